Background: an optimization exercise with open tools, aiming at small area, a short achievable clock period and few clock cycles. Do not read the settings as production practice.
At most, simulation tests tie the RTL to the original design; equivalence was not proved.
Order is by start time. A run may have started before the one above it ended, and the first run may already hold edits.
Not every run is shown, and edits may drop behaviour that the tests do not exercise.
For run 2, only the layout was checked, not whether the RTL still works.

==> design/flow/design.v <==
package ccm_pkg;
    localparam int REG_W     = 15;
    localparam int CFG_IDX_W = 3;
    localparam logic [CFG_IDX_W-1:0] CFG_MIN_HEIGHT  = 3'd0;
    localparam logic [CFG_IDX_W-1:0] CFG_MAX_HEIGHT  = 3'd1;
    localparam logic [CFG_IDX_W-1:0] CFG_MAX_WIDTH_X = 3'd2;
    localparam logic [CFG_IDX_W-1:0] CFG_MAX_WIDTH_Y = 3'd3;
    localparam logic [CFG_IDX_W-1:0] CFG_BOX_SEED    = 3'd4;
    localparam logic [REG_W-1:0] RST_MIN_HEIGHT  = 15'd100;
    localparam logic [REG_W-1:0] RST_MAX_HEIGHT  = 15'd400;
    localparam logic [REG_W-1:0] RST_MAX_WIDTH_X = 15'd300;
    localparam logic [REG_W-1:0] RST_MAX_WIDTH_Y = 15'd300;
    localparam logic [REG_W-1:0] RST_BOX_SEED    = 15'd10000;
    typedef enum logic [1:0] {
        BC_LOW  = 2'd0,
        BC_MID  = 2'd1,
        BC_HIGH = 2'd2
    } bearing_class_t;
endpackage
import ccm_pkg::*;
module cluster_cone_midpoint #(
    parameter int COORD_WIDTH = 16
) (
    input  logic                                       clk,
    input  logic                                       rst_n,
    input  logic                                       cfg_wr_en,
    input  logic [ccm_pkg::CFG_IDX_W-1:0]              cfg_wr_index,
    input  logic [ccm_pkg::REG_W-1:0]                  cfg_wr_data,
    input  logic                                       s_tvalid,
    output logic                                       s_tready,
    input  logic [((3*COORD_WIDTH+7)/8)*8-1:0]         s_tdata,   
    input  logic                                       s_tuser,   
    input  logic                                       s_tlast,   
    output logic                                       m_tvalid,
    input  logic                                       m_tready,
    output logic [((3*COORD_WIDTH+7)/8)*8-1:0]         m_tdata    
);
    localparam int W      = COORD_WIDTH;
    localparam int DATA_W = ((3*COORD_WIDTH+7)/8)*8;
    localparam int BW     = (COORD_WIDTH > REG_W + 1) ? COORD_WIDTH : REG_W + 1;
    logic [REG_W-1:0] min_height_reg, max_height_reg;
    logic [REG_W-1:0] max_width_x_reg, max_width_y_reg;
    logic [REG_W-1:0] box_seed_reg;
    logic                in_valid_reg;
    logic signed [W-1:0] in_x_reg, in_y_reg, in_z_reg;
    logic                in_first_reg, in_last_reg;
    logic                 cluster_open_reg, cluster_open_next;
    logic signed [BW-1:0] box_min_x_reg, box_max_x_reg, box_min_x_next, box_max_x_next;
    logic signed [BW-1:0] box_min_y_reg, box_max_y_reg, box_min_y_next, box_max_y_next;
    logic signed [BW-1:0] box_min_z_reg, box_max_z_reg, box_min_z_next, box_max_z_next;
    logic signed [W-1:0]  best0_x_reg, best0_y_reg, best0_x_next, best0_y_next;
    logic signed [W-1:0]  best1_x_reg, best1_y_reg, best1_x_next, best1_y_next;
    logic                 best0_valid_reg, best1_valid_reg, best0_valid_next, best1_valid_next;
    logic signed [W-1:0]  cluster_low_reg, cluster_low_next;
    logic signed [W-1:0]  frame_low_reg, frame_low_next;
    logic                out_valid_reg, out_valid_next;
    logic signed [W-1:0] out_x_reg, out_y_reg, out_z_reg;
    logic signed [W-1:0] out_x_next, out_y_next;
    logic process;
    assign process  = in_valid_reg && (!out_valid_reg || m_tready);
    assign s_tready = !in_valid_reg || process;
    assign m_tvalid = out_valid_reg;
    assign m_tdata  = DATA_W'({out_z_reg, out_y_reg, out_x_reg});
    function automatic logic [1:0] bclass(input logic signed [W-1:0] x,
                                              input logic signed [W-1:0] y);
        logic [1:0] c;
        if (y[W-1])
            c = BC_LOW;
        else if ((y == '0) && !x[W-1])
            c = BC_MID;
        else
            c = BC_HIGH;
        bclass = c;
    endfunction
    function automatic logic bearing_above(input logic signed [W-1:0] ax,
                                           input logic signed [W-1:0] ay,
                                           input logic signed [W-1:0] bx,
                                           input logic signed [W-1:0] by);
        logic [1:0] ca, cb;
        logic signed [2*W-1:0] p, q;
        logic r;
        ca = bclass(ax, ay);
        cb = bclass(bx, by);
        p  = bx * ay;
        q  = by * ax;
        if (ca != cb)
            r = (ca > cb);
        else if (ca == BC_MID)
            r = 1'b0;
        else
            r = (p > q);
        bearing_above = r;
    endfunction
    always_ff @(posedge clk or negedge rst_n)
    begin
        if (!rst_n)
        begin
            min_height_reg  <= RST_MIN_HEIGHT;
            max_height_reg  <= RST_MAX_HEIGHT;
            max_width_x_reg <= RST_MAX_WIDTH_X;
            max_width_y_reg <= RST_MAX_WIDTH_Y;
            box_seed_reg    <= RST_BOX_SEED;
        end
        else if (cfg_wr_en)
        begin
            unique case (cfg_wr_index)
                CFG_MIN_HEIGHT:  min_height_reg  <= cfg_wr_data;
                CFG_MAX_HEIGHT:  max_height_reg  <= cfg_wr_data;
                CFG_MAX_WIDTH_X: max_width_x_reg <= cfg_wr_data;
                CFG_MAX_WIDTH_Y: max_width_y_reg <= cfg_wr_data;
                CFG_BOX_SEED:    box_seed_reg    <= cfg_wr_data;
                default:         ;   
            endcase
        end
    end
    always_comb
    begin
        logic signed [BW-1:0]  seed_pos, seed_neg;
        logic signed [BW-1:0]  px, py, pz;
        logic signed [BW-1:0]  e_min_x, e_max_x, e_min_y, e_max_y, e_min_z, e_max_z;
        logic                  e_valid0, e_valid1;
        logic signed [W-1:0]   e_cluster_low, e_frame_low;
        logic                  above0, above1;
        logic signed [BW:0]    h, wx, wy;
        logic                  qualify;
        logic signed [W-1:0]   x2, y2;
        logic signed [W:0]     sum_x, sum_y;
        seed_pos = BW'(signed'({1'b0, box_seed_reg}));
        seed_neg = -seed_pos;
        px = BW'(in_x_reg);
        py = BW'(in_y_reg);
        pz = BW'(in_z_reg);
        e_min_x       = cluster_open_reg ? box_min_x_reg : seed_pos;
        e_max_x       = cluster_open_reg ? box_max_x_reg : seed_neg;
        e_min_y       = cluster_open_reg ? box_min_y_reg : seed_pos;
        e_max_y       = cluster_open_reg ? box_max_y_reg : seed_neg;
        e_min_z       = cluster_open_reg ? box_min_z_reg : seed_pos;
        e_max_z       = cluster_open_reg ? box_max_z_reg : seed_neg;
        e_valid0      = cluster_open_reg && best0_valid_reg;
        e_valid1      = cluster_open_reg && best1_valid_reg;
        e_cluster_low = cluster_open_reg ? cluster_low_reg : '0;
        e_frame_low   = in_first_reg ? '0 : frame_low_reg;
        box_min_x_next   = (px < e_min_x) ? px : e_min_x;
        box_max_x_next   = (px > e_max_x) ? px : e_max_x;
        box_min_y_next   = (py < e_min_y) ? py : e_min_y;
        box_max_y_next   = (py > e_max_y) ? py : e_max_y;
        box_min_z_next   = (pz < e_min_z) ? pz : e_min_z;
        box_max_z_next   = (pz > e_max_z) ? pz : e_max_z;
        cluster_low_next = (in_z_reg < e_cluster_low) ? in_z_reg : e_cluster_low;
        above0 = bearing_above(in_x_reg, in_y_reg, best0_x_reg, best0_y_reg);
        above1 = bearing_above(in_x_reg, in_y_reg, best1_x_reg, best1_y_reg);
        best0_x_next     = best0_x_reg;
        best0_y_next     = best0_y_reg;
        best1_x_next     = best1_x_reg;
        best1_y_next     = best1_y_reg;
        best0_valid_next = e_valid0;
        best1_valid_next = e_valid1;
        if (!e_valid0)
        begin
            best0_x_next     = in_x_reg;
            best0_y_next     = in_y_reg;
            best0_valid_next = 1'b1;
        end
        else if (above0)
        begin
            best1_x_next     = best0_x_reg;
            best1_y_next     = best0_y_reg;
            best1_valid_next = 1'b1;
            best0_x_next     = in_x_reg;
            best0_y_next     = in_y_reg;
        end
        else if (!e_valid1 || above1)
        begin
            best1_x_next     = in_x_reg;
            best1_y_next     = in_y_reg;
            best1_valid_next = 1'b1;
        end
        h  = (BW+1)'(box_max_z_next) - (BW+1)'(box_min_z_next);
        wx = (BW+1)'(box_max_x_next) - (BW+1)'(box_min_x_next);
        wy = (BW+1)'(box_max_y_next) - (BW+1)'(box_min_y_next);
        qualify = in_last_reg
               && (h  > (BW+1)'(signed'({1'b0, min_height_reg})))
               && (h  < (BW+1)'(signed'({1'b0, max_height_reg})))
               && (wx < (BW+1)'(signed'({1'b0, max_width_x_reg})))
               && (wy < (BW+1)'(signed'({1'b0, max_width_y_reg})));
        x2 = best1_valid_next ? best1_x_next : best0_x_next;
        y2 = best1_valid_next ? best1_y_next : best0_y_next;
        sum_x = (W+1)'(best0_x_next) + (W+1)'(x2);
        sum_y = (W+1)'(best0_y_next) + (W+1)'(y2);
        out_x_next = sum_x[W:1];   
        out_y_next = sum_y[W:1];
        frame_low_next = e_frame_low;
        if (qualify && (cluster_low_next < e_frame_low))
            frame_low_next = cluster_low_next;
        cluster_open_next = !in_last_reg;
        if (process)
            out_valid_next = qualify;
        else
            out_valid_next = out_valid_reg && !m_tready;
    end
    always_ff @(posedge clk or negedge rst_n)
    begin
        if (!rst_n)
            in_valid_reg <= 1'b0;
        else if (s_tready)
            in_valid_reg <= s_tvalid;
    end
    always_ff @(posedge clk)
    begin
        if (s_tvalid && s_tready)
        begin
            in_x_reg     <= s_tdata[W-1:0];
            in_y_reg     <= s_tdata[2*W-1:W];
            in_z_reg     <= s_tdata[3*W-1:2*W];
            in_first_reg <= s_tuser;
            in_last_reg  <= s_tlast;
        end
    end
    always_ff @(posedge clk or negedge rst_n)
    begin
        if (!rst_n)
        begin
            cluster_open_reg <= 1'b0;
            best0_valid_reg  <= 1'b0;
            best1_valid_reg  <= 1'b0;
            cluster_low_reg  <= '0;
            frame_low_reg    <= '0;
            out_valid_reg    <= 1'b0;
        end
        else
        begin
            out_valid_reg <= out_valid_next;
            if (process)
            begin
                cluster_open_reg <= cluster_open_next;
                best0_valid_reg  <= best0_valid_next;
                best1_valid_reg  <= best1_valid_next;
                cluster_low_reg  <= cluster_low_next;
                frame_low_reg    <= frame_low_next;
            end
        end
    end
    always_ff @(posedge clk)
    begin
        if (process)
        begin
            box_min_x_reg <= box_min_x_next;
            box_max_x_reg <= box_max_x_next;
            box_min_y_reg <= box_min_y_next;
            box_max_y_reg <= box_max_y_next;
            box_min_z_reg <= box_min_z_next;
            box_max_z_reg <= box_max_z_next;
            best0_x_reg   <= best0_x_next;
            best0_y_reg   <= best0_y_next;
            best1_x_reg   <= best1_x_next;
            best1_y_reg   <= best1_y_next;
            out_x_reg     <= out_x_next;
            out_y_reg     <= out_y_next;
            out_z_reg     <= frame_low_next;
        end
    end
endmodule
==> design/flow/run.sh <==
#!/bin/bash
# synth_recipe.tcl (not shown) runs the flow's synth.tcl, then flattens the netlist and writes it again
# the make line also repeats each setting of config.mk as NAME=value (left out here)
make -C /OpenROAD-flow-scripts/flow DESIGN_CONFIG=/design/flow/config.mk WORK_HOME=/design/flow/orfs CLKGATE_MAP_FILE= SYNTH_SCRIPT=/design/flow/synth_recipe.tcl finish
==> design/flow/config.mk <==
export PLATFORM = sky130hd
export DESIGN_NAME = cluster_cone_midpoint
export DESIGN_NICKNAME = cluster_cone_midpoint
export VERILOG_FILES = /design/flow/design.v
export SDC_FILE = /design/flow/constraint.sdc
export NUM_CORES = 4
export LEC_CHECK = 0
export CAP_MARGIN = 20
export CORE_MARGIN = 2
export CORE_UTILIZATION = 40
export SLEW_MARGIN = 20
==> design/flow/constraint.sdc <==
create_clock -name core_clock -period 12.5 [get_ports {clk}]
set_input_delay 2.5000 -clock core_clock [delete_from_list [all_inputs] [get_ports {clk}]]
set_output_delay 2.5000 -clock core_clock [all_outputs]
set_load 0.01 [all_outputs]
==> impl_metrics.json, run 1 <==
{
  "routed_via_density": 5.16,
  "slew_headroom": 0.319,
  "synth_edf_count": 258,
  "finalSetupViolations": 0,
  "whs_ps": 499,
  "status": "complete, no violations",
  "core-area_sq_um": 160000,
  "reg2reg_depth": 52,
  "die_w_microns": 406,
  "startpoint": "in_y_reg[7]$_DFFE_PP_",
  "die_area_sq_um": 165000,
  "drive_gt1_frac": 0.0745,
  "critPathLaunchType": "flop",
  "clkSinkCount": 370,
  "layout_commonest_cell": "inv_1",
  "grt_use_total": 0.231,
  "cpMaxStageDelayCell": "xnor2_1",
  "hold_path.class": "flop to flop",
  "clock-root-buffer": "clkbuf_16",
  "cts_max_level": 2,
  "fin_cells": 9199,
  "route.vias.total": 47500,
  "drt_iter0_drc": 2929,
  "clockBufferDepth": 3,
  "drc": 0,
  "syn_area_per_cell_sq_um": 9.37,
  "ys_seq_area_frac": 0.164,
  "place_hpwl_microns": 151000,
  "clock_latency_ps": 690,
  "synthCells": 6893,
  "r2r_slack_ps": 490,
  "ioPinCount": 123,
  "cap_violations": 0,
  "layout_common_cells": "inv_1, fa_1, nand2_1",
  "synthFlopType": "edfxtp_1",
  "synthArstFlopShare": 0.303,
  "finalSetupTns_ps": 0,
  "detail_route.wl_per_cell_microns": 20.2,
  "antenna_found_initial": 7,
  "worst-path-max-fanout": 12,
  "first_global_vias": 50600,
  "ys_ff_latch": 370,
  "reg2reg_to": "out_y_reg[13]$_DFFE_PP_",
  "ant_nets": 0,
  "start_util": 0.403,
  "io_buffers": 122,
  "yosysUniqueCellTypes": 80,
  "globalplace.congestion": 0.907,
  "row_count": 147,
  "grt_max_degree": 127,
  "fmax_mhz": 83.3,
  "end_kind": "flop",
  "yosysWarnings": 1,
  "critPathRequiredTime_ps": 12880,
  "finClkSkew_ps": 69.4,
  "finalHoldViolations": 0,
  "drt_wl_total_microns": 186000,
  "synth_nets": 8674,
  "dp.cells": 9091,
  "cts_made_buffers": 50,
  "syn_area_sq_um": 64600,
  "timing.final.crit_period_ps": 12010,
  "crit_top_cell": "fa_1",
  "cts.clk_slew.worst_paths_ps": 60,
  "postCtsHoldBufs": 0,
  "layout-area-overhead-vs-synth_pct": 10.6,
  "crit_type": "flop to flop",
  "grt_pass1_wl_microns": 294000,
  "die_h_microns": 406,
  "r2r-start": "in_y_reg[7]$_DFFE_PP_",
  "num-nets-final": 8776,
  "fillerInstances": 15500,
  "cts_tree": "built",
  "worstMarginPinSlew_ps": 1020,
  "regArea_sq_um": 10600,
  "multiInputGateArea_sq_um": 48000,
  "drv_slew": 0,
  "arrival_ps": 12380,
  "grt_remaining_overflow": 0,
  "endpoint": "out_y_reg[13]$_DFFE_PP_",
  "first_pass_iters": 8,
  "period_share": 0.961,
  "cp_slowest_stage_delay_ps": 590
}
stage by stage:
step | setup WS [ps] | instance area (sq um) | utilization
global route | -51.5 | 71400 | 0.445
global placement | 217 | 69300 | 0.432
floorplan | 466 | 64600 | -
finish | 493 | 71400 | 0.445
detailed placement | 140 | 69300 | 0.432
CTS | 81.1 | 71100 | 0.443
cell families after synthesis:
logic type,Yosys count,synth area share
adders and majority gates,1708,0.453
xor gates and xnor gates,198,0.0269
buffers and inverters,1680,0.0977
muxes,182,0.0304
and+or+nand+nor,1839,0.140
DFF,370,0.164
AOI/OAI and AO/OA,916,0.0881
worst max-delay path: cells and delay by family, from the launching register on:
family / cells / cell delay, ps
xor gates and xnor gates: 2 / 880
buffers and inverters: 7 / 710
AOI/OAI and AO/OA: 24 / 4200
and+or+nand+nor: 9 / 880
DFF: 1 / 450
muxes: 1 / 340
adders and majority gates: 9 / 4220
cell usage after synthesis, types with 14 or more instances:
| cell type | n | area (sq um) |
|---|---|---|
| a21o_1 | 85 | 638 |
| nor3_1 | 40 | 200 |
| dfstp_2 | 19 | 499 |
| buf_1 | 16 | 60.1 |
| o21ai_0 | 206 | 1030 |
| xor2_1 | 55 | 482 |
| o22ai_1 | 32 | 200 |
| and2_1 | 476 | 2980 |
| mux2_2 | 107 | 1200 |
| ha_1 | 655 | 8200 |
| dfrtp_1 | 93 | 2330 |
| a21oi_1 | 310 | 1550 |
| fa_1 | 1053 | 21100 |
| nand3_1 | 62 | 310 |
| mux2i_1 | 74 | 741 |
| nand2_1 | 751 | 2820 |
| o21bai_1 | 37 | 278 |
| nor4_1 | 18 | 113 |
| o21a_1 | 79 | 593 |
| clkbuf_1 | 288 | 1080 |
| nor2_1 | 221 | 830 |
| and3_1 | 17 | 106 |
| nor2b_1 | 70 | 438 |
| o31ai_1 | 14 | 105 |
| xnor2_1 | 143 | 1250 |
| inv_1 | 1372 | 5150 |
| a211oi_1 | 24 | 180 |
| nand2b_1 | 90 | 563 |
| nand4_1 | 43 | 269 |
| a22o_1 | 19 | 166 |
| edfxtp_1 | 258 | 7750 |
repair_timing:
| action | CTS | global route |
|---|---|---|
| endpoints found under the setup margin | 1 | 16 |
| pin swaps | 0 | 10 |
| resized for setup | 1 | 49 |
| setup buffers | 0 | 12 |
how the worst min path moves through the flow:
stage                                  start                             to  slack (ps)  cells after the start
2_1_floorplan          in_last_reg$_DFFE_PP_   cluster_open_reg$_DFFE_PN0P_         440                      1
3_3_place_gp    frame_low_reg[0]$_DFFE_PN0P_   frame_low_reg[0]$_DFFE_PN0P_         470                      1
3_5_place_dp    frame_low_reg[9]$_DFFE_PN0P_   frame_low_reg[9]$_DFFE_PN0P_         490                      1
4_1_cts         frame_low_reg[0]$_DFFE_PN0P_   frame_low_reg[0]$_DFFE_PN0P_         500                      1
5_1_grt        min_height_reg[5]$_DFFE_PN1P_  min_height_reg[5]$_DFFE_PN1P_         520                      2
6_report       frame_low_reg[10]$_DFFE_PN0P_  frame_low_reg[10]$_DFFE_PN0P_         500                      1
final cells by class:
cell class	count	area share
multi-input combinational	4843	0.672
sequential	370	0.148
inverter	1373	0.0723
timing repair buffer	357	0.0455
tap	2160	0.0378
clock buffer	67	0.0199
clock inverter	27	0.00449
antenna	2	0.0000701
metal layers:
metal / share of wire / global-route usage / vias up
met1: 0.42 / 0.301 / 24000
met3: 0.060 / 0.0372 / 302
met5: 0.00025 / 0 / -
li1: - / - / 21900
met4: 0.038 / 0.0761 / 8
met2: 0.48 / 0.392 / 1214
Testbench counts, summed over its fixed seeds: cycles 17,830.
Power of run 1 is not shown: default switching activity piles up to over one toggle a cycle in this logic, so the estimate is an artifact.
==> run 2: changes to the inputs <==
==> design/flow/design.v (replaced) <==
package ccm_pkg;
    localparam int REG_W     = 15;
    localparam int CFG_IDX_W = 3;
    localparam logic [CFG_IDX_W-1:0] CFG_MIN_HEIGHT  = 3'd0;
    localparam logic [CFG_IDX_W-1:0] CFG_MAX_HEIGHT  = 3'd1;
    localparam logic [CFG_IDX_W-1:0] CFG_MAX_WIDTH_X = 3'd2;
    localparam logic [CFG_IDX_W-1:0] CFG_MAX_WIDTH_Y = 3'd3;
    localparam logic [CFG_IDX_W-1:0] CFG_BOX_SEED    = 3'd4;
    localparam logic [REG_W-1:0] RST_MIN_HEIGHT  = 15'd100;
    localparam logic [REG_W-1:0] RST_MAX_HEIGHT  = 15'd400;
    localparam logic [REG_W-1:0] RST_MAX_WIDTH_X = 15'd300;
    localparam logic [REG_W-1:0] RST_MAX_WIDTH_Y = 15'd300;
    localparam logic [REG_W-1:0] RST_BOX_SEED    = 15'd10000;
    typedef enum logic [1:0] {
        BC_LOW  = 2'd0,
        BC_MID  = 2'd1,
        BC_HIGH = 2'd2
    } bearing_class_t;
endpackage
import ccm_pkg::*;
module cluster_cone_midpoint #(
    parameter int COORD_WIDTH = 16
) (
    input  logic                                       clk,
    input  logic                                       rst_n,
    input  logic                                       cfg_wr_en,
    input  logic [ccm_pkg::CFG_IDX_W-1:0]              cfg_wr_index,
    input  logic [ccm_pkg::REG_W-1:0]                  cfg_wr_data,
    input  logic                                       s_tvalid,
    output logic                                       s_tready,
    input  logic [((3*COORD_WIDTH+7)/8)*8-1:0]         s_tdata,   
    input  logic                                       s_tuser,   
    input  logic                                       s_tlast,   
    output logic                                       m_tvalid,
    input  logic                                       m_tready,
    output logic [((3*COORD_WIDTH+7)/8)*8-1:0]         m_tdata    
);
    localparam int W      = 16;
    localparam int DATA_W = ((3*COORD_WIDTH+7)/8)*8;
    localparam bit READY_COMB = 1'b1;
    logic [REG_W-1:0] min_height_reg, max_height_reg;
    logic [REG_W-1:0] max_width_x_reg, max_width_y_reg;
    logic [REG_W-1:0] box_seed_reg;
    logic                in_valid_reg;
    logic signed [W-1:0] in_x_reg, in_y_reg, in_z_reg;
    logic                in_first_reg, in_last_reg;
    logic                 cluster_open_reg;
    logic signed [W-1:0]  box_min_x_reg, box_max_x_reg, box_min_y_reg, box_max_y_reg;
    logic signed [W-1:0]  box_min_z_reg, box_max_z_reg;
    logic signed [W-1:0]  best0_x_reg, best0_y_reg, best1_x_reg, best1_y_reg;
    logic                 best1_valid_reg;
    logic signed [W-1:0]  frame_low_reg;
    logic                out_valid_reg;
    logic signed [W-1:0] out_x_reg, out_y_reg, out_z_reg;
    logic process;
    assign process  = in_valid_reg && (!in_last_reg || !out_valid_reg || m_tready);
    assign s_tready = READY_COMB ? (!in_valid_reg || process)
                                 : (!in_valid_reg || !in_last_reg || !out_valid_reg);
    assign m_tvalid = out_valid_reg;
    assign m_tdata  = DATA_W'({out_z_reg, out_y_reg, out_x_reg});
    function automatic logic [1:0] bclass(input logic signed [W-1:0] x,
                                          input logic signed [W-1:0] y);
        logic [1:0] c;
        if (y[W-1])
            c = BC_LOW;
        else if ((y == '0) && !x[W-1])
            c = BC_MID;
        else
            c = BC_HIGH;
        bclass = c;
    endfunction
    always_ff @(posedge clk or negedge rst_n)
    begin
        if (!rst_n)
        begin
            min_height_reg  <= RST_MIN_HEIGHT;
            max_height_reg  <= RST_MAX_HEIGHT;
            max_width_x_reg <= RST_MAX_WIDTH_X;
            max_width_y_reg <= RST_MAX_WIDTH_Y;
            box_seed_reg    <= RST_BOX_SEED;
        end
        else if (cfg_wr_en)
        begin
            case (cfg_wr_index)
                CFG_MIN_HEIGHT:  min_height_reg  <= cfg_wr_data;
                CFG_MAX_HEIGHT:  max_height_reg  <= cfg_wr_data;
                CFG_MAX_WIDTH_X: max_width_x_reg <= cfg_wr_data;
                CFG_MAX_WIDTH_Y: max_width_y_reg <= cfg_wr_data;
                CFG_BOX_SEED:    box_seed_reg    <= cfg_wr_data;
                default:         ;   
            endcase
        end
    end
    logic gt0, gt1;
    ccm_xcmp u_cmp0 (.ax(in_x_reg), .ay(in_y_reg), .bx(best0_x_reg), .by(best0_y_reg), .gt(gt0));
    ccm_xcmp u_cmp1 (.ax(in_x_reg), .ay(in_y_reg), .bx(best1_x_reg), .by(best1_y_reg), .gt(gt1));
    logic signed [W-1:0] box_min_x_next, box_max_x_next, box_min_y_next, box_max_y_next;
    logic signed [W-1:0] box_min_z_next, box_max_z_next;
    logic signed [W-1:0] best0_x_next, best0_y_next, best1_x_next, best1_y_next;
    logic                best1_valid_next;
    logic signed [W-1:0] frame_low_next, out_x_next, out_y_next;
    logic                qualify;
    always_comb
    begin
        logic signed [W-1:0]  seed_pos, seed_neg;
        logic signed [W-1:0]  e_min_x, e_max_x, e_min_y, e_max_y, e_min_z, e_max_z;
        logic                 e_valid1;
        logic signed [W-1:0]  e_frame_low;
        logic [1:0]           ca, c0, c1;
        logic                 above0, above1;
        logic signed [W:0]    h, wx, wy;
        logic signed [W:0]    sum_ab_x, sum_ab_y, sum_bb_x, sum_bb_y;
        seed_pos = W'(box_seed_reg);
        seed_neg = -seed_pos;
        e_min_x     = cluster_open_reg ? box_min_x_reg : seed_pos;
        e_max_x     = cluster_open_reg ? box_max_x_reg : seed_neg;
        e_min_y     = cluster_open_reg ? box_min_y_reg : seed_pos;
        e_max_y     = cluster_open_reg ? box_max_y_reg : seed_neg;
        e_min_z     = cluster_open_reg ? box_min_z_reg : seed_pos;
        e_max_z     = cluster_open_reg ? box_max_z_reg : seed_neg;
        e_valid1    = cluster_open_reg && best1_valid_reg;
        e_frame_low = in_first_reg ? '0 : frame_low_reg;
        box_min_x_next = (in_x_reg < e_min_x) ? in_x_reg : e_min_x;
        box_max_x_next = (in_x_reg > e_max_x) ? in_x_reg : e_max_x;
        box_min_y_next = (in_y_reg < e_min_y) ? in_y_reg : e_min_y;
        box_max_y_next = (in_y_reg > e_max_y) ? in_y_reg : e_max_y;
        box_min_z_next = (in_z_reg < e_min_z) ? in_z_reg : e_min_z;
        box_max_z_next = (in_z_reg > e_max_z) ? in_z_reg : e_max_z;
        ca = bclass(in_x_reg, in_y_reg);
        c0 = bclass(best0_x_reg, best0_y_reg);
        c1 = bclass(best1_x_reg, best1_y_reg);
        above0 = (ca != c0) ? (ca > c0) : ((ca != BC_MID) && gt0);
        above1 = (ca != c1) ? (ca > c1) : ((ca != BC_MID) && gt1);
        sum_ab_x = (W+1)'(in_x_reg) + (W+1)'(best0_x_reg);
        sum_ab_y = (W+1)'(in_y_reg) + (W+1)'(best0_y_reg);
        sum_bb_x = (W+1)'(best0_x_reg) + (W+1)'(best1_x_reg);
        sum_bb_y = (W+1)'(best0_y_reg) + (W+1)'(best1_y_reg);
        best0_x_next     = best0_x_reg;
        best0_y_next     = best0_y_reg;
        best1_x_next     = best1_x_reg;
        best1_y_next     = best1_y_reg;
        best1_valid_next = e_valid1;
        out_x_next       = sum_bb_x[W:1];
        out_y_next       = sum_bb_y[W:1];
        if (!cluster_open_reg)
        begin
            best0_x_next     = in_x_reg;
            best0_y_next     = in_y_reg;
            out_x_next       = in_x_reg;
            out_y_next       = in_y_reg;
        end
        else if (above0)
        begin
            best1_x_next     = best0_x_reg;
            best1_y_next     = best0_y_reg;
            best1_valid_next = 1'b1;
            best0_x_next     = in_x_reg;
            best0_y_next     = in_y_reg;
            out_x_next       = sum_ab_x[W:1];
            out_y_next       = sum_ab_y[W:1];
        end
        else if (!e_valid1 || above1)
        begin
            best1_x_next     = in_x_reg;
            best1_y_next     = in_y_reg;
            best1_valid_next = 1'b1;
            out_x_next       = sum_ab_x[W:1];
            out_y_next       = sum_ab_y[W:1];
        end
        h  = (W+1)'(box_max_z_next) - (W+1)'(box_min_z_next);
        wx = (W+1)'(box_max_x_next) - (W+1)'(box_min_x_next);
        wy = (W+1)'(box_max_y_next) - (W+1)'(box_min_y_next);
        qualify = in_last_reg
               && (h  > (W+1)'($signed({1'b0, min_height_reg})))
               && (h  < (W+1)'($signed({1'b0, max_height_reg})))
               && (wx < (W+1)'($signed({1'b0, max_width_x_reg})))
               && (wy < (W+1)'($signed({1'b0, max_width_y_reg})));
        frame_low_next = e_frame_low;
        if (qualify && (box_min_z_next < e_frame_low))
            frame_low_next = box_min_z_next;
    end
    always_ff @(posedge clk or negedge rst_n)
    begin
        if (!rst_n)
            in_valid_reg <= 1'b0;
        else if (s_tready)
            in_valid_reg <= s_tvalid;
        else if (process)
            in_valid_reg <= 1'b0;
    end
    always_ff @(posedge clk)
    begin
        if (s_tready)
        begin
            in_x_reg     <= s_tdata[W-1:0];
            in_y_reg     <= s_tdata[2*W-1:W];
            in_z_reg     <= s_tdata[3*W-1:2*W];
            in_first_reg <= s_tuser;
            in_last_reg  <= s_tlast;
        end
    end
    always_ff @(posedge clk or negedge rst_n)
    begin
        if (!rst_n)
        begin
            cluster_open_reg <= 1'b0;
            frame_low_reg    <= '0;
            out_valid_reg    <= 1'b0;
        end
        else
        begin
            if (process && qualify)
                out_valid_reg <= 1'b1;
            else if (m_tready)
                out_valid_reg <= 1'b0;
            if (process)
            begin
                cluster_open_reg <= !in_last_reg;
                frame_low_reg    <= frame_low_next;
            end
        end
    end
    always_ff @(posedge clk)
    begin
        if (process)
        begin
            box_min_x_reg   <= box_min_x_next;
            box_max_x_reg   <= box_max_x_next;
            box_min_y_reg   <= box_min_y_next;
            box_max_y_reg   <= box_max_y_next;
            box_min_z_reg   <= box_min_z_next;
            box_max_z_reg   <= box_max_z_next;
            best0_x_reg     <= best0_x_next;
            best0_y_reg     <= best0_y_next;
            best1_x_reg     <= best1_x_next;
            best1_y_reg     <= best1_y_next;
            best1_valid_reg <= best1_valid_next;
        end
    end
    always_ff @(posedge clk)
    begin
        if (process && qualify)
        begin
            out_x_reg <= out_x_next;
            out_y_reg <= out_y_next;
            out_z_reg <= frame_low_next;
        end
    end
endmodule
module ccm_xcmp (
    input  logic [15:0] ax,
    input  logic [15:0] ay,
    input  logic [15:0] bx,
    input  logic [15:0] by,
    output logic       gt
);
    wire p_one0 = ay[0] ^ 1'b0;
    wire p_two0 = (ay[1] & ~ay[0] & ~1'b0) | (~ay[1] & ay[0] & 1'b0);
    wire p_neg0 = ay[1];
    wire t1 = (p_one0 & bx[0]) ^ p_neg0;
    wire t2 = ((p_one0 & bx[1]) | (p_two0 & bx[0])) ^ p_neg0;
    wire t3 = ((p_one0 & bx[2]) | (p_two0 & bx[1])) ^ p_neg0;
    wire t4 = ((p_one0 & bx[3]) | (p_two0 & bx[2])) ^ p_neg0;
    wire t5 = ((p_one0 & bx[4]) | (p_two0 & bx[3])) ^ p_neg0;
    wire t6 = ((p_one0 & bx[5]) | (p_two0 & bx[4])) ^ p_neg0;
    wire t7 = ((p_one0 & bx[6]) | (p_two0 & bx[5])) ^ p_neg0;
    wire t8 = ((p_one0 & bx[7]) | (p_two0 & bx[6])) ^ p_neg0;
    wire t9 = ((p_one0 & bx[8]) | (p_two0 & bx[7])) ^ p_neg0;
    wire t10 = ((p_one0 & bx[9]) | (p_two0 & bx[8])) ^ p_neg0;
    wire t11 = ((p_one0 & bx[10]) | (p_two0 & bx[9])) ^ p_neg0;
    wire t12 = ((p_one0 & bx[11]) | (p_two0 & bx[10])) ^ p_neg0;
    wire t13 = ((p_one0 & bx[12]) | (p_two0 & bx[11])) ^ p_neg0;
    wire t14 = ((p_one0 & bx[13]) | (p_two0 & bx[12])) ^ p_neg0;
    wire t15 = ((p_one0 & bx[14]) | (p_two0 & bx[13])) ^ p_neg0;
    wire t16 = ((p_one0 & bx[15]) | (p_two0 & bx[14])) ^ p_neg0;
    wire t17 = ~(((p_one0 & bx[15]) | (p_two0 & bx[15])) ^ p_neg0);
    wire p_one1 = ay[2] ^ ay[1];
    wire p_two1 = (ay[3] & ~ay[2] & ~ay[1]) | (~ay[3] & ay[2] & ay[1]);
    wire p_neg1 = ay[3];
    wire t18 = (p_one1 & bx[0]) ^ p_neg1;
    wire t19 = ((p_one1 & bx[1]) | (p_two1 & bx[0])) ^ p_neg1;
    wire t20 = ((p_one1 & bx[2]) | (p_two1 & bx[1])) ^ p_neg1;
    wire t21 = ((p_one1 & bx[3]) | (p_two1 & bx[2])) ^ p_neg1;
    wire t22 = ((p_one1 & bx[4]) | (p_two1 & bx[3])) ^ p_neg1;
    wire t23 = ((p_one1 & bx[5]) | (p_two1 & bx[4])) ^ p_neg1;
    wire t24 = ((p_one1 & bx[6]) | (p_two1 & bx[5])) ^ p_neg1;
    wire t25 = ((p_one1 & bx[7]) | (p_two1 & bx[6])) ^ p_neg1;
    wire t26 = ((p_one1 & bx[8]) | (p_two1 & bx[7])) ^ p_neg1;
    wire t27 = ((p_one1 & bx[9]) | (p_two1 & bx[8])) ^ p_neg1;
    wire t28 = ((p_one1 & bx[10]) | (p_two1 & bx[9])) ^ p_neg1;
    wire t29 = ((p_one1 & bx[11]) | (p_two1 & bx[10])) ^ p_neg1;
    wire t30 = ((p_one1 & bx[12]) | (p_two1 & bx[11])) ^ p_neg1;
    wire t31 = ((p_one1 & bx[13]) | (p_two1 & bx[12])) ^ p_neg1;
    wire t32 = ((p_one1 & bx[14]) | (p_two1 & bx[13])) ^ p_neg1;
    wire t33 = ((p_one1 & bx[15]) | (p_two1 & bx[14])) ^ p_neg1;
    wire t34 = ~(((p_one1 & bx[15]) | (p_two1 & bx[15])) ^ p_neg1);
    wire p_one2 = ay[4] ^ ay[3];
    wire p_two2 = (ay[5] & ~ay[4] & ~ay[3]) | (~ay[5] & ay[4] & ay[3]);
    wire p_neg2 = ay[5];
    wire t35 = (p_one2 & bx[0]) ^ p_neg2;
    wire t36 = ((p_one2 & bx[1]) | (p_two2 & bx[0])) ^ p_neg2;
    wire t37 = ((p_one2 & bx[2]) | (p_two2 & bx[1])) ^ p_neg2;
    wire t38 = ((p_one2 & bx[3]) | (p_two2 & bx[2])) ^ p_neg2;
    wire t39 = ((p_one2 & bx[4]) | (p_two2 & bx[3])) ^ p_neg2;
    wire t40 = ((p_one2 & bx[5]) | (p_two2 & bx[4])) ^ p_neg2;
    wire t41 = ((p_one2 & bx[6]) | (p_two2 & bx[5])) ^ p_neg2;
    wire t42 = ((p_one2 & bx[7]) | (p_two2 & bx[6])) ^ p_neg2;
    wire t43 = ((p_one2 & bx[8]) | (p_two2 & bx[7])) ^ p_neg2;
    wire t44 = ((p_one2 & bx[9]) | (p_two2 & bx[8])) ^ p_neg2;
    wire t45 = ((p_one2 & bx[10]) | (p_two2 & bx[9])) ^ p_neg2;
    wire t46 = ((p_one2 & bx[11]) | (p_two2 & bx[10])) ^ p_neg2;
    wire t47 = ((p_one2 & bx[12]) | (p_two2 & bx[11])) ^ p_neg2;
    wire t48 = ((p_one2 & bx[13]) | (p_two2 & bx[12])) ^ p_neg2;
    wire t49 = ((p_one2 & bx[14]) | (p_two2 & bx[13])) ^ p_neg2;
    wire t50 = ((p_one2 & bx[15]) | (p_two2 & bx[14])) ^ p_neg2;
    wire t51 = ~(((p_one2 & bx[15]) | (p_two2 & bx[15])) ^ p_neg2);
    wire p_one3 = ay[6] ^ ay[5];
    wire p_two3 = (ay[7] & ~ay[6] & ~ay[5]) | (~ay[7] & ay[6] & ay[5]);
    wire p_neg3 = ay[7];
    wire t52 = (p_one3 & bx[0]) ^ p_neg3;
    wire t53 = ((p_one3 & bx[1]) | (p_two3 & bx[0])) ^ p_neg3;
    wire t54 = ((p_one3 & bx[2]) | (p_two3 & bx[1])) ^ p_neg3;
    wire t55 = ((p_one3 & bx[3]) | (p_two3 & bx[2])) ^ p_neg3;
    wire t56 = ((p_one3 & bx[4]) | (p_two3 & bx[3])) ^ p_neg3;
    wire t57 = ((p_one3 & bx[5]) | (p_two3 & bx[4])) ^ p_neg3;
    wire t58 = ((p_one3 & bx[6]) | (p_two3 & bx[5])) ^ p_neg3;
    wire t59 = ((p_one3 & bx[7]) | (p_two3 & bx[6])) ^ p_neg3;
    wire t60 = ((p_one3 & bx[8]) | (p_two3 & bx[7])) ^ p_neg3;
    wire t61 = ((p_one3 & bx[9]) | (p_two3 & bx[8])) ^ p_neg3;
    wire t62 = ((p_one3 & bx[10]) | (p_two3 & bx[9])) ^ p_neg3;
    wire t63 = ((p_one3 & bx[11]) | (p_two3 & bx[10])) ^ p_neg3;
    wire t64 = ((p_one3 & bx[12]) | (p_two3 & bx[11])) ^ p_neg3;
    wire t65 = ((p_one3 & bx[13]) | (p_two3 & bx[12])) ^ p_neg3;
    wire t66 = ((p_one3 & bx[14]) | (p_two3 & bx[13])) ^ p_neg3;
    wire t67 = ((p_one3 & bx[15]) | (p_two3 & bx[14])) ^ p_neg3;
    wire t68 = ~(((p_one3 & bx[15]) | (p_two3 & bx[15])) ^ p_neg3);
    wire p_one4 = ay[8] ^ ay[7];
    wire p_two4 = (ay[9] & ~ay[8] & ~ay[7]) | (~ay[9] & ay[8] & ay[7]);
    wire p_neg4 = ay[9];
    wire t69 = (p_one4 & bx[0]) ^ p_neg4;
    wire t70 = ((p_one4 & bx[1]) | (p_two4 & bx[0])) ^ p_neg4;
    wire t71 = ((p_one4 & bx[2]) | (p_two4 & bx[1])) ^ p_neg4;
    wire t72 = ((p_one4 & bx[3]) | (p_two4 & bx[2])) ^ p_neg4;
    wire t73 = ((p_one4 & bx[4]) | (p_two4 & bx[3])) ^ p_neg4;
    wire t74 = ((p_one4 & bx[5]) | (p_two4 & bx[4])) ^ p_neg4;
    wire t75 = ((p_one4 & bx[6]) | (p_two4 & bx[5])) ^ p_neg4;
    wire t76 = ((p_one4 & bx[7]) | (p_two4 & bx[6])) ^ p_neg4;
    wire t77 = ((p_one4 & bx[8]) | (p_two4 & bx[7])) ^ p_neg4;
    wire t78 = ((p_one4 & bx[9]) | (p_two4 & bx[8])) ^ p_neg4;
    wire t79 = ((p_one4 & bx[10]) | (p_two4 & bx[9])) ^ p_neg4;
    wire t80 = ((p_one4 & bx[11]) | (p_two4 & bx[10])) ^ p_neg4;
    wire t81 = ((p_one4 & bx[12]) | (p_two4 & bx[11])) ^ p_neg4;
    wire t82 = ((p_one4 & bx[13]) | (p_two4 & bx[12])) ^ p_neg4;
    wire t83 = ((p_one4 & bx[14]) | (p_two4 & bx[13])) ^ p_neg4;
    wire t84 = ((p_one4 & bx[15]) | (p_two4 & bx[14])) ^ p_neg4;
    wire t85 = ~(((p_one4 & bx[15]) | (p_two4 & bx[15])) ^ p_neg4);
    wire p_one5 = ay[10] ^ ay[9];
    wire p_two5 = (ay[11] & ~ay[10] & ~ay[9]) | (~ay[11] & ay[10] & ay[9]);
    wire p_neg5 = ay[11];
    wire t86 = (p_one5 & bx[0]) ^ p_neg5;
    wire t87 = ((p_one5 & bx[1]) | (p_two5 & bx[0])) ^ p_neg5;
    wire t88 = ((p_one5 & bx[2]) | (p_two5 & bx[1])) ^ p_neg5;
    wire t89 = ((p_one5 & bx[3]) | (p_two5 & bx[2])) ^ p_neg5;
    wire t90 = ((p_one5 & bx[4]) | (p_two5 & bx[3])) ^ p_neg5;
    wire t91 = ((p_one5 & bx[5]) | (p_two5 & bx[4])) ^ p_neg5;
    wire t92 = ((p_one5 & bx[6]) | (p_two5 & bx[5])) ^ p_neg5;
    wire t93 = ((p_one5 & bx[7]) | (p_two5 & bx[6])) ^ p_neg5;
    wire t94 = ((p_one5 & bx[8]) | (p_two5 & bx[7])) ^ p_neg5;
    wire t95 = ((p_one5 & bx[9]) | (p_two5 & bx[8])) ^ p_neg5;
    wire t96 = ((p_one5 & bx[10]) | (p_two5 & bx[9])) ^ p_neg5;
    wire t97 = ((p_one5 & bx[11]) | (p_two5 & bx[10])) ^ p_neg5;
    wire t98 = ((p_one5 & bx[12]) | (p_two5 & bx[11])) ^ p_neg5;
    wire t99 = ((p_one5 & bx[13]) | (p_two5 & bx[12])) ^ p_neg5;
    wire t100 = ((p_one5 & bx[14]) | (p_two5 & bx[13])) ^ p_neg5;
    wire t101 = ((p_one5 & bx[15]) | (p_two5 & bx[14])) ^ p_neg5;
    wire t102 = ~(((p_one5 & bx[15]) | (p_two5 & bx[15])) ^ p_neg5);
    wire p_one6 = ay[12] ^ ay[11];
    wire p_two6 = (ay[13] & ~ay[12] & ~ay[11]) | (~ay[13] & ay[12] & ay[11]);
    wire p_neg6 = ay[13];
    wire t103 = (p_one6 & bx[0]) ^ p_neg6;
    wire t104 = ((p_one6 & bx[1]) | (p_two6 & bx[0])) ^ p_neg6;
    wire t105 = ((p_one6 & bx[2]) | (p_two6 & bx[1])) ^ p_neg6;
    wire t106 = ((p_one6 & bx[3]) | (p_two6 & bx[2])) ^ p_neg6;
    wire t107 = ((p_one6 & bx[4]) | (p_two6 & bx[3])) ^ p_neg6;
    wire t108 = ((p_one6 & bx[5]) | (p_two6 & bx[4])) ^ p_neg6;
    wire t109 = ((p_one6 & bx[6]) | (p_two6 & bx[5])) ^ p_neg6;
    wire t110 = ((p_one6 & bx[7]) | (p_two6 & bx[6])) ^ p_neg6;
    wire t111 = ((p_one6 & bx[8]) | (p_two6 & bx[7])) ^ p_neg6;
    wire t112 = ((p_one6 & bx[9]) | (p_two6 & bx[8])) ^ p_neg6;
    wire t113 = ((p_one6 & bx[10]) | (p_two6 & bx[9])) ^ p_neg6;
    wire t114 = ((p_one6 & bx[11]) | (p_two6 & bx[10])) ^ p_neg6;
    wire t115 = ((p_one6 & bx[12]) | (p_two6 & bx[11])) ^ p_neg6;
    wire t116 = ((p_one6 & bx[13]) | (p_two6 & bx[12])) ^ p_neg6;
    wire t117 = ((p_one6 & bx[14]) | (p_two6 & bx[13])) ^ p_neg6;
    wire t118 = ((p_one6 & bx[15]) | (p_two6 & bx[14])) ^ p_neg6;
    wire t119 = ~(((p_one6 & bx[15]) | (p_two6 & bx[15])) ^ p_neg6);
    wire p_one7 = ay[14] ^ ay[13];
    wire p_two7 = (ay[15] & ~ay[14] & ~ay[13]) | (~ay[15] & ay[14] & ay[13]);
    wire p_neg7 = ay[15];
    wire t120 = (p_one7 & bx[0]) ^ p_neg7;
    wire t121 = ((p_one7 & bx[1]) | (p_two7 & bx[0])) ^ p_neg7;
    wire t122 = ((p_one7 & bx[2]) | (p_two7 & bx[1])) ^ p_neg7;
    wire t123 = ((p_one7 & bx[3]) | (p_two7 & bx[2])) ^ p_neg7;
    wire t124 = ((p_one7 & bx[4]) | (p_two7 & bx[3])) ^ p_neg7;
    wire t125 = ((p_one7 & bx[5]) | (p_two7 & bx[4])) ^ p_neg7;
    wire t126 = ((p_one7 & bx[6]) | (p_two7 & bx[5])) ^ p_neg7;
    wire t127 = ((p_one7 & bx[7]) | (p_two7 & bx[6])) ^ p_neg7;
    wire t128 = ((p_one7 & bx[8]) | (p_two7 & bx[7])) ^ p_neg7;
    wire t129 = ((p_one7 & bx[9]) | (p_two7 & bx[8])) ^ p_neg7;
    wire t130 = ((p_one7 & bx[10]) | (p_two7 & bx[9])) ^ p_neg7;
    wire t131 = ((p_one7 & bx[11]) | (p_two7 & bx[10])) ^ p_neg7;
    wire t132 = ((p_one7 & bx[12]) | (p_two7 & bx[11])) ^ p_neg7;
    wire t133 = ((p_one7 & bx[13]) | (p_two7 & bx[12])) ^ p_neg7;
    wire t134 = ((p_one7 & bx[14]) | (p_two7 & bx[13])) ^ p_neg7;
    wire t135 = ((p_one7 & bx[15]) | (p_two7 & bx[14])) ^ p_neg7;
    wire t136 = ~(((p_one7 & bx[15]) | (p_two7 & bx[15])) ^ p_neg7);
    wire q_one0 = ax[0] ^ 1'b0;
    wire q_two0 = (ax[1] & ~ax[0] & ~1'b0) | (~ax[1] & ax[0] & 1'b0);
    wire q_neg0 = ~ax[1];
    wire t137 = (q_one0 & by[0]) ^ q_neg0;
    wire t138 = ((q_one0 & by[1]) | (q_two0 & by[0])) ^ q_neg0;
    wire t139 = ((q_one0 & by[2]) | (q_two0 & by[1])) ^ q_neg0;
    wire t140 = ((q_one0 & by[3]) | (q_two0 & by[2])) ^ q_neg0;
    wire t141 = ((q_one0 & by[4]) | (q_two0 & by[3])) ^ q_neg0;
    wire t142 = ((q_one0 & by[5]) | (q_two0 & by[4])) ^ q_neg0;
    wire t143 = ((q_one0 & by[6]) | (q_two0 & by[5])) ^ q_neg0;
    wire t144 = ((q_one0 & by[7]) | (q_two0 & by[6])) ^ q_neg0;
    wire t145 = ((q_one0 & by[8]) | (q_two0 & by[7])) ^ q_neg0;
    wire t146 = ((q_one0 & by[9]) | (q_two0 & by[8])) ^ q_neg0;
    wire t147 = ((q_one0 & by[10]) | (q_two0 & by[9])) ^ q_neg0;
    wire t148 = ((q_one0 & by[11]) | (q_two0 & by[10])) ^ q_neg0;
    wire t149 = ((q_one0 & by[12]) | (q_two0 & by[11])) ^ q_neg0;
    wire t150 = ((q_one0 & by[13]) | (q_two0 & by[12])) ^ q_neg0;
    wire t151 = ((q_one0 & by[14]) | (q_two0 & by[13])) ^ q_neg0;
    wire t152 = ((q_one0 & by[15]) | (q_two0 & by[14])) ^ q_neg0;
    wire t153 = ~(((q_one0 & by[15]) | (q_two0 & by[15])) ^ q_neg0);
    wire q_one1 = ax[2] ^ ax[1];
    wire q_two1 = (ax[3] & ~ax[2] & ~ax[1]) | (~ax[3] & ax[2] & ax[1]);
    wire q_neg1 = ~ax[3];
    wire t154 = (q_one1 & by[0]) ^ q_neg1;
    wire t155 = ((q_one1 & by[1]) | (q_two1 & by[0])) ^ q_neg1;
    wire t156 = ((q_one1 & by[2]) | (q_two1 & by[1])) ^ q_neg1;
    wire t157 = ((q_one1 & by[3]) | (q_two1 & by[2])) ^ q_neg1;
    wire t158 = ((q_one1 & by[4]) | (q_two1 & by[3])) ^ q_neg1;
    wire t159 = ((q_one1 & by[5]) | (q_two1 & by[4])) ^ q_neg1;
    wire t160 = ((q_one1 & by[6]) | (q_two1 & by[5])) ^ q_neg1;
    wire t161 = ((q_one1 & by[7]) | (q_two1 & by[6])) ^ q_neg1;
    wire t162 = ((q_one1 & by[8]) | (q_two1 & by[7])) ^ q_neg1;
    wire t163 = ((q_one1 & by[9]) | (q_two1 & by[8])) ^ q_neg1;
    wire t164 = ((q_one1 & by[10]) | (q_two1 & by[9])) ^ q_neg1;
    wire t165 = ((q_one1 & by[11]) | (q_two1 & by[10])) ^ q_neg1;
    wire t166 = ((q_one1 & by[12]) | (q_two1 & by[11])) ^ q_neg1;
    wire t167 = ((q_one1 & by[13]) | (q_two1 & by[12])) ^ q_neg1;
    wire t168 = ((q_one1 & by[14]) | (q_two1 & by[13])) ^ q_neg1;
    wire t169 = ((q_one1 & by[15]) | (q_two1 & by[14])) ^ q_neg1;
    wire t170 = ~(((q_one1 & by[15]) | (q_two1 & by[15])) ^ q_neg1);
    wire q_one2 = ax[4] ^ ax[3];
    wire q_two2 = (ax[5] & ~ax[4] & ~ax[3]) | (~ax[5] & ax[4] & ax[3]);
    wire q_neg2 = ~ax[5];
    wire t171 = (q_one2 & by[0]) ^ q_neg2;
    wire t172 = ((q_one2 & by[1]) | (q_two2 & by[0])) ^ q_neg2;
    wire t173 = ((q_one2 & by[2]) | (q_two2 & by[1])) ^ q_neg2;
    wire t174 = ((q_one2 & by[3]) | (q_two2 & by[2])) ^ q_neg2;
    wire t175 = ((q_one2 & by[4]) | (q_two2 & by[3])) ^ q_neg2;
    wire t176 = ((q_one2 & by[5]) | (q_two2 & by[4])) ^ q_neg2;
    wire t177 = ((q_one2 & by[6]) | (q_two2 & by[5])) ^ q_neg2;
    wire t178 = ((q_one2 & by[7]) | (q_two2 & by[6])) ^ q_neg2;
    wire t179 = ((q_one2 & by[8]) | (q_two2 & by[7])) ^ q_neg2;
    wire t180 = ((q_one2 & by[9]) | (q_two2 & by[8])) ^ q_neg2;
    wire t181 = ((q_one2 & by[10]) | (q_two2 & by[9])) ^ q_neg2;
    wire t182 = ((q_one2 & by[11]) | (q_two2 & by[10])) ^ q_neg2;
    wire t183 = ((q_one2 & by[12]) | (q_two2 & by[11])) ^ q_neg2;
    wire t184 = ((q_one2 & by[13]) | (q_two2 & by[12])) ^ q_neg2;
    wire t185 = ((q_one2 & by[14]) | (q_two2 & by[13])) ^ q_neg2;
    wire t186 = ((q_one2 & by[15]) | (q_two2 & by[14])) ^ q_neg2;
    wire t187 = ~(((q_one2 & by[15]) | (q_two2 & by[15])) ^ q_neg2);
    wire q_one3 = ax[6] ^ ax[5];
    wire q_two3 = (ax[7] & ~ax[6] & ~ax[5]) | (~ax[7] & ax[6] & ax[5]);
    wire q_neg3 = ~ax[7];
    wire t188 = (q_one3 & by[0]) ^ q_neg3;
    wire t189 = ((q_one3 & by[1]) | (q_two3 & by[0])) ^ q_neg3;
    wire t190 = ((q_one3 & by[2]) | (q_two3 & by[1])) ^ q_neg3;
    wire t191 = ((q_one3 & by[3]) | (q_two3 & by[2])) ^ q_neg3;
    wire t192 = ((q_one3 & by[4]) | (q_two3 & by[3])) ^ q_neg3;
    wire t193 = ((q_one3 & by[5]) | (q_two3 & by[4])) ^ q_neg3;
    wire t194 = ((q_one3 & by[6]) | (q_two3 & by[5])) ^ q_neg3;
    wire t195 = ((q_one3 & by[7]) | (q_two3 & by[6])) ^ q_neg3;
    wire t196 = ((q_one3 & by[8]) | (q_two3 & by[7])) ^ q_neg3;
    wire t197 = ((q_one3 & by[9]) | (q_two3 & by[8])) ^ q_neg3;
    wire t198 = ((q_one3 & by[10]) | (q_two3 & by[9])) ^ q_neg3;
    wire t199 = ((q_one3 & by[11]) | (q_two3 & by[10])) ^ q_neg3;
    wire t200 = ((q_one3 & by[12]) | (q_two3 & by[11])) ^ q_neg3;
    wire t201 = ((q_one3 & by[13]) | (q_two3 & by[12])) ^ q_neg3;
    wire t202 = ((q_one3 & by[14]) | (q_two3 & by[13])) ^ q_neg3;
    wire t203 = ((q_one3 & by[15]) | (q_two3 & by[14])) ^ q_neg3;
    wire t204 = ~(((q_one3 & by[15]) | (q_two3 & by[15])) ^ q_neg3);
    wire q_one4 = ax[8] ^ ax[7];
    wire q_two4 = (ax[9] & ~ax[8] & ~ax[7]) | (~ax[9] & ax[8] & ax[7]);
    wire q_neg4 = ~ax[9];
    wire t205 = (q_one4 & by[0]) ^ q_neg4;
    wire t206 = ((q_one4 & by[1]) | (q_two4 & by[0])) ^ q_neg4;
    wire t207 = ((q_one4 & by[2]) | (q_two4 & by[1])) ^ q_neg4;
    wire t208 = ((q_one4 & by[3]) | (q_two4 & by[2])) ^ q_neg4;
    wire t209 = ((q_one4 & by[4]) | (q_two4 & by[3])) ^ q_neg4;
    wire t210 = ((q_one4 & by[5]) | (q_two4 & by[4])) ^ q_neg4;
    wire t211 = ((q_one4 & by[6]) | (q_two4 & by[5])) ^ q_neg4;
    wire t212 = ((q_one4 & by[7]) | (q_two4 & by[6])) ^ q_neg4;
    wire t213 = ((q_one4 & by[8]) | (q_two4 & by[7])) ^ q_neg4;
    wire t214 = ((q_one4 & by[9]) | (q_two4 & by[8])) ^ q_neg4;
    wire t215 = ((q_one4 & by[10]) | (q_two4 & by[9])) ^ q_neg4;
    wire t216 = ((q_one4 & by[11]) | (q_two4 & by[10])) ^ q_neg4;
    wire t217 = ((q_one4 & by[12]) | (q_two4 & by[11])) ^ q_neg4;
    wire t218 = ((q_one4 & by[13]) | (q_two4 & by[12])) ^ q_neg4;
    wire t219 = ((q_one4 & by[14]) | (q_two4 & by[13])) ^ q_neg4;
    wire t220 = ((q_one4 & by[15]) | (q_two4 & by[14])) ^ q_neg4;
    wire t221 = ~(((q_one4 & by[15]) | (q_two4 & by[15])) ^ q_neg4);
    wire q_one5 = ax[10] ^ ax[9];
    wire q_two5 = (ax[11] & ~ax[10] & ~ax[9]) | (~ax[11] & ax[10] & ax[9]);
    wire q_neg5 = ~ax[11];
    wire t222 = (q_one5 & by[0]) ^ q_neg5;
    wire t223 = ((q_one5 & by[1]) | (q_two5 & by[0])) ^ q_neg5;
    wire t224 = ((q_one5 & by[2]) | (q_two5 & by[1])) ^ q_neg5;
    wire t225 = ((q_one5 & by[3]) | (q_two5 & by[2])) ^ q_neg5;
    wire t226 = ((q_one5 & by[4]) | (q_two5 & by[3])) ^ q_neg5;
    wire t227 = ((q_one5 & by[5]) | (q_two5 & by[4])) ^ q_neg5;
    wire t228 = ((q_one5 & by[6]) | (q_two5 & by[5])) ^ q_neg5;
    wire t229 = ((q_one5 & by[7]) | (q_two5 & by[6])) ^ q_neg5;
    wire t230 = ((q_one5 & by[8]) | (q_two5 & by[7])) ^ q_neg5;
    wire t231 = ((q_one5 & by[9]) | (q_two5 & by[8])) ^ q_neg5;
    wire t232 = ((q_one5 & by[10]) | (q_two5 & by[9])) ^ q_neg5;
    wire t233 = ((q_one5 & by[11]) | (q_two5 & by[10])) ^ q_neg5;
    wire t234 = ((q_one5 & by[12]) | (q_two5 & by[11])) ^ q_neg5;
    wire t235 = ((q_one5 & by[13]) | (q_two5 & by[12])) ^ q_neg5;
    wire t236 = ((q_one5 & by[14]) | (q_two5 & by[13])) ^ q_neg5;
    wire t237 = ((q_one5 & by[15]) | (q_two5 & by[14])) ^ q_neg5;
    wire t238 = ~(((q_one5 & by[15]) | (q_two5 & by[15])) ^ q_neg5);
    wire q_one6 = ax[12] ^ ax[11];
    wire q_two6 = (ax[13] & ~ax[12] & ~ax[11]) | (~ax[13] & ax[12] & ax[11]);
    wire q_neg6 = ~ax[13];
    wire t239 = (q_one6 & by[0]) ^ q_neg6;
    wire t240 = ((q_one6 & by[1]) | (q_two6 & by[0])) ^ q_neg6;
    wire t241 = ((q_one6 & by[2]) | (q_two6 & by[1])) ^ q_neg6;
    wire t242 = ((q_one6 & by[3]) | (q_two6 & by[2])) ^ q_neg6;
    wire t243 = ((q_one6 & by[4]) | (q_two6 & by[3])) ^ q_neg6;
    wire t244 = ((q_one6 & by[5]) | (q_two6 & by[4])) ^ q_neg6;
    wire t245 = ((q_one6 & by[6]) | (q_two6 & by[5])) ^ q_neg6;
    wire t246 = ((q_one6 & by[7]) | (q_two6 & by[6])) ^ q_neg6;
    wire t247 = ((q_one6 & by[8]) | (q_two6 & by[7])) ^ q_neg6;
    wire t248 = ((q_one6 & by[9]) | (q_two6 & by[8])) ^ q_neg6;
    wire t249 = ((q_one6 & by[10]) | (q_two6 & by[9])) ^ q_neg6;
    wire t250 = ((q_one6 & by[11]) | (q_two6 & by[10])) ^ q_neg6;
    wire t251 = ((q_one6 & by[12]) | (q_two6 & by[11])) ^ q_neg6;
    wire t252 = ((q_one6 & by[13]) | (q_two6 & by[12])) ^ q_neg6;
    wire t253 = ((q_one6 & by[14]) | (q_two6 & by[13])) ^ q_neg6;
    wire t254 = ((q_one6 & by[15]) | (q_two6 & by[14])) ^ q_neg6;
    wire t255 = ~(((q_one6 & by[15]) | (q_two6 & by[15])) ^ q_neg6);
    wire q_one7 = ax[14] ^ ax[13];
    wire q_two7 = (ax[15] & ~ax[14] & ~ax[13]) | (~ax[15] & ax[14] & ax[13]);
    wire q_neg7 = ~ax[15];
    wire t256 = (q_one7 & by[0]) ^ q_neg7;
    wire t257 = ((q_one7 & by[1]) | (q_two7 & by[0])) ^ q_neg7;
    wire t258 = ((q_one7 & by[2]) | (q_two7 & by[1])) ^ q_neg7;
    wire t259 = ((q_one7 & by[3]) | (q_two7 & by[2])) ^ q_neg7;
    wire t260 = ((q_one7 & by[4]) | (q_two7 & by[3])) ^ q_neg7;
    wire t261 = ((q_one7 & by[5]) | (q_two7 & by[4])) ^ q_neg7;
    wire t262 = ((q_one7 & by[6]) | (q_two7 & by[5])) ^ q_neg7;
    wire t263 = ((q_one7 & by[7]) | (q_two7 & by[6])) ^ q_neg7;
    wire t264 = ((q_one7 & by[8]) | (q_two7 & by[7])) ^ q_neg7;
    wire t265 = ((q_one7 & by[9]) | (q_two7 & by[8])) ^ q_neg7;
    wire t266 = ((q_one7 & by[10]) | (q_two7 & by[9])) ^ q_neg7;
    wire t267 = ((q_one7 & by[11]) | (q_two7 & by[10])) ^ q_neg7;
    wire t268 = ((q_one7 & by[12]) | (q_two7 & by[11])) ^ q_neg7;
    wire t269 = ((q_one7 & by[13]) | (q_two7 & by[12])) ^ q_neg7;
    wire t270 = ((q_one7 & by[14]) | (q_two7 & by[13])) ^ q_neg7;
    wire t271 = ((q_one7 & by[15]) | (q_two7 & by[14])) ^ q_neg7;
    wire t272 = ~(((q_one7 & by[15]) | (q_two7 & by[15])) ^ q_neg7);
    wire t273 = t11 ^ t26 ^ t41;
    wire t274 = (t11 & t26) | (t11 & t41) | (t26 & t41);
    wire t275 = t12 ^ t27;
    wire t276 = t12 & t27;
    wire t277 = t13 ^ t28 ^ t43;
    wire t278 = (t13 & t28) | (t13 & t43) | (t28 & t43);
    wire t279 = t58 ^ t73 ^ t88;
    wire t280 = (t58 & t73) | (t58 & t88) | (t73 & t88);
    wire t281 = t103 ^ p_neg6;
    wire t282 = t103 & p_neg6;
    wire t283 = t14 ^ t29 ^ t44;
    wire t284 = (t14 & t29) | (t14 & t44) | (t29 & t44);
    wire t285 = t59 ^ t74 ^ t89;
    wire t286 = (t59 & t74) | (t59 & t89) | (t74 & t89);
    wire t287 = t104 ^ t150;
    wire t288 = t104 & t150;
    wire t289 = t15 ^ t30 ^ t45;
    wire t290 = (t15 & t30) | (t15 & t45) | (t30 & t45);
    wire t291 = t60 ^ t75 ^ t90;
    wire t292 = (t60 & t75) | (t60 & t90) | (t75 & t90);
    wire t293 = t105 ^ t120 ^ p_neg7;
    wire t294 = (t105 & t120) | (t105 & p_neg7) | (t120 & p_neg7);
    wire t295 = t151 ^ t166 ^ t181;
    wire t296 = (t151 & t166) | (t151 & t181) | (t166 & t181);
    wire t297 = t196 ^ t211;
    wire t298 = t196 & t211;
    wire t299 = t16 ^ t31 ^ t46;
    wire t300 = (t16 & t31) | (t16 & t46) | (t31 & t46);
    wire t301 = t61 ^ t76 ^ t91;
    wire t302 = (t61 & t76) | (t61 & t91) | (t76 & t91);
    wire t303 = t106 ^ t121 ^ t152;
    wire t304 = (t106 & t121) | (t106 & t152) | (t121 & t152);
    wire t305 = t167 ^ t182 ^ t197;
    wire t306 = (t167 & t182) | (t167 & t197) | (t182 & t197);
    wire t307 = t212 ^ t227;
    wire t308 = t212 & t227;
    wire t309 = t17 ^ t32 ^ t47;
    wire t310 = (t17 & t32) | (t17 & t47) | (t32 & t47);
    wire t311 = t62 ^ t77 ^ t92;
    wire t312 = (t62 & t77) | (t62 & t92) | (t77 & t92);
    wire t313 = t107 ^ t122 ^ t153;
    wire t314 = (t107 & t122) | (t107 & t153) | (t122 & t153);
    wire t315 = t168 ^ t183 ^ t198;
    wire t316 = (t168 & t183) | (t168 & t198) | (t183 & t198);
    wire t317 = t213 ^ t228;
    wire t318 = t213 & t228;
    wire t319 = t33 ^ t48 ^ t63;
    wire t320 = (t33 & t48) | (t33 & t63) | (t48 & t63);
    wire t321 = t78 ^ t93 ^ t108;
    wire t322 = (t78 & t93) | (t78 & t108) | (t93 & t108);
    wire t323 = t123 ^ t169 ^ t184;
    wire t324 = (t123 & t169) | (t123 & t184) | (t169 & t184);
    wire t325 = t34 ^ t49 ^ t64;
    wire t326 = (t34 & t49) | (t34 & t64) | (t49 & t64);
    wire t327 = t79 ^ t94 ^ t109;
    wire t328 = (t79 & t94) | (t79 & t109) | (t94 & t109);
    wire t329 = t124 ^ t170;
    wire t330 = t124 & t170;
    wire t331 = t50 ^ t65 ^ t80;
    wire t332 = (t50 & t65) | (t50 & t80) | (t65 & t80);
    wire t333 = t51 ^ t66;
    wire t334 = t51 & t66;
    wire t335 = t7 ^ t22 ^ t37;
    wire t336 = (t7 & t22) | (t7 & t37) | (t22 & t37);
    wire t337 = t8 ^ t23;
    wire t338 = t8 & t23;
    wire t339 = t9 ^ t24 ^ t39;
    wire t340 = (t9 & t24) | (t9 & t39) | (t24 & t39);
    wire t341 = t54 ^ t69 ^ p_neg4;
    wire t342 = (t54 & t69) | (t54 & p_neg4) | (t69 & p_neg4);
    wire t343 = t145 ^ t160;
    wire t344 = t145 & t160;
    wire t345 = t10 ^ t25 ^ t40;
    wire t346 = (t10 & t25) | (t10 & t40) | (t25 & t40);
    wire t347 = t55 ^ t70 ^ t146;
    wire t348 = (t55 & t70) | (t55 & t146) | (t70 & t146);
    wire t349 = t161 ^ t176;
    wire t350 = t161 & t176;
    wire t351 = t273 ^ t56 ^ t71;
    wire t352 = (t273 & t56) | (t273 & t71) | (t56 & t71);
    wire t353 = t86 ^ p_neg5 ^ t147;
    wire t354 = (t86 & p_neg5) | (t86 & t147) | (p_neg5 & t147);
    wire t355 = t162 ^ t177 ^ t192;
    wire t356 = (t162 & t177) | (t162 & t192) | (t177 & t192);
    wire t357 = t207 ^ t222;
    wire t358 = t207 & t222;
    wire t359 = t274 ^ t275 ^ t42;
    wire t360 = (t274 & t275) | (t274 & t42) | (t275 & t42);
    wire t361 = t57 ^ t72 ^ t87;
    wire t362 = (t57 & t72) | (t57 & t87) | (t72 & t87);
    wire t363 = t148 ^ t163 ^ t178;
    wire t364 = (t148 & t163) | (t148 & t178) | (t163 & t178);
    wire t365 = t193 ^ t208 ^ t223;
    wire t366 = (t193 & t208) | (t193 & t223) | (t208 & t223);
    wire t367 = t276 ^ t277 ^ t279;
    wire t368 = (t276 & t277) | (t276 & t279) | (t277 & t279);
    wire t369 = t281 ^ t149 ^ t164;
    wire t370 = (t281 & t149) | (t281 & t164) | (t149 & t164);
    wire t371 = t179 ^ t194 ^ t209;
    wire t372 = (t179 & t194) | (t179 & t209) | (t194 & t209);
    wire t373 = t224 ^ t239 ^ q_neg6;
    wire t374 = (t224 & t239) | (t224 & q_neg6) | (t239 & q_neg6);
    wire t375 = t278 ^ t280 ^ t282;
    wire t376 = (t278 & t280) | (t278 & t282) | (t280 & t282);
    wire t377 = t283 ^ t285 ^ t287;
    wire t378 = (t283 & t285) | (t283 & t287) | (t285 & t287);
    wire t379 = t165 ^ t180 ^ t195;
    wire t380 = (t165 & t180) | (t165 & t195) | (t180 & t195);
    wire t381 = t210 ^ t225 ^ t240;
    wire t382 = (t210 & t225) | (t210 & t240) | (t225 & t240);
    wire t383 = t284 ^ t286 ^ t288;
    wire t384 = (t284 & t286) | (t284 & t288) | (t286 & t288);
    wire t385 = t289 ^ t291 ^ t293;
    wire t386 = (t289 & t291) | (t289 & t293) | (t291 & t293);
    wire t387 = t295 ^ t297 ^ t226;
    wire t388 = (t295 & t297) | (t295 & t226) | (t297 & t226);
    wire t389 = t241 ^ t256 ^ q_neg7;
    wire t390 = (t241 & t256) | (t241 & q_neg7) | (t256 & q_neg7);
    wire t391 = t290 ^ t292 ^ t294;
    wire t392 = (t290 & t292) | (t290 & t294) | (t292 & t294);
    wire t393 = t296 ^ t298 ^ t299;
    wire t394 = (t296 & t298) | (t296 & t299) | (t298 & t299);
    wire t395 = t301 ^ t303 ^ t305;
    wire t396 = (t301 & t303) | (t301 & t305) | (t303 & t305);
    wire t397 = t307 ^ t242 ^ t257;
    wire t398 = (t307 & t242) | (t307 & t257) | (t242 & t257);
    wire t399 = t300 ^ t302 ^ t304;
    wire t400 = (t300 & t302) | (t300 & t304) | (t302 & t304);
    wire t401 = t306 ^ t308 ^ t309;
    wire t402 = (t306 & t308) | (t306 & t309) | (t308 & t309);
    wire t403 = t311 ^ t313 ^ t315;
    wire t404 = (t311 & t313) | (t311 & t315) | (t313 & t315);
    wire t405 = t317 ^ t243 ^ t258;
    wire t406 = (t317 & t243) | (t317 & t258) | (t243 & t258);
    wire t407 = t310 ^ t312 ^ t314;
    wire t408 = (t310 & t312) | (t310 & t314) | (t312 & t314);
    wire t409 = t316 ^ t318 ^ t319;
    wire t410 = (t316 & t318) | (t316 & t319) | (t318 & t319);
    wire t411 = t321 ^ t323 ^ t199;
    wire t412 = (t321 & t323) | (t321 & t199) | (t323 & t199);
    wire t413 = t214 ^ t229 ^ t244;
    wire t414 = (t214 & t229) | (t214 & t244) | (t229 & t244);
    wire t415 = t320 ^ t322 ^ t324;
    wire t416 = (t320 & t322) | (t320 & t324) | (t322 & t324);
    wire t417 = t325 ^ t327 ^ t329;
    wire t418 = (t325 & t327) | (t325 & t329) | (t327 & t329);
    wire t419 = t185 ^ t200 ^ t215;
    wire t420 = (t185 & t200) | (t185 & t215) | (t200 & t215);
    wire t421 = t230 ^ t245 ^ t260;
    wire t422 = (t230 & t245) | (t230 & t260) | (t245 & t260);
    wire t423 = t326 ^ t328 ^ t330;
    wire t424 = (t326 & t328) | (t326 & t330) | (t328 & t330);
    wire t425 = t331 ^ t95 ^ t110;
    wire t426 = (t331 & t95) | (t331 & t110) | (t95 & t110);
    wire t427 = t125 ^ t186 ^ t201;
    wire t428 = (t125 & t186) | (t125 & t201) | (t186 & t201);
    wire t429 = t216 ^ t231 ^ t246;
    wire t430 = (t216 & t231) | (t216 & t246) | (t231 & t246);
    wire t431 = t332 ^ t333 ^ t81;
    wire t432 = (t332 & t333) | (t332 & t81) | (t333 & t81);
    wire t433 = t96 ^ t111 ^ t126;
    wire t434 = (t96 & t111) | (t96 & t126) | (t111 & t126);
    wire t435 = t187 ^ t202 ^ t217;
    wire t436 = (t187 & t202) | (t187 & t217) | (t202 & t217);
    wire t437 = t232 ^ t247 ^ t262;
    wire t438 = (t232 & t247) | (t232 & t262) | (t247 & t262);
    wire t439 = t334 ^ t67 ^ t82;
    wire t440 = (t334 & t67) | (t334 & t82) | (t67 & t82);
    wire t441 = t97 ^ t112 ^ t127;
    wire t442 = (t97 & t112) | (t97 & t127) | (t112 & t127);
    wire t443 = t203 ^ t218 ^ t233;
    wire t444 = (t203 & t218) | (t203 & t233) | (t218 & t233);
    wire t445 = t68 ^ t83 ^ t98;
    wire t446 = (t68 & t83) | (t68 & t98) | (t83 & t98);
    wire t447 = t113 ^ t128 ^ t204;
    wire t448 = (t113 & t128) | (t113 & t204) | (t128 & t204);
    wire t449 = t219 ^ t234;
    wire t450 = t219 & t234;
    wire t451 = t84 ^ t99 ^ t114;
    wire t452 = (t84 & t99) | (t84 & t114) | (t99 & t114);
    wire t453 = t85 ^ t100;
    wire t454 = t85 & t100;
    wire t455 = t3 ^ t18;
    wire t456 = t3 & t18;
    wire t457 = t5 ^ t20 ^ t35;
    wire t458 = (t5 & t20) | (t5 & t35) | (t20 & t35);
    wire t459 = p_neg2 ^ t141;
    wire t460 = p_neg2 & t141;
    wire t461 = t6 ^ t21 ^ t36;
    wire t462 = (t6 & t21) | (t6 & t36) | (t21 & t36);
    wire t463 = t142 ^ t157;
    wire t464 = t142 & t157;
    wire t465 = t335 ^ t52 ^ p_neg3;
    wire t466 = (t335 & t52) | (t335 & p_neg3) | (t52 & p_neg3);
    wire t467 = t143 ^ t158 ^ t173;
    wire t468 = (t143 & t158) | (t143 & t173) | (t158 & t173);
    wire t469 = t188 ^ q_neg3;
    wire t470 = t188 & q_neg3;
    wire t471 = t336 ^ t337 ^ t38;
    wire t472 = (t336 & t337) | (t336 & t38) | (t337 & t38);
    wire t473 = t53 ^ t144 ^ t159;
    wire t474 = (t53 & t144) | (t53 & t159) | (t144 & t159);
    wire t475 = t174 ^ t189 ^ 1'b1;
    wire t476 = (t174 & t189) | (t174 & 1'b1) | (t189 & 1'b1);
    wire t477 = t338 ^ t339 ^ t341;
    wire t478 = (t338 & t339) | (t338 & t341) | (t339 & t341);
    wire t479 = t343 ^ t175 ^ t190;
    wire t480 = (t343 & t175) | (t343 & t190) | (t175 & t190);
    wire t481 = t205 ^ q_neg4 ^ 1'b1;
    wire t482 = (t205 & q_neg4) | (t205 & 1'b1) | (q_neg4 & 1'b1);
    wire t483 = t340 ^ t342 ^ t344;
    wire t484 = (t340 & t342) | (t340 & t344) | (t342 & t344);
    wire t485 = t345 ^ t347 ^ t349;
    wire t486 = (t345 & t347) | (t345 & t349) | (t347 & t349);
    wire t487 = t191 ^ t206 ^ 1'b1;
    wire t488 = (t191 & t206) | (t191 & 1'b1) | (t206 & 1'b1);
    wire t489 = t346 ^ t348 ^ t350;
    wire t490 = (t346 & t348) | (t346 & t350) | (t348 & t350);
    wire t491 = t351 ^ t353 ^ t355;
    wire t492 = (t351 & t353) | (t351 & t355) | (t353 & t355);
    wire t493 = t357 ^ q_neg5 ^ 1'b1;
    wire t494 = (t357 & q_neg5) | (t357 & 1'b1) | (q_neg5 & 1'b1);
    wire t495 = t352 ^ t354 ^ t356;
    wire t496 = (t352 & t354) | (t352 & t356) | (t354 & t356);
    wire t497 = t358 ^ t359 ^ t361;
    wire t498 = (t358 & t359) | (t358 & t361) | (t359 & t361);
    wire t499 = t363 ^ t365 ^ 1'b1;
    wire t500 = (t363 & t365) | (t363 & 1'b1) | (t365 & 1'b1);
    wire t501 = t360 ^ t362 ^ t364;
    wire t502 = (t360 & t362) | (t360 & t364) | (t362 & t364);
    wire t503 = t366 ^ t367 ^ t369;
    wire t504 = (t366 & t367) | (t366 & t369) | (t367 & t369);
    wire t505 = t371 ^ t373 ^ 1'b1;
    wire t506 = (t371 & t373) | (t371 & 1'b1) | (t373 & 1'b1);
    wire t507 = t368 ^ t370 ^ t372;
    wire t508 = (t368 & t370) | (t368 & t372) | (t370 & t372);
    wire t509 = t374 ^ t375 ^ t377;
    wire t510 = (t374 & t375) | (t374 & t377) | (t375 & t377);
    wire t511 = t379 ^ t381 ^ 1'b1;
    wire t512 = (t379 & t381) | (t379 & 1'b1) | (t381 & 1'b1);
    wire t513 = t376 ^ t378 ^ t380;
    wire t514 = (t376 & t378) | (t376 & t380) | (t378 & t380);
    wire t515 = t382 ^ t383 ^ t385;
    wire t516 = (t382 & t383) | (t382 & t385) | (t383 & t385);
    wire t517 = t387 ^ t389 ^ 1'b1;
    wire t518 = (t387 & t389) | (t387 & 1'b1) | (t389 & 1'b1);
    wire t519 = t384 ^ t386 ^ t388;
    wire t520 = (t384 & t386) | (t384 & t388) | (t386 & t388);
    wire t521 = t390 ^ t391 ^ t393;
    wire t522 = (t390 & t391) | (t390 & t393) | (t391 & t393);
    wire t523 = t395 ^ t397 ^ 1'b1;
    wire t524 = (t395 & t397) | (t395 & 1'b1) | (t397 & 1'b1);
    wire t525 = t392 ^ t394 ^ t396;
    wire t526 = (t392 & t394) | (t392 & t396) | (t394 & t396);
    wire t527 = t398 ^ t399 ^ t401;
    wire t528 = (t398 & t399) | (t398 & t401) | (t399 & t401);
    wire t529 = t403 ^ t405 ^ 1'b1;
    wire t530 = (t403 & t405) | (t403 & 1'b1) | (t405 & 1'b1);
    wire t531 = t400 ^ t402 ^ t404;
    wire t532 = (t400 & t402) | (t400 & t404) | (t402 & t404);
    wire t533 = t406 ^ t407 ^ t409;
    wire t534 = (t406 & t407) | (t406 & t409) | (t407 & t409);
    wire t535 = t411 ^ t413 ^ t259;
    wire t536 = (t411 & t413) | (t411 & t259) | (t413 & t259);
    wire t537 = t408 ^ t410 ^ t412;
    wire t538 = (t408 & t410) | (t408 & t412) | (t410 & t412);
    wire t539 = t414 ^ t415 ^ t417;
    wire t540 = (t414 & t415) | (t414 & t417) | (t415 & t417);
    wire t541 = t419 ^ t421 ^ 1'b1;
    wire t542 = (t419 & t421) | (t419 & 1'b1) | (t421 & 1'b1);
    wire t543 = t416 ^ t418 ^ t420;
    wire t544 = (t416 & t418) | (t416 & t420) | (t418 & t420);
    wire t545 = t422 ^ t423 ^ t425;
    wire t546 = (t422 & t423) | (t422 & t425) | (t423 & t425);
    wire t547 = t427 ^ t429 ^ t261;
    wire t548 = (t427 & t429) | (t427 & t261) | (t429 & t261);
    wire t549 = t424 ^ t426 ^ t428;
    wire t550 = (t424 & t426) | (t424 & t428) | (t426 & t428);
    wire t551 = t430 ^ t431 ^ t433;
    wire t552 = (t430 & t431) | (t430 & t433) | (t431 & t433);
    wire t553 = t435 ^ t437 ^ 1'b1;
    wire t554 = (t435 & t437) | (t435 & 1'b1) | (t437 & 1'b1);
    wire t555 = t432 ^ t434 ^ t436;
    wire t556 = (t432 & t434) | (t432 & t436) | (t434 & t436);
    wire t557 = t438 ^ t439 ^ t441;
    wire t558 = (t438 & t439) | (t438 & t441) | (t439 & t441);
    wire t559 = t443 ^ t248 ^ t263;
    wire t560 = (t443 & t248) | (t443 & t263) | (t248 & t263);
    wire t561 = t440 ^ t442 ^ t444;
    wire t562 = (t440 & t442) | (t440 & t444) | (t442 & t444);
    wire t563 = t445 ^ t447 ^ t449;
    wire t564 = (t445 & t447) | (t445 & t449) | (t447 & t449);
    wire t565 = t249 ^ t264 ^ 1'b1;
    wire t566 = (t249 & t264) | (t249 & 1'b1) | (t264 & 1'b1);
    wire t567 = t446 ^ t448 ^ t450;
    wire t568 = (t446 & t448) | (t446 & t450) | (t448 & t450);
    wire t569 = t451 ^ t129 ^ t220;
    wire t570 = (t451 & t129) | (t451 & t220) | (t129 & t220);
    wire t571 = t235 ^ t250 ^ t265;
    wire t572 = (t235 & t250) | (t235 & t265) | (t250 & t265);
    wire t573 = t452 ^ t453 ^ t115;
    wire t574 = (t452 & t453) | (t452 & t115) | (t453 & t115);
    wire t575 = t130 ^ t221 ^ t236;
    wire t576 = (t130 & t221) | (t130 & t236) | (t221 & t236);
    wire t577 = t251 ^ t266 ^ 1'b1;
    wire t578 = (t251 & t266) | (t251 & 1'b1) | (t266 & 1'b1);
    wire t579 = t454 ^ t101 ^ t116;
    wire t580 = (t454 & t101) | (t454 & t116) | (t101 & t116);
    wire t581 = t131 ^ t237 ^ t252;
    wire t582 = (t131 & t237) | (t131 & t252) | (t237 & t252);
    wire t583 = t102 ^ t117 ^ t132;
    wire t584 = (t102 & t117) | (t102 & t132) | (t117 & t132);
    wire t585 = t238 ^ t253;
    wire t586 = t238 & t253;
    wire t587 = t1 ^ p_neg0;
    wire t588 = t1 & p_neg0;
    wire t589 = t455 ^ p_neg1 ^ t139;
    wire t590 = (t455 & p_neg1) | (t455 & t139) | (p_neg1 & t139);
    wire t591 = t456 ^ t4 ^ t19;
    wire t592 = (t456 & t4) | (t456 & t19) | (t4 & t19);
    wire t593 = t140 ^ t155;
    wire t594 = t140 & t155;
    wire t595 = t457 ^ t459 ^ t156;
    wire t596 = (t457 & t459) | (t457 & t156) | (t459 & t156);
    wire t597 = t171 ^ q_neg2 ^ 1'b1;
    wire t598 = (t171 & q_neg2) | (t171 & 1'b1) | (q_neg2 & 1'b1);
    wire t599 = t458 ^ t460 ^ t461;
    wire t600 = (t458 & t460) | (t458 & t461) | (t460 & t461);
    wire t601 = t463 ^ t172 ^ 1'b1;
    wire t602 = (t463 & t172) | (t463 & 1'b1) | (t172 & 1'b1);
    wire t603 = t462 ^ t464 ^ t465;
    wire t604 = (t462 & t464) | (t462 & t465) | (t464 & t465);
    wire t605 = t467 ^ t469 ^ 1'b1;
    wire t606 = (t467 & t469) | (t467 & 1'b1) | (t469 & 1'b1);
    wire t607 = t466 ^ t468 ^ t470;
    wire t608 = (t466 & t468) | (t466 & t470) | (t468 & t470);
    wire t609 = t471 ^ t473 ^ t475;
    wire t610 = (t471 & t473) | (t471 & t475) | (t473 & t475);
    wire t611 = t472 ^ t474 ^ t476;
    wire t612 = (t472 & t474) | (t472 & t476) | (t474 & t476);
    wire t613 = t477 ^ t479 ^ t481;
    wire t614 = (t477 & t479) | (t477 & t481) | (t479 & t481);
    wire t615 = t478 ^ t480 ^ t482;
    wire t616 = (t478 & t480) | (t478 & t482) | (t480 & t482);
    wire t617 = t483 ^ t485 ^ t487;
    wire t618 = (t483 & t485) | (t483 & t487) | (t485 & t487);
    wire t619 = t484 ^ t486 ^ t488;
    wire t620 = (t484 & t486) | (t484 & t488) | (t486 & t488);
    wire t621 = t489 ^ t491 ^ t493;
    wire t622 = (t489 & t491) | (t489 & t493) | (t491 & t493);
    wire t623 = t490 ^ t492 ^ t494;
    wire t624 = (t490 & t492) | (t490 & t494) | (t492 & t494);
    wire t625 = t495 ^ t497 ^ t499;
    wire t626 = (t495 & t497) | (t495 & t499) | (t497 & t499);
    wire t627 = t496 ^ t498 ^ t500;
    wire t628 = (t496 & t498) | (t496 & t500) | (t498 & t500);
    wire t629 = t501 ^ t503 ^ t505;
    wire t630 = (t501 & t503) | (t501 & t505) | (t503 & t505);
    wire t631 = t502 ^ t504 ^ t506;
    wire t632 = (t502 & t504) | (t502 & t506) | (t504 & t506);
    wire t633 = t507 ^ t509 ^ t511;
    wire t634 = (t507 & t509) | (t507 & t511) | (t509 & t511);
    wire t635 = t508 ^ t510 ^ t512;
    wire t636 = (t508 & t510) | (t508 & t512) | (t510 & t512);
    wire t637 = t513 ^ t515 ^ t517;
    wire t638 = (t513 & t515) | (t513 & t517) | (t515 & t517);
    wire t639 = t514 ^ t516 ^ t518;
    wire t640 = (t514 & t516) | (t514 & t518) | (t516 & t518);
    wire t641 = t519 ^ t521 ^ t523;
    wire t642 = (t519 & t521) | (t519 & t523) | (t521 & t523);
    wire t643 = t520 ^ t522 ^ t524;
    wire t644 = (t520 & t522) | (t520 & t524) | (t522 & t524);
    wire t645 = t525 ^ t527 ^ t529;
    wire t646 = (t525 & t527) | (t525 & t529) | (t527 & t529);
    wire t647 = t526 ^ t528 ^ t530;
    wire t648 = (t526 & t528) | (t526 & t530) | (t528 & t530);
    wire t649 = t531 ^ t533 ^ t535;
    wire t650 = (t531 & t533) | (t531 & t535) | (t533 & t535);
    wire t651 = t532 ^ t534 ^ t536;
    wire t652 = (t532 & t534) | (t532 & t536) | (t534 & t536);
    wire t653 = t537 ^ t539 ^ t541;
    wire t654 = (t537 & t539) | (t537 & t541) | (t539 & t541);
    wire t655 = t538 ^ t540 ^ t542;
    wire t656 = (t538 & t540) | (t538 & t542) | (t540 & t542);
    wire t657 = t543 ^ t545 ^ t547;
    wire t658 = (t543 & t545) | (t543 & t547) | (t545 & t547);
    wire t659 = t544 ^ t546 ^ t548;
    wire t660 = (t544 & t546) | (t544 & t548) | (t546 & t548);
    wire t661 = t549 ^ t551 ^ t553;
    wire t662 = (t549 & t551) | (t549 & t553) | (t551 & t553);
    wire t663 = t550 ^ t552 ^ t554;
    wire t664 = (t550 & t552) | (t550 & t554) | (t552 & t554);
    wire t665 = t555 ^ t557 ^ t559;
    wire t666 = (t555 & t557) | (t555 & t559) | (t557 & t559);
    wire t667 = t556 ^ t558 ^ t560;
    wire t668 = (t556 & t558) | (t556 & t560) | (t558 & t560);
    wire t669 = t561 ^ t563 ^ t565;
    wire t670 = (t561 & t563) | (t561 & t565) | (t563 & t565);
    wire t671 = t562 ^ t564 ^ t566;
    wire t672 = (t562 & t564) | (t562 & t566) | (t564 & t566);
    wire t673 = t567 ^ t569 ^ t571;
    wire t674 = (t567 & t569) | (t567 & t571) | (t569 & t571);
    wire t675 = t568 ^ t570 ^ t572;
    wire t676 = (t568 & t570) | (t568 & t572) | (t570 & t572);
    wire t677 = t573 ^ t575 ^ t577;
    wire t678 = (t573 & t575) | (t573 & t577) | (t575 & t577);
    wire t679 = t574 ^ t576 ^ t578;
    wire t680 = (t574 & t576) | (t574 & t578) | (t576 & t578);
    wire t681 = t579 ^ t581 ^ t267;
    wire t682 = (t579 & t581) | (t579 & t267) | (t581 & t267);
    wire t683 = t580 ^ t582 ^ t583;
    wire t684 = (t580 & t582) | (t580 & t583) | (t582 & t583);
    wire t685 = t585 ^ t268 ^ 1'b1;
    wire t686 = (t585 & t268) | (t585 & 1'b1) | (t268 & 1'b1);
    wire t687 = t584 ^ t586 ^ t118;
    wire t688 = (t584 & t586) | (t584 & t118) | (t586 & t118);
    wire t689 = t133 ^ t254 ^ t269;
    wire t690 = (t133 & t254) | (t133 & t269) | (t254 & t269);
    wire t691 = t119 ^ t134 ^ t255;
    wire t692 = (t119 & t134) | (t119 & t255) | (t134 & t255);
    wire t693 = t270 ^ 1'b1;
    wire t694 = t270 & 1'b1;
    wire t695 = t587 ^ t137;
    wire t696 = t587 & t137;
    wire t697 = t588 ^ t2 ^ t138;
    wire t698 = (t588 & t2) | (t588 & t138) | (t2 & t138);
    wire t699 = t589 ^ t154 ^ q_neg1;
    wire t700 = (t589 & t154) | (t589 & q_neg1) | (t154 & q_neg1);
    wire t701 = t590 ^ t591 ^ t593;
    wire t702 = (t590 & t591) | (t590 & t593) | (t591 & t593);
    wire t703 = t592 ^ t594 ^ t595;
    wire t704 = (t592 & t594) | (t592 & t595) | (t594 & t595);
    wire t705 = t596 ^ t598 ^ t599;
    wire t706 = (t596 & t598) | (t596 & t599) | (t598 & t599);
    wire t707 = t600 ^ t602 ^ t603;
    wire t708 = (t600 & t602) | (t600 & t603) | (t602 & t603);
    wire t709 = t604 ^ t606 ^ t607;
    wire t710 = (t604 & t606) | (t604 & t607) | (t606 & t607);
    wire t711 = t608 ^ t610 ^ t611;
    wire t712 = (t608 & t610) | (t608 & t611) | (t610 & t611);
    wire t713 = t612 ^ t614 ^ t615;
    wire t714 = (t612 & t614) | (t612 & t615) | (t614 & t615);
    wire t715 = t616 ^ t618 ^ t619;
    wire t716 = (t616 & t618) | (t616 & t619) | (t618 & t619);
    wire t717 = t620 ^ t622 ^ t623;
    wire t718 = (t620 & t622) | (t620 & t623) | (t622 & t623);
    wire t719 = t624 ^ t626 ^ t627;
    wire t720 = (t624 & t626) | (t624 & t627) | (t626 & t627);
    wire t721 = t628 ^ t630 ^ t631;
    wire t722 = (t628 & t630) | (t628 & t631) | (t630 & t631);
    wire t723 = t632 ^ t634 ^ t635;
    wire t724 = (t632 & t634) | (t632 & t635) | (t634 & t635);
    wire t725 = t636 ^ t638 ^ t639;
    wire t726 = (t636 & t638) | (t636 & t639) | (t638 & t639);
    wire t727 = t640 ^ t642 ^ t643;
    wire t728 = (t640 & t642) | (t640 & t643) | (t642 & t643);
    wire t729 = t644 ^ t646 ^ t647;
    wire t730 = (t644 & t646) | (t644 & t647) | (t646 & t647);
    wire t731 = t648 ^ t650 ^ t651;
    wire t732 = (t648 & t650) | (t648 & t651) | (t650 & t651);
    wire t733 = t652 ^ t654 ^ t655;
    wire t734 = (t652 & t654) | (t652 & t655) | (t654 & t655);
    wire t735 = t656 ^ t658 ^ t659;
    wire t736 = (t656 & t658) | (t656 & t659) | (t658 & t659);
    wire t737 = t660 ^ t662 ^ t663;
    wire t738 = (t660 & t662) | (t660 & t663) | (t662 & t663);
    wire t739 = t664 ^ t666 ^ t667;
    wire t740 = (t664 & t666) | (t664 & t667) | (t666 & t667);
    wire t741 = t668 ^ t670 ^ t671;
    wire t742 = (t668 & t670) | (t668 & t671) | (t670 & t671);
    wire t743 = t672 ^ t674 ^ t675;
    wire t744 = (t672 & t674) | (t672 & t675) | (t674 & t675);
    wire t745 = t676 ^ t678 ^ t679;
    wire t746 = (t676 & t678) | (t676 & t679) | (t678 & t679);
    wire t747 = t680 ^ t682 ^ t683;
    wire t748 = (t680 & t682) | (t680 & t683) | (t682 & t683);
    wire t749 = t684 ^ t686 ^ t687;
    wire t750 = (t684 & t686) | (t684 & t687) | (t686 & t687);
    wire t751 = t688 ^ t690 ^ t691;
    wire t752 = (t688 & t690) | (t688 & t691) | (t690 & t691);
    wire t753 = t692 ^ t694 ^ t135;
    wire t754 = (t692 & t694) | (t692 & t135) | (t694 & t135);
    wire t755 = t136 ^ t272;
    wire t756 = t136 & t272;
    wire t757 = t695 ^ q_neg0;
    wire t758 = t695 & q_neg0;
    wire t759 = t696 ^ t697 ^ 1'b1;
    wire t760 = (t696 & t697) | (t696 & 1'b1) | (t697 & 1'b1);
    wire t761 = t698 ^ t699 ^ 1'b1;
    wire t762 = (t698 & t699) | (t698 & 1'b1) | (t699 & 1'b1);
    wire t763 = t700 ^ t701 ^ 1'b1;
    wire t764 = (t700 & t701) | (t700 & 1'b1) | (t701 & 1'b1);
    wire t765 = t702 ^ t703 ^ t597;
    wire t766 = (t702 & t703) | (t702 & t597) | (t703 & t597);
    wire t767 = t704 ^ t705 ^ t601;
    wire t768 = (t704 & t705) | (t704 & t601) | (t705 & t601);
    wire t769 = t706 ^ t707 ^ t605;
    wire t770 = (t706 & t707) | (t706 & t605) | (t707 & t605);
    wire t771 = t708 ^ t709 ^ t609;
    wire t772 = (t708 & t709) | (t708 & t609) | (t709 & t609);
    wire t773 = t710 ^ t711 ^ t613;
    wire t774 = (t710 & t711) | (t710 & t613) | (t711 & t613);
    wire t775 = t712 ^ t713 ^ t617;
    wire t776 = (t712 & t713) | (t712 & t617) | (t713 & t617);
    wire t777 = t714 ^ t715 ^ t621;
    wire t778 = (t714 & t715) | (t714 & t621) | (t715 & t621);
    wire t779 = t716 ^ t717 ^ t625;
    wire t780 = (t716 & t717) | (t716 & t625) | (t717 & t625);
    wire t781 = t718 ^ t719 ^ t629;
    wire t782 = (t718 & t719) | (t718 & t629) | (t719 & t629);
    wire t783 = t720 ^ t721 ^ t633;
    wire t784 = (t720 & t721) | (t720 & t633) | (t721 & t633);
    wire t785 = t722 ^ t723 ^ t637;
    wire t786 = (t722 & t723) | (t722 & t637) | (t723 & t637);
    wire t787 = t724 ^ t725 ^ t641;
    wire t788 = (t724 & t725) | (t724 & t641) | (t725 & t641);
    wire t789 = t726 ^ t727 ^ t645;
    wire t790 = (t726 & t727) | (t726 & t645) | (t727 & t645);
    wire t791 = t728 ^ t729 ^ t649;
    wire t792 = (t728 & t729) | (t728 & t649) | (t729 & t649);
    wire t793 = t730 ^ t731 ^ t653;
    wire t794 = (t730 & t731) | (t730 & t653) | (t731 & t653);
    wire t795 = t732 ^ t733 ^ t657;
    wire t796 = (t732 & t733) | (t732 & t657) | (t733 & t657);
    wire t797 = t734 ^ t735 ^ t661;
    wire t798 = (t734 & t735) | (t734 & t661) | (t735 & t661);
    wire t799 = t736 ^ t737 ^ t665;
    wire t800 = (t736 & t737) | (t736 & t665) | (t737 & t665);
    wire t801 = t738 ^ t739 ^ t669;
    wire t802 = (t738 & t739) | (t738 & t669) | (t739 & t669);
    wire t803 = t740 ^ t741 ^ t673;
    wire t804 = (t740 & t741) | (t740 & t673) | (t741 & t673);
    wire t805 = t742 ^ t743 ^ t677;
    wire t806 = (t742 & t743) | (t742 & t677) | (t743 & t677);
    wire t807 = t744 ^ t745 ^ t681;
    wire t808 = (t744 & t745) | (t744 & t681) | (t745 & t681);
    wire t809 = t746 ^ t747 ^ t685;
    wire t810 = (t746 & t747) | (t746 & t685) | (t747 & t685);
    wire t811 = t748 ^ t749 ^ t689;
    wire t812 = (t748 & t749) | (t748 & t689) | (t749 & t689);
    wire t813 = t750 ^ t751 ^ t693;
    wire t814 = (t750 & t751) | (t750 & t693) | (t751 & t693);
    wire t815 = t752 ^ t753 ^ t271;
    wire t816 = (t752 & t753) | (t752 & t271) | (t753 & t271);
    wire t817 = t754 ^ t755 ^ 1'b1;
    wire t818 = (t754 & t755) | (t754 & 1'b1) | (t755 & 1'b1);
    wire [32:0] rs = {1'b1, t818, t816, t814, t812, t810, t808, t806, t804, t802, t800, t798, t796, t794, t792, t790, t788, t786, t784, t782, t780, t778, t776, t774, t772, t770, t768, t766, t764, t762, t760, t758, t757};
    wire [32:0] rc = {1'b0, t756, t817, t815, t813, t811, t809, t807, t805, t803, t801, t799, t797, t795, t793, t791, t789, t787, t785, t783, t781, t779, t777, t775, t773, t771, t769, t767, t765, t763, t761, t759, 1'b1};
    wire [32:0] rsum = rs + rc;
    assign gt = ~rsum[32];
endmodule
--- a/design/flow/config.mk
+++ b/design/flow/config.mk
@@ -5,6 +5,7 @@
 export SDC_FILE = /design/flow/constraint.sdc
 export NUM_CORES = 4
 export LEC_CHECK = 0
+export ABC_AREA = 1
 export CAP_MARGIN = 20
 export CORE_MARGIN = 2
 export CORE_UTILIZATION = 40
==> impl_metrics.json, run 2 <==
{
  "status": "complete, no violations",
  "detail_route.wl_per_cell_microns": 24.1,
  "synth_commonest_cells": "inv_1, nand2_1, xor2_1, o22ai_1, fa_1",
  "wl_met1_microns": 65600,
  "synth_nets": 6307,
  "slew_headroom": 0.264,
  "ioPinCount": 123,
  "cts_made_buffers": 41,
  "regArea_sq_um": 10200,
  "die_area_sq_um": 118000,
  "drt_iter0_drc": 4039,
  "antenna_found_initial": 7,
  "drv_slew": 0,
  "worstMarginPinSlew_ps": 1100,
  "core-area_sq_um": 114000,
  "die_w_microns": 343,
  "finClkSkew_ps": 27.3,
  "layout-area-overhead-vs-synth_pct": 9.44,
  "critPathRequiredTime_ps": 12700,
  "drc": 0,
  "yosysUniqueCellTypes": 58,
  "hold_path.class": "flop to flop",
  "clockBufferDepth": 3,
  "ys_top_cells_by_area": "fa_1, edfxtp_1, ha_1, xor2_1, inv_1",
  "globalplace.congestion": 1.05,
  "period_share": 0.777,
  "worst-path-max-fanout": 49,
  "first_global_vias": 39500,
  "cts.clk_slew.worst_paths_ps": 60,
  "fillerInstances": 11400,
  "io_buffers": 122,
  "crit_top_cell": "inv_1",
  "ant_nets": 0,
  "row_count": 124,
  "worstPathBufferInverterCount": 7,
  "layout_common_cells": "inv_1, nand2_1, xor2_1",
  "syn_area_per_cell_sq_um": 8.59,
  "cts_max_level": 2,
  "synthArstFlopShare": 0.266,
  "ys_ff_latch": 353,
  "clock-root-buffer": "clkbuf_16",
  "crit_type": "flop to flop",
  "yosysWarnings": 1,
  "cap_violations": 0,
  "ctsResizeCount": 0,
  "finalHoldViolations": 0,
  "finalSetupViolations": 0,
  "syn_area_sq_um": 46000,
  "cp_slowest_stage_delay_ps": 830,
  "ys_seq_area_frac": 0.221,
  "fin_util": 0.441,
  "yosysTopAreaCell": "fa_1",
  "synth_edf_count": 259,
  "arrival_ps": 9910,
  "postCtsHoldBufs": 0,
  "timing.final.crit_period_ps": 9710,
  "wl_met3_microns": 16200,
  "cts_setup_buffers": 0,
  "synthFlopType": "edfxtp_1",
  "rsz0062_at_grt": "false",
  "grt_remaining_overflow": 0,
  "synth_most_common_cell": "inv_1",
  "multiInputGateArea_sq_um": 31400,
  "die_h_microns": 343,
  "cts_tree": "built",
  "clock_latency_ps": 580,
  "end_kind": "flop",
  "grt_pass1_wl_microns": 248000,
  "route.met2.wl_microns": 74400,
  "cp_num_cells": 27,
  "grt_use_total": 0.280,
  "clkSinkCount": 353,
  "layout_commonest_cell": "inv_1",
  "synthCells": 5357,
  "drive_gt1_frac": 0.0503,
  "route.vias.total": 39200,
  "cpMaxStageDelayCell": "nand2_1",
  "reg2reg_depth": 27,
  "hold-path-cell-count": 2,
  "path_delay_family": "simple AND/OR/NAND/NOR gates",
  "grt_max_degree": 82,
  "critPathLaunchType": "flop",
  "start_util": 0.403,
  "drt_wl_total_microns": 166000,
  "num-nets-final": 6285,
  "place_hpwl_microns": 125000,
  "top_layer_used": "met5",
  "finalSetupTns_ps": 0,
  "synth_top_area_frac": 0.194,
  "routed_via_density": 5.70,
  "fmax_mhz": 103,
  "first_pass_iters": 9
}
run 2: logic make-up after synthesis:
kind of cell,synth area share
AND/OR/NAND/NOR,0.0979
adder cells (fa/ha/maj),0.311
XOR/XNOR,0.115
flip-flops,0.221
multiplexers,0.000218
AO/OA/AOI/OAI,0.155
buffers and inverters,0.0996
run 2: metrics by stage:
step	hold WS (ps)	std cells	cell area, sq um	setup WS [ps]
final	479	6879	50300	2790
after detailed placement	468	6803	48900	2970
after CTS	482	6877	50300	2990
after global placement	463	6802	48900	2960
after global routing	493	6878	50300	2070
after floorplan	449	5357	46000	4090
run 2: final cells by class:
class	count	area share
tap	1512	0.0376
sequential	353	0.202
clock inverter	20	0.00554
timing repair buffer	240	0.0421
clock buffer	54	0.0222
inverter	906	0.0677
antenna	1	0.0000497
multi-input combinational	3793	0.623
run 2: path summary, 6_finish.rpt:
path	to	from	slack (ps)
max	best1_y_reg[0]$_DFFE_PP_	in_y_reg[5]$_DFFE_PN_	2790
min	frame_low_reg[2]$_DFFE_PN0P_	frame_low_reg[2]$_DFFE_PN0P_	480
max reg2reg	best1_y_reg[0]$_DFFE_PP_	in_y_reg[5]$_DFFE_PN_	2790
min reg2reg	frame_low_reg[2]$_DFFE_PN0P_	frame_low_reg[2]$_DFFE_PN0P_	480
max in group asynchronous	box_seed_reg[14]$_DFFE_PN0P_	rst_n	9430
min in group asynchronous	frame_low_reg[10]$_DFFE_PN0P_	rst_n	1960
run 2: tightest hold or removal path: cells and delay by family, from the launching register on:
kind          cells  cell delay (ps)
flops             1              340
simple gates      2              110
run 2: layer usage:
metal | global-route usage | vias up
met4 | 0.132 | 4
met5 | 0 | -
met1 | 0.361 | 19000
met2 | 0.450 | 2013
met3 | 0.0582 | 513
li1 | - | 17800
Power of run 2 is left out for the same reason.
==> run 3: changes to the inputs <==
--- a/design/flow/design.v
+++ b/design/flow/design.v
@@ -37,7 +37,6 @@
 );
     localparam int W      = 16;
     localparam int DATA_W = ((3*COORD_WIDTH+7)/8)*8;
-    localparam bit READY_COMB = 1'b1;
     logic [REG_W-1:0] min_height_reg, max_height_reg;
     logic [REG_W-1:0] max_width_x_reg, max_width_y_reg;
     logic [REG_W-1:0] box_seed_reg;
@@ -50,14 +49,15 @@
     logic signed [W-1:0]  best0_x_reg, best0_y_reg, best1_x_reg, best1_y_reg;
     logic                 best1_valid_reg;
     logic signed [W-1:0]  frame_low_reg;
-    logic                out_valid_reg;
-    logic signed [W-1:0] out_x_reg, out_y_reg, out_z_reg;
+    logic                 out_valid_reg;
     logic process;
-    assign process  = in_valid_reg && (!in_last_reg || !out_valid_reg || m_tready);
-    assign s_tready = READY_COMB ? (!in_valid_reg || process)
-                                 : (!in_valid_reg || !in_last_reg || !out_valid_reg);
-    assign m_tvalid = out_valid_reg;
-    assign m_tdata  = DATA_W'({out_z_reg, out_y_reg, out_x_reg});
+    logic signed [W:0] mid_x_sum, mid_y_sum;
+    assign process   = in_valid_reg && (!out_valid_reg || m_tready);
+    assign s_tready  = !in_valid_reg || !out_valid_reg || m_tready;
+    assign mid_x_sum = (W+1)'(best0_x_reg) + (W+1)'(best1_x_reg);
+    assign mid_y_sum = (W+1)'(best0_y_reg) + (W+1)'(best1_y_reg);
+    assign m_tvalid  = out_valid_reg;
+    assign m_tdata   = DATA_W'({frame_low_reg, mid_y_sum[W:1], mid_x_sum[W:1]});
     function automatic logic [1:0] bclass(input logic signed [W-1:0] x,
                                           input logic signed [W-1:0] y);
         logic [1:0] c;
@@ -96,85 +96,42 @@
     ccm_xcmp u_cmp1 (.ax(in_x_reg), .ay(in_y_reg), .bx(best1_x_reg), .by(best1_y_reg), .gt(gt1));
     logic signed [W-1:0] box_min_x_next, box_max_x_next, box_min_y_next, box_max_y_next;
     logic signed [W-1:0] box_min_z_next, box_max_z_next;
-    logic signed [W-1:0] best0_x_next, best0_y_next, best1_x_next, best1_y_next;
-    logic                best1_valid_next;
-    logic signed [W-1:0] frame_low_next, out_x_next, out_y_next;
+    logic signed [W-1:0] seed_pos, seed_neg;
+    logic                load_seed, take0, take1_a, take1_b0;
+    logic signed [W-1:0] frame_low_next;
     logic                qualify;
     always_comb
     begin
-        logic signed [W-1:0]  seed_pos, seed_neg;
-        logic signed [W-1:0]  e_min_x, e_max_x, e_min_y, e_max_y, e_min_z, e_max_z;
-        logic                 e_valid1;
         logic signed [W-1:0]  e_frame_low;
         logic [1:0]           ca, c0, c1;
         logic                 above0, above1;
         logic signed [W:0]    h, wx, wy;
-        logic signed [W:0]    sum_ab_x, sum_ab_y, sum_bb_x, sum_bb_y;
         seed_pos = W'(box_seed_reg);
         seed_neg = -seed_pos;
-        e_min_x     = cluster_open_reg ? box_min_x_reg : seed_pos;
-        e_max_x     = cluster_open_reg ? box_max_x_reg : seed_neg;
-        e_min_y     = cluster_open_reg ? box_min_y_reg : seed_pos;
-        e_max_y     = cluster_open_reg ? box_max_y_reg : seed_neg;
-        e_min_z     = cluster_open_reg ? box_min_z_reg : seed_pos;
-        e_max_z     = cluster_open_reg ? box_max_z_reg : seed_neg;
-        e_valid1    = cluster_open_reg && best1_valid_reg;
-        e_frame_low = in_first_reg ? '0 : frame_low_reg;
-        box_min_x_next = (in_x_reg < e_min_x) ? in_x_reg : e_min_x;
-        box_max_x_next = (in_x_reg > e_max_x) ? in_x_reg : e_max_x;
-        box_min_y_next = (in_y_reg < e_min_y) ? in_y_reg : e_min_y;
-        box_max_y_next = (in_y_reg > e_max_y) ? in_y_reg : e_max_y;
-        box_min_z_next = (in_z_reg < e_min_z) ? in_z_reg : e_min_z;
-        box_max_z_next = (in_z_reg > e_max_z) ? in_z_reg : e_max_z;
+        load_seed = process ? in_last_reg : !cluster_open_reg;
+        box_min_x_next = (in_x_reg < box_min_x_reg) ? in_x_reg : box_min_x_reg;
+        box_max_x_next = (in_x_reg > box_max_x_reg) ? in_x_reg : box_max_x_reg;
+        box_min_y_next = (in_y_reg < box_min_y_reg) ? in_y_reg : box_min_y_reg;
+        box_max_y_next = (in_y_reg > box_max_y_reg) ? in_y_reg : box_max_y_reg;
+        box_min_z_next = (in_z_reg < box_min_z_reg) ? in_z_reg : box_min_z_reg;
+        box_max_z_next = (in_z_reg > box_max_z_reg) ? in_z_reg : box_max_z_reg;
         ca = bclass(in_x_reg, in_y_reg);
         c0 = bclass(best0_x_reg, best0_y_reg);
         c1 = bclass(best1_x_reg, best1_y_reg);
         above0 = (ca != c0) ? (ca > c0) : ((ca != BC_MID) && gt0);
         above1 = (ca != c1) ? (ca > c1) : ((ca != BC_MID) && gt1);
-        sum_ab_x = (W+1)'(in_x_reg) + (W+1)'(best0_x_reg);
-        sum_ab_y = (W+1)'(in_y_reg) + (W+1)'(best0_y_reg);
-        sum_bb_x = (W+1)'(best0_x_reg) + (W+1)'(best1_x_reg);
-        sum_bb_y = (W+1)'(best0_y_reg) + (W+1)'(best1_y_reg);
-        best0_x_next     = best0_x_reg;
-        best0_y_next     = best0_y_reg;
-        best1_x_next     = best1_x_reg;
-        best1_y_next     = best1_y_reg;
-        best1_valid_next = e_valid1;
-        out_x_next       = sum_bb_x[W:1];
-        out_y_next       = sum_bb_y[W:1];
-        if (!cluster_open_reg)
-        begin
-            best0_x_next     = in_x_reg;
-            best0_y_next     = in_y_reg;
-            out_x_next       = in_x_reg;
-            out_y_next       = in_y_reg;
-        end
-        else if (above0)
-        begin
-            best1_x_next     = best0_x_reg;
-            best1_y_next     = best0_y_reg;
-            best1_valid_next = 1'b1;
-            best0_x_next     = in_x_reg;
-            best0_y_next     = in_y_reg;
-            out_x_next       = sum_ab_x[W:1];
-            out_y_next       = sum_ab_y[W:1];
-        end
-        else if (!e_valid1 || above1)
-        begin
-            best1_x_next     = in_x_reg;
-            best1_y_next     = in_y_reg;
-            best1_valid_next = 1'b1;
-            out_x_next       = sum_ab_x[W:1];
-            out_y_next       = sum_ab_y[W:1];
-        end
+        take0    = process && (!cluster_open_reg || above0);
+        take1_b0 = process && cluster_open_reg && above0;
+        take1_a  = process && (!cluster_open_reg || (!above0 && (!best1_valid_reg || above1)));
         h  = (W+1)'(box_max_z_next) - (W+1)'(box_min_z_next);
         wx = (W+1)'(box_max_x_next) - (W+1)'(box_min_x_next);
         wy = (W+1)'(box_max_y_next) - (W+1)'(box_min_y_next);
         qualify = in_last_reg
-               && (h  > (W+1)'($signed({1'b0, min_height_reg})))
-               && (h  < (W+1)'($signed({1'b0, max_height_reg})))
-               && (wx < (W+1)'($signed({1'b0, max_width_x_reg})))
-               && (wy < (W+1)'($signed({1'b0, max_width_y_reg})));
+               && (h  > (W+1)'(signed'({1'b0, min_height_reg})))
+               && (h  < (W+1)'(signed'({1'b0, max_height_reg})))
+               && (wx < (W+1)'(signed'({1'b0, max_width_x_reg})))
+               && (wy < (W+1)'(signed'({1'b0, max_width_y_reg})));
+        e_frame_low    = in_first_reg ? '0 : frame_low_reg;
         frame_low_next = e_frame_low;
         if (qualify && (box_min_z_next < e_frame_low))
             frame_low_next = box_min_z_next;
@@ -185,8 +142,6 @@
             in_valid_reg <= 1'b0;
         else if (s_tready)
             in_valid_reg <= s_tvalid;
-        else if (process)
-            in_valid_reg <= 1'b0;
     end
     always_ff @(posedge clk)
     begin
@@ -222,29 +177,44 @@
     end
     always_ff @(posedge clk)
     begin
-        if (process)
+        if (load_seed)
+        begin
+            box_min_x_reg <= seed_pos;
+            box_max_x_reg <= seed_neg;
+            box_min_y_reg <= seed_pos;
+            box_max_y_reg <= seed_neg;
+            box_min_z_reg <= seed_pos;
+            box_max_z_reg <= seed_neg;
+        end
+        else if (process)
         begin
-            box_min_x_reg   <= box_min_x_next;
-            box_max_x_reg   <= box_max_x_next;
-            box_min_y_reg   <= box_min_y_next;
-            box_max_y_reg   <= box_max_y_next;
-            box_min_z_reg   <= box_min_z_next;
-            box_max_z_reg   <= box_max_z_next;
-            best0_x_reg     <= best0_x_next;
-            best0_y_reg     <= best0_y_next;
-            best1_x_reg     <= best1_x_next;
-            best1_y_reg     <= best1_y_next;
-            best1_valid_reg <= best1_valid_next;
+            box_min_x_reg <= box_min_x_next;
+            box_max_x_reg <= box_max_x_next;
+            box_min_y_reg <= box_min_y_next;
+            box_max_y_reg <= box_max_y_next;
+            box_min_z_reg <= box_min_z_next;
+            box_max_z_reg <= box_max_z_next;
         end
     end
     always_ff @(posedge clk)
     begin
-        if (process && qualify)
+        if (take0)
+        begin
+            best0_x_reg <= in_x_reg;
+            best0_y_reg <= in_y_reg;
+        end
+        if (take1_a)
         begin
-            out_x_reg <= out_x_next;
-            out_y_reg <= out_y_next;
-            out_z_reg <= frame_low_next;
+            best1_x_reg <= in_x_reg;
+            best1_y_reg <= in_y_reg;
         end
+        else if (take1_b0)
+        begin
+            best1_x_reg <= best0_x_reg;
+            best1_y_reg <= best0_y_reg;
+        end
+        if (process)
+            best1_valid_reg <= cluster_open_reg;
     end
 endmodule
 module ccm_xcmp (
==> impl_metrics.json, run 3 <==
{
  "ctsResizeCount": 0,
  "whs_ps": 482,
  "place_area_sq_um": 45900,
  "end_kind": "flop",
  "finalHoldViolations": 0,
  "syn_area_sq_um": 43300,
  "ys_seq_area_frac": 0.201,
  "grt_use_total": 0.267,
  "synth.area.mux_share": 0.000231,
  "die_w_microns": 333,
  "layout_common_cells": "inv_1, nand2_1, xor2_1",
  "fmax_mhz": 110,
  "finalSetupTns_ps": 0,
  "yosysUniqueCellTypes": 58,
  "ioPinCount": 123,
  "synthSimpleGateAreaFrac": 0.103,
  "finalSetupViolations": 0,
  "antenna_found_initial": 3,
  "synth_commonest_cells": "inv_1, nand2_1, xor2_1, o22ai_1, fa_1",
  "hold_start": "max_width_y_reg[9]$_DFFE_PN0P_",
  "finClkSkew_ps": 14.4,
  "arrival_ps": 9390,
  "grt_max_degree": 75,
  "reg2reg_depth": 29,
  "synth_edf_count": 208,
  "globalplace.congestion": 1.05,
  "synth_most_common_cell": "inv_1",
  "cts_setup_buffers": 0,
  "fillerInstances": 10600,
  "num-nets-final": 6044,
  "synth_comb_area_leader": "adder cells",
  "cp_slowest_stage_delay_ps": 680,
  "first_pass_iters": 12,
  "ant_nets": 0,
  "worst-path-max-fanout": 34,
  "final_area_sq_um": 47100,
  "die_h_microns": 333,
  "core-area_sq_um": 107000,
  "syn_area_per_cell_sq_um": 8.38,
  "hold_path.class": "flop to flop",
  "routed_via_density": 5.58,
  "drive_gt1_frac": 0.0452,
  "drv_slew": 0,
  "yosysTopAreaCell": "fa_1",
  "ys_top_cells_by_area": "fa_1, edfxtp_1, ha_1, xor2_1, inv_1",
  "crit_top_cell": "fa_1",
  "postCtsHoldBufs": 0,
  "ys_ff_latch": 305,
  "row_count": 120,
  "r2r-start": "in_y_reg[0]$_DFFE_PP_",
  "place_hpwl_microns": 115000,
  "synth-compound-area-share": 0.145,
  "layout-area-overhead-vs-synth_pct": 8.77,
  "detail_route.wl_per_cell_microns": 22.8,
  "drt_wl_total_microns": 150000,
  "hold_path_end": "max_width_y_reg[9]$_DFFE_PN0P_",
  "start_util": 0.404,
  "grt_pass1_wl_microns": 226000,
  "critPathRequiredTime_ps": 12780,
  "cts_max_level": 2,
  "synth_nets": 6082,
  "rsz0062_at_grt": "false",
  "slew_headroom": 0.215,
  "die_area_sq_um": 111000,
  "status": "complete, no violations",
  "layout_commonest_cell": "inv_1",
  "clock_latency_ps": 530,
  "cts_made_buffers": 34,
  "crit_type": "flop to flop",
  "fin_cells": 6555,
  "period_share": 0.729,
  "reg2reg_to": "best1_y_reg[13]$_DFFE_PP_",
  "yosysWarnings": 1,
  "cts.clk_slew.worst_paths_ps": 60,
  "worstMarginPinSlew_ps": 1170,
  "synth_fa_ha_area_frac": 0.321,
  "num_antenna_cells": 0,
  "critPathLaunchType": "flop",
  "cap_violations": 0,
  "route.vias.total": 36600,
  "dp.cells": 6490,
  "io_buffers": 122,
  "synthFlopType": "edfxtp_1",
  "grt_remaining_overflow": 0,
  "clockBufferDepth": 3,
  "synthCells": 5164,
  "synth_top_area_frac": 0.205,
  "hold-path-cell-count": 2,
  "drt_iter0_drc": 3656,
  "synthArstFlopShare": 0.308,
  "clock-root-buffer": "clkbuf_16",
  "timing.final.crit_period_ps": 9110,
  "r2r_slack_ps": 3390,
  "first_global_vias": 36600,
  "synthXorXnorAreaFrac": 0.117,
  "drc": 0,
  "clkSinkCount": 305,
  "cts_tree": "built",
  "cpMaxStageDelayCell": "edfxtp_1"
}
[run 3: critical path, delay by kind of cell (launching register included)]
family                   cells  cell delay, ps
adder cells (fa/ha/maj)      7            3260
AO/OA/AOI/OAI                7            1600
buffers and inverters        7            1590
AND/OR/NAND/NOR              7            1530
flip-flops                   1             680
XOR/XNOR                     1             150
[run 3: area by class of cell]
type / count / area (sq um) / share of cell area
Timing Repair Buffer: 218 / 1960 / 0.0416
Multi-Input combinational cell: 3572 / 29800 / 0.634
Clock buffer: 51 / 1030 / 0.0219
Inverter: 995 / 3730 / 0.0794
Sequential cell: 305 / 8680 / 0.184
Clock inverter: 11 / 66.3 / 0.00141
Tap cell: 1403 / 1760 / 0.0373
[run 3: metrics by stage]
step	worst slack [ps]	util
2_1_floorplan	5160	-
3_3_place_gp	3070	0.428
3_5_place_dp	3500	0.428
4_1_cts	3480	0.439
5_1_grt	3040	0.439
6_report	3390	0.439
[run 3: worst max path at each step]
| stage | from | endpoint | slack (ps) |
|---|---|---|---|
| 2_1_floorplan | in_y_reg[13]$_DFFE_PP_ | best1_x_reg[0]$_DFFE_PP_ | 5160 |
| 3_3_place_gp | in_y_reg[0]$_DFFE_PP_ | best1_y_reg[4]$_DFFE_PP_ | 3070 |
| 3_5_place_dp | in_y_reg[0]$_DFFE_PP_ | best1_y_reg[13]$_DFFE_PP_ | 3500 |
| 4_1_cts | in_y_reg[0]$_DFFE_PP_ | best1_y_reg[13]$_DFFE_PP_ | 3480 |
| 5_1_grt | in_y_reg[0]$_DFFE_PP_ | best1_y_reg[2]$_DFFE_PP_ | 3040 |
| 6_report | in_y_reg[0]$_DFFE_PP_ | best1_y_reg[13]$_DFFE_PP_ | 3390 |
[run 3: kinds of logic (layout without fill, tap and decap cells)]
| group | Yosys count | after routing |
|---|---|---|
| AOI/OAI and AO/OA | 1070 | 1070 |
| DFF | 305 | 305 |
| xor gates and xnor gates | 578 | 578 |
| and+or+nand+nor | 1078 | 1078 |
| muxes | 1 | 1 |
| adders and majority gates | 845 | 845 |
| buffers and inverters | 1287 | 1275 |
[run 3: metal layers]
metal	part of all wire	global-route usage	wire (microns)	up-vias
met4	0.048	0.114	7230	6
met1	0.39	0.335	58400	17600
met3	0.092	0.0498	13800	420
met2	0.47	0.449	70300	1778
met5	0.00023	0	35	-
li1	-	-	-	16800
Testbench counts for the RTL of run 3, summed over its fixed seeds: cycles 17,830.
Power of run 3 is left out for the same reason.
==> run 4: changes to the inputs <==
==> design/flow/design.v (replaced) <==
package ccm_pkg;
    localparam int REG_W     = 15;
    localparam int CFG_IDX_W = 3;
    localparam logic [CFG_IDX_W-1:0] CFG_MIN_HEIGHT  = 3'd0;
    localparam logic [CFG_IDX_W-1:0] CFG_MAX_HEIGHT  = 3'd1;
    localparam logic [CFG_IDX_W-1:0] CFG_MAX_WIDTH_X = 3'd2;
    localparam logic [CFG_IDX_W-1:0] CFG_MAX_WIDTH_Y = 3'd3;
    localparam logic [CFG_IDX_W-1:0] CFG_BOX_SEED    = 3'd4;
    localparam logic [REG_W-1:0] RST_MIN_HEIGHT  = 15'd100;
    localparam logic [REG_W-1:0] RST_MAX_HEIGHT  = 15'd400;
    localparam logic [REG_W-1:0] RST_MAX_WIDTH_X = 15'd300;
    localparam logic [REG_W-1:0] RST_MAX_WIDTH_Y = 15'd300;
    localparam logic [REG_W-1:0] RST_BOX_SEED    = 15'd10000;
    typedef enum logic [1:0] {
        BC_LOW  = 2'd0,
        BC_MID  = 2'd1,
        BC_HIGH = 2'd2
    } bearing_class_t;
endpackage
import ccm_pkg::*;
module cluster_cone_midpoint #(
    parameter int COORD_WIDTH = 16
) (
    input  logic                                       clk,
    input  logic                                       rst_n,
    input  logic                                       cfg_wr_en,
    input  logic [ccm_pkg::CFG_IDX_W-1:0]              cfg_wr_index,
    input  logic [ccm_pkg::REG_W-1:0]                  cfg_wr_data,
    input  logic                                       s_tvalid,
    output logic                                       s_tready,
    input  logic [((3*COORD_WIDTH+7)/8)*8-1:0]         s_tdata,   
    input  logic                                       s_tuser,   
    input  logic                                       s_tlast,   
    output logic                                       m_tvalid,
    input  logic                                       m_tready,
    output logic [((3*COORD_WIDTH+7)/8)*8-1:0]         m_tdata    
);
    localparam int W      = 16;
    localparam int DATA_W = ((3*COORD_WIDTH+7)/8)*8;
    logic [REG_W-1:0] min_height_reg, max_height_reg;
    logic [REG_W-1:0] max_width_x_reg, max_width_y_reg;
    logic [REG_W-1:0] box_seed_reg;
    logic                in_valid_reg;
    logic signed [W-1:0] in_x_reg, in_y_reg, in_z_reg;
    logic                in_first_reg, in_last_reg;
    logic [W+1:0]        in_x3_reg, in_y3_reg;
    logic                 cluster_open_reg;
    logic signed [W-1:0]  box_min_x_reg, box_max_x_reg, box_min_y_reg, box_max_y_reg;
    logic signed [W-1:0]  box_min_z_reg, box_max_z_reg;
    logic signed [W-1:0]  best0_x_reg, best0_y_reg, best1_x_reg, best1_y_reg;
    logic                 best1_valid_reg;
    logic signed [W-1:0]  frame_low_reg;
    logic                 out_valid_reg;
    logic process;
    logic signed [W:0] mid_x_sum, mid_y_sum;
    assign process   = in_valid_reg && (!out_valid_reg || m_tready);
    assign s_tready  = !in_valid_reg || !out_valid_reg || m_tready;
    assign mid_x_sum = (W+1)'(best0_x_reg) + (W+1)'(best1_x_reg);
    assign mid_y_sum = (W+1)'(best0_y_reg) + (W+1)'(best1_y_reg);
    assign m_tvalid  = out_valid_reg;
    assign m_tdata   = DATA_W'({frame_low_reg, mid_y_sum[W:1], mid_x_sum[W:1]});
    function automatic logic [1:0] bclass(input logic signed [W-1:0] x,
                                          input logic signed [W-1:0] y);
        logic [1:0] c;
        if (y[W-1])
            c = BC_LOW;
        else if ((y == '0) && !x[W-1])
            c = BC_MID;
        else
            c = BC_HIGH;
        bclass = c;
    endfunction
    function automatic logic lt_s(input logic [W:0] a, input logic [W:0] b);
        logic l;
        l = 1'b0;
        for (int i = 0; i < W; i++)
            if (a[i] != b[i])
                l = b[i];
        if (a[W] != b[W])
            l = a[W];
        lt_s = l;
    endfunction
    always_ff @(posedge clk or negedge rst_n)
    begin
        if (!rst_n)
        begin
            min_height_reg  <= RST_MIN_HEIGHT;
            max_height_reg  <= RST_MAX_HEIGHT;
            max_width_x_reg <= RST_MAX_WIDTH_X;
            max_width_y_reg <= RST_MAX_WIDTH_Y;
            box_seed_reg    <= RST_BOX_SEED;
        end
        else if (cfg_wr_en)
        begin
            case (cfg_wr_index)
                CFG_MIN_HEIGHT:  min_height_reg  <= cfg_wr_data;
                CFG_MAX_HEIGHT:  max_height_reg  <= cfg_wr_data;
                CFG_MAX_WIDTH_X: max_width_x_reg <= cfg_wr_data;
                CFG_MAX_WIDTH_Y: max_width_y_reg <= cfg_wr_data;
                CFG_BOX_SEED:    box_seed_reg    <= cfg_wr_data;
                default:         ;   
            endcase
        end
    end
    logic gt0, gt1;
    ccm_xcmp u_cmp0 (.ax(in_x_reg), .ay(in_y_reg), .ax3(in_x3_reg), .ay3(in_y3_reg),
                     .bx(best0_x_reg), .by(best0_y_reg), .gt(gt0));
    ccm_xcmp u_cmp1 (.ax(in_x_reg), .ay(in_y_reg), .ax3(in_x3_reg), .ay3(in_y3_reg),
                     .bx(best1_x_reg), .by(best1_y_reg), .gt(gt1));
    logic signed [W-1:0] box_min_x_next, box_max_x_next, box_min_y_next, box_max_y_next;
    logic signed [W-1:0] box_min_z_next, box_max_z_next;
    logic signed [W-1:0] seed_pos, seed_neg;
    logic                load_seed, take0, take1_a, take1_b0;
    logic signed [W-1:0] frame_low_next;
    logic                qualify;
    always_comb
    begin
        logic signed [W-1:0]  e_frame_low;
        logic [1:0]           ca, c0, c1;
        logic                 above0, above1;
        logic signed [W:0]    h, wx, wy;
        seed_pos = W'(box_seed_reg);
        seed_neg = -seed_pos;
        load_seed = process ? in_last_reg : !cluster_open_reg;
        box_min_x_next = lt_s((W+1)'(in_x_reg), (W+1)'(box_min_x_reg)) ? in_x_reg : box_min_x_reg;
        box_max_x_next = lt_s((W+1)'(box_max_x_reg), (W+1)'(in_x_reg)) ? in_x_reg : box_max_x_reg;
        box_min_y_next = lt_s((W+1)'(in_y_reg), (W+1)'(box_min_y_reg)) ? in_y_reg : box_min_y_reg;
        box_max_y_next = lt_s((W+1)'(box_max_y_reg), (W+1)'(in_y_reg)) ? in_y_reg : box_max_y_reg;
        box_min_z_next = lt_s((W+1)'(in_z_reg), (W+1)'(box_min_z_reg)) ? in_z_reg : box_min_z_reg;
        box_max_z_next = lt_s((W+1)'(box_max_z_reg), (W+1)'(in_z_reg)) ? in_z_reg : box_max_z_reg;
        ca = bclass(in_x_reg, in_y_reg);
        c0 = bclass(best0_x_reg, best0_y_reg);
        c1 = bclass(best1_x_reg, best1_y_reg);
        above0 = (ca != c0) ? (ca > c0) : ((ca != BC_MID) && gt0);
        above1 = (ca != c1) ? (ca > c1) : ((ca != BC_MID) && gt1);
        take0    = process && (!cluster_open_reg || above0);
        take1_b0 = process && cluster_open_reg && above0;
        take1_a  = process && (!cluster_open_reg || (!above0 && (!best1_valid_reg || above1)));
        h  = (W+1)'(box_max_z_next) - (W+1)'(box_min_z_next);
        wx = (W+1)'(box_max_x_next) - (W+1)'(box_min_x_next);
        wy = (W+1)'(box_max_y_next) - (W+1)'(box_min_y_next);
        qualify = in_last_reg
               && lt_s((W+1)'({1'b0, min_height_reg}), h)
               && lt_s(h, (W+1)'({1'b0, max_height_reg}))
               && lt_s(wx, (W+1)'({1'b0, max_width_x_reg}))
               && lt_s(wy, (W+1)'({1'b0, max_width_y_reg}));
        e_frame_low    = in_first_reg ? '0 : frame_low_reg;
        frame_low_next = e_frame_low;
        if (qualify && lt_s((W+1)'(box_min_z_next), (W+1)'(e_frame_low)))
            frame_low_next = box_min_z_next;
    end
    always_ff @(posedge clk or negedge rst_n)
    begin
        if (!rst_n)
            in_valid_reg <= 1'b0;
        else if (s_tready)
            in_valid_reg <= s_tvalid;
    end
    always_ff @(posedge clk)
    begin
        if (s_tready)
        begin
            in_x_reg     <= s_tdata[W-1:0];
            in_y_reg     <= s_tdata[2*W-1:W];
            in_z_reg     <= s_tdata[3*W-1:2*W];
            in_first_reg <= s_tuser;
            in_last_reg  <= s_tlast;
            in_x3_reg    <= (W+2)'(signed'(s_tdata[W-1:0])) * 3;
            in_y3_reg    <= (W+2)'(signed'(s_tdata[2*W-1:W])) * 3;
        end
    end
    always_ff @(posedge clk or negedge rst_n)
    begin
        if (!rst_n)
        begin
            cluster_open_reg <= 1'b0;
            frame_low_reg    <= '0;
            out_valid_reg    <= 1'b0;
        end
        else
        begin
            if (process && qualify)
                out_valid_reg <= 1'b1;
            else if (m_tready)
                out_valid_reg <= 1'b0;
            if (process)
            begin
                cluster_open_reg <= !in_last_reg;
                frame_low_reg    <= frame_low_next;
            end
        end
    end
    always_ff @(posedge clk)
    begin
        if (load_seed)
        begin
            box_min_x_reg <= seed_pos;
            box_max_x_reg <= seed_neg;
            box_min_y_reg <= seed_pos;
            box_max_y_reg <= seed_neg;
            box_min_z_reg <= seed_pos;
            box_max_z_reg <= seed_neg;
        end
        else if (process)
        begin
            box_min_x_reg <= box_min_x_next;
            box_max_x_reg <= box_max_x_next;
            box_min_y_reg <= box_min_y_next;
            box_max_y_reg <= box_max_y_next;
            box_min_z_reg <= box_min_z_next;
            box_max_z_reg <= box_max_z_next;
        end
    end
    always_ff @(posedge clk)
    begin
        if (take0)
        begin
            best0_x_reg <= in_x_reg;
            best0_y_reg <= in_y_reg;
        end
        if (take1_a)
        begin
            best1_x_reg <= in_x_reg;
            best1_y_reg <= in_y_reg;
        end
        else if (take1_b0)
        begin
            best1_x_reg <= best0_x_reg;
            best1_y_reg <= best0_y_reg;
        end
        if (process)
            best1_valid_reg <= cluster_open_reg;
    end
endmodule
module ccm_xcmp (
    input  logic [15:0] ax,
    input  logic [15:0] ay,
    input  logic [17:0] ax3,
    input  logic [17:0] ay3,
    input  logic [15:0] bx,
    input  logic [15:0] by,
    output logic       gt
);
    wire p_s1_0 = bx[0] & ~bx[1];
    wire p_s2_0 = ~bx[0] & bx[1];
    wire p_s3_0 = bx[0] & bx[1];
    wire t1 = ((p_s1_0 & ay[0]) | (p_s2_0 & 1'b0) | (p_s3_0 & ay3[0]));
    wire t2 = ((p_s1_0 & ay[1]) | (p_s2_0 & ay[0]) | (p_s3_0 & ay3[1]));
    wire t3 = ((p_s1_0 & ay[2]) | (p_s2_0 & ay[1]) | (p_s3_0 & ay3[2]));
    wire t4 = ((p_s1_0 & ay[3]) | (p_s2_0 & ay[2]) | (p_s3_0 & ay3[3]));
    wire t5 = ((p_s1_0 & ay[4]) | (p_s2_0 & ay[3]) | (p_s3_0 & ay3[4]));
    wire t6 = ((p_s1_0 & ay[5]) | (p_s2_0 & ay[4]) | (p_s3_0 & ay3[5]));
    wire t7 = ((p_s1_0 & ay[6]) | (p_s2_0 & ay[5]) | (p_s3_0 & ay3[6]));
    wire t8 = ((p_s1_0 & ay[7]) | (p_s2_0 & ay[6]) | (p_s3_0 & ay3[7]));
    wire t9 = ((p_s1_0 & ay[8]) | (p_s2_0 & ay[7]) | (p_s3_0 & ay3[8]));
    wire t10 = ((p_s1_0 & ay[9]) | (p_s2_0 & ay[8]) | (p_s3_0 & ay3[9]));
    wire t11 = ((p_s1_0 & ay[10]) | (p_s2_0 & ay[9]) | (p_s3_0 & ay3[10]));
    wire t12 = ((p_s1_0 & ay[11]) | (p_s2_0 & ay[10]) | (p_s3_0 & ay3[11]));
    wire t13 = ((p_s1_0 & ay[12]) | (p_s2_0 & ay[11]) | (p_s3_0 & ay3[12]));
    wire t14 = ((p_s1_0 & ay[13]) | (p_s2_0 & ay[12]) | (p_s3_0 & ay3[13]));
    wire t15 = ((p_s1_0 & ay[14]) | (p_s2_0 & ay[13]) | (p_s3_0 & ay3[14]));
    wire t16 = ((p_s1_0 & ay[15]) | (p_s2_0 & ay[14]) | (p_s3_0 & ay3[15]));
    wire t17 = ((p_s1_0 & ay[15]) | (p_s2_0 & ay[15]) | (p_s3_0 & ay3[16]));
    wire t18 = ~((p_s1_0 & ay[15]) | (p_s2_0 & ay[15]) | (p_s3_0 & ay3[17]));
    wire p_s1_1 = bx[2] & ~bx[3];
    wire p_s2_1 = ~bx[2] & bx[3];
    wire p_s3_1 = bx[2] & bx[3];
    wire t19 = ((p_s1_1 & ay[0]) | (p_s2_1 & 1'b0) | (p_s3_1 & ay3[0]));
    wire t20 = ((p_s1_1 & ay[1]) | (p_s2_1 & ay[0]) | (p_s3_1 & ay3[1]));
    wire t21 = ((p_s1_1 & ay[2]) | (p_s2_1 & ay[1]) | (p_s3_1 & ay3[2]));
    wire t22 = ((p_s1_1 & ay[3]) | (p_s2_1 & ay[2]) | (p_s3_1 & ay3[3]));
    wire t23 = ((p_s1_1 & ay[4]) | (p_s2_1 & ay[3]) | (p_s3_1 & ay3[4]));
    wire t24 = ((p_s1_1 & ay[5]) | (p_s2_1 & ay[4]) | (p_s3_1 & ay3[5]));
    wire t25 = ((p_s1_1 & ay[6]) | (p_s2_1 & ay[5]) | (p_s3_1 & ay3[6]));
    wire t26 = ((p_s1_1 & ay[7]) | (p_s2_1 & ay[6]) | (p_s3_1 & ay3[7]));
    wire t27 = ((p_s1_1 & ay[8]) | (p_s2_1 & ay[7]) | (p_s3_1 & ay3[8]));
    wire t28 = ((p_s1_1 & ay[9]) | (p_s2_1 & ay[8]) | (p_s3_1 & ay3[9]));
    wire t29 = ((p_s1_1 & ay[10]) | (p_s2_1 & ay[9]) | (p_s3_1 & ay3[10]));
    wire t30 = ((p_s1_1 & ay[11]) | (p_s2_1 & ay[10]) | (p_s3_1 & ay3[11]));
    wire t31 = ((p_s1_1 & ay[12]) | (p_s2_1 & ay[11]) | (p_s3_1 & ay3[12]));
    wire t32 = ((p_s1_1 & ay[13]) | (p_s2_1 & ay[12]) | (p_s3_1 & ay3[13]));
    wire t33 = ((p_s1_1 & ay[14]) | (p_s2_1 & ay[13]) | (p_s3_1 & ay3[14]));
    wire t34 = ((p_s1_1 & ay[15]) | (p_s2_1 & ay[14]) | (p_s3_1 & ay3[15]));
    wire t35 = ((p_s1_1 & ay[15]) | (p_s2_1 & ay[15]) | (p_s3_1 & ay3[16]));
    wire t36 = ~((p_s1_1 & ay[15]) | (p_s2_1 & ay[15]) | (p_s3_1 & ay3[17]));
    wire p_s1_2 = bx[4] & ~bx[5];
    wire p_s2_2 = ~bx[4] & bx[5];
    wire p_s3_2 = bx[4] & bx[5];
    wire t37 = ((p_s1_2 & ay[0]) | (p_s2_2 & 1'b0) | (p_s3_2 & ay3[0]));
    wire t38 = ((p_s1_2 & ay[1]) | (p_s2_2 & ay[0]) | (p_s3_2 & ay3[1]));
    wire t39 = ((p_s1_2 & ay[2]) | (p_s2_2 & ay[1]) | (p_s3_2 & ay3[2]));
    wire t40 = ((p_s1_2 & ay[3]) | (p_s2_2 & ay[2]) | (p_s3_2 & ay3[3]));
    wire t41 = ((p_s1_2 & ay[4]) | (p_s2_2 & ay[3]) | (p_s3_2 & ay3[4]));
    wire t42 = ((p_s1_2 & ay[5]) | (p_s2_2 & ay[4]) | (p_s3_2 & ay3[5]));
    wire t43 = ((p_s1_2 & ay[6]) | (p_s2_2 & ay[5]) | (p_s3_2 & ay3[6]));
    wire t44 = ((p_s1_2 & ay[7]) | (p_s2_2 & ay[6]) | (p_s3_2 & ay3[7]));
    wire t45 = ((p_s1_2 & ay[8]) | (p_s2_2 & ay[7]) | (p_s3_2 & ay3[8]));
    wire t46 = ((p_s1_2 & ay[9]) | (p_s2_2 & ay[8]) | (p_s3_2 & ay3[9]));
    wire t47 = ((p_s1_2 & ay[10]) | (p_s2_2 & ay[9]) | (p_s3_2 & ay3[10]));
    wire t48 = ((p_s1_2 & ay[11]) | (p_s2_2 & ay[10]) | (p_s3_2 & ay3[11]));
    wire t49 = ((p_s1_2 & ay[12]) | (p_s2_2 & ay[11]) | (p_s3_2 & ay3[12]));
    wire t50 = ((p_s1_2 & ay[13]) | (p_s2_2 & ay[12]) | (p_s3_2 & ay3[13]));
    wire t51 = ((p_s1_2 & ay[14]) | (p_s2_2 & ay[13]) | (p_s3_2 & ay3[14]));
    wire t52 = ((p_s1_2 & ay[15]) | (p_s2_2 & ay[14]) | (p_s3_2 & ay3[15]));
    wire t53 = ((p_s1_2 & ay[15]) | (p_s2_2 & ay[15]) | (p_s3_2 & ay3[16]));
    wire t54 = ~((p_s1_2 & ay[15]) | (p_s2_2 & ay[15]) | (p_s3_2 & ay3[17]));
    wire p_s1_3 = bx[6] & ~bx[7];
    wire p_s2_3 = ~bx[6] & bx[7];
    wire p_s3_3 = bx[6] & bx[7];
    wire t55 = ((p_s1_3 & ay[0]) | (p_s2_3 & 1'b0) | (p_s3_3 & ay3[0]));
    wire t56 = ((p_s1_3 & ay[1]) | (p_s2_3 & ay[0]) | (p_s3_3 & ay3[1]));
    wire t57 = ((p_s1_3 & ay[2]) | (p_s2_3 & ay[1]) | (p_s3_3 & ay3[2]));
    wire t58 = ((p_s1_3 & ay[3]) | (p_s2_3 & ay[2]) | (p_s3_3 & ay3[3]));
    wire t59 = ((p_s1_3 & ay[4]) | (p_s2_3 & ay[3]) | (p_s3_3 & ay3[4]));
    wire t60 = ((p_s1_3 & ay[5]) | (p_s2_3 & ay[4]) | (p_s3_3 & ay3[5]));
    wire t61 = ((p_s1_3 & ay[6]) | (p_s2_3 & ay[5]) | (p_s3_3 & ay3[6]));
    wire t62 = ((p_s1_3 & ay[7]) | (p_s2_3 & ay[6]) | (p_s3_3 & ay3[7]));
    wire t63 = ((p_s1_3 & ay[8]) | (p_s2_3 & ay[7]) | (p_s3_3 & ay3[8]));
    wire t64 = ((p_s1_3 & ay[9]) | (p_s2_3 & ay[8]) | (p_s3_3 & ay3[9]));
    wire t65 = ((p_s1_3 & ay[10]) | (p_s2_3 & ay[9]) | (p_s3_3 & ay3[10]));
    wire t66 = ((p_s1_3 & ay[11]) | (p_s2_3 & ay[10]) | (p_s3_3 & ay3[11]));
    wire t67 = ((p_s1_3 & ay[12]) | (p_s2_3 & ay[11]) | (p_s3_3 & ay3[12]));
    wire t68 = ((p_s1_3 & ay[13]) | (p_s2_3 & ay[12]) | (p_s3_3 & ay3[13]));
    wire t69 = ((p_s1_3 & ay[14]) | (p_s2_3 & ay[13]) | (p_s3_3 & ay3[14]));
    wire t70 = ((p_s1_3 & ay[15]) | (p_s2_3 & ay[14]) | (p_s3_3 & ay3[15]));
    wire t71 = ((p_s1_3 & ay[15]) | (p_s2_3 & ay[15]) | (p_s3_3 & ay3[16]));
    wire t72 = ~((p_s1_3 & ay[15]) | (p_s2_3 & ay[15]) | (p_s3_3 & ay3[17]));
    wire p_s1_4 = bx[8] & ~bx[9];
    wire p_s2_4 = ~bx[8] & bx[9];
    wire p_s3_4 = bx[8] & bx[9];
    wire t73 = ((p_s1_4 & ay[0]) | (p_s2_4 & 1'b0) | (p_s3_4 & ay3[0]));
    wire t74 = ((p_s1_4 & ay[1]) | (p_s2_4 & ay[0]) | (p_s3_4 & ay3[1]));
    wire t75 = ((p_s1_4 & ay[2]) | (p_s2_4 & ay[1]) | (p_s3_4 & ay3[2]));
    wire t76 = ((p_s1_4 & ay[3]) | (p_s2_4 & ay[2]) | (p_s3_4 & ay3[3]));
    wire t77 = ((p_s1_4 & ay[4]) | (p_s2_4 & ay[3]) | (p_s3_4 & ay3[4]));
    wire t78 = ((p_s1_4 & ay[5]) | (p_s2_4 & ay[4]) | (p_s3_4 & ay3[5]));
    wire t79 = ((p_s1_4 & ay[6]) | (p_s2_4 & ay[5]) | (p_s3_4 & ay3[6]));
    wire t80 = ((p_s1_4 & ay[7]) | (p_s2_4 & ay[6]) | (p_s3_4 & ay3[7]));
    wire t81 = ((p_s1_4 & ay[8]) | (p_s2_4 & ay[7]) | (p_s3_4 & ay3[8]));
    wire t82 = ((p_s1_4 & ay[9]) | (p_s2_4 & ay[8]) | (p_s3_4 & ay3[9]));
    wire t83 = ((p_s1_4 & ay[10]) | (p_s2_4 & ay[9]) | (p_s3_4 & ay3[10]));
    wire t84 = ((p_s1_4 & ay[11]) | (p_s2_4 & ay[10]) | (p_s3_4 & ay3[11]));
    wire t85 = ((p_s1_4 & ay[12]) | (p_s2_4 & ay[11]) | (p_s3_4 & ay3[12]));
    wire t86 = ((p_s1_4 & ay[13]) | (p_s2_4 & ay[12]) | (p_s3_4 & ay3[13]));
    wire t87 = ((p_s1_4 & ay[14]) | (p_s2_4 & ay[13]) | (p_s3_4 & ay3[14]));
    wire t88 = ((p_s1_4 & ay[15]) | (p_s2_4 & ay[14]) | (p_s3_4 & ay3[15]));
    wire t89 = ((p_s1_4 & ay[15]) | (p_s2_4 & ay[15]) | (p_s3_4 & ay3[16]));
    wire t90 = ~((p_s1_4 & ay[15]) | (p_s2_4 & ay[15]) | (p_s3_4 & ay3[17]));
    wire p_s1_5 = bx[10] & ~bx[11];
    wire p_s2_5 = ~bx[10] & bx[11];
    wire p_s3_5 = bx[10] & bx[11];
    wire t91 = ((p_s1_5 & ay[0]) | (p_s2_5 & 1'b0) | (p_s3_5 & ay3[0]));
    wire t92 = ((p_s1_5 & ay[1]) | (p_s2_5 & ay[0]) | (p_s3_5 & ay3[1]));
    wire t93 = ((p_s1_5 & ay[2]) | (p_s2_5 & ay[1]) | (p_s3_5 & ay3[2]));
    wire t94 = ((p_s1_5 & ay[3]) | (p_s2_5 & ay[2]) | (p_s3_5 & ay3[3]));
    wire t95 = ((p_s1_5 & ay[4]) | (p_s2_5 & ay[3]) | (p_s3_5 & ay3[4]));
    wire t96 = ((p_s1_5 & ay[5]) | (p_s2_5 & ay[4]) | (p_s3_5 & ay3[5]));
    wire t97 = ((p_s1_5 & ay[6]) | (p_s2_5 & ay[5]) | (p_s3_5 & ay3[6]));
    wire t98 = ((p_s1_5 & ay[7]) | (p_s2_5 & ay[6]) | (p_s3_5 & ay3[7]));
    wire t99 = ((p_s1_5 & ay[8]) | (p_s2_5 & ay[7]) | (p_s3_5 & ay3[8]));
    wire t100 = ((p_s1_5 & ay[9]) | (p_s2_5 & ay[8]) | (p_s3_5 & ay3[9]));
    wire t101 = ((p_s1_5 & ay[10]) | (p_s2_5 & ay[9]) | (p_s3_5 & ay3[10]));
    wire t102 = ((p_s1_5 & ay[11]) | (p_s2_5 & ay[10]) | (p_s3_5 & ay3[11]));
    wire t103 = ((p_s1_5 & ay[12]) | (p_s2_5 & ay[11]) | (p_s3_5 & ay3[12]));
    wire t104 = ((p_s1_5 & ay[13]) | (p_s2_5 & ay[12]) | (p_s3_5 & ay3[13]));
    wire t105 = ((p_s1_5 & ay[14]) | (p_s2_5 & ay[13]) | (p_s3_5 & ay3[14]));
    wire t106 = ((p_s1_5 & ay[15]) | (p_s2_5 & ay[14]) | (p_s3_5 & ay3[15]));
    wire t107 = ((p_s1_5 & ay[15]) | (p_s2_5 & ay[15]) | (p_s3_5 & ay3[16]));
    wire t108 = ~((p_s1_5 & ay[15]) | (p_s2_5 & ay[15]) | (p_s3_5 & ay3[17]));
    wire p_s1_6 = bx[12] & ~bx[13];
    wire p_s2_6 = ~bx[12] & bx[13];
    wire p_s3_6 = bx[12] & bx[13];
    wire t109 = ((p_s1_6 & ay[0]) | (p_s2_6 & 1'b0) | (p_s3_6 & ay3[0]));
    wire t110 = ((p_s1_6 & ay[1]) | (p_s2_6 & ay[0]) | (p_s3_6 & ay3[1]));
    wire t111 = ((p_s1_6 & ay[2]) | (p_s2_6 & ay[1]) | (p_s3_6 & ay3[2]));
    wire t112 = ((p_s1_6 & ay[3]) | (p_s2_6 & ay[2]) | (p_s3_6 & ay3[3]));
    wire t113 = ((p_s1_6 & ay[4]) | (p_s2_6 & ay[3]) | (p_s3_6 & ay3[4]));
    wire t114 = ((p_s1_6 & ay[5]) | (p_s2_6 & ay[4]) | (p_s3_6 & ay3[5]));
    wire t115 = ((p_s1_6 & ay[6]) | (p_s2_6 & ay[5]) | (p_s3_6 & ay3[6]));
    wire t116 = ((p_s1_6 & ay[7]) | (p_s2_6 & ay[6]) | (p_s3_6 & ay3[7]));
    wire t117 = ((p_s1_6 & ay[8]) | (p_s2_6 & ay[7]) | (p_s3_6 & ay3[8]));
    wire t118 = ((p_s1_6 & ay[9]) | (p_s2_6 & ay[8]) | (p_s3_6 & ay3[9]));
    wire t119 = ((p_s1_6 & ay[10]) | (p_s2_6 & ay[9]) | (p_s3_6 & ay3[10]));
    wire t120 = ((p_s1_6 & ay[11]) | (p_s2_6 & ay[10]) | (p_s3_6 & ay3[11]));
    wire t121 = ((p_s1_6 & ay[12]) | (p_s2_6 & ay[11]) | (p_s3_6 & ay3[12]));
    wire t122 = ((p_s1_6 & ay[13]) | (p_s2_6 & ay[12]) | (p_s3_6 & ay3[13]));
    wire t123 = ((p_s1_6 & ay[14]) | (p_s2_6 & ay[13]) | (p_s3_6 & ay3[14]));
    wire t124 = ((p_s1_6 & ay[15]) | (p_s2_6 & ay[14]) | (p_s3_6 & ay3[15]));
    wire t125 = ((p_s1_6 & ay[15]) | (p_s2_6 & ay[15]) | (p_s3_6 & ay3[16]));
    wire t126 = ~((p_s1_6 & ay[15]) | (p_s2_6 & ay[15]) | (p_s3_6 & ay3[17]));
    wire t127 = ((bx[14] & ~bx[15] & ay[0]) | (bx[15] & ~bx[14] & ~1'b0) | (bx[15] & bx[14] & ~ay[0]));
    wire t128 = ((bx[14] & ~bx[15] & ay[1]) | (bx[15] & ~bx[14] & ~ay[0]) | (bx[15] & bx[14] & ~ay[1]));
    wire t129 = ((bx[14] & ~bx[15] & ay[2]) | (bx[15] & ~bx[14] & ~ay[1]) | (bx[15] & bx[14] & ~ay[2]));
    wire t130 = ((bx[14] & ~bx[15] & ay[3]) | (bx[15] & ~bx[14] & ~ay[2]) | (bx[15] & bx[14] & ~ay[3]));
    wire t131 = ((bx[14] & ~bx[15] & ay[4]) | (bx[15] & ~bx[14] & ~ay[3]) | (bx[15] & bx[14] & ~ay[4]));
    wire t132 = ((bx[14] & ~bx[15] & ay[5]) | (bx[15] & ~bx[14] & ~ay[4]) | (bx[15] & bx[14] & ~ay[5]));
    wire t133 = ((bx[14] & ~bx[15] & ay[6]) | (bx[15] & ~bx[14] & ~ay[5]) | (bx[15] & bx[14] & ~ay[6]));
    wire t134 = ((bx[14] & ~bx[15] & ay[7]) | (bx[15] & ~bx[14] & ~ay[6]) | (bx[15] & bx[14] & ~ay[7]));
    wire t135 = ((bx[14] & ~bx[15] & ay[8]) | (bx[15] & ~bx[14] & ~ay[7]) | (bx[15] & bx[14] & ~ay[8]));
    wire t136 = ((bx[14] & ~bx[15] & ay[9]) | (bx[15] & ~bx[14] & ~ay[8]) | (bx[15] & bx[14] & ~ay[9]));
    wire t137 = ((bx[14] & ~bx[15] & ay[10]) | (bx[15] & ~bx[14] & ~ay[9]) | (bx[15] & bx[14] & ~ay[10]));
    wire t138 = ((bx[14] & ~bx[15] & ay[11]) | (bx[15] & ~bx[14] & ~ay[10]) | (bx[15] & bx[14] & ~ay[11]));
    wire t139 = ((bx[14] & ~bx[15] & ay[12]) | (bx[15] & ~bx[14] & ~ay[11]) | (bx[15] & bx[14] & ~ay[12]));
    wire t140 = ((bx[14] & ~bx[15] & ay[13]) | (bx[15] & ~bx[14] & ~ay[12]) | (bx[15] & bx[14] & ~ay[13]));
    wire t141 = ((bx[14] & ~bx[15] & ay[14]) | (bx[15] & ~bx[14] & ~ay[13]) | (bx[15] & bx[14] & ~ay[14]));
    wire t142 = ((bx[14] & ~bx[15] & ay[15]) | (bx[15] & ~bx[14] & ~ay[14]) | (bx[15] & bx[14] & ~ay[15]));
    wire t143 = ((bx[14] & ~bx[15] & ay[15]) | (bx[15] & ~bx[14] & ~ay[15]) | (bx[15] & bx[14] & ~ay[15]));
    wire t144 = ~((bx[14] & ~bx[15] & ay[15]) | (bx[15] & ~bx[14] & ~ay[15]) | (bx[15] & bx[14] & ~ay[15]));
    wire p_c = bx[15];
    wire q_s1_0 = by[0] & ~by[1];
    wire q_s2_0 = ~by[0] & by[1];
    wire q_s3_0 = by[0] & by[1];
    wire t145 = ~((q_s1_0 & ax[0]) | (q_s2_0 & 1'b0) | (q_s3_0 & ax3[0]));
    wire t146 = ~((q_s1_0 & ax[1]) | (q_s2_0 & ax[0]) | (q_s3_0 & ax3[1]));
    wire t147 = ~((q_s1_0 & ax[2]) | (q_s2_0 & ax[1]) | (q_s3_0 & ax3[2]));
    wire t148 = ~((q_s1_0 & ax[3]) | (q_s2_0 & ax[2]) | (q_s3_0 & ax3[3]));
    wire t149 = ~((q_s1_0 & ax[4]) | (q_s2_0 & ax[3]) | (q_s3_0 & ax3[4]));
    wire t150 = ~((q_s1_0 & ax[5]) | (q_s2_0 & ax[4]) | (q_s3_0 & ax3[5]));
    wire t151 = ~((q_s1_0 & ax[6]) | (q_s2_0 & ax[5]) | (q_s3_0 & ax3[6]));
    wire t152 = ~((q_s1_0 & ax[7]) | (q_s2_0 & ax[6]) | (q_s3_0 & ax3[7]));
    wire t153 = ~((q_s1_0 & ax[8]) | (q_s2_0 & ax[7]) | (q_s3_0 & ax3[8]));
    wire t154 = ~((q_s1_0 & ax[9]) | (q_s2_0 & ax[8]) | (q_s3_0 & ax3[9]));
    wire t155 = ~((q_s1_0 & ax[10]) | (q_s2_0 & ax[9]) | (q_s3_0 & ax3[10]));
    wire t156 = ~((q_s1_0 & ax[11]) | (q_s2_0 & ax[10]) | (q_s3_0 & ax3[11]));
    wire t157 = ~((q_s1_0 & ax[12]) | (q_s2_0 & ax[11]) | (q_s3_0 & ax3[12]));
    wire t158 = ~((q_s1_0 & ax[13]) | (q_s2_0 & ax[12]) | (q_s3_0 & ax3[13]));
    wire t159 = ~((q_s1_0 & ax[14]) | (q_s2_0 & ax[13]) | (q_s3_0 & ax3[14]));
    wire t160 = ~((q_s1_0 & ax[15]) | (q_s2_0 & ax[14]) | (q_s3_0 & ax3[15]));
    wire t161 = ~((q_s1_0 & ax[15]) | (q_s2_0 & ax[15]) | (q_s3_0 & ax3[16]));
    wire t162 = ((q_s1_0 & ax[15]) | (q_s2_0 & ax[15]) | (q_s3_0 & ax3[17]));
    wire q_s1_1 = by[2] & ~by[3];
    wire q_s2_1 = ~by[2] & by[3];
    wire q_s3_1 = by[2] & by[3];
    wire t163 = ~((q_s1_1 & ax[0]) | (q_s2_1 & 1'b0) | (q_s3_1 & ax3[0]));
    wire t164 = ~((q_s1_1 & ax[1]) | (q_s2_1 & ax[0]) | (q_s3_1 & ax3[1]));
    wire t165 = ~((q_s1_1 & ax[2]) | (q_s2_1 & ax[1]) | (q_s3_1 & ax3[2]));
    wire t166 = ~((q_s1_1 & ax[3]) | (q_s2_1 & ax[2]) | (q_s3_1 & ax3[3]));
    wire t167 = ~((q_s1_1 & ax[4]) | (q_s2_1 & ax[3]) | (q_s3_1 & ax3[4]));
    wire t168 = ~((q_s1_1 & ax[5]) | (q_s2_1 & ax[4]) | (q_s3_1 & ax3[5]));
    wire t169 = ~((q_s1_1 & ax[6]) | (q_s2_1 & ax[5]) | (q_s3_1 & ax3[6]));
    wire t170 = ~((q_s1_1 & ax[7]) | (q_s2_1 & ax[6]) | (q_s3_1 & ax3[7]));
    wire t171 = ~((q_s1_1 & ax[8]) | (q_s2_1 & ax[7]) | (q_s3_1 & ax3[8]));
    wire t172 = ~((q_s1_1 & ax[9]) | (q_s2_1 & ax[8]) | (q_s3_1 & ax3[9]));
    wire t173 = ~((q_s1_1 & ax[10]) | (q_s2_1 & ax[9]) | (q_s3_1 & ax3[10]));
    wire t174 = ~((q_s1_1 & ax[11]) | (q_s2_1 & ax[10]) | (q_s3_1 & ax3[11]));
    wire t175 = ~((q_s1_1 & ax[12]) | (q_s2_1 & ax[11]) | (q_s3_1 & ax3[12]));
    wire t176 = ~((q_s1_1 & ax[13]) | (q_s2_1 & ax[12]) | (q_s3_1 & ax3[13]));
    wire t177 = ~((q_s1_1 & ax[14]) | (q_s2_1 & ax[13]) | (q_s3_1 & ax3[14]));
    wire t178 = ~((q_s1_1 & ax[15]) | (q_s2_1 & ax[14]) | (q_s3_1 & ax3[15]));
    wire t179 = ~((q_s1_1 & ax[15]) | (q_s2_1 & ax[15]) | (q_s3_1 & ax3[16]));
    wire t180 = ((q_s1_1 & ax[15]) | (q_s2_1 & ax[15]) | (q_s3_1 & ax3[17]));
    wire q_s1_2 = by[4] & ~by[5];
    wire q_s2_2 = ~by[4] & by[5];
    wire q_s3_2 = by[4] & by[5];
    wire t181 = ~((q_s1_2 & ax[0]) | (q_s2_2 & 1'b0) | (q_s3_2 & ax3[0]));
    wire t182 = ~((q_s1_2 & ax[1]) | (q_s2_2 & ax[0]) | (q_s3_2 & ax3[1]));
    wire t183 = ~((q_s1_2 & ax[2]) | (q_s2_2 & ax[1]) | (q_s3_2 & ax3[2]));
    wire t184 = ~((q_s1_2 & ax[3]) | (q_s2_2 & ax[2]) | (q_s3_2 & ax3[3]));
    wire t185 = ~((q_s1_2 & ax[4]) | (q_s2_2 & ax[3]) | (q_s3_2 & ax3[4]));
    wire t186 = ~((q_s1_2 & ax[5]) | (q_s2_2 & ax[4]) | (q_s3_2 & ax3[5]));
    wire t187 = ~((q_s1_2 & ax[6]) | (q_s2_2 & ax[5]) | (q_s3_2 & ax3[6]));
    wire t188 = ~((q_s1_2 & ax[7]) | (q_s2_2 & ax[6]) | (q_s3_2 & ax3[7]));
    wire t189 = ~((q_s1_2 & ax[8]) | (q_s2_2 & ax[7]) | (q_s3_2 & ax3[8]));
    wire t190 = ~((q_s1_2 & ax[9]) | (q_s2_2 & ax[8]) | (q_s3_2 & ax3[9]));
    wire t191 = ~((q_s1_2 & ax[10]) | (q_s2_2 & ax[9]) | (q_s3_2 & ax3[10]));
    wire t192 = ~((q_s1_2 & ax[11]) | (q_s2_2 & ax[10]) | (q_s3_2 & ax3[11]));
    wire t193 = ~((q_s1_2 & ax[12]) | (q_s2_2 & ax[11]) | (q_s3_2 & ax3[12]));
    wire t194 = ~((q_s1_2 & ax[13]) | (q_s2_2 & ax[12]) | (q_s3_2 & ax3[13]));
    wire t195 = ~((q_s1_2 & ax[14]) | (q_s2_2 & ax[13]) | (q_s3_2 & ax3[14]));
    wire t196 = ~((q_s1_2 & ax[15]) | (q_s2_2 & ax[14]) | (q_s3_2 & ax3[15]));
    wire t197 = ~((q_s1_2 & ax[15]) | (q_s2_2 & ax[15]) | (q_s3_2 & ax3[16]));
    wire t198 = ((q_s1_2 & ax[15]) | (q_s2_2 & ax[15]) | (q_s3_2 & ax3[17]));
    wire q_s1_3 = by[6] & ~by[7];
    wire q_s2_3 = ~by[6] & by[7];
    wire q_s3_3 = by[6] & by[7];
    wire t199 = ~((q_s1_3 & ax[0]) | (q_s2_3 & 1'b0) | (q_s3_3 & ax3[0]));
    wire t200 = ~((q_s1_3 & ax[1]) | (q_s2_3 & ax[0]) | (q_s3_3 & ax3[1]));
    wire t201 = ~((q_s1_3 & ax[2]) | (q_s2_3 & ax[1]) | (q_s3_3 & ax3[2]));
    wire t202 = ~((q_s1_3 & ax[3]) | (q_s2_3 & ax[2]) | (q_s3_3 & ax3[3]));
    wire t203 = ~((q_s1_3 & ax[4]) | (q_s2_3 & ax[3]) | (q_s3_3 & ax3[4]));
    wire t204 = ~((q_s1_3 & ax[5]) | (q_s2_3 & ax[4]) | (q_s3_3 & ax3[5]));
    wire t205 = ~((q_s1_3 & ax[6]) | (q_s2_3 & ax[5]) | (q_s3_3 & ax3[6]));
    wire t206 = ~((q_s1_3 & ax[7]) | (q_s2_3 & ax[6]) | (q_s3_3 & ax3[7]));
    wire t207 = ~((q_s1_3 & ax[8]) | (q_s2_3 & ax[7]) | (q_s3_3 & ax3[8]));
    wire t208 = ~((q_s1_3 & ax[9]) | (q_s2_3 & ax[8]) | (q_s3_3 & ax3[9]));
    wire t209 = ~((q_s1_3 & ax[10]) | (q_s2_3 & ax[9]) | (q_s3_3 & ax3[10]));
    wire t210 = ~((q_s1_3 & ax[11]) | (q_s2_3 & ax[10]) | (q_s3_3 & ax3[11]));
    wire t211 = ~((q_s1_3 & ax[12]) | (q_s2_3 & ax[11]) | (q_s3_3 & ax3[12]));
    wire t212 = ~((q_s1_3 & ax[13]) | (q_s2_3 & ax[12]) | (q_s3_3 & ax3[13]));
    wire t213 = ~((q_s1_3 & ax[14]) | (q_s2_3 & ax[13]) | (q_s3_3 & ax3[14]));
    wire t214 = ~((q_s1_3 & ax[15]) | (q_s2_3 & ax[14]) | (q_s3_3 & ax3[15]));
    wire t215 = ~((q_s1_3 & ax[15]) | (q_s2_3 & ax[15]) | (q_s3_3 & ax3[16]));
    wire t216 = ((q_s1_3 & ax[15]) | (q_s2_3 & ax[15]) | (q_s3_3 & ax3[17]));
    wire q_s1_4 = by[8] & ~by[9];
    wire q_s2_4 = ~by[8] & by[9];
    wire q_s3_4 = by[8] & by[9];
    wire t217 = ~((q_s1_4 & ax[0]) | (q_s2_4 & 1'b0) | (q_s3_4 & ax3[0]));
    wire t218 = ~((q_s1_4 & ax[1]) | (q_s2_4 & ax[0]) | (q_s3_4 & ax3[1]));
    wire t219 = ~((q_s1_4 & ax[2]) | (q_s2_4 & ax[1]) | (q_s3_4 & ax3[2]));
    wire t220 = ~((q_s1_4 & ax[3]) | (q_s2_4 & ax[2]) | (q_s3_4 & ax3[3]));
    wire t221 = ~((q_s1_4 & ax[4]) | (q_s2_4 & ax[3]) | (q_s3_4 & ax3[4]));
    wire t222 = ~((q_s1_4 & ax[5]) | (q_s2_4 & ax[4]) | (q_s3_4 & ax3[5]));
    wire t223 = ~((q_s1_4 & ax[6]) | (q_s2_4 & ax[5]) | (q_s3_4 & ax3[6]));
    wire t224 = ~((q_s1_4 & ax[7]) | (q_s2_4 & ax[6]) | (q_s3_4 & ax3[7]));
    wire t225 = ~((q_s1_4 & ax[8]) | (q_s2_4 & ax[7]) | (q_s3_4 & ax3[8]));
    wire t226 = ~((q_s1_4 & ax[9]) | (q_s2_4 & ax[8]) | (q_s3_4 & ax3[9]));
    wire t227 = ~((q_s1_4 & ax[10]) | (q_s2_4 & ax[9]) | (q_s3_4 & ax3[10]));
    wire t228 = ~((q_s1_4 & ax[11]) | (q_s2_4 & ax[10]) | (q_s3_4 & ax3[11]));
    wire t229 = ~((q_s1_4 & ax[12]) | (q_s2_4 & ax[11]) | (q_s3_4 & ax3[12]));
    wire t230 = ~((q_s1_4 & ax[13]) | (q_s2_4 & ax[12]) | (q_s3_4 & ax3[13]));
    wire t231 = ~((q_s1_4 & ax[14]) | (q_s2_4 & ax[13]) | (q_s3_4 & ax3[14]));
    wire t232 = ~((q_s1_4 & ax[15]) | (q_s2_4 & ax[14]) | (q_s3_4 & ax3[15]));
    wire t233 = ~((q_s1_4 & ax[15]) | (q_s2_4 & ax[15]) | (q_s3_4 & ax3[16]));
    wire t234 = ((q_s1_4 & ax[15]) | (q_s2_4 & ax[15]) | (q_s3_4 & ax3[17]));
    wire q_s1_5 = by[10] & ~by[11];
    wire q_s2_5 = ~by[10] & by[11];
    wire q_s3_5 = by[10] & by[11];
    wire t235 = ~((q_s1_5 & ax[0]) | (q_s2_5 & 1'b0) | (q_s3_5 & ax3[0]));
    wire t236 = ~((q_s1_5 & ax[1]) | (q_s2_5 & ax[0]) | (q_s3_5 & ax3[1]));
    wire t237 = ~((q_s1_5 & ax[2]) | (q_s2_5 & ax[1]) | (q_s3_5 & ax3[2]));
    wire t238 = ~((q_s1_5 & ax[3]) | (q_s2_5 & ax[2]) | (q_s3_5 & ax3[3]));
    wire t239 = ~((q_s1_5 & ax[4]) | (q_s2_5 & ax[3]) | (q_s3_5 & ax3[4]));
    wire t240 = ~((q_s1_5 & ax[5]) | (q_s2_5 & ax[4]) | (q_s3_5 & ax3[5]));
    wire t241 = ~((q_s1_5 & ax[6]) | (q_s2_5 & ax[5]) | (q_s3_5 & ax3[6]));
    wire t242 = ~((q_s1_5 & ax[7]) | (q_s2_5 & ax[6]) | (q_s3_5 & ax3[7]));
    wire t243 = ~((q_s1_5 & ax[8]) | (q_s2_5 & ax[7]) | (q_s3_5 & ax3[8]));
    wire t244 = ~((q_s1_5 & ax[9]) | (q_s2_5 & ax[8]) | (q_s3_5 & ax3[9]));
    wire t245 = ~((q_s1_5 & ax[10]) | (q_s2_5 & ax[9]) | (q_s3_5 & ax3[10]));
    wire t246 = ~((q_s1_5 & ax[11]) | (q_s2_5 & ax[10]) | (q_s3_5 & ax3[11]));
    wire t247 = ~((q_s1_5 & ax[12]) | (q_s2_5 & ax[11]) | (q_s3_5 & ax3[12]));
    wire t248 = ~((q_s1_5 & ax[13]) | (q_s2_5 & ax[12]) | (q_s3_5 & ax3[13]));
    wire t249 = ~((q_s1_5 & ax[14]) | (q_s2_5 & ax[13]) | (q_s3_5 & ax3[14]));
    wire t250 = ~((q_s1_5 & ax[15]) | (q_s2_5 & ax[14]) | (q_s3_5 & ax3[15]));
    wire t251 = ~((q_s1_5 & ax[15]) | (q_s2_5 & ax[15]) | (q_s3_5 & ax3[16]));
    wire t252 = ((q_s1_5 & ax[15]) | (q_s2_5 & ax[15]) | (q_s3_5 & ax3[17]));
    wire q_s1_6 = by[12] & ~by[13];
    wire q_s2_6 = ~by[12] & by[13];
    wire q_s3_6 = by[12] & by[13];
    wire t253 = ~((q_s1_6 & ax[0]) | (q_s2_6 & 1'b0) | (q_s3_6 & ax3[0]));
    wire t254 = ~((q_s1_6 & ax[1]) | (q_s2_6 & ax[0]) | (q_s3_6 & ax3[1]));
    wire t255 = ~((q_s1_6 & ax[2]) | (q_s2_6 & ax[1]) | (q_s3_6 & ax3[2]));
    wire t256 = ~((q_s1_6 & ax[3]) | (q_s2_6 & ax[2]) | (q_s3_6 & ax3[3]));
    wire t257 = ~((q_s1_6 & ax[4]) | (q_s2_6 & ax[3]) | (q_s3_6 & ax3[4]));
    wire t258 = ~((q_s1_6 & ax[5]) | (q_s2_6 & ax[4]) | (q_s3_6 & ax3[5]));
    wire t259 = ~((q_s1_6 & ax[6]) | (q_s2_6 & ax[5]) | (q_s3_6 & ax3[6]));
    wire t260 = ~((q_s1_6 & ax[7]) | (q_s2_6 & ax[6]) | (q_s3_6 & ax3[7]));
    wire t261 = ~((q_s1_6 & ax[8]) | (q_s2_6 & ax[7]) | (q_s3_6 & ax3[8]));
    wire t262 = ~((q_s1_6 & ax[9]) | (q_s2_6 & ax[8]) | (q_s3_6 & ax3[9]));
    wire t263 = ~((q_s1_6 & ax[10]) | (q_s2_6 & ax[9]) | (q_s3_6 & ax3[10]));
    wire t264 = ~((q_s1_6 & ax[11]) | (q_s2_6 & ax[10]) | (q_s3_6 & ax3[11]));
    wire t265 = ~((q_s1_6 & ax[12]) | (q_s2_6 & ax[11]) | (q_s3_6 & ax3[12]));
    wire t266 = ~((q_s1_6 & ax[13]) | (q_s2_6 & ax[12]) | (q_s3_6 & ax3[13]));
    wire t267 = ~((q_s1_6 & ax[14]) | (q_s2_6 & ax[13]) | (q_s3_6 & ax3[14]));
    wire t268 = ~((q_s1_6 & ax[15]) | (q_s2_6 & ax[14]) | (q_s3_6 & ax3[15]));
    wire t269 = ~((q_s1_6 & ax[15]) | (q_s2_6 & ax[15]) | (q_s3_6 & ax3[16]));
    wire t270 = ((q_s1_6 & ax[15]) | (q_s2_6 & ax[15]) | (q_s3_6 & ax3[17]));
    wire t271 = ((by[14] & ~by[15] & ~ax[0]) | (by[15] & ~by[14] & 1'b0) | (by[15] & by[14] & ax[0]));
    wire t272 = ((by[14] & ~by[15] & ~ax[1]) | (by[15] & ~by[14] & ax[0]) | (by[15] & by[14] & ax[1]));
    wire t273 = ((by[14] & ~by[15] & ~ax[2]) | (by[15] & ~by[14] & ax[1]) | (by[15] & by[14] & ax[2]));
    wire t274 = ((by[14] & ~by[15] & ~ax[3]) | (by[15] & ~by[14] & ax[2]) | (by[15] & by[14] & ax[3]));
    wire t275 = ((by[14] & ~by[15] & ~ax[4]) | (by[15] & ~by[14] & ax[3]) | (by[15] & by[14] & ax[4]));
    wire t276 = ((by[14] & ~by[15] & ~ax[5]) | (by[15] & ~by[14] & ax[4]) | (by[15] & by[14] & ax[5]));
    wire t277 = ((by[14] & ~by[15] & ~ax[6]) | (by[15] & ~by[14] & ax[5]) | (by[15] & by[14] & ax[6]));
    wire t278 = ((by[14] & ~by[15] & ~ax[7]) | (by[15] & ~by[14] & ax[6]) | (by[15] & by[14] & ax[7]));
    wire t279 = ((by[14] & ~by[15] & ~ax[8]) | (by[15] & ~by[14] & ax[7]) | (by[15] & by[14] & ax[8]));
    wire t280 = ((by[14] & ~by[15] & ~ax[9]) | (by[15] & ~by[14] & ax[8]) | (by[15] & by[14] & ax[9]));
    wire t281 = ((by[14] & ~by[15] & ~ax[10]) | (by[15] & ~by[14] & ax[9]) | (by[15] & by[14] & ax[10]));
    wire t282 = ((by[14] & ~by[15] & ~ax[11]) | (by[15] & ~by[14] & ax[10]) | (by[15] & by[14] & ax[11]));
    wire t283 = ((by[14] & ~by[15] & ~ax[12]) | (by[15] & ~by[14] & ax[11]) | (by[15] & by[14] & ax[12]));
    wire t284 = ((by[14] & ~by[15] & ~ax[13]) | (by[15] & ~by[14] & ax[12]) | (by[15] & by[14] & ax[13]));
    wire t285 = ((by[14] & ~by[15] & ~ax[14]) | (by[15] & ~by[14] & ax[13]) | (by[15] & by[14] & ax[14]));
    wire t286 = ((by[14] & ~by[15] & ~ax[15]) | (by[15] & ~by[14] & ax[14]) | (by[15] & by[14] & ax[15]));
    wire t287 = ((by[14] & ~by[15] & ~ax[15]) | (by[15] & ~by[14] & ax[15]) | (by[15] & by[14] & ax[15]));
    wire t288 = ~((by[14] & ~by[15] & ~ax[15]) | (by[15] & ~by[14] & ax[15]) | (by[15] & by[14] & ax[15]));
    wire q_c = by[14] & ~by[15];
    logic t290, t289;
    assign {t290, t289} = {1'b0, t13} + {1'b0, t29} + {1'b0, t45};
    logic t292, t291;
    assign {t292, t291} = {1'b0, t14} + {1'b0, t30} + {1'b0, t46};
    logic t294, t293;
    assign {t294, t293} = {1'b0, t15} + {1'b0, t31} + {1'b0, t47};
    logic t296, t295;
    assign {t296, t295} = {1'b0, t63} + {1'b0, t79} + {1'b0, t95};
    logic t298, t297;
    assign {t298, t297} = {1'b0, t111} + {1'b0, t127} + {1'b0, p_c};
    logic t300, t299;
    assign {t300, t299} = {1'b0, t16} + {1'b0, t32} + {1'b0, t48};
    logic t302, t301;
    assign {t302, t301} = {1'b0, t64} + {1'b0, t80} + {1'b0, t96};
    logic t304, t303;
    assign {t304, t303} = {1'b0, t112} + {1'b0, t128} + {1'b0, t160};
    logic t306, t305;
    assign {t306, t305} = {1'b0, t17} + {1'b0, t33} + {1'b0, t49};
    logic t308, t307;
    assign {t308, t307} = {1'b0, t65} + {1'b0, t81} + {1'b0, t97};
    logic t310, t309;
    assign {t310, t309} = {1'b0, t113} + {1'b0, t129} + {1'b0, t161};
    logic t312, t311;
    assign {t312, t311} = {1'b0, t18} + {1'b0, t34} + {1'b0, t50};
    logic t314, t313;
    assign {t314, t313} = {1'b0, t66} + {1'b0, t82} + {1'b0, t98};
    logic t316, t315;
    assign {t316, t315} = {1'b0, t114} + {1'b0, t130} + {1'b0, t162};
    logic t318, t317;
    assign {t318, t317} = {1'b0, t35} + {1'b0, t51} + {1'b0, t67};
    logic t320, t319;
    assign {t320, t319} = {1'b0, t83} + {1'b0, t99} + {1'b0, t115};
    wire t321 = t131 ^ t179;
    wire t322 = t131 & t179;
    logic t324, t323;
    assign {t324, t323} = {1'b0, t36} + {1'b0, t52} + {1'b0, t68};
    logic t326, t325;
    assign {t326, t325} = {1'b0, t84} + {1'b0, t100} + {1'b0, t116};
    wire t327 = t132 ^ t180;
    wire t328 = t132 & t180;
    logic t330, t329;
    assign {t330, t329} = {1'b0, t53} + {1'b0, t69} + {1'b0, t85};
    wire t331 = t54 ^ t70;
    wire t332 = t54 & t70;
    logic t334, t333;
    assign {t334, t333} = {1'b0, t9} + {1'b0, t25} + {1'b0, t41};
    logic t336, t335;
    assign {t336, t335} = {1'b0, t10} + {1'b0, t26} + {1'b0, t42};
    logic t338, t337;
    assign {t338, t337} = {1'b0, t11} + {1'b0, t27} + {1'b0, t43};
    logic t340, t339;
    assign {t340, t339} = {1'b0, t59} + {1'b0, t75} + {1'b0, t91};
    wire t341 = t155 ^ t171;
    wire t342 = t155 & t171;
    logic t344, t343;
    assign {t344, t343} = {1'b0, t12} + {1'b0, t28} + {1'b0, t44};
    logic t346, t345;
    assign {t346, t345} = {1'b0, t60} + {1'b0, t76} + {1'b0, t92};
    logic t348, t347;
    assign {t348, t347} = {1'b0, t156} + {1'b0, t172} + {1'b0, t188};
    logic t350, t349;
    assign {t350, t349} = {1'b0, t289} + {1'b0, t61} + {1'b0, t77};
    logic t352, t351;
    assign {t352, t351} = {1'b0, t93} + {1'b0, t109} + {1'b0, t157};
    logic t354, t353;
    assign {t354, t353} = {1'b0, t173} + {1'b0, t189} + {1'b0, t205};
    wire t355 = t221 ^ t237;
    wire t356 = t221 & t237;
    logic t358, t357;
    assign {t358, t357} = {1'b0, t290} + {1'b0, t291} + {1'b0, t62};
    logic t360, t359;
    assign {t360, t359} = {1'b0, t78} + {1'b0, t94} + {1'b0, t110};
    logic t362, t361;
    assign {t362, t361} = {1'b0, t158} + {1'b0, t174} + {1'b0, t190};
    logic t364, t363;
    assign {t364, t363} = {1'b0, t206} + {1'b0, t222} + {1'b0, t238};
    logic t366, t365;
    assign {t366, t365} = {1'b0, t292} + {1'b0, t293} + {1'b0, t295};
    logic t368, t367;
    assign {t368, t367} = {1'b0, t297} + {1'b0, t159} + {1'b0, t175};
    logic t370, t369;
    assign {t370, t369} = {1'b0, t191} + {1'b0, t207} + {1'b0, t223};
    logic t372, t371;
    assign {t372, t371} = {1'b0, t239} + {1'b0, t255} + {1'b0, t271};
    logic t374, t373;
    assign {t374, t373} = {1'b0, t294} + {1'b0, t296} + {1'b0, t298};
    logic t376, t375;
    assign {t376, t375} = {1'b0, t299} + {1'b0, t301} + {1'b0, t303};
    logic t378, t377;
    assign {t378, t377} = {1'b0, t176} + {1'b0, t192} + {1'b0, t208};
    logic t380, t379;
    assign {t380, t379} = {1'b0, t224} + {1'b0, t240} + {1'b0, t256};
    logic t382, t381;
    assign {t382, t381} = {1'b0, t300} + {1'b0, t302} + {1'b0, t304};
    logic t384, t383;
    assign {t384, t383} = {1'b0, t305} + {1'b0, t307} + {1'b0, t309};
    logic t386, t385;
    assign {t386, t385} = {1'b0, t177} + {1'b0, t193} + {1'b0, t209};
    logic t388, t387;
    assign {t388, t387} = {1'b0, t225} + {1'b0, t241} + {1'b0, t257};
    logic t390, t389;
    assign {t390, t389} = {1'b0, t306} + {1'b0, t308} + {1'b0, t310};
    logic t392, t391;
    assign {t392, t391} = {1'b0, t311} + {1'b0, t313} + {1'b0, t315};
    logic t394, t393;
    assign {t394, t393} = {1'b0, t178} + {1'b0, t194} + {1'b0, t210};
    logic t396, t395;
    assign {t396, t395} = {1'b0, t226} + {1'b0, t242} + {1'b0, t258};
    logic t398, t397;
    assign {t398, t397} = {1'b0, t312} + {1'b0, t314} + {1'b0, t316};
    logic t400, t399;
    assign {t400, t399} = {1'b0, t317} + {1'b0, t319} + {1'b0, t321};
    logic t402, t401;
    assign {t402, t401} = {1'b0, t195} + {1'b0, t211} + {1'b0, t227};
    logic t404, t403;
    assign {t404, t403} = {1'b0, t243} + {1'b0, t259} + {1'b0, t275};
    logic t406, t405;
    assign {t406, t405} = {1'b0, t318} + {1'b0, t320} + {1'b0, t322};
    logic t408, t407;
    assign {t408, t407} = {1'b0, t323} + {1'b0, t325} + {1'b0, t327};
    logic t410, t409;
    assign {t410, t409} = {1'b0, t196} + {1'b0, t212} + {1'b0, t228};
    logic t412, t411;
    assign {t412, t411} = {1'b0, t244} + {1'b0, t260} + {1'b0, t276};
    logic t414, t413;
    assign {t414, t413} = {1'b0, t324} + {1'b0, t326} + {1'b0, t328};
    logic t416, t415;
    assign {t416, t415} = {1'b0, t329} + {1'b0, t101} + {1'b0, t117};
    logic t418, t417;
    assign {t418, t417} = {1'b0, t133} + {1'b0, t197} + {1'b0, t213};
    logic t420, t419;
    assign {t420, t419} = {1'b0, t229} + {1'b0, t245} + {1'b0, t261};
    logic t422, t421;
    assign {t422, t421} = {1'b0, t330} + {1'b0, t331} + {1'b0, t86};
    logic t424, t423;
    assign {t424, t423} = {1'b0, t102} + {1'b0, t118} + {1'b0, t134};
    logic t426, t425;
    assign {t426, t425} = {1'b0, t198} + {1'b0, t214} + {1'b0, t230};
    logic t428, t427;
    assign {t428, t427} = {1'b0, t246} + {1'b0, t262} + {1'b0, t278};
    logic t430, t429;
    assign {t430, t429} = {1'b0, t332} + {1'b0, t71} + {1'b0, t87};
    logic t432, t431;
    assign {t432, t431} = {1'b0, t103} + {1'b0, t119} + {1'b0, t135};
    logic t434, t433;
    assign {t434, t433} = {1'b0, t215} + {1'b0, t231} + {1'b0, t247};
    logic t436, t435;
    assign {t436, t435} = {1'b0, t72} + {1'b0, t88} + {1'b0, t104};
    logic t438, t437;
    assign {t438, t437} = {1'b0, t120} + {1'b0, t136} + {1'b0, t216};
    wire t439 = t232 ^ t248;
    wire t440 = t232 & t248;
    logic t442, t441;
    assign {t442, t441} = {1'b0, t89} + {1'b0, t105} + {1'b0, t121};
    wire t443 = t90 ^ t106;
    wire t444 = t90 & t106;
    wire t445 = t5 ^ t21;
    wire t446 = t5 & t21;
    wire t447 = t6 ^ t22;
    wire t448 = t6 & t22;
    logic t450, t449;
    assign {t450, t449} = {1'b0, t7} + {1'b0, t23} + {1'b0, t39};
    logic t452, t451;
    assign {t452, t451} = {1'b0, t55} + {1'b0, t151} + {1'b0, t167};
    logic t454, t453;
    assign {t454, t453} = {1'b0, t8} + {1'b0, t24} + {1'b0, t40};
    logic t456, t455;
    assign {t456, t455} = {1'b0, t56} + {1'b0, t152} + {1'b0, t168};
    logic t458, t457;
    assign {t458, t457} = {1'b0, t333} + {1'b0, t57} + {1'b0, t73};
    logic t460, t459;
    assign {t460, t459} = {1'b0, t153} + {1'b0, t169} + {1'b0, t185};
    wire t461 = t201 ^ t217;
    wire t462 = t201 & t217;
    logic t464, t463;
    assign {t464, t463} = {1'b0, t334} + {1'b0, t335} + {1'b0, t58};
    logic t466, t465;
    assign {t466, t465} = {1'b0, t74} + {1'b0, t154} + {1'b0, t170};
    logic t468, t467;
    assign {t468, t467} = {1'b0, t186} + {1'b0, t202} + {1'b0, t218};
    logic t470, t469;
    assign {t470, t469} = {1'b0, t336} + {1'b0, t337} + {1'b0, t339};
    logic t472, t471;
    assign {t472, t471} = {1'b0, t341} + {1'b0, t187} + {1'b0, t203};
    logic t474, t473;
    assign {t474, t473} = {1'b0, t219} + {1'b0, t235} + {1'b0, 1'b1};
    logic t476, t475;
    assign {t476, t475} = {1'b0, t338} + {1'b0, t340} + {1'b0, t342};
    logic t478, t477;
    assign {t478, t477} = {1'b0, t343} + {1'b0, t345} + {1'b0, t347};
    logic t480, t479;
    assign {t480, t479} = {1'b0, t204} + {1'b0, t220} + {1'b0, t236};
    logic t482, t481;
    assign {t482, t481} = {1'b0, t344} + {1'b0, t346} + {1'b0, t348};
    logic t484, t483;
    assign {t484, t483} = {1'b0, t349} + {1'b0, t351} + {1'b0, t353};
    logic t486, t485;
    assign {t486, t485} = {1'b0, t355} + {1'b0, t253} + {1'b0, 1'b1};
    logic t488, t487;
    assign {t488, t487} = {1'b0, t350} + {1'b0, t352} + {1'b0, t354};
    logic t490, t489;
    assign {t490, t489} = {1'b0, t356} + {1'b0, t357} + {1'b0, t359};
    logic t492, t491;
    assign {t492, t491} = {1'b0, t361} + {1'b0, t363} + {1'b0, t254};
    logic t494, t493;
    assign {t494, t493} = {1'b0, t358} + {1'b0, t360} + {1'b0, t362};
    logic t496, t495;
    assign {t496, t495} = {1'b0, t364} + {1'b0, t365} + {1'b0, t367};
    logic t498, t497;
    assign {t498, t497} = {1'b0, t369} + {1'b0, t371} + {1'b0, q_c};
    logic t500, t499;
    assign {t500, t499} = {1'b0, t366} + {1'b0, t368} + {1'b0, t370};
    logic t502, t501;
    assign {t502, t501} = {1'b0, t372} + {1'b0, t373} + {1'b0, t375};
    logic t504, t503;
    assign {t504, t503} = {1'b0, t377} + {1'b0, t379} + {1'b0, t272};
    logic t506, t505;
    assign {t506, t505} = {1'b0, t374} + {1'b0, t376} + {1'b0, t378};
    logic t508, t507;
    assign {t508, t507} = {1'b0, t380} + {1'b0, t381} + {1'b0, t383};
    logic t510, t509;
    assign {t510, t509} = {1'b0, t385} + {1'b0, t387} + {1'b0, t273};
    logic t512, t511;
    assign {t512, t511} = {1'b0, t382} + {1'b0, t384} + {1'b0, t386};
    logic t514, t513;
    assign {t514, t513} = {1'b0, t388} + {1'b0, t389} + {1'b0, t391};
    logic t516, t515;
    assign {t516, t515} = {1'b0, t393} + {1'b0, t395} + {1'b0, t274};
    logic t518, t517;
    assign {t518, t517} = {1'b0, t390} + {1'b0, t392} + {1'b0, t394};
    logic t520, t519;
    assign {t520, t519} = {1'b0, t396} + {1'b0, t397} + {1'b0, t399};
    logic t522, t521;
    assign {t522, t521} = {1'b0, t401} + {1'b0, t403} + {1'b0, 1'b1};
    logic t524, t523;
    assign {t524, t523} = {1'b0, t398} + {1'b0, t400} + {1'b0, t402};
    logic t526, t525;
    assign {t526, t525} = {1'b0, t404} + {1'b0, t405} + {1'b0, t407};
    logic t528, t527;
    assign {t528, t527} = {1'b0, t409} + {1'b0, t411} + {1'b0, 1'b1};
    logic t530, t529;
    assign {t530, t529} = {1'b0, t406} + {1'b0, t408} + {1'b0, t410};
    logic t532, t531;
    assign {t532, t531} = {1'b0, t412} + {1'b0, t413} + {1'b0, t415};
    logic t534, t533;
    assign {t534, t533} = {1'b0, t417} + {1'b0, t419} + {1'b0, t277};
    logic t536, t535;
    assign {t536, t535} = {1'b0, t414} + {1'b0, t416} + {1'b0, t418};
    logic t538, t537;
    assign {t538, t537} = {1'b0, t420} + {1'b0, t421} + {1'b0, t423};
    logic t540, t539;
    assign {t540, t539} = {1'b0, t425} + {1'b0, t427} + {1'b0, 1'b1};
    logic t542, t541;
    assign {t542, t541} = {1'b0, t422} + {1'b0, t424} + {1'b0, t426};
    logic t544, t543;
    assign {t544, t543} = {1'b0, t428} + {1'b0, t429} + {1'b0, t431};
    logic t546, t545;
    assign {t546, t545} = {1'b0, t433} + {1'b0, t263} + {1'b0, t279};
    logic t548, t547;
    assign {t548, t547} = {1'b0, t430} + {1'b0, t432} + {1'b0, t434};
    logic t550, t549;
    assign {t550, t549} = {1'b0, t435} + {1'b0, t437} + {1'b0, t439};
    logic t552, t551;
    assign {t552, t551} = {1'b0, t264} + {1'b0, t280} + {1'b0, 1'b1};
    logic t554, t553;
    assign {t554, t553} = {1'b0, t436} + {1'b0, t438} + {1'b0, t440};
    logic t556, t555;
    assign {t556, t555} = {1'b0, t441} + {1'b0, t137} + {1'b0, t233};
    logic t558, t557;
    assign {t558, t557} = {1'b0, t249} + {1'b0, t265} + {1'b0, t281};
    logic t560, t559;
    assign {t560, t559} = {1'b0, t442} + {1'b0, t443} + {1'b0, t122};
    logic t562, t561;
    assign {t562, t561} = {1'b0, t138} + {1'b0, t234} + {1'b0, t250};
    logic t564, t563;
    assign {t564, t563} = {1'b0, t266} + {1'b0, t282} + {1'b0, 1'b1};
    logic t566, t565;
    assign {t566, t565} = {1'b0, t444} + {1'b0, t107} + {1'b0, t123};
    logic t568, t567;
    assign {t568, t567} = {1'b0, t139} + {1'b0, t251} + {1'b0, t267};
    logic t570, t569;
    assign {t570, t569} = {1'b0, t108} + {1'b0, t124} + {1'b0, t140};
    wire t571 = t252 ^ t268;
    wire t572 = t252 & t268;
    wire t573 = t3 ^ t19;
    wire t574 = t3 & t19;
    wire t575 = t4 ^ t20;
    wire t576 = t4 & t20;
    logic t578, t577;
    assign {t578, t577} = {1'b0, t445} + {1'b0, t37} + {1'b0, t149};
    wire t579 = t165 ^ t181;
    wire t580 = t165 & t181;
    logic t582, t581;
    assign {t582, t581} = {1'b0, t446} + {1'b0, t447} + {1'b0, t38};
    logic t584, t583;
    assign {t584, t583} = {1'b0, t150} + {1'b0, t166} + {1'b0, t182};
    logic t586, t585;
    assign {t586, t585} = {1'b0, t448} + {1'b0, t449} + {1'b0, t451};
    logic t588, t587;
    assign {t588, t587} = {1'b0, t183} + {1'b0, t199} + {1'b0, 1'b1};
    logic t590, t589;
    assign {t590, t589} = {1'b0, t450} + {1'b0, t452} + {1'b0, t453};
    logic t592, t591;
    assign {t592, t591} = {1'b0, t455} + {1'b0, t184} + {1'b0, t200};
    logic t594, t593;
    assign {t594, t593} = {1'b0, t454} + {1'b0, t456} + {1'b0, t457};
    logic t596, t595;
    assign {t596, t595} = {1'b0, t459} + {1'b0, t461} + {1'b0, 1'b1};
    logic t598, t597;
    assign {t598, t597} = {1'b0, t458} + {1'b0, t460} + {1'b0, t462};
    logic t600, t599;
    assign {t600, t599} = {1'b0, t463} + {1'b0, t465} + {1'b0, t467};
    logic t602, t601;
    assign {t602, t601} = {1'b0, t464} + {1'b0, t466} + {1'b0, t468};
    logic t604, t603;
    assign {t604, t603} = {1'b0, t469} + {1'b0, t471} + {1'b0, t473};
    logic t606, t605;
    assign {t606, t605} = {1'b0, t470} + {1'b0, t472} + {1'b0, t474};
    logic t608, t607;
    assign {t608, t607} = {1'b0, t475} + {1'b0, t477} + {1'b0, t479};
    logic t610, t609;
    assign {t610, t609} = {1'b0, t476} + {1'b0, t478} + {1'b0, t480};
    logic t612, t611;
    assign {t612, t611} = {1'b0, t481} + {1'b0, t483} + {1'b0, t485};
    logic t614, t613;
    assign {t614, t613} = {1'b0, t482} + {1'b0, t484} + {1'b0, t486};
    logic t616, t615;
    assign {t616, t615} = {1'b0, t487} + {1'b0, t489} + {1'b0, t491};
    logic t618, t617;
    assign {t618, t617} = {1'b0, t488} + {1'b0, t490} + {1'b0, t492};
    logic t620, t619;
    assign {t620, t619} = {1'b0, t493} + {1'b0, t495} + {1'b0, t497};
    logic t622, t621;
    assign {t622, t621} = {1'b0, t494} + {1'b0, t496} + {1'b0, t498};
    logic t624, t623;
    assign {t624, t623} = {1'b0, t499} + {1'b0, t501} + {1'b0, t503};
    logic t626, t625;
    assign {t626, t625} = {1'b0, t500} + {1'b0, t502} + {1'b0, t504};
    logic t628, t627;
    assign {t628, t627} = {1'b0, t505} + {1'b0, t507} + {1'b0, t509};
    logic t630, t629;
    assign {t630, t629} = {1'b0, t506} + {1'b0, t508} + {1'b0, t510};
    logic t632, t631;
    assign {t632, t631} = {1'b0, t511} + {1'b0, t513} + {1'b0, t515};
    logic t634, t633;
    assign {t634, t633} = {1'b0, t512} + {1'b0, t514} + {1'b0, t516};
    logic t636, t635;
    assign {t636, t635} = {1'b0, t517} + {1'b0, t519} + {1'b0, t521};
    logic t638, t637;
    assign {t638, t637} = {1'b0, t518} + {1'b0, t520} + {1'b0, t522};
    logic t640, t639;
    assign {t640, t639} = {1'b0, t523} + {1'b0, t525} + {1'b0, t527};
    logic t642, t641;
    assign {t642, t641} = {1'b0, t524} + {1'b0, t526} + {1'b0, t528};
    logic t644, t643;
    assign {t644, t643} = {1'b0, t529} + {1'b0, t531} + {1'b0, t533};
    logic t646, t645;
    assign {t646, t645} = {1'b0, t530} + {1'b0, t532} + {1'b0, t534};
    logic t648, t647;
    assign {t648, t647} = {1'b0, t535} + {1'b0, t537} + {1'b0, t539};
    logic t650, t649;
    assign {t650, t649} = {1'b0, t536} + {1'b0, t538} + {1'b0, t540};
    logic t652, t651;
    assign {t652, t651} = {1'b0, t541} + {1'b0, t543} + {1'b0, t545};
    logic t654, t653;
    assign {t654, t653} = {1'b0, t542} + {1'b0, t544} + {1'b0, t546};
    logic t656, t655;
    assign {t656, t655} = {1'b0, t547} + {1'b0, t549} + {1'b0, t551};
    logic t658, t657;
    assign {t658, t657} = {1'b0, t548} + {1'b0, t550} + {1'b0, t552};
    logic t660, t659;
    assign {t660, t659} = {1'b0, t553} + {1'b0, t555} + {1'b0, t557};
    logic t662, t661;
    assign {t662, t661} = {1'b0, t554} + {1'b0, t556} + {1'b0, t558};
    logic t664, t663;
    assign {t664, t663} = {1'b0, t559} + {1'b0, t561} + {1'b0, t563};
    logic t666, t665;
    assign {t666, t665} = {1'b0, t560} + {1'b0, t562} + {1'b0, t564};
    logic t668, t667;
    assign {t668, t667} = {1'b0, t565} + {1'b0, t567} + {1'b0, t283};
    logic t670, t669;
    assign {t670, t669} = {1'b0, t566} + {1'b0, t568} + {1'b0, t569};
    logic t672, t671;
    assign {t672, t671} = {1'b0, t571} + {1'b0, t284} + {1'b0, 1'b1};
    logic t674, t673;
    assign {t674, t673} = {1'b0, t570} + {1'b0, t572} + {1'b0, t125};
    logic t676, t675;
    assign {t676, t675} = {1'b0, t141} + {1'b0, t269} + {1'b0, t285};
    logic t678, t677;
    assign {t678, t677} = {1'b0, t126} + {1'b0, t142} + {1'b0, t270};
    wire t679 = t286 ^ 1'b1;
    wire t680 = t286 & 1'b1;
    wire t681 = t573 ^ t147;
    wire t682 = t573 & t147;
    logic t684, t683;
    assign {t684, t683} = {1'b0, t574} + {1'b0, t575} + {1'b0, t148};
    logic t686, t685;
    assign {t686, t685} = {1'b0, t576} + {1'b0, t577} + {1'b0, t579};
    logic t688, t687;
    assign {t688, t687} = {1'b0, t578} + {1'b0, t580} + {1'b0, t581};
    logic t690, t689;
    assign {t690, t689} = {1'b0, t582} + {1'b0, t584} + {1'b0, t585};
    logic t692, t691;
    assign {t692, t691} = {1'b0, t586} + {1'b0, t588} + {1'b0, t589};
    logic t694, t693;
    assign {t694, t693} = {1'b0, t590} + {1'b0, t592} + {1'b0, t593};
    logic t696, t695;
    assign {t696, t695} = {1'b0, t594} + {1'b0, t596} + {1'b0, t597};
    logic t698, t697;
    assign {t698, t697} = {1'b0, t598} + {1'b0, t600} + {1'b0, t601};
    logic t700, t699;
    assign {t700, t699} = {1'b0, t602} + {1'b0, t604} + {1'b0, t605};
    logic t702, t701;
    assign {t702, t701} = {1'b0, t606} + {1'b0, t608} + {1'b0, t609};
    logic t704, t703;
    assign {t704, t703} = {1'b0, t610} + {1'b0, t612} + {1'b0, t613};
    logic t706, t705;
    assign {t706, t705} = {1'b0, t614} + {1'b0, t616} + {1'b0, t617};
    logic t708, t707;
    assign {t708, t707} = {1'b0, t618} + {1'b0, t620} + {1'b0, t621};
    logic t710, t709;
    assign {t710, t709} = {1'b0, t622} + {1'b0, t624} + {1'b0, t625};
    logic t712, t711;
    assign {t712, t711} = {1'b0, t626} + {1'b0, t628} + {1'b0, t629};
    logic t714, t713;
    assign {t714, t713} = {1'b0, t630} + {1'b0, t632} + {1'b0, t633};
    logic t716, t715;
    assign {t716, t715} = {1'b0, t634} + {1'b0, t636} + {1'b0, t637};
    logic t718, t717;
    assign {t718, t717} = {1'b0, t638} + {1'b0, t640} + {1'b0, t641};
    logic t720, t719;
    assign {t720, t719} = {1'b0, t642} + {1'b0, t644} + {1'b0, t645};
    logic t722, t721;
    assign {t722, t721} = {1'b0, t646} + {1'b0, t648} + {1'b0, t649};
    logic t724, t723;
    assign {t724, t723} = {1'b0, t650} + {1'b0, t652} + {1'b0, t653};
    logic t726, t725;
    assign {t726, t725} = {1'b0, t654} + {1'b0, t656} + {1'b0, t657};
    logic t728, t727;
    assign {t728, t727} = {1'b0, t658} + {1'b0, t660} + {1'b0, t661};
    logic t730, t729;
    assign {t730, t729} = {1'b0, t662} + {1'b0, t664} + {1'b0, t665};
    logic t732, t731;
    assign {t732, t731} = {1'b0, t666} + {1'b0, t668} + {1'b0, t669};
    logic t734, t733;
    assign {t734, t733} = {1'b0, t670} + {1'b0, t672} + {1'b0, t673};
    logic t736, t735;
    assign {t736, t735} = {1'b0, t674} + {1'b0, t676} + {1'b0, t677};
    logic t738, t737;
    assign {t738, t737} = {1'b0, t678} + {1'b0, t680} + {1'b0, t143};
    wire t739 = t144 ^ t288;
    wire t740 = t144 & t288;
    wire t741 = t681 ^ t163;
    wire t742 = t681 & t163;
    logic t744, t743;
    assign {t744, t743} = {1'b0, t682} + {1'b0, t683} + {1'b0, t164};
    logic t746, t745;
    assign {t746, t745} = {1'b0, t684} + {1'b0, t685} + {1'b0, 1'b1};
    logic t748, t747;
    assign {t748, t747} = {1'b0, t686} + {1'b0, t687} + {1'b0, t583};
    logic t750, t749;
    assign {t750, t749} = {1'b0, t688} + {1'b0, t689} + {1'b0, t587};
    logic t752, t751;
    assign {t752, t751} = {1'b0, t690} + {1'b0, t691} + {1'b0, t591};
    logic t754, t753;
    assign {t754, t753} = {1'b0, t692} + {1'b0, t693} + {1'b0, t595};
    logic t756, t755;
    assign {t756, t755} = {1'b0, t694} + {1'b0, t695} + {1'b0, t599};
    logic t758, t757;
    assign {t758, t757} = {1'b0, t696} + {1'b0, t697} + {1'b0, t603};
    logic t760, t759;
    assign {t760, t759} = {1'b0, t698} + {1'b0, t699} + {1'b0, t607};
    logic t762, t761;
    assign {t762, t761} = {1'b0, t700} + {1'b0, t701} + {1'b0, t611};
    logic t764, t763;
    assign {t764, t763} = {1'b0, t702} + {1'b0, t703} + {1'b0, t615};
    logic t766, t765;
    assign {t766, t765} = {1'b0, t704} + {1'b0, t705} + {1'b0, t619};
    logic t768, t767;
    assign {t768, t767} = {1'b0, t706} + {1'b0, t707} + {1'b0, t623};
    logic t770, t769;
    assign {t770, t769} = {1'b0, t708} + {1'b0, t709} + {1'b0, t627};
    logic t772, t771;
    assign {t772, t771} = {1'b0, t710} + {1'b0, t711} + {1'b0, t631};
    logic t774, t773;
    assign {t774, t773} = {1'b0, t712} + {1'b0, t713} + {1'b0, t635};
    logic t776, t775;
    assign {t776, t775} = {1'b0, t714} + {1'b0, t715} + {1'b0, t639};
    logic t778, t777;
    assign {t778, t777} = {1'b0, t716} + {1'b0, t717} + {1'b0, t643};
    logic t780, t779;
    assign {t780, t779} = {1'b0, t718} + {1'b0, t719} + {1'b0, t647};
    logic t782, t781;
    assign {t782, t781} = {1'b0, t720} + {1'b0, t721} + {1'b0, t651};
    logic t784, t783;
    assign {t784, t783} = {1'b0, t722} + {1'b0, t723} + {1'b0, t655};
    logic t786, t785;
    assign {t786, t785} = {1'b0, t724} + {1'b0, t725} + {1'b0, t659};
    logic t788, t787;
    assign {t788, t787} = {1'b0, t726} + {1'b0, t727} + {1'b0, t663};
    logic t790, t789;
    assign {t790, t789} = {1'b0, t728} + {1'b0, t729} + {1'b0, t667};
    logic t792, t791;
    assign {t792, t791} = {1'b0, t730} + {1'b0, t731} + {1'b0, t671};
    logic t794, t793;
    assign {t794, t793} = {1'b0, t732} + {1'b0, t733} + {1'b0, t675};
    logic t796, t795;
    assign {t796, t795} = {1'b0, t734} + {1'b0, t735} + {1'b0, t679};
    logic t798, t797;
    assign {t798, t797} = {1'b0, t736} + {1'b0, t737} + {1'b0, t287};
    logic t800, t799;
    assign {t800, t799} = {1'b0, t738} + {1'b0, t739} + {1'b0, 1'b1};
    wire [32:0] rs = {t800, t798, t796, t794, t792, t790, t788, t786, t784, t782, t780, t778, t776, t774, t772, t770, t768, t766, t764, t762, t760, t758, t756, t754, t752, t750, t748, t746, t744, t742, t741, t2, t1};
    wire [32:0] rc = {t740, t799, t797, t795, t793, t791, t789, t787, t785, t783, t781, t779, t777, t775, t773, t771, t769, t767, t765, t763, t761, t759, t757, t755, t753, t751, t749, t747, t745, t743, 1'b1, t146, t145};
    wire [32:0] rsum = rs + rc;
    assign gt = ~rsum[32];
endmodule
--- a/design/flow/config.mk
+++ b/design/flow/config.mk
@@ -8,5 +8,6 @@
 export ABC_AREA = 1
 export CAP_MARGIN = 20
 export CORE_MARGIN = 2
-export CORE_UTILIZATION = 40
+export CORE_UTILIZATION = 55
+export SETUP_SLACK_MARGIN = 3
 export SLEW_MARGIN = 20
==> impl_metrics.json, run 4 <==
{
  "status": "complete, no violations",
  "globalplace.congestion": 1.12,
  "grt_use_total": 0.485,
  "drc": 0,
  "rsz0062_at_grt": "false",
  "yosysTopAreaCell": "fa_1",
  "hold_start": "min_height_reg[0]$_DFFE_PN0P_",
  "die_h_microns": 279,
  "grt_pass1_wl_microns": 272000,
  "arrival_ps": 9010,
  "cts_setup_buffers": 0,
  "period_share": 0.695,
  "drive_gt1_frac": 0.0561,
  "row_count": 100,
  "core-area_sq_um": 74600,
  "fmax_mhz": 115,
  "synthArstFlopShare": 0.277,
  "die_area_sq_um": 77600,
  "grt_remaining_overflow": 0,
  "grt_max_degree": 67,
  "place_hpwl_microns": 135000,
  "worstMarginPinSlew_ps": 1310,
  "cts_made_buffers": 42,
  "postCtsHoldBufs": 0,
  "clock_latency_ps": 640,
  "syn_area_per_cell_sq_um": 8.23,
  "finalHoldViolations": 0,
  "detail_route.wl_per_cell_microns": 31.0,
  "cts.clk_slew.worst_paths_ps": 60,
  "synth_most_common_cell": "nand2_1",
  "finClkSkew_ps": 49.5,
  "reg2reg_depth": 28,
  "ys_ff_latch": 339,
  "cts_tree": "built",
  "routed_via_density": 6.77,
  "ys_seq_area_frac": 0.234,
  "fillerInstances": 6760,
  "synthCells": 5039,
  "num-nets-final": 5840,
  "critPathRequiredTime_ps": 12820,
  "layout_common_cells": "nand2_1, inv_1, fa_1",
  "first_global_vias": 39500,
  "drt_wl_total_microns": 188000,
  "r2r-start": "in_y_reg[12]$_DFFE_PP_",
  "route.vias.total": 41000,
  "cp_slowest_stage_delay_ps": 880,
  "synth_commonest_cells": "nand2_1, inv_1, fa_1, a21oi_1, o22ai_1",
  "slew_headroom": 0.130,
  "synthFlopType": "edfxtp_1",
  "ioPinCount": 123,
  "clock-root-buffer": "clkbuf_16",
  "clockBufferDepth": 3,
  "ys_top_cells_by_area": "fa_1, edfxtp_1, nand2_1, ha_1, inv_1",
  "start_util": 0.556,
  "hold-path-cell-count": 2,
  "timing.final.crit_period_ps": 8690,
  "ctsResizeCount": 0,
  "yosysWarnings": 1,
  "cts_max_level": 2,
  "critPathLaunchType": "flop",
  "finalSetupViolations": 0,
  "die_w_microns": 279,
  "yosysUniqueCellTypes": 57,
  "end_kind": "flop",
  "synth_nets": 5832,
  "first_pass_iters": 13,
  "r2r_slack_ps": 3810,
  "worst-path-max-fanout": 64,
  "drv_slew": 0,
  "crit_type": "flop to flop",
  "cap_violations": 0,
  "layout_commonest_cell": "nand2_1",
  "antenna_found_initial": 9,
  "drt_iter0_drc": 7482,
  "hold_path.class": "flop to flop",
  "hold_path_end": "min_height_reg[0]$_DFFE_PN0P_",
  "io_buffers": 122,
  "synth_edf_count": 242,
  "crit_top_cell": "fa_1",
  "cpMaxStageDelayCell": "o21ai_1",
  "finalSetupTns_ps": 0,
  "syn_area_sq_um": 41500,
  "reg2reg_to": "best1_y_reg[1]$_DFFE_PP_",
  "ant_nets": 0,
  "clkSinkCount": 339,
  "synth_top_area_frac": 0.221,
  "layout-area-overhead-vs-synth_pct": 9.01
}
## run 4: kinds of logic after synthesis
family                     count (synthesis)  share of synthesized area
and+or+nand+nor                         1440                      0.144
DFF                                      339                      0.234
adders and majority gates                721                      0.300
AOI/OAI and AO/OA                       1371                      0.203
buffers and inverters                   1068                     0.0977
xor gates and xnor gates                 100                     0.0213
## run 4: worst max-delay path by stage
stage	from	endpoint	slack [ps]	depth (start not counted)
2_1_floorplan	m_tready	s_tready	5460	2
3_3_place_gp	best1_y_reg[1]$_DFFE_PP_	best1_x_reg[6]$_DFFE_PP_	4650	25
3_5_place_dp	best1_y_reg[1]$_DFFE_PP_	best1_y_reg[1]$_DFFE_PP_	4560	25
4_1_cts	in_y_reg[12]$_DFFE_PP_	best1_y_reg[1]$_DFFE_PP_	4540	28
5_1_grt	best0_x_reg[6]$_DFFE_PP_	best1_y_reg[1]$_DFFE_PP_	3710	25
6_report	in_y_reg[12]$_DFFE_PP_	best1_y_reg[1]$_DFFE_PP_	3810	28
## run 4: layout make-up
cell class                 instances  area [sq um]  area share
antenna                           10          25.0    0.000553
sequential                       339          9700       0.215
tap                              969          1210      0.0268
clock inverter                    25           258     0.00570
timing repair buffer             247          2180      0.0482
multi-input combinational       3632         27800       0.614
clock buffer                      52          1120      0.0247
inverter                         785          2950      0.0652
## run 4: through the flow
step	instance area (sq um)	std cells	setup slack, ps	hold slack [ps]	util
2_1_floorplan	41500	5039	5460	421	-
3_3_place_gp	43800	5969	4650	467	0.587
3_5_place_dp	43800	5969	4560	474	0.587
4_1_cts	45100	6046	4540	489	0.605
5_1_grt	45200	6050	3710	511	0.606
6_report	45200	6059	3810	490	0.606
## run 4: layer usage
metal	global-route usage	share of wire	up-vias
met5	0.0375	0.0011	-
met4	0.361	0.11	6
met3	0.208	0.15	1178
met2	0.684	0.39	3506
met1	0.586	0.35	19100
li1	-	-	17200
## run 4: critical path: cells and delay by family (launching register included)
kind / cells / cell delay, ps
AO/OA/AOI/OAI: 7 / 1970
adder cells (fa/ha/maj): 7 / 3170
buffers and inverters: 8 / 2240
flip-flops: 1 / 320
AND/OR/NAND/NOR: 6 / 640
Testbench counts for the RTL of run 4, summed over its fixed seeds: cycles 17,830.
Power of run 4 is left out for the same reason.
==> run 5: changes to the inputs <==
--- a/design/flow/config.mk
+++ b/design/flow/config.mk
@@ -8,6 +8,6 @@
 export ABC_AREA = 1
 export CAP_MARGIN = 20
 export CORE_MARGIN = 2
-export CORE_UTILIZATION = 55
-export SETUP_SLACK_MARGIN = 3
+export CORE_UTILIZATION = 40
+export SETUP_SLACK_MARGIN = 5
 export SLEW_MARGIN = 20
==> impl_metrics.json, run 5 <==
{
  "clock_latency_ps": 650,
  "ys_ff_latch": 339,
  "layout-area-overhead-vs-synth_pct": 11.4,
  "multiInputGateArea_sq_um": 28000,
  "cap_violations": 0,
  "synth_commonest_cells": "nand2_1, inv_1, fa_1, a21oi_1, o22ai_1",
  "detail_route.wl_per_cell_microns": 29.6,
  "cts_tree": "built",
  "hold_path.class": "flop to flop",
  "drt_wl_total_microns": 192000,
  "fillerInstances": 10200,
  "first_global_vias": 38600,
  "r2r_slack_ps": 5060,
  "regArea_sq_um": 9700,
  "fmax_mhz": 134,
  "syn_area_sq_um": 41500,
  "grt_remaining_overflow": 0,
  "cp_slowest_stage_delay_ps": 730,
  "finalSetupViolations": 0,
  "io_buffers": 122,
  "clock-root-buffer": "clkbuf_16",
  "clkSinkCount": 339,
  "worstMarginPinSlew_ps": 1200,
  "r2r-start": "in_y_reg[13]$_DFFE_PP_",
  "cts_made_buffers": 43,
  "die_w_microns": 326,
  "end_kind": "flop",
  "slew_headroom": 0.194,
  "row_count": 118,
  "ys_seq_area_frac": 0.234,
  "rsz0062_at_grt": "false",
  "yosysWarnings": 1,
  "worst-path-max-fanout": 64,
  "yosysUniqueCellTypes": 57,
  "routed_via_density": 6.20,
  "arrival_ps": 7810,
  "hold_path_end": "max_height_reg[0]$_DFFE_PN0P_",
  "layout_common_cells": "nand2_1, inv_1, fa_1",
  "synth_nets": 5832,
  "drive_gt1_frac": 0.0730,
  "synthCells": 5039,
  "grt_pass1_wl_microns": 273000,
  "place_hpwl_microns": 142000,
  "crit_type": "flop to flop",
  "start_util": 0.402,
  "core-area_sq_um": 103000,
  "synthArstFlopShare": 0.277,
  "critPathRequiredTime_ps": 12870,
  "ys_top_cells_by_area": "fa_1, edfxtp_1, nand2_1, ha_1, inv_1",
  "path_cells": "buf_4 > clkinv_2 > o221ai_1 > fa_1 > inv_1 > fa_1 > fa_1 > fa_1 > fa_1 > fa_1 > inv_1 > ha_1 > nand2_1 > nor3_1 > nand3_1 > nor2_1 > o21ai_2 > a21oi_1 > nand3b_1 > nand2_1 > o22ai_4 > buf_12 > o21ai_0",
  "drt_iter0_drc": 5917,
  "first_pass_iters": 8,
  "route.vias.total": 40200,
  "hold-path-cell-count": 2,
  "cpMaxStageDelayCell": "o221ai_1",
  "cts_max_level": 2,
  "period_share": 0.595,
  "hold_start": "max_height_reg[0]$_DFFE_PN0P_",
  "finalSetupTns_ps": 0,
  "crit_top_cell": "fa_1",
  "cts.clk_slew.worst_paths_ps": 60,
  "drc": 0,
  "critPathLaunchType": "flop",
  "layout_commonest_cell": "nand2_1",
  "ioPinCount": 123,
  "synthFlopType": "edfxtp_1",
  "synth_edf_count": 242,
  "die_area_sq_um": 106000,
  "reg2reg_to": "best1_y_reg[5]$_DFFE_PP_",
  "ant_nets": 0,
  "num-nets-final": 5857,
  "syn_area_per_cell_sq_um": 8.23,
  "clockBufferDepth": 3,
  "timing.final.crit_period_ps": 7440,
  "drv_slew": 0,
  "finalHoldViolations": 0,
  "die_h_microns": 326,
  "grt_use_total": 0.355,
  "synth_most_common_cell": "nand2_1",
  "globalplace.congestion": 1.07,
  "yosysTopAreaCell": "fa_1",
  "status": "complete, no violations",
  "finClkSkew_ps": 40.7,
  "synth_top_area_frac": 0.221,
  "reg2reg_depth": 23,
  "grt_max_degree": 68,
  "antenna_found_initial": 3
}
run 5: cell families (layout without fill, tap and decap cells):
group	Yosys count	after routing	synth area share
other	0	2	0
AOI/OAI and AO/OA	1371	1371	0.203
buffers and inverters	1068	1128	0.0977
and+or+nand+nor	1440	1440	0.144
xor gates and xnor gates	100	100	0.0213
DFF	339	339	0.234
adders and majority gates	721	721	0.300
run 5: final cells by class:
type,count,share of cell area
antenna,2,0.000108
tap,1380,0.0374
multi-input combinational,3632,0.605
clock inverter,24,0.00501
inverter,785,0.0654
timing repair buffer,263,0.0509
sequential,339,0.210
clock buffer,56,0.0262
run 5: what timing repair did:
item	in CTS	in global routing
hold buffers	0	0
setup endpoints to repair	113	116
cloned	0	0
setup buffers	4	10
pin swaps	0	0
gates resized for setup	30	73
run 5: critical path: cells and delay by family (launching register included):
family | cells | cell delay (ps)
flops | 1 | 330
compound gates | 5 | 1370
fa+ha+maj | 7 | 3230
simple gates | 6 | 930
buf+inv | 5 | 1210
run 5: metal layers:
metal | up-vias | global-route usage | wire length [microns]
met5 | - | 0.0106 | 106
met4 | 6 | 0.213 | 14500
met3 | 740 | 0.135 | 26600
met2 | 2943 | 0.493 | 76100
met1 | 19200 | 0.464 | 74400
li1 | 17300 | - | -
run 5: worst max path at each step:
stage,slack (ps),end,from
6_report,5060,best1_y_reg[5]$_DFFE_PP_,in_y_reg[13]$_DFFE_PP_
2_1_floorplan,5460,s_tready,m_tready
3_5_place_dp,4300,best1_y_reg[5]$_DFFE_PP_,in_y_reg[5]$_DFFE_PP_
5_1_grt,5000,best0_y_reg[7]$_DFFE_PP_,best0_y_reg[5]$_DFFE_PP_
4_1_cts,4980,best1_y_reg[5]$_DFFE_PP_,best1_x_reg[0]$_DFFE_PP_
3_3_place_gp,4470,best1_y_reg[4]$_DFFE_PP_,in_y_reg[5]$_DFFE_PP_
run 5: stage by stage:
| step | std cells | utilization | setup WS (ps) | hold WS, ps | instance area [sq um] |
|---|---|---|---|---|---|
| 3_5_place_dp | 6384 | 0.429 | 4300 | 473 | 44300 |
| 2_1_floorplan | 5039 | - | 5460 | 421 | 41500 |
| 6_report | 6481 | 0.448 | 5060 | 484 | 46200 |
| 5_1_grt | 6479 | 0.448 | 5000 | 518 | 46200 |
| 3_3_place_gp | 6384 | 0.429 | 4470 | 472 | 44300 |
| 4_1_cts | 6468 | 0.444 | 4980 | 489 | 45900 |
Power of run 5 is left out for the same reason.
==> run 6: changes to the inputs <==
--- a/design/flow/design.v
+++ b/design/flow/design.v
@@ -55,10 +55,53 @@
     logic signed [W:0] mid_x_sum, mid_y_sum;
     assign process   = in_valid_reg && (!out_valid_reg || m_tready);
     assign s_tready  = !in_valid_reg || !out_valid_reg || m_tready;
-    assign mid_x_sum = (W+1)'(best0_x_reg) + (W+1)'(best1_x_reg);
-    assign mid_y_sum = (W+1)'(best0_y_reg) + (W+1)'(best1_y_reg);
+    logic [AW-1:0] mid_x_full, mid_y_full;
+    assign mid_x_full = add_bk(sx(best0_x_reg), sx(best1_x_reg), 1'b0);
+    assign mid_y_full = add_bk(sx(best0_y_reg), sx(best1_y_reg), 1'b0);
+    assign mid_x_sum  = mid_x_full[W:0];
+    assign mid_y_sum  = mid_y_full[W:0];
     assign m_tvalid  = out_valid_reg;
     assign m_tdata   = DATA_W'({frame_low_reg, mid_y_sum[W:1], mid_x_sum[W:1]});
+    localparam int AW = W + 2;
+    function automatic logic [AW-1:0] add_bk(input logic [AW-1:0] a, input logic [AW-1:0] b,
+                                             input logic cin);
+        logic [AW-1:0] p, g, gg, pp, s;
+        p = a ^ b;
+        g = a & b;
+        g[0] = g[0] | (p[0] & cin);
+        gg = g;
+        pp = p;
+        for (int d = 1; d < AW; d = d * 2)
+            for (int i = 2 * d - 1; i < AW; i = i + 2 * d)
+            begin
+                gg[i] = gg[i] | (pp[i] & gg[i - d]);
+                pp[i] = pp[i] & pp[i - d];
+            end
+        for (int d = 16; d >= 1; d = d / 2)
+            for (int i = 3 * d - 1; i < AW; i = i + 2 * d)
+            begin
+                gg[i] = gg[i] | (pp[i] & gg[i - d]);
+                pp[i] = pp[i] & pp[i - d];
+            end
+        s[0] = p[0] ^ cin;
+        for (int i = 1; i < AW; i++)
+            s[i] = p[i] ^ gg[i - 1];
+        add_bk = s;
+    endfunction
+    function automatic logic [AW-1:0] sx(input logic [W-1:0] v);
+        sx = {{(AW-W){v[W-1]}}, v};
+    endfunction
+    function automatic logic [W-1:0] neg_ripple(input logic [W-1:0] v);
+        logic [W-1:0] s;
+        logic c;
+        c = 1'b1;
+        for (int i = 0; i < W; i++)
+        begin
+            s[i] = !v[i] ^ c;
+            c    = !v[i] & c;
+        end
+        neg_ripple = s;
+    endfunction
     function automatic logic [1:0] bclass(input logic signed [W-1:0] x,
                                           input logic signed [W-1:0] y);
         logic [1:0] c;
@@ -119,8 +162,9 @@
         logic [1:0]           ca, c0, c1;
         logic                 above0, above1;
         logic signed [W:0]    h, wx, wy;
+        logic [AW-1:0]        h_full, wx_full, wy_full;
         seed_pos = W'(box_seed_reg);
-        seed_neg = -seed_pos;
+        seed_neg = neg_ripple(seed_pos);
         load_seed = process ? in_last_reg : !cluster_open_reg;
         box_min_x_next = lt_s((W+1)'(in_x_reg), (W+1)'(box_min_x_reg)) ? in_x_reg : box_min_x_reg;
         box_max_x_next = lt_s((W+1)'(box_max_x_reg), (W+1)'(in_x_reg)) ? in_x_reg : box_max_x_reg;
@@ -136,9 +180,12 @@
         take0    = process && (!cluster_open_reg || above0);
         take1_b0 = process && cluster_open_reg && above0;
         take1_a  = process && (!cluster_open_reg || (!above0 && (!best1_valid_reg || above1)));
-        h  = (W+1)'(box_max_z_next) - (W+1)'(box_min_z_next);
-        wx = (W+1)'(box_max_x_next) - (W+1)'(box_min_x_next);
-        wy = (W+1)'(box_max_y_next) - (W+1)'(box_min_y_next);
+        h_full  = add_bk(sx(box_max_z_next), ~sx(box_min_z_next), 1'b1);
+        wx_full = add_bk(sx(box_max_x_next), ~sx(box_min_x_next), 1'b1);
+        wy_full = add_bk(sx(box_max_y_next), ~sx(box_min_y_next), 1'b1);
+        h  = h_full[W:0];
+        wx = wx_full[W:0];
+        wy = wy_full[W:0];
         qualify = in_last_reg
                && lt_s((W+1)'({1'b0, min_height_reg}), h)
                && lt_s(h, (W+1)'({1'b0, max_height_reg}))
@@ -149,6 +196,11 @@
         if (qualify && lt_s((W+1)'(box_min_z_next), (W+1)'(e_frame_low)))
             frame_low_next = box_min_z_next;
     end
+    logic [AW-1:0] s_x2, s_y2, s_x3, s_y3;
+    assign s_x2 = {s_tdata[W-1], s_tdata[W-1:0], 1'b0};
+    assign s_y2 = {s_tdata[2*W-1], s_tdata[2*W-1:W], 1'b0};
+    assign s_x3 = add_bk(sx(s_tdata[W-1:0]), s_x2, 1'b0);
+    assign s_y3 = add_bk(sx(s_tdata[2*W-1:W]), s_y2, 1'b0);
     always_ff @(posedge clk or negedge rst_n)
     begin
         if (!rst_n)
@@ -165,8 +217,8 @@
             in_z_reg     <= s_tdata[3*W-1:2*W];
             in_first_reg <= s_tuser;
             in_last_reg  <= s_tlast;
-            in_x3_reg    <= (W+2)'(signed'(s_tdata[W-1:0])) * 3;
-            in_y3_reg    <= (W+2)'(signed'(s_tdata[2*W-1:W])) * 3;
+            in_x3_reg    <= s_x3;
+            in_y3_reg    <= s_y3;
         end
     end
     always_ff @(posedge clk or negedge rst_n)
==> impl_metrics.json, run 6 <==
{
  "yosysTopAreaCell": "fa_1",
  "postCtsHoldBufs": 0,
  "route.vias.total": 38200,
  "clockBufferDepth": 3,
  "ys_seq_area_frac": 0.241,
  "cp_slowest_stage_delay_ps": 690,
  "synthArstFlopShare": 0.279,
  "hold_path.class": "flop to flop",
  "detail_route.wl_per_cell_microns": 28.6,
  "cts_max_level": 2,
  "synth_most_common_cell": "nand2_1",
  "grt_use_total": 0.326,
  "crit_type": "flop to flop",
  "ys_ff_latch": 337,
  "timing.final.crit_period_ps": 7420,
  "grt_remaining_overflow": 0,
  "crit_top_cell": "fa_1",
  "ioPinCount": 123,
  "fin_cells": 6102,
  "cts.clk_slew.worst_paths_ps": 70,
  "slew_headroom": 0.174,
  "worst-path-max-fanout": 28,
  "ant_nets": 0,
  "period_share": 0.593,
  "yosysUniqueCellTypes": 53,
  "final_area_sq_um": 45900,
  "cpMaxStageDelayCell": "edfxtp_1",
  "critPathLaunchType": "flop",
  "cts_made_buffers": 40,
  "synthFlopType": "edfxtp_1",
  "fillerInstances": 9689,
  "route.met2.wl_microns": 76300,
  "grt_pass1_wl_microns": 248000,
  "finalSetupTns_ps": 0,
  "drc": 0,
  "end_kind": "flop",
  "synth_commonest_cells": "nand2_1, inv_1, fa_1, a21oi_1, o21ai_0",
  "io_buffers": 122,
  "drv_slew": 0,
  "finalHoldViolations": 0,
  "status": "complete, no violations",
  "clkSinkCount": 337,
  "layout_common_cells": "nand2_1, inv_1, fa_1",
  "routed_via_density": 6.26,
  "finalSetupViolations": 0,
  "place_area_sq_um": 42600,
  "cap_violations": 0,
  "drt_iter0_drc": 5108,
  "critPathRequiredTime_ps": 12830,
  "arrival_ps": 7740,
  "clock-root-buffer": "clkbuf_16",
  "fmax_mhz": 135,
  "wl_met3_microns": 22000,
  "syn_area_sq_um": 40100,
  "synth_top_area_frac": 0.253,
  "syn_area_per_cell_sq_um": 8.56,
  "r2r_slack_ps": 5080,
  "cts_tree": "built",
  "clock_latency_ps": 630,
  "place_hpwl_microns": 125000,
  "die_h_microns": 321,
  "finalWorstSetupSlack_ps": 5080,
  "num-nets-final": 5592,
  "row_count": 116,
  "wl_met1_microns": 61600,
  "antenna_found_initial": 3,
  "path_delay_family": "adder cells",
  "die_w_microns": 321,
  "die_area_sq_um": 103000,
  "grt_max_degree": 64,
  "start_util": 0.402,
  "layout_commonest_cell": "nand2_1",
  "worstPathBufferInverterCount": 2,
  "drive_gt1_frac": 0.103,
  "core-area_sq_um": 99700,
  "first_global_vias": 37300,
  "first_pass_iters": 10,
  "globalplace.congestion": 1.02,
  "top_layer_used": "met5",
  "synthCells": 4680,
  "synth_nets": 5501,
  "dp.cells": 5923,
  "layout-area-overhead-vs-synth_pct": 14.6,
  "dp_slack_ps": 4200,
  "ys_top_cells_by_area": "fa_1, edfxtp_1, nand2_1, ha_1, inv_1",
  "drt_wl_total_microns": 175000,
  "worstMarginPinSlew_ps": 1230,
  "synth_edf_count": 240,
  "yosysWarnings": 1,
  "finClkSkew_ps": 59.4,
  "path_cells": "inv_1 > nand2_2 > o22ai_1 > a21oi_1 > fa_1 > fa_1 > fa_1 > fa_1 > fa_1 > fa_1 > inv_1 > ha_1 > a21oi_1 > nor2_1 > a211oi_1 > o221ai_1 > a21oi_1 > o31ai_1 > xor2_1 > o211ai_1 > nand3b_4 > nand2_8 > o21ai_0",
  "rsz0062_at_grt": "true"
}
==> run 6: cell type report <==
type                            instances  area (sq um)  area share
Multi-Input combinational cell       3323         27000       0.588
Sequential cell                       337          9640       0.210
Timing Repair Buffer                  327          3250      0.0707
Inverter                              740          2900      0.0631
Tap cell                             1298          1620      0.0353
Clock buffer                           54          1150      0.0251
Clock inverter                         20           364     0.00792
Timing Repair inverter                  2          15.0    0.000327
Antenna cell                            1          2.50   0.0000545
==> run 6: metrics by stage <==
step	util	hold slack [ps]
after CTS	0.447	489
after global placement	0.428	467
after detailed placement	0.428	474
final	0.461	487
after global routing	0.461	508
after floorplan	-	421
==> run 6: tightest hold or removal path, cell delays in order, from the launching register on <==
cell	delay, ps
dfrtp_1	340
nand2_1	50
o21ai_0	60
==> run 6: what timing repair did <==
action | CTS | global route
gates cloned | 1 | 13
pin swaps | 1 | 16
gates resized for setup | 61 | 167
endpoints found under the setup margin | 111 | 115
setup buffers | 22 | 68
==> run 6: cells by family after synthesis <==
family                   Yosys count  synth area share
XOR/XNOR                          51            0.0111
flip-flops                       337             0.241
multiplexers                       3          0.000749
AND/OR/NAND/NOR                 1195             0.121
buffers and inverters           1023            0.0967
adder cells (fa/ha/maj)          748             0.328
AO/OA/AOI/OAI                   1323             0.201
==> run 6: path summary, 6_finish.rpt <==
check	start	cells past startpoint	to
worst max register to register	best1_x_reg[12]$_DFFE_PP_	23	best1_y_reg[11]$_DFFE_PP_
worst max-delay path	best1_x_reg[12]$_DFFE_PP_	23	best1_y_reg[11]$_DFFE_PP_
max in group asynchronous	rst_n	2	box_seed_reg[2]$_DFFE_PN0P_
worst min-delay path	max_width_y_reg[6]$_DFFE_PN0P_	2	max_width_y_reg[6]$_DFFE_PN0P_
worst min register to register	max_width_y_reg[6]$_DFFE_PN0P_	2	max_width_y_reg[6]$_DFFE_PN0P_
min in group asynchronous	rst_n	1	frame_low_reg[2]$_DFFE_PN0P_
==> run 6: per-layer routing <==
metal	vias to the layer above	track usage
li1	16200	-
met1	18400	0.394
met3	811	0.0908
met4	4	0.216
met2	2810	0.509
met5	-	0
Testbench counts for the RTL of run 6, summed over its fixed seeds: cycles 17,830.
Power of run 6 is left out for the same reason.
==> run 7: changes to the inputs <==
--- a/design/flow/config.mk
+++ b/design/flow/config.mk
@@ -9,5 +9,7 @@
 export CAP_MARGIN = 20
 export CORE_MARGIN = 2
 export CORE_UTILIZATION = 40
+export CTS_CLUSTER_DIAMETER = 100
+export CTS_CLUSTER_SIZE = 30
 export SETUP_SLACK_MARGIN = 5
 export SLEW_MARGIN = 20
==> impl_metrics.json, run 7 <==
{
  "status": "complete, no violations",
  "start_util": 0.402,
  "layout_common_cells": "nand2_1, inv_1, fa_1",
  "synth_commonest_cells": "nand2_1, inv_1, fa_1, a21oi_1, o21ai_0",
  "finalHoldViolations": 0,
  "yosysUniqueCellTypes": 53,
  "fillerInstances": 9720,
  "layout_commonest_cell": "nand2_1",
  "synthCells": 4680,
  "first_global_vias": 37100,
  "syn_area_sq_um": 40100,
  "ys_ff_latch": 337,
  "cp_slowest_stage_delay_ps": 610,
  "finalWorstSetupSlack_ps": 5220,
  "cts_tree": "built",
  "drt_iter0_drc": 5298,
  "fmax_mhz": 137,
  "worstPathBufferInverterCount": 2,
  "drt_wl_total_microns": 176000,
  "crit_type": "flop to flop",
  "routed_via_density": 6.30,
  "drc": 0,
  "cts_made_buffers": 20,
  "clkSinkCount": 337,
  "synthArstFlopShare": 0.279,
  "dp_slack_ps": 4200,
  "postCtsHoldBufs": 0,
  "cts.clk_slew.worst_paths_ps": 120,
  "drive_gt1_frac": 0.106,
  "grt_max_degree": 64,
  "finalSetupTns_ps": 0,
  "antenna_found_initial": 4,
  "clock-root-buffer": "clkbuf_16",
  "globalplace.congestion": 1.02,
  "timing.final.crit_period_ps": 7280,
  "path_cells": "nand2_2 > o21ai_0 > fa_1 > fa_1 > fa_1 > fa_1 > fa_1 > fa_1 > inv_1 > ha_1 > nand4_1 > nor3_1 > o21ai_2 > a21oi_1 > a211oi_2 > xor2_1 > nand3_1 > o21ai_1 > nand3b_4 > buf_12 > nand2_8 > nand2_1 > nand2_1",
  "critPathRequiredTime_ps": 12860,
  "cts_max_level": 1,
  "synth_edf_count": 240,
  "synth_most_common_cell": "nand2_1",
  "io_buffers": 122,
  "ys_top_cells_by_area": "fa_1, edfxtp_1, nand2_1, ha_1, inv_1",
  "die_h_microns": 321,
  "drv_slew": 0,
  "finClkSkew_ps": 47.5,
  "slew_headroom": 0.250,
  "ys_seq_area_frac": 0.241,
  "finalSetupViolations": 0,
  "row_count": 116,
  "synth_nets": 5501,
  "rsz0062_at_grt": "false",
  "synthFlopType": "edfxtp_1",
  "end_kind": "flop",
  "worstMarginPinSlew_ps": 1110,
  "ioPinCount": 123,
  "grt_use_total": 0.325,
  "clock_latency_ps": 610,
  "clockBufferDepth": 3,
  "synth_top_area_frac": 0.253,
  "hold_path.class": "flop to flop",
  "die_area_sq_um": 103000,
  "detail_route.wl_per_cell_microns": 28.8,
  "die_w_microns": 321,
  "place_hpwl_microns": 125000,
  "cap_violations": 0,
  "yosysTopAreaCell": "fa_1",
  "route.vias.total": 38400,
  "worst-path-max-fanout": 28,
  "critPathLaunchType": "flop",
  "core-area_sq_um": 99700,
  "ant_nets": 0,
  "num-nets-final": 5603,
  "path_delay_family": "adder cells",
  "grt_pass1_wl_microns": 247000,
  "arrival_ps": 7640,
  "period_share": 0.583,
  "syn_area_per_cell_sq_um": 8.56,
  "fin_util": 0.457,
  "layout-area-overhead-vs-synth_pct": 13.7,
  "whs_ps": 500,
  "grt_remaining_overflow": 0,
  "cpMaxStageDelayCell": "edfxtp_1",
  "crit_top_cell": "fa_1",
  "first_pass_iters": 6,
  "yosysWarnings": 1
}
## run 7: routing by layer
| metal | track usage | wire length [microns] |
|---|---|---|
| met5 | 0 | 119 |
| met1 | 0.395 | 61900 |
| met2 | 0.508 | 76900 |
| met3 | 0.0864 | 22100 |
| met4 | 0.211 | 14700 |
## run 7: repair_timing
item | 4_1_cts | 5_1_grt
setup endpoints to repair | 111 | 117
cloned | 1 | 18
pin swaps | 2 | 21
hold endpoints to repair | 0 | 0
resized for setup | 70 | 184
setup buffers | 27 | 89
## run 7: stage by stage
stage          instances  instance area, sq um
4_1_cts             5987                 43900
3_5_place_dp        5923                 42600
3_3_place_gp        5923                 42600
2_1_floorplan       4680                 40100
6_report            6095                 45600
5_1_grt             6094                 45600
## run 7: cells by family after synthesis
logic type,synth area share
compound gates,0.201
simple gates,0.121
buf+inv,0.0967
fa+ha+maj,0.328
flops,0.241
xor+xnor,0.0111
mux,0.000749
## run 7: final timing paths
path	start	to	slack, ps	cells past startpoint
max in group asynchronous	rst_n	max_width_x_reg[4]$_DFFE_PN0P_	9440	2
min in group asynchronous	rst_n	frame_low_reg[4]$_DFFE_PN0P_	1880	1
min reg2reg	max_width_y_reg[6]$_DFFE_PN0P_	max_width_y_reg[6]$_DFFE_PN0P_	500	2
max reg2reg	best0_x_reg[5]$_DFFE_PP_	best1_y_reg[15]$_DFFE_PP_	5220	23
max	best0_x_reg[5]$_DFFE_PP_	best1_y_reg[15]$_DFFE_PP_	5220	23
min	max_width_y_reg[6]$_DFFE_PN0P_	max_width_y_reg[6]$_DFFE_PN0P_	500	2
## run 7: tightest hold or removal path, stage by stage, from the launching register on
cell	delay (ps)
dfrtp_1	360
nand2_1	50
o21ai_0	60
## run 7: area by class of cell
class                           instances  area [sq um]  area share
Antenna cell                            1          2.50   0.0000549
Multi-Input combinational cell       3325         27100       0.595
Timing Repair inverter                  2          15.0    0.000329
Inverter                              740          2910      0.0638
Clock inverter                         10           206     0.00453
Timing Repair Buffer                  356          3510      0.0771
Tap cell                             1298          1620      0.0356
Sequential cell                       337          9640       0.212
Clock buffer                           26           566      0.0124
Power of run 7 is left out for the same reason.
==> run 8: changes to the inputs <==
--- a/design/flow/config.mk
+++ b/design/flow/config.mk
@@ -6,10 +6,9 @@
 export NUM_CORES = 4
 export LEC_CHECK = 0
 export ABC_AREA = 1
-export CAP_MARGIN = 20
+export CAP_MARGIN = 10
 export CORE_MARGIN = 2
 export CORE_UTILIZATION = 40
-export CTS_CLUSTER_DIAMETER = 100
-export CTS_CLUSTER_SIZE = 30
 export SETUP_SLACK_MARGIN = 5
-export SLEW_MARGIN = 20
+export SLEW_MARGIN = 10
+export TNS_END_PERCENT = 10
==> impl_metrics.json, run 8 <==
{
  "status": "complete, no violations",
  "fin_util": 0.460,
  "ys_seq_area_frac": 0.241,
  "detail_route.wl_per_cell_microns": 28.6,
  "clkSinkCount": 337,
  "synth_most_common_cell": "nand2_1",
  "synth_top_area_frac": 0.253,
  "finalSetupViolations": 0,
  "slew_headroom": 0.0368,
  "finalHoldViolations": 0,
  "synth_edf_count": 240,
  "timing.final.crit_period_ps": 7540,
  "die_area_sq_um": 103000,
  "synthFlopType": "edfxtp_1",
  "worst-path-max-fanout": 28,
  "hold_path.class": "flop to flop",
  "route.vias.total": 38300,
  "synth-compound-area-share": 0.201,
  "finalSetupTns_ps": 0,
  "cap_violations": 0,
  "fmax_mhz": 133,
  "layout_commonest_cell": "nand2_1",
  "die_h_microns": 321,
  "io_buffers": 122,
  "core-area_sq_um": 99700,
  "first_pass_iters": 9,
  "routed_via_density": 6.28,
  "synth_commonest_cells": "nand2_1, inv_1, fa_1, a21oi_1, o21ai_0",
  "startpoint": "in_y_reg[7]$_DFFE_PP_",
  "grt_use_total": 0.326,
  "syn_area_per_cell_sq_um": 8.56,
  "crit_type": "flop to flop",
  "ys_top_cells_by_area": "fa_1, edfxtp_1, nand2_1, ha_1, inv_1",
  "synthSimpleGateAreaFrac": 0.121,
  "syn_area_sq_um": 40100,
  "grt_pass1_wl_microns": 248000,
  "ant_nets": 0,
  "antenna_found_initial": 4,
  "row_count": 116,
  "top_layer_used": "met5",
  "clock-root-buffer": "clkbuf_16",
  "crit_top_cell": "fa_1",
  "r2r-start": "in_y_reg[7]$_DFFE_PP_",
  "yosysUniqueCellTypes": 53,
  "drive_gt1_frac": 0.101,
  "hold-path-cell-count": 2,
  "grt_remaining_overflow": 0,
  "place_area_sq_um": 42600,
  "critPathLaunchType": "flop",
  "place_hpwl_microns": 125000,
  "reg2reg_depth": 25,
  "arrival_ps": 7860,
  "yosysWarnings": 1,
  "drt_wl_total_microns": 175000,
  "num-nets-final": 5591,
  "ioPinCount": 123,
  "synthCells": 4680,
  "cp_slowest_stage_delay_ps": 640,
  "cts_made_buffers": 40,
  "synthArstFlopShare": 0.279,
  "start_util": 0.402,
  "end_kind": "flop",
  "first_global_vias": 37300,
  "cts_max_level": 2,
  "layout_common_cells": "nand2_1, inv_1, fa_1",
  "drc": 0,
  "cpMaxStageDelayCell": "fa_1",
  "wl_met1_microns": 61900,
  "cts_tree": "built",
  "fillerInstances": 9694,
  "cts.clk_slew.worst_paths_ps": 60,
  "worstMarginPinSlew_ps": 1430,
  "synth_fa_ha_area_frac": 0.328,
  "synthXorXnorAreaFrac": 0.0111,
  "rsz0062_at_grt": "true",
  "layout-area-overhead-vs-synth_pct": 14.5,
  "period_share": 0.603,
  "wl_met3_microns": 21700,
  "postCtsHoldBufs": 0,
  "hold_start": "max_width_y_reg[6]$_DFFE_PN0P_",
  "route.met2.wl_microns": 76000,
  "critPathRequiredTime_ps": 12820,
  "clock_latency_ps": 630,
  "globalplace.congestion": 1.02,
  "synth.area.mux_share": 0.000749,
  "drv_slew": 0,
  "ys_ff_latch": 337,
  "clockBufferDepth": 3,
  "final_area_sq_um": 45900,
  "drt_iter0_drc": 5268,
  "grt_max_degree": 64,
  "finClkSkew_ps": 59.5,
  "synth_comb_area_leader": "adder cells",
  "synth_nets": 5501,
  "die_w_microns": 321,
  "yosysTopAreaCell": "fa_1"
}
run 8: path summary, 6_finish.rpt:
path	slack (ps)	end
setup / recovery	4960	best1_y_reg[5]$_DFFE_PP_
hold / removal	490	max_width_y_reg[6]$_DFFE_PN0P_
min in group asynchronous	1850	frame_low_reg[2]$_DFFE_PN0P_
hold reg to reg	490	max_width_y_reg[6]$_DFFE_PN0P_
setup reg to reg	4960	best1_y_reg[5]$_DFFE_PP_
max in group asynchronous	9400	box_seed_reg[2]$_DFFE_PN0P_
run 8: metal layers:
| metal | GRT usage | up-vias |
|---|---|---|
| li1 | - | 16200 |
| met1 | 0.394 | 18500 |
| met2 | 0.509 | 2816 |
| met3 | 0.0908 | 819 |
| met4 | 0.216 | 6 |
| met5 | 0 | - |
run 8: timing repair:
action,in CTS,in global routing
gates cloned,1,14
pin swaps,1,16
gates resized for setup,60,149
setup endpoints to repair,111,115
setup buffers,21,66
run 8: logic make-up after synthesis:
| family | count (synthesis) |
|---|---|
| muxes | 3 |
| buffers and inverters | 1023 |
| DFF | 337 |
| xor gates and xnor gates | 51 |
| adders and majority gates | 748 |
| and+or+nand+nor | 1195 |
| AOI/OAI and AO/OA | 1323 |
run 8: cell type report:
type                            instances  area, sq um  area share
Multi-Input combinational cell       3323        27000       0.588
Antenna cell                            2         5.00    0.000109
Sequential cell                       337         9640       0.210
Timing Repair Buffer                  326         3230      0.0705
Clock inverter                         20          364     0.00794
Clock buffer                           54         1150      0.0251
Inverter                              740         2880      0.0628
Tap cell                             1298         1620      0.0354
Timing Repair inverter                  2         15.0    0.000327
run 8: per-stage QoR:
step	std cells	setup WS (ps)	hold WS [ps]
detailed placement	5923	4200	474
CTS	6019	4970	489
global route	6100	4890	508
floorplan	4680	5630	421
finish	6102	4960	486
global placement	5923	4370	467
run 8: worst max-delay path: cells and delay by family, from the launching register on:
family	cells	cell delay, ps
DFF	1	320
AOI/OAI and AO/OA	8	1670
adders and majority gates	7	3400
buffers and inverters	5	980
and+or+nand+nor	4	670
xor gates and xnor gates	1	190
Power of run 8 is left out for the same reason.
==> run 9: changes to the inputs <==
--- a/design/flow/config.mk
+++ b/design/flow/config.mk
@@ -6,9 +6,10 @@
 export NUM_CORES = 4
 export LEC_CHECK = 0
 export ABC_AREA = 1
-export CAP_MARGIN = 10
+export CAP_MARGIN = 20
 export CORE_MARGIN = 2
 export CORE_UTILIZATION = 40
+export CTS_CLUSTER_DIAMETER = 60
+export CTS_CLUSTER_SIZE = 30
 export SETUP_SLACK_MARGIN = 5
-export SLEW_MARGIN = 10
-export TNS_END_PERCENT = 10
+export SLEW_MARGIN = 20
==> impl_metrics.json, run 9 <==
{
  "clkSinkCount": 337,
  "yosysWarnings": 1,
  "cts_made_buffers": 35,
  "worstMarginPinSlew_ps": 1290,
  "ys_seq_area_frac": 0.241,
  "status": "complete, no violations",
  "route.vias.total": 38300,
  "critPathLaunchType": "flop",
  "yosysUniqueCellTypes": 53,
  "routed_via_density": 6.28,
  "synthFlopType": "edfxtp_1",
  "layout_commonest_cell": "nand2_1",
  "ys_ff_latch": 337,
  "first_pass_iters": 7,
  "detail_route.wl_per_cell_microns": 28.6,
  "cp_slowest_stage_delay_ps": 530,
  "clock-root-buffer": "clkbuf_16",
  "grt_max_degree": 64,
  "end_kind": "flop",
  "num-nets-final": 5599,
  "cts_tree": "built",
  "finClkSkew_ps": 50.8,
  "yosysTopAreaCell": "fa_1",
  "ioPinCount": 123,
  "drt_wl_total_microns": 175000,
  "cts.clk_slew.worst_paths_ps": 80,
  "grt_use_total": 0.325,
  "layout-area-overhead-vs-synth_pct": 14.2,
  "drive_gt1_frac": 0.105,
  "synth_edf_count": 240,
  "fillerInstances": 9722,
  "clock_latency_ps": 610,
  "synthCells": 4680,
  "clockBufferDepth": 3,
  "syn_area_per_cell_sq_um": 8.56,
  "start_util": 0.402,
  "period_share": 0.593,
  "cap_violations": 0,
  "finalSetupViolations": 0,
  "critPathRequiredTime_ps": 12840,
  "globalplace.congestion": 1.02,
  "dp.cells": 5923,
  "hold_path.class": "flop to flop",
  "rsz0062_at_grt": "true",
  "cpMaxStageDelayCell": "fa_1",
  "die_w_microns": 321,
  "synth_top_area_frac": 0.253,
  "row_count": 116,
  "synth_nets": 5501,
  "core-area_sq_um": 99700,
  "grt_remaining_overflow": 0,
  "slew_headroom": 0.134,
  "finalHoldViolations": 0,
  "finalSetupTns_ps": 0,
  "postCtsHoldBufs": 0,
  "crit_top_cell": "fa_1",
  "ant_nets": 0,
  "hold-path-cell-count": 2,
  "first_global_vias": 37200,
  "die_h_microns": 321,
  "syn_area_sq_um": 40100,
  "synth_most_common_cell": "nand2_1",
  "place_hpwl_microns": 125000,
  "cts_max_level": 2,
  "reg2reg_depth": 25,
  "die_area_sq_um": 103000,
  "antenna_found_initial": 5,
  "drv_slew": 0,
  "synthArstFlopShare": 0.279,
  "drt_iter0_drc": 5125,
  "synth_commonest_cells": "nand2_1, inv_1, fa_1, a21oi_1, o21ai_0",
  "io_buffers": 122,
  "drc": 0,
  "fmax_mhz": 135,
  "timing.final.crit_period_ps": 7420,
  "crit_type": "flop to flop",
  "arrival_ps": 7750,
  "fin_cells": 6107,
  "worst-path-max-fanout": 15,
  "ys_top_cells_by_area": "fa_1, edfxtp_1, nand2_1, ha_1, inv_1",
  "grt_pass1_wl_microns": 247000,
  "layout_common_cells": "nand2_1, inv_1, fa_1"
}
==> run 9: area by class of cell <==
| cell class | count | area, sq um | share of cell area |
|---|---|---|---|
| multi-input combinational | 3323 | 27000 | 0.590 |
| clock inverter | 27 | 317 | 0.00691 |
| tap | 1298 | 1620 | 0.0355 |
| timing repair inverter | 3 | 20.0 | 0.000437 |
| sequential | 337 | 9640 | 0.211 |
| timing repair buffer | 338 | 3360 | 0.0735 |
| antenna | 4 | 10.0 | 0.000219 |
| clock buffer | 37 | 915 | 0.0200 |
| inverter | 740 | 2900 | 0.0632 |
==> run 9: layer usage <==
metal	track usage	wire length (microns)	vias to the layer above
met5	0	51	-
met4	0.211	15100	8
met3	0.0900	21200	854
met2	0.510	76300	2838
met1	0.393	62100	18500
li1	-	-	16200
==> run 9: worst paths after layout <==
check	startpoint	end	slack, ps
max in group asynchronous	rst_n	box_seed_reg[2]$_DFFE_PN0P_	9380
setup / recovery	in_x3_reg[17]$_DFFE_PP_	best1_x_reg[14]$_DFFE_PP_	5080
hold reg to reg	max_width_y_reg[6]$_DFFE_PN0P_	max_width_y_reg[6]$_DFFE_PN0P_	490
min in group asynchronous	rst_n	frame_low_reg[2]$_DFFE_PN0P_	1860
hold / removal	max_width_y_reg[6]$_DFFE_PN0P_	max_width_y_reg[6]$_DFFE_PN0P_	490
setup reg to reg	in_x3_reg[17]$_DFFE_PP_	best1_x_reg[14]$_DFFE_PP_	5080
==> run 9: through the flow <==
stage	utilization	cell area (sq um)	hold slack, ps	worst slack (ps)
finish	0.459	45800	491	5080
global route	0.459	45800	513	4870
CTS	0.445	44300	493	4990
detailed placement	0.428	42600	474	4200
global placement	0.428	42600	467	4370
floorplan	-	40100	421	5630
==> run 9: repair_timing <==
| item | in CTS | in global routing |
|---|---|---|
| setup endpoints to repair | 111 | 115 |
| pin swaps | 1 | 15 |
| setup buffers | 28 | 71 |
| resized for setup | 70 | 155 |
| gates cloned | 1 | 16 |
==> run 9: logic make-up after synthesis <==
kind of cell | share of synthesized area
adder cells (fa/ha/maj) | 0.328
flip-flops | 0.241
XOR/XNOR | 0.0111
multiplexers | 0.000749
buffers and inverters | 0.0967
AND/OR/NAND/NOR | 0.121
AO/OA/AOI/OAI | 0.201
==> run 9: critical path: cells and delay by family, from the launching register on <==
kind | cells | cell delay [ps]
AOI/OAI and AO/OA | 8 | 2000
xor gates and xnor gates | 1 | 180
adders and majority gates | 7 | 3220
buffers and inverters | 5 | 980
DFF | 1 | 330
and+or+nand+nor | 4 | 450
Power of run 9 is left out for the same reason.
==> run 10: changes to the inputs <==
--- a/design/flow/config.mk
+++ b/design/flow/config.mk
@@ -9,7 +9,7 @@
 export CAP_MARGIN = 20
 export CORE_MARGIN = 2
 export CORE_UTILIZATION = 40
-export CTS_CLUSTER_DIAMETER = 60
-export CTS_CLUSTER_SIZE = 30
+export CTS_CLUSTER_DIAMETER = 80
+export CTS_CLUSTER_SIZE = 40
 export SETUP_SLACK_MARGIN = 5
 export SLEW_MARGIN = 20
==> impl_metrics.json, run 10 <==
{
  "status": "complete, no violations",
  "endpoint": "best1_x_reg[15]$_DFFE_PP_",
  "syn_area_per_cell_sq_um": 8.56,
  "critPathRequiredTime_ps": 12830,
  "drive_gt1_frac": 0.106,
  "first_global_vias": 37100,
  "worst-path-max-fanout": 14,
  "ys_ff_latch": 337,
  "synthFlopType": "edfxtp_1",
  "ys_top_cells_by_area": "fa_1, edfxtp_1, nand2_1, ha_1, inv_1",
  "end_kind": "flop",
  "critPathLaunchType": "flop",
  "die_w_microns": 321,
  "layout_common_cells": "nand2_1, inv_1, fa_1",
  "num-nets-final": 5603,
  "cap_violations": 0,
  "slew_headroom": 0.227,
  "final_area_sq_um": 45600,
  "clockBufferDepth": 3,
  "synthArstFlopShare": 0.279,
  "drt_iter0_drc": 5250,
  "layout_commonest_cell": "nand2_1",
  "r2r_slack_ps": 5190,
  "layout-area-overhead-vs-synth_pct": 13.9,
  "die_area_sq_um": 103000,
  "io_buffers": 122,
  "finClkSkew_ps": 38.9,
  "period_share": 0.585,
  "grt_use_total": 0.324,
  "postCtsHoldBufs": 0,
  "hold_path.class": "flop to flop",
  "clock-root-buffer": "clkbuf_16",
  "route.vias.total": 38400,
  "synth_top_area_frac": 0.253,
  "syn_area_sq_um": 40100,
  "clock_latency_ps": 610,
  "drv_slew": 0,
  "cts_tree": "built",
  "fmax_mhz": 137,
  "drc": 0,
  "synthCells": 4680,
  "rsz0062_at_grt": "false",
  "start_util": 0.402,
  "fin_util": 0.458,
  "place_area_sq_um": 42600,
  "ant_nets": 0,
  "synth_edf_count": 240,
  "arrival_ps": 7640,
  "ys_seq_area_frac": 0.241,
  "detail_route.wl_per_cell_microns": 28.8,
  "globalplace.congestion": 1.02,
  "fin_cells": 6099,
  "grt_remaining_overflow": 0,
  "crit_type": "flop to flop",
  "synth_most_common_cell": "nand2_1",
  "worstMarginPinSlew_ps": 1160,
  "row_count": 116,
  "antenna_found_initial": 6,
  "r2r-start": "best0_y_reg[6]$_DFFE_PP_",
  "cts.clk_slew.worst_paths_ps": 120,
  "timing.final.crit_period_ps": 7310,
  "first_pass_iters": 9,
  "finalSetupViolations": 0,
  "die_h_microns": 321,
  "finalSetupTns_ps": 0,
  "yosysWarnings": 1,
  "yosysUniqueCellTypes": 53,
  "startpoint": "best0_y_reg[6]$_DFFE_PP_",
  "cts_made_buffers": 23,
  "synth_commonest_cells": "nand2_1, inv_1, fa_1, a21oi_1, o21ai_0",
  "clkSinkCount": 337,
  "grt_max_degree": 64,
  "ioPinCount": 123,
  "reg2reg_depth": 23,
  "routed_via_density": 6.29,
  "yosysTopAreaCell": "fa_1",
  "drt_wl_total_microns": 176000,
  "synth_nets": 5501,
  "reg2reg_to": "best1_x_reg[15]$_DFFE_PP_",
  "cts_max_level": 1,
  "grt_pass1_wl_microns": 247000,
  "finalHoldViolations": 0,
  "dp.cells": 5923,
  "core-area_sq_um": 99700,
  "place_hpwl_microns": 125000
}
## run 10: cell count changes in the layout (fill, tap and decap cells not counted), sizes merged
cell,previous run,this run
clkinvlp,25,26
bufinv,0,1
inv,713,705
buf,206,220
nand3b,2,3
clkinv,32,29
nand2,896,897
clkbuf,48,34
diode,4,3
## run 10: logic make-up (layout without fill, tap and decap cells)
kind of cell	Yosys count	count (layout)	share of synthesized area
adders and majority gates	748	748	0.328
and+or+nand+nor	1195	1200	0.121
buffers and inverters	1023	1136	0.0967
xor gates and xnor gates	51	51	0.0111
AOI/OAI and AO/OA	1323	1323	0.201
muxes	3	3	0.000749
other	0	3	0
DFF	337	337	0.241
## run 10: layer usage
layer | wire, microns | track usage | vias up
li1 | - | - | 16200
met2 | 76300 | 0.508 | 2880
met4 | 15200 | 0.210 | 6
met1 | 61900 | 0.395 | 18500
met5 | 87 | 0 | -
met3 | 22400 | 0.0852 | 828
## run 10: how the worst min path moves through the flow
stage,startpoint,end,slack (ps),cells after the start
final,max_width_y_reg[6]$_DFFE_PN0P_,max_width_y_reg[6]$_DFFE_PN0P_,500,2
after global routing,min_height_reg[1]$_DFFE_PN0P_,min_height_reg[1]$_DFFE_PN0P_,520,2
after CTS,min_height_reg[1]$_DFFE_PN0P_,min_height_reg[1]$_DFFE_PN0P_,500,2
after detailed placement,min_height_reg[1]$_DFFE_PN0P_,min_height_reg[1]$_DFFE_PN0P_,470,2
after global placement,max_width_y_reg[1]$_DFFE_PN0P_,max_width_y_reg[1]$_DFFE_PN0P_,470,2
after floorplan,in_x3_reg[0]$_DFFE_PP_,best0_x_reg[0]$_DFFE_PP_,420,0
## run 10: cell type report
class                           count  area [sq um]
Timing Repair inverter              3          20.0
Antenna cell                        3          7.51
Inverter                          740          2890
Clock buffer                       23           576
Sequential cell                   337          9640
Fill cell                        9731         54100
Tap cell                         1298          1620
Multi-Input combinational cell   3325         27100
Timing Repair Buffer              352          3470
Clock inverter                     18           307
## run 10: stage by stage
| stage | hold slack, ps | setup WS [ps] |
|---|---|---|
| 2_1_floorplan | 421 | 5630 |
| 3_3_place_gp | 467 | 4370 |
| 3_5_place_dp | 474 | 4200 |
| 4_1_cts | 502 | 4990 |
| 5_1_grt | 522 | 4950 |
| 6_report | 500 | 5190 |
## run 10: critical path, cell delays in order, from the launching register on
cell and delay (ps):
edfxtp_1 570, o21ai_0 950, a21oi_1 210, fa_1 570, inv_1 60, fa_1 540
inv_1 60, fa_1 440, fa_1 460, fa_1 490, inv_1 50, ha_1 310
nand4_1 160, nor3_1 340, o21ai_2 150, a21oi_1 300, a211oi_2 90, xor2_1 290
nand3_1 140, o21ai_2 110, nand3b_4 310, nand2_4 210, nand2_1 130, o21ai_0 80
## run 10: timing repair
item / in CTS / in global routing
cloned: 1 / 18
pin swaps: 1 / 23
hold endpoints to repair: 0 / 0
setup buffers: 26 / 87
gates resized for setup: 71 / 180
setup endpoints to repair: 111 / 117
Power of run 10 is left out for the same reason.
==> run 11: changes to the inputs <==
--- a/design/flow/design.v
+++ b/design/flow/design.v
@@ -1139,6 +1139,69 @@
     assign {t800, t799} = {1'b0, t738} + {1'b0, t739} + {1'b0, 1'b1};
     wire [32:0] rs = {t800, t798, t796, t794, t792, t790, t788, t786, t784, t782, t780, t778, t776, t774, t772, t770, t768, t766, t764, t762, t760, t758, t756, t754, t752, t750, t748, t746, t744, t742, t741, t2, t1};
     wire [32:0] rc = {t740, t799, t797, t795, t793, t791, t789, t787, t785, t783, t781, t779, t777, t775, t773, t771, t769, t767, t765, t763, t761, t759, t757, t755, t753, t751, t749, t747, t745, t743, 1'b1, t146, t145};
-    wire [32:0] rsum = rs + rc;
-    assign gt = ~rsum[32];
+    wire [31:0] rg = rs[31:0] & rc[31:0];
+    wire [31:0] rp = rs[31:0] | rc[31:0];
+    wire cg1 = rg[1] | (rp[1] & rg[0]);
+    wire cp1 = rp[1] & rp[0];
+    wire cg2 = rg[3] | (rp[3] & rg[2]);
+    wire cp2 = rp[3] & rp[2];
+    wire cg3 = cg2 | (cp2 & cg1);
+    wire cp3 = cp2 & cp1;
+    wire cg4 = rg[5] | (rp[5] & rg[4]);
+    wire cp4 = rp[5] & rp[4];
+    wire cg5 = rg[7] | (rp[7] & rg[6]);
+    wire cp5 = rp[7] & rp[6];
+    wire cg6 = cg5 | (cp5 & cg4);
+    wire cp6 = cp5 & cp4;
+    wire cg7 = cg6 | (cp6 & cg3);
+    wire cp7 = cp6 & cp3;
+    wire cg8 = rg[9] | (rp[9] & rg[8]);
+    wire cp8 = rp[9] & rp[8];
+    wire cg9 = rg[11] | (rp[11] & rg[10]);
+    wire cp9 = rp[11] & rp[10];
+    wire cg10 = cg9 | (cp9 & cg8);
+    wire cp10 = cp9 & cp8;
+    wire cg11 = rg[13] | (rp[13] & rg[12]);
+    wire cp11 = rp[13] & rp[12];
+    wire cg12 = rg[15] | (rp[15] & rg[14]);
+    wire cp12 = rp[15] & rp[14];
+    wire cg13 = cg12 | (cp12 & cg11);
+    wire cp13 = cp12 & cp11;
+    wire cg14 = cg13 | (cp13 & cg10);
+    wire cp14 = cp13 & cp10;
+    wire cg15 = cg14 | (cp14 & cg7);
+    wire cp15 = cp14 & cp7;
+    wire cg16 = rg[17] | (rp[17] & rg[16]);
+    wire cp16 = rp[17] & rp[16];
+    wire cg17 = rg[19] | (rp[19] & rg[18]);
+    wire cp17 = rp[19] & rp[18];
+    wire cg18 = cg17 | (cp17 & cg16);
+    wire cp18 = cp17 & cp16;
+    wire cg19 = rg[21] | (rp[21] & rg[20]);
+    wire cp19 = rp[21] & rp[20];
+    wire cg20 = rg[23] | (rp[23] & rg[22]);
+    wire cp20 = rp[23] & rp[22];
+    wire cg21 = cg20 | (cp20 & cg19);
+    wire cp21 = cp20 & cp19;
+    wire cg22 = cg21 | (cp21 & cg18);
+    wire cp22 = cp21 & cp18;
+    wire cg23 = rg[25] | (rp[25] & rg[24]);
+    wire cp23 = rp[25] & rp[24];
+    wire cg24 = rg[27] | (rp[27] & rg[26]);
+    wire cp24 = rp[27] & rp[26];
+    wire cg25 = cg24 | (cp24 & cg23);
+    wire cp25 = cp24 & cp23;
+    wire cg26 = rg[29] | (rp[29] & rg[28]);
+    wire cp26 = rp[29] & rp[28];
+    wire cg27 = rg[31] | (rp[31] & rg[30]);
+    wire cp27 = rp[31] & rp[30];
+    wire cg28 = cg27 | (cp27 & cg26);
+    wire cp28 = cp27 & cp26;
+    wire cg29 = cg28 | (cp28 & cg25);
+    wire cp29 = cp28 & cp25;
+    wire cg30 = cg29 | (cp29 & cg22);
+    wire cp30 = cp29 & cp22;
+    wire cg31 = cg30 | (cp30 & cg15);
+    wire cp31 = cp30 & cp15;
+    assign gt = ~(rs[32] ^ rc[32] ^ cg31);
 endmodule
--- a/design/flow/config.mk
+++ b/design/flow/config.mk
@@ -9,7 +9,7 @@
 export CAP_MARGIN = 20
 export CORE_MARGIN = 2
 export CORE_UTILIZATION = 40
-export CTS_CLUSTER_DIAMETER = 80
-export CTS_CLUSTER_SIZE = 40
+export CTS_CLUSTER_DIAMETER = 60
+export CTS_CLUSTER_SIZE = 30
 export SETUP_SLACK_MARGIN = 5
 export SLEW_MARGIN = 20
==> impl_metrics.json, run 11 <==
{
  "critPathRequiredTime_ps": 12840,
  "clock_latency_ps": 610,
  "ys_seq_area_frac": 0.242,
  "synth_top_area_frac": 0.254,
  "drv_slew": 0,
  "finalSetupViolations": 0,
  "start_util": 0.405,
  "die_h_microns": 320,
  "cts_tree": "built",
  "multiInputGateArea_sq_um": 26600,
  "grt_use_total": 0.335,
  "detail_route.wl_per_cell_microns": 28.7,
  "hold_path_end": "max_width_x_reg[0]$_DFFE_PN0P_",
  "slew_headroom": 0.234,
  "antenna_found_initial": 5,
  "cap_violations": 0,
  "worstMarginPinSlew_ps": 1150,
  "regArea_sq_um": 9640,
  "hold-path-cell-count": 2,
  "ys_ff_latch": 337,
  "yosysWarnings": 1,
  "status": "complete, no violations",
  "timing.final.crit_period_ps": 7310,
  "finalHoldViolations": 0,
  "ioPinCount": 123,
  "die_area_sq_um": 102000,
  "clockBufferDepth": 3,
  "fmax_mhz": 137,
  "core-area_sq_um": 98600,
  "synth_most_common_cell": "nand2_1",
  "place_hpwl_microns": 126000,
  "cts_made_buffers": 35,
  "worst-path-max-fanout": 64,
  "first_pass_iters": 9,
  "layout-area-overhead-vs-synth_pct": 10.7,
  "first_global_vias": 36600,
  "r2r_slack_ps": 5190,
  "route.vias.total": 37800,
  "num-nets-final": 5496,
  "rsz0062_at_grt": "true",
  "synthFlopType": "edfxtp_1",
  "reg2reg_depth": 21,
  "hold_start": "max_width_x_reg[0]$_DFFE_PN0P_",
  "synth_commonest_cells": "nand2_1, inv_1, fa_1, a21oi_1, o22ai_1",
  "syn_area_per_cell_sq_um": 8.44,
  "ys_top_cells_by_area": "fa_1, edfxtp_1, nand2_1, inv_1, ha_1",
  "grt_max_degree": 77,
  "drive_gt1_frac": 0.0716,
  "yosysUniqueCellTypes": 58,
  "finalSetupTns_ps": 0,
  "period_share": 0.585,
  "r2r-start": "in_x3_reg[17]$_DFFE_PP_",
  "cts_max_level": 2,
  "yosysTopAreaCell": "fa_1",
  "syn_area_sq_um": 39900,
  "drt_wl_total_microns": 174000,
  "layout_common_cells": "nand2_1, inv_1, fa_1",
  "grt_remaining_overflow": 0,
  "reg2reg_to": "best1_x_reg[4]$_DFFE_PP_",
  "routed_via_density": 6.24,
  "hold_path.class": "flop to flop",
  "arrival_ps": 7650,
  "synthArstFlopShare": 0.279,
  "grt_pass1_wl_microns": 251000,
  "globalplace.congestion": 1.06,
  "row_count": 115,
  "layout_commonest_cell": "nand2_1",
  "drc": 0,
  "drt_iter0_drc": 5204,
  "finClkSkew_ps": 42.3,
  "io_buffers": 122,
  "die_w_microns": 320,
  "synth_nets": 5488,
  "critPathLaunchType": "flop",
  "fillerInstances": 9691,
  "synthCells": 4729,
  "cts.clk_slew.worst_paths_ps": 80,
  "crit_type": "flop to flop",
  "end_kind": "flop",
  "ant_nets": 0,
  "clock-root-buffer": "clkbuf_16",
  "clkSinkCount": 337,
  "synth_edf_count": 240
}
[run 11: changes by cell type in the layout (fill, tap and decap cells not counted), moves of 13 or more]
cell     change
buf_12      -15
buf_4       -56
buf_6       -16
ha_1        -61
inv_1       +13
inv_2       -18
nand2_1    +106
nand2_2     -19
nand3_1     +78
o21ai_0     -45
o21ai_1     -19
o22ai_1     +24
[run 11: cells by family (layout without fill, tap and decap cells)]
logic type                 Yosys count  after routing  share of synthesized area
buffers and inverters             1007           1041                     0.0957
DFF                                337            337                      0.242
xor gates and xnor gates            53             53                     0.0116
muxes                                3              3                   0.000753
and+or+nand+nor                   1364           1365                      0.141
AOI/OAI and AO/OA                 1279           1279                      0.199
adders and majority gates          686            686                      0.310
other                                0              5                          0
[run 11: worst max-delay path: stages (launching register included)]
cell and delay [ps]:
edfxtp_1 320, buf_4 410, o21ai_0 500, a21oi_1 520, fa_1 510, fa_1 540
fa_1 460, fa_1 470, fa_1 460, fa_1 540, inv_1 50, o2111ai_1 220
nor2_1 70, a311oi_1 290, a21oi_1 190, o21ai_0 180, nand3b_1 250, a31oi_4 360
nand2_1 150, o21ai_4 90, buf_12 280, o21ai_0 140
[run 11: worst max-delay path by stage]
stage	startpoint	slack (ps)	depth (start not counted)	end
final	in_x3_reg[17]$_DFFE_PP_	5190	21	best1_x_reg[4]$_DFFE_PP_
after global routing	best1_y_reg[6]$_DFFE_PP_	4900	26	best1_x_reg[4]$_DFFE_PP_
after CTS	in_y_reg[13]$_DFFE_PP_	5000	25	best1_y_reg[7]$_DFFE_PP_
after detailed placement	in_y_reg[11]$_DFFE_PP_	4420	25	best1_y_reg[3]$_DFFE_PP_
after global placement	in_y_reg[11]$_DFFE_PP_	4420	25	best1_x_reg[11]$_DFFE_PP_
after floorplan	m_tready	5500	2	s_tready
[run 11: timing repair]
action | CTS | global route
hold buffers | 0 | 0
pin swaps | 0 | 2
setup endpoints to repair | 79 | 81
gates resized for setup | 16 | 61
setup buffers | 2 | 31
cloned | 1 | 4
endpoints found under the hold margin | 0 | 0
[run 11: routing by layer]
layer  share of wire  GRT usage  vias up
met2            0.43      0.509     2680
li1                -          -    16200
met4           0.091      0.230        4
met3            0.13      0.119      819
met5         0.00016          0        -
met1            0.35      0.398    18100
[run 11: layout make-up]
class	count	share of cell area
inverter	721	0.0626
timing repair inverter	4	0.000510
clock inverter	24	0.00781
clock buffer	40	0.0203
antenna	5	0.000283
multi-input combinational	3386	0.603
timing repair buffer	252	0.0512
tap	1287	0.0364
sequential	337	0.218
[run 11: metrics by stage]
stage,utilization,hold slack (ps),setup slack (ps),cell area (sq um),std cells
floorplan,-,421,5500,39900,4729
global placement,0.430,465,4420,42400,5946
detailed placement,0.430,474,4420,42400,5946
CTS,0.443,490,5000,43700,6013
global route,0.448,518,4900,44200,6051
finish,0.448,486,5190,44200,6056
Testbench counts for the RTL of run 11, summed over its fixed seeds: cycles 17,830.
Power of run 11 is left out for the same reason.

==> what the ideal ports hide <==
In the flow no input, the clock included, has a driving cell. The finished layouts below were timed again as built, in two steps.
Step 1 (the two cells are an assumption about what drives the block):
set clk [get_ports {clk}]
set_driving_cell -lib_cell sky130_fd_sc_hd__clkbuf_16 $clk
set_driving_cell -lib_cell sky130_fd_sc_hd__buf_2 [delete_from_list [all_inputs] $clk]
Step 2 moves the port delays by t, midway between the first and last clock arrival at a register: inputs arrive t later, outputs are due t later. That takes back most of the time a late clock gives input paths.
a / b / c = ideal ports / drivers / drivers and shift; a / b = the first two.
| run | t, ns | setup WS [ns] | worst setup path at the end | latest minus earliest clock arrival (ns) | pins driven straight from the clock port |
|---|---|---|---|---|---|
| run 1 | 0.732 | 0.493 / 0.493 / 0.493 | register to register | 0.070 / 0.069 | 1 |
| run 2 | 0.627 | 2.791 / 2.791 / 2.791 | register to register | 0.027 / 0.027 | 1 |
| run 3 | 0.588 | 3.387 / 3.387 / 3.387 | register to register | 0.015 / 0.014 | 1 |
| run 4 | 0.689 | 3.815 / 3.815 / 3.815 | register to register | 0.050 / 0.049 | 1 |
| run 5 | 0.692 | 5.062 / 5.062 / 5.062 | register to register | 0.041 / 0.040 | 1 |
| run 6 | 0.671 | 5.083 / 5.083 / 4.967 | input to register | 0.060 / 0.060 | 1 |
| run 7 | 0.648 | 5.218 / 5.184 / 5.047 | input to register | 0.049 / 0.048 | 1 |
| run 8 | 0.671 | 4.961 / 4.961 / 4.961 | register to register | 0.060 / 0.060 | 1 |
| run 9 | 0.654 | 5.083 / 5.083 / 4.980 | input to register | 0.056 / 0.056 | 1 |
| run 10 | 0.656 | 5.189 / 5.127 / 4.958 | input to register | 0.041 / 0.042 | 1 |
| run 11 | 0.667 | 5.192 / 5.192 / 5.192 | register to register | 0.047 / 0.046 | 1 |
After both steps setup and hold are still met in every run listed. For run 10, which loses most, drivers alone change the setup slack by -0.062 ns; drivers and shift together by -0.231 ns.
